What follows belongs to an exercise in optimizing a design on an open flow for small area, a short achievable clock period and few clock cycles per item; a production flow would make more cautious choices. RTL that was checked went through simulation tests only; none was proved equivalent to the original. The runs stand in the order in which they began. Some may have run side by side, so a run need not build on the results above it, and the first need not be the original design. Some runs may be left out. An edit can pass the tests and still lose a function that they never use. Only the layout flow was run in runs 3, 4, 8, 10 to 13, 15 to 17 and 19; the RTL was not checked for function there. Power and IR drop assume default switching activity.

==> run.sh <==
#!/bin/bash
# synth_recipe.tcl (not shown) runs the flow's synth.tcl, then flattens the netlist and writes it again
# the make line also repeats each setting of config.mk as NAME=value (left out here)
make -C /OpenROAD-flow-scripts/flow DESIGN_CONFIG=/design/flow/config.mk WORK_HOME=/design/flow/orfs CLKGATE_MAP_FILE= SYNTH_SCRIPT=/design/flow/synth_recipe.tcl finish
==> constraint.sdc <==
create_clock -name core_clock -period 7.0 [get_ports {i_clk}]
set_input_delay 1.4000 -clock core_clock [delete_from_list [all_inputs] [get_ports {i_clk}]]
set_output_delay 1.4000 -clock core_clock [all_outputs]
set_load 0.01 [all_outputs]
==> config.mk <==
export PLATFORM = sky130hd
export DESIGN_NAME = rgb_matrix_row_scan_controller
export DESIGN_NICKNAME = rgb_matrix_row_scan_controller
export VERILOG_FILES = /design/flow/design.v
export SDC_FILE = /design/flow/constraint.sdc
export NUM_CORES = 4
export LEC_CHECK = 0
export CAP_MARGIN = 20
export CORE_MARGIN = 2
export CORE_UTILIZATION = 40
export SLEW_MARGIN = 20
export SYNTH_MEMORY_MAX_BITS = 16384
==> design.v <==
`default_nettype none
package rmrs_pkg;
    localparam int RMRS_COLUMNS   = 16;
    localparam int RMRS_ROWS      = 8;
    localparam int RMRS_CHANNELS  = 48;
    localparam int RMRS_MSG_DEPTH = 64;
    localparam int NUM_COLORS = 3;
    localparam int WIRED      = 48;
    localparam logic [11:0] BRIGHT_RESET = 12'hFFF;
    localparam logic [2:0] CMD_WRITE_COL = 3'd0;
    localparam logic [2:0] CMD_LOAD_MSG  = 3'd1;
    localparam logic [2:0] CMD_SCROLL    = 3'd2;
    localparam logic [2:0] CMD_SCAN      = 3'd3;
    localparam logic [2:0] CMD_BLANK     = 3'd4;
    localparam logic [WIRED*4-1:0] SLOT_COL = {
        4'd8, 4'd9, 4'd9, 4'd10, 4'd11, 4'd11, 4'd12, 4'd13,
        4'd13, 4'd14, 4'd15, 4'd15, 4'd7, 4'd7, 4'd6, 4'd5,
        4'd5, 4'd4, 4'd3, 4'd3, 4'd2, 4'd1, 4'd1, 4'd0,
        4'd0, 4'd0, 4'd1, 4'd2, 4'd2, 4'd3, 4'd4, 4'd4,
        4'd5, 4'd6, 4'd6, 4'd7, 4'd15, 4'd14, 4'd14, 4'd13,
        4'd12, 4'd12, 4'd11, 4'd10, 4'd10, 4'd9, 4'd8, 4'd8
    };
    localparam logic [WIRED*2-1:0] SLOT_CLR = {
        2'd2, 2'd1, 2'd0, 2'd2, 2'd1, 2'd0, 2'd1, 2'd2,
        2'd0, 2'd1, 2'd2, 2'd0, 2'd0, 2'd2, 2'd1, 2'd0,
        2'd2, 2'd1, 2'd0, 2'd1, 2'd2, 2'd0, 2'd1, 2'd2,
        2'd1, 2'd0, 2'd2, 2'd1, 2'd0, 2'd2, 2'd2, 2'd0,
        2'd1, 2'd2, 2'd0, 2'd1, 2'd1, 2'd0, 2'd2, 2'd1,
        2'd0, 2'd2, 2'd2, 2'd0, 2'd1, 2'd2, 2'd0, 2'd1
    };
    typedef struct packed {
        logic [2:0] cmd;
        logic [1:0] color;
        logic [3:0] column;
        logic [7:0] msg_index;
        logic [7:0] value;
        logic [8:0] shift;
        logic [8:0] msg_len;
        logic [2:0] row;
    } t_req;
    typedef struct packed {
        logic [5:0]  channel;
        logic [11:0] level;
        logic [7:0]  row_select;
        logic        last;
    } t_res;
    typedef struct packed {
        logic load;
        logic wr_col;
        logic wr_msg;
        logic scroll;
        logic scan;
    } t_ctl;
    typedef struct packed {
        logic [2:0] cmd;
        logic       color_ok;
        logic       col_last;
        logic       ch_last;
    } t_sts;
endpackage
`default_nettype wire
`default_nettype none
module rmrs_ctrl
(
    input  wire logic i_clk,
    input  wire logic i_rst_n,
    input  wire logic i_start,
    input  rmrs_pkg::t_sts      i_sts,
    output rmrs_pkg::t_ctl      o_ctl,
    output logic      o_busy
);
    localparam logic [2:0] S_IDLE   = 3'd0;
    localparam logic [2:0] S_DECODE = 3'd1;
    localparam logic [2:0] S_SCROLL = 3'd2;
    localparam logic [2:0] S_SCAN   = 3'd3;
    localparam logic [2:0] S_FLUSH  = 3'd4;
    logic [2:0] r_state;
    logic [2:0] n_state;
    always_ff @(posedge i_clk) begin
        if (!i_rst_n) begin
            r_state <= S_IDLE;
        end else begin
            r_state <= n_state;
        end
    end
    always_comb begin
        n_state = r_state;
        o_ctl   = '0;
        unique case (r_state)
            S_IDLE: begin
                if (i_start) begin
                    o_ctl.load = 1'b1;
                    n_state    = S_DECODE;
                end
            end
            S_DECODE: begin
                unique case (i_sts.cmd)
                    rmrs_pkg::CMD_WRITE_COL: begin
                        o_ctl.wr_col = 1'b1;
                        n_state      = S_IDLE;
                    end
                    rmrs_pkg::CMD_LOAD_MSG: begin
                        o_ctl.wr_msg = 1'b1;
                        n_state      = S_IDLE;
                    end
                    rmrs_pkg::CMD_SCROLL: begin
                        n_state = i_sts.color_ok ? S_SCROLL : S_IDLE;
                    end
                    rmrs_pkg::CMD_SCAN, rmrs_pkg::CMD_BLANK: begin
                        n_state = S_SCAN;
                    end
                    default: begin
                        n_state = S_IDLE;
                    end
                endcase
            end
            S_SCROLL: begin
                o_ctl.scroll = 1'b1;
                if (i_sts.col_last) begin
                    n_state = S_FLUSH;
                end
            end
            S_SCAN: begin
                o_ctl.scan = 1'b1;
                if (i_sts.ch_last) begin
                    n_state = S_FLUSH;
                end
            end
            S_FLUSH: begin
                n_state = S_IDLE;
            end
            default: begin
                n_state = S_IDLE;
            end
        endcase
    end
    assign o_busy = (r_state != S_IDLE);
endmodule
`default_nettype wire
`default_nettype none
module rmrs_dp
#(
    parameter int COLUMNS   = rmrs_pkg::RMRS_COLUMNS,
    parameter int ROWS      = rmrs_pkg::RMRS_ROWS,
    parameter int CHANNELS  = rmrs_pkg::RMRS_CHANNELS,
    parameter int MSG_DEPTH = rmrs_pkg::RMRS_MSG_DEPTH
) (
    input  wire logic        i_clk,
    input  wire logic        i_rst_n,
    input  rmrs_pkg::t_req             i_req,
    input  rmrs_pkg::t_ctl             i_ctl,
    output rmrs_pkg::t_sts             o_sts,
    input  wire logic        i_cfg_we,
    input  wire logic [11:0] i_cfg_data,
    output logic             o_res_strobe,
    output rmrs_pkg::t_res             o_res
);
    localparam int FD  = rmrs_pkg::NUM_COLORS * COLUMNS;
    localparam int FAW = $clog2(FD);
    localparam int MD  = rmrs_pkg::NUM_COLORS * MSG_DEPTH;
    localparam int MAW = $clog2(MD);
    localparam int CW  = $clog2(CHANNELS > COLUMNS ? CHANNELS : COLUMNS);
    rmrs_pkg::t_req        r_req;
    logic [CW-1:0] r_cnt;
    logic [11:0] r_bright;
    logic [7:0] r_fs_mem [FD];
    logic       r_fs_vld [FD];
    logic [7:0] r_fs_rd;
    logic       r_fs_rdv;
    logic [7:0] r_ms_mem [MD];
    logic [7:0] r_ms_rd;
    logic           r_sc_wr;
    logic           r_sc_ok;
    logic [FAW-1:0] r_sc_fa;
    logic           r_sn_v;
    logic [5:0]     r_sn_ch;
    logic           r_sn_hit;
    logic           r_sn_last;
    logic           r_strobe;
    rmrs_pkg::t_res           r_res;
    logic           color_ok;
    logic           lit;
    logic [9:0]     sc_base;
    logic [9:0]     sc_pos;
    logic           sc_ok;
    logic [MAW-1:0] ms_ra;
    logic [FAW-1:0] sc_fa;
    logic           ms_we;
    logic [MAW-1:0] ms_wa;
    logic           fs_we;
    logic [FAW-1:0] fs_wa;
    logic [7:0]     fs_wd;
    logic           ch_wired;
    logic [5:0]     tab_idx;
    logic [3:0]     sn_col;
    logic [1:0]     sn_clr;
    logic           sn_hit;
    logic [FAW-1:0] fs_ra;
    assign color_ok = (32'(r_req.color) < rmrs_pkg::NUM_COLORS);
    assign lit      = (r_req.cmd == rmrs_pkg::CMD_SCAN) && (32'(r_req.row) < ROWS);
    always_ff @(posedge i_clk) begin
        if (i_ctl.load) begin
            r_req <= i_req;
        end
    end
    always_ff @(posedge i_clk) begin
        if (!i_rst_n) begin
            r_cnt <= '0;
        end else if (i_ctl.load) begin
            r_cnt <= '0;
        end else if (i_ctl.scroll || i_ctl.scan) begin
            r_cnt <= r_cnt + 1'b1;
        end
    end
    always_ff @(posedge i_clk) begin
        if (!i_rst_n) begin
            r_bright <= rmrs_pkg::BRIGHT_RESET;
        end else if (i_cfg_we) begin
            r_bright <= i_cfg_data;
        end
    end
    assign sc_base = 10'(r_req.shift) + 10'(r_cnt);
    assign sc_pos  = sc_base - 10'(COLUMNS);
    assign sc_ok   = (sc_base >= 10'(COLUMNS)) && (sc_pos < 10'(r_req.msg_len))
                     && (32'(sc_pos) < MSG_DEPTH);
    assign ms_ra   = sc_ok ? MAW'(32'(r_req.color) * MSG_DEPTH + 32'(sc_pos)) : '0;
    assign sc_fa   = FAW'(32'(r_req.color) * COLUMNS + 32'(r_cnt));
    assign ms_we = i_ctl.wr_msg && color_ok && (32'(r_req.msg_index) < MSG_DEPTH);
    assign ms_wa = ms_we ? MAW'(32'(r_req.color) * MSG_DEPTH + 32'(r_req.msg_index)) : '0;
    always_ff @(posedge i_clk) begin
        if (ms_we) begin
            r_ms_mem[ms_wa] <= r_req.value;
        end
        if (i_ctl.scroll) begin
            r_ms_rd <= r_ms_mem[ms_ra];
        end
    end
    always_ff @(posedge i_clk) begin
        if (!i_rst_n) begin
            r_sc_wr <= 1'b0;
        end else begin
            r_sc_wr <= i_ctl.scroll;
        end
    end
    always_ff @(posedge i_clk) begin
        r_sc_ok <= sc_ok;
        r_sc_fa <= sc_fa;
    end
    always_comb begin
        fs_we = 1'b0;
        fs_wa = '0;
        fs_wd = '0;
        if (r_sc_wr) begin
            fs_we = 1'b1;
            fs_wa = r_sc_fa;
            fs_wd = r_sc_ok ? r_ms_rd : 8'd0;
        end else if (i_ctl.wr_col && color_ok && (32'(r_req.column) < COLUMNS)) begin
            fs_we = 1'b1;
            fs_wa = FAW'(32'(r_req.color) * COLUMNS + 32'(r_req.column));
            fs_wd = r_req.value;
        end
    end
    assign ch_wired = (32'(r_cnt) < rmrs_pkg::WIRED);
    assign tab_idx  = ch_wired ? 6'(r_cnt) : '0;
    assign sn_col   = rmrs_pkg::SLOT_COL[tab_idx*4 +: 4];
    assign sn_clr   = rmrs_pkg::SLOT_CLR[tab_idx*2 +: 2];
    assign sn_hit   = lit && ch_wired && (32'(sn_col) < COLUMNS);
    assign fs_ra    = sn_hit ? FAW'(32'(sn_clr) * COLUMNS + 32'(sn_col)) : '0;
    always_ff @(posedge i_clk) begin
        if (fs_we) begin
            r_fs_mem[fs_wa] <= fs_wd;
        end
        if (i_ctl.scan) begin
            r_fs_rd <= r_fs_mem[fs_ra];
        end
    end
    always_ff @(posedge i_clk) begin
        if (!i_rst_n) begin
            for (int i = 0; i < FD; i++) begin
                r_fs_vld[i] <= 1'b0;
            end
            r_fs_rdv <= 1'b0;
        end else begin
            if (fs_we) begin
                r_fs_vld[fs_wa] <= 1'b1;
            end
            if (i_ctl.scan) begin
                r_fs_rdv <= r_fs_vld[fs_ra];
            end
        end
    end
    always_ff @(posedge i_clk) begin
        if (!i_rst_n) begin
            r_sn_v <= 1'b0;
        end else begin
            r_sn_v <= i_ctl.scan;
        end
    end
    always_ff @(posedge i_clk) begin
        r_sn_ch   <= 6'(r_cnt);
        r_sn_hit  <= sn_hit;
        r_sn_last <= (r_cnt == CW'(CHANNELS - 1));
    end
    always_ff @(posedge i_clk) begin
        if (!i_rst_n) begin
            r_strobe <= 1'b0;
        end else begin
            r_strobe <= r_sn_v;
        end
    end
    always_ff @(posedge i_clk) begin
        r_res.channel    <= r_sn_ch;
        r_res.level      <= (r_sn_hit && r_fs_rdv && r_fs_rd[~r_req.row]) ? r_bright : 12'd0;
        r_res.row_select <= lit ? (8'd1 << r_req.row) : 8'd0;
        r_res.last       <= r_sn_last;
    end
    assign o_sts.cmd      = r_req.cmd;
    assign o_sts.color_ok = color_ok;
    assign o_sts.col_last = (r_cnt == CW'(COLUMNS - 1));
    assign o_sts.ch_last  = (r_cnt == CW'(CHANNELS - 1));
    assign o_res_strobe = r_strobe;
    assign o_res        = r_res;
endmodule
`default_nettype wire
`default_nettype none
module rgb_matrix_row_scan_controller
#(
    parameter int COLUMNS   = rmrs_pkg::RMRS_COLUMNS,
    parameter int ROWS      = rmrs_pkg::RMRS_ROWS,
    parameter int CHANNELS  = rmrs_pkg::RMRS_CHANNELS,
    parameter int MSG_DEPTH = rmrs_pkg::RMRS_MSG_DEPTH
) (
    input  wire logic        i_clk,
    input  wire logic        i_rst_n,
    input  wire logic        start,
    input  rmrs_pkg::t_req             i_req,
    output logic             busy,
    input  wire logic        i_cfg_valid,
    output logic             o_cfg_ready,
    input  wire logic [11:0] i_cfg_data,
    output logic             o_res_strobe,
    output rmrs_pkg::t_res             o_res
);
    rmrs_pkg::t_ctl ctl;
    rmrs_pkg::t_sts sts;
    assign o_cfg_ready = 1'b1;
    rmrs_ctrl u_ctrl (
        .i_clk   (i_clk),
        .i_rst_n (i_rst_n),
        .i_start (start),
        .i_sts   (sts),
        .o_ctl   (ctl),
        .o_busy  (busy)
    );
    rmrs_dp #(
        .COLUMNS   (COLUMNS),
        .ROWS      (ROWS),
        .CHANNELS  (CHANNELS),
        .MSG_DEPTH (MSG_DEPTH)
    ) u_dp (
        .i_clk        (i_clk),
        .i_rst_n      (i_rst_n),
        .i_req        (i_req),
        .i_ctl        (ctl),
        .o_sts        (sts),
        .i_cfg_we     (i_cfg_valid && o_cfg_ready),
        .i_cfg_data   (i_cfg_data),
        .o_res_strobe (o_res_strobe),
        .o_res        (o_res)
    );
endmodule
`default_nettype wire
==> results of run 1 <==
-- layer usage --
| layer | track usage (%) | vias up | wire, um |
|---|---|---|---|
| li1 | - | 22720 | - |
| met1 | 33.83 | 27299 | 106100 |
| met2 | 36.37 | 3532 | 117800 |
| met3 | 5.470 | 652 | 30440 |
| met4 | 10.83 | 6 | 13370 |
| met5 | 0 | - | 34 |
-- through the flow --
stage | setup slack, ns | power, uW | cell area [um2] | std cells | hold WS, ns
2_1_floorplan | 0.9972 | 15260 | 84380 | 5772 | 0.3096
3_3_place_gp | 0.3495 | 16200 | 89340 | 8492 | 0.3156
3_5_place_dp | 0.3884 | 16220 | 89370 | 8493 | 0.3143
4_1_cts | 0.3386 | 27450 | 96330 | 8884 | 0.3329
5_1_grt | 0.05110 | 28050 | 96370 | 8885 | 0.3340
6_report | 0.2500 | 27410 | 96380 | 8887 | 0.3334
-- cells in the mapped netlist (all sizes together) (18+ instances only) --
library cell  instances
mux2i               274
inv                  34
clkbuf              214
a221oi               51
o221ai               75
a311oi               74
a221o                18
buf                 166
o22ai                69
a2111oi              18
a21oi               248
mux4                 32
nand3                93
mux2                 39
a22oi                21
nand2               724
and2                141
o211ai               50
edfxtp             1982
o21a                 57
dfxtp               127
a31oi               112
o21ai               178
nor2                383
nor4                 18
a211oi              207
nor3                 68
ha                   27
-- repair_timing --
| item | CTS | global route |
|---|---|---|
| resized for setup | 0 | 2 |
| hold endpoints to repair | 0 | 0 |
| setup endpoints to repair | 0 | 2 |
| hold buffers | 0 | 0 |
-- critical path, stage by stage, from the launching register on --
cell	delay (ns)
sky130_fd_sc_hd__dfxtp_1	0.39
sky130_fd_sc_hd__ha_4	0.16
sky130_fd_sc_hd__inv_1	0.04
sky130_fd_sc_hd__fa_2	0.38
sky130_fd_sc_hd__nand2b_1	0.19
sky130_fd_sc_hd__a21boi_0	0.27
sky130_fd_sc_hd__nor3_1	0.13
sky130_fd_sc_hd__nor2_1	0.15
sky130_fd_sc_hd__inv_1	0.08
sky130_fd_sc_hd__ha_1	0.27
sky130_fd_sc_hd__nand4_1	0.10
sky130_fd_sc_hd__o21ai_0	0.08
sky130_fd_sc_hd__a32oi_1	0.19
sky130_fd_sc_hd__xnor2_1	0.10
sky130_fd_sc_hd__ha_1	0.30
sky130_fd_sc_hd__nand3_1	0.08
sky130_fd_sc_hd__o21ai_0	0.64
sky130_fd_sc_hd__a2111oi_4	0.14
sky130_fd_sc_hd__o21ai_4	0.34
sky130_fd_sc_hd__buf_12	0.38
sky130_fd_sc_hd__o221ai_1	0.35
sky130_fd_sc_hd__o211ai_1	0.62
sky130_fd_sc_hd__a32oi_1	0.14
sky130_fd_sc_hd__and3_1	0.23
sky130_fd_sc_hd__nor3b_1	0.56
sky130_fd_sc_hd__a211oi_1	0.11
-- cells in the final DEF, fill, tap and decap left out, drive strengths merged, types with 21 or more instances in the layout --
master	Yosys	layout
nor3	68	68
ha	27	27
mux2	39	39
o21a	57	57
nor2	383	383
mux2i	274	274
and2	141	141
a221oi	51	51
buf	166	208
o21ai	178	178
nand3	93	93
a31oi	112	112
mux4	32	32
a211oi	207	207
clkbuf	214	261
o221ai	75	75
clkdlybuf4s50	0	89
inv	34	41
nand2	724	724
a22oi	21	21
dfxtp	127	127
clkinv	0	92
a311oi	74	74
o211ai	50	50
a21oi	248	248
o22ai	69	69
edfxtp	1982	1982
bufinv	0	22
-- power breakdown --
part | internal [uW] | total (uW) | switching (uW) | leakage, uW
Combinational | 537 | 2070 | 1530 | 0.00827
Clock | 6440 | 11400 | 4950 | 0.00339
Sequential | 13900 | 13900 | 45.0 | 0.0197
-- flip-flops by register name, summed over array words and instances (netlist names), 2 cells and up --
register	count
u_dp.r_ms_mem	1536
u_dp.r_fs_mem	384
u_dp.r_fs_vld	64
u_dp.r_req	46
u_dp.r_res	27
u_dp.r_bright	12
u_dp.r_fs_rd	8
u_dp.r_ms_rd	8
u_dp.r_cnt	6
u_dp.r_sn_ch	6
u_ctrl.r_state	3
u_dp.r_sc_fa	2
-- worst max-delay path by stage --
stage                   from         endpoint  slack (ns)  depth (start not counted)
2_1_floorplan  u_dp.r_cnt[0]  u_dp.r_ms_rd[2]         1.0                         24
3_3_place_gp   u_dp.r_cnt[0]  u_dp.r_ms_rd[7]        0.35                         26
3_5_place_dp   u_dp.r_cnt[0]  u_dp.r_ms_rd[1]        0.39                         26
4_1_cts        u_dp.r_cnt[0]  u_dp.r_ms_rd[7]        0.34                         26
5_1_grt        u_dp.r_cnt[0]  u_dp.r_ms_rd[1]        0.05                         26
6_report       u_dp.r_cnt[0]  u_dp.r_ms_rd[7]        0.25                         25
-- cell families (layout without fill, tap and decap cells) --
logic type	after synthesis	count (layout)	share of synthesized area [%]
buffers and inverters	414	722	2.085
other	1	3	0.004444
AO/OA/AOI/OAI	1349	1349	11.37
XOR/XNOR	19	19	0.2284
multiplexers	345	345	4.625
adder cells (fa/ha/maj)	28	28	0.4241
AND/OR/NAND/NOR	1507	1507	7.714
flip-flops	2109	2109	73.55
-- final cells by class --
type	count	area, um2
fillers	18194	113200
flip-flops and latches	2109	62060
multi-input cells	3249	20830
clock buffers	261	5515
well taps	2805	3510
repair buffers	297	2870
clock inverters	130	1448
inverters	34	137.6
diodes	2	5.005
==> impl_metrics.csv, run 1 <==
group,metric,value,unit
die,die_x,463.3,um
synth,postSynth.asyncResetShare,0,%
die,die_h,463.3,um
hold_path,hold-path-cell-count,0,
synth,synth_edf_count,1982,
timing,setup_violations,0,
global_routing,grt_use_total,24.29,%
power_and_ir_drop,powerDensity,284.4,nW/um2
critical_path,ff2ff_path_depth,25,
die,floorplan.initialDensity,40.26,%
synth,synth.top_cell.area_share,70.54,%
critical_path,r2r-start,"u_dp.r_cnt[0]",
route,first_pass_iters,8,
route,post_drt_via_cell_ratio,6.100,
global_routing,grt_pass1_vias,51159,
global_routing,number_of_antenna_violations_at_the_first_check_in_global_routing,6,
synth,netlist_top_cells_area,"sky130_fd_sc_hd__edfxtp_1, sky130_fd_sc_hd__mux2i_1, sky130_fd_sc_hd__nand2_1, sky130_fd_sc_hd__dfxtp_1, sky130_fd_sc_hd__a211oi_1",
critical_path,worst_setup_path_start_kind,"register",
synth,count_of_yosys_warnings_during_synthesis,2,
die,die_area,214600,um2
cts,cts_root_buf,"sky130_fd_sc_hd__clkbuf_16",
route,postRouteAntennaNets,0,
hold_path,min_to,"u_dp.r_res[0]",
critical_path,path_class,"reg -> reg",
timing,max_clock_freq,0.1481,GHz
route,vias,54209,
route,routed_wire_length_per_instance,30.13,um
die,fp.coreArea,209600,um2
timing,final-max-slew-violation-count,0,
hold_path,worst_hold_startpoint,"u_dp.r_sn_last",
synth,synth_flop_cell,"sky130_fd_sc_hd__edfxtp_1",
global_routing,grt_overflow_total,0,
finish,drive_gt1_share,11.10,%
timing,post-route-min-period,6.750,ns
synth,synth_top_cell_by_area,"sky130_fd_sc_hd__edfxtp_1",
timing,worst_clk_skew,0.06435,ns
place,numPortBuffers,90,
global_routing,pin_count_of_the_biggest_net_entering_global_routing,193,
critical_path,worst-endpoint-arrival,7.33,ns
timing,timing_worst_slew_pin_value,1.222,ns
power_and_ir_drop,leakagePower,0.03133,uW
die,floorplan.rows,168,
route,drc,0,
timing,maxSlewHeadroom,18.46,%
synth,ys_seq_elements,2109,
power_and_ir_drop,irDropWorstVdd,214.0,uV
critical_path,critical_path.endpoint_type,"register",
route,first_iter_violations,8258,
cts,clock_tree.htree_level_count,4,
cts,post-cts-setup-buffer-count,0,
synth,synth.cell_area,84380,um2
critical_path,regToRegEndpoint,"u_dp.r_ms_rd[7]",
critical_path,r2r_setup_slack,0.25,ns
synth,synth_area_per_cell,14.62,um2
timing,final.setup.tns,0,ns
status,result_of_the_run,"no timing/DRC/antenna violations",
synth,synth.yosys.seq_area_share,73.55,%
run,maxCapViolCount,0,
critical_path,critical_path_required,7.58,ns
die,floorplan.io_pins,92,
cts,numCtsBuffers,208,
critical_path,crit_fanout,47,
hold_path,hold_path.class,"reg -> reg",
timing,layout_worst_path_cycle_share,96.43,%
cts,clock_insertion_delay_worst_skew,0.87,ns
synth,synthDistinctLibCells,101,
finish,area_delta_synth_final,14.22,%
cts,cts.sink_count,2109,
cts,max-clock-path-buffers,3,
timing,rsz0062_at_grt,"false",
route,routed_wirelength,267.8,mm
synth,post_synth_inst_count,5772,
finish,num-nets-final,5989,
place,finalWeightedCongestion,0.9507,
global_routing,wire_length_of_the_first_global_routing_pass,380.3,mm
timing,timing_hold_violations_final,0,
cts,cts_tree,"built",
finish,core_utilization_of_the_finished_layout,45.99,%
cts,cts.reportedPaths.clkPinSlew,0.06,ns
place,dp.final_hpwl,164.8,mm
synth,synth_fp_nets,5862,
Testbench counts, summed over its fixed seeds: cycles 112,640, requests 3,156.
==> run 2: changes to the inputs <==
==> design.v (replaced) <==
`default_nettype none
package rmrs_pkg;
    localparam int RMRS_COLUMNS   = 16;
    localparam int RMRS_ROWS      = 8;
    localparam int RMRS_CHANNELS  = 48;
    localparam int RMRS_MSG_DEPTH = 64;
    localparam int NUM_COLORS = 3;
    localparam int MSG_BLOCK = 16;
    localparam logic [11:0] BRIGHT_RESET = 12'hFFF;
    localparam logic [2:0] CMD_WRITE_COL = 3'd0;
    localparam logic [2:0] CMD_LOAD_MSG  = 3'd1;
    localparam logic [2:0] CMD_SCROLL    = 3'd2;
    localparam logic [2:0] CMD_SCAN      = 3'd3;
    localparam logic [2:0] CMD_BLANK     = 3'd4;
    localparam logic [48*4-1:0] SLOT_COL = {
        4'd8, 4'd9, 4'd9, 4'd10, 4'd11, 4'd11, 4'd12, 4'd13,
        4'd13, 4'd14, 4'd15, 4'd15, 4'd7, 4'd7, 4'd6, 4'd5,
        4'd5, 4'd4, 4'd3, 4'd3, 4'd2, 4'd1, 4'd1, 4'd0,
        4'd0, 4'd0, 4'd1, 4'd2, 4'd2, 4'd3, 4'd4, 4'd4,
        4'd5, 4'd6, 4'd6, 4'd7, 4'd15, 4'd14, 4'd14, 4'd13,
        4'd12, 4'd12, 4'd11, 4'd10, 4'd10, 4'd9, 4'd8, 4'd8
    };
    localparam logic [48*2-1:0] SLOT_CLR = {
        2'd2, 2'd1, 2'd0, 2'd2, 2'd1, 2'd0, 2'd1, 2'd2,
        2'd0, 2'd1, 2'd2, 2'd0, 2'd0, 2'd2, 2'd1, 2'd0,
        2'd2, 2'd1, 2'd0, 2'd1, 2'd2, 2'd0, 2'd1, 2'd2,
        2'd1, 2'd0, 2'd2, 2'd1, 2'd0, 2'd2, 2'd2, 2'd0,
        2'd1, 2'd2, 2'd0, 2'd1, 2'd1, 2'd0, 2'd2, 2'd1,
        2'd0, 2'd2, 2'd2, 2'd0, 2'd1, 2'd2, 2'd0, 2'd1
    };
    typedef struct packed {
        logic [2:0] cmd;
        logic [1:0] color;
        logic [3:0] column;
        logic [7:0] msg_index;
        logic [7:0] value;
        logic [8:0] shift;
        logic [8:0] msg_len;
        logic [2:0] row;
    } t_req;
    typedef struct packed {
        logic [5:0]  channel;
        logic [11:0] level;
        logic [7:0]  row_select;
        logic        last;
    } t_res;
endpackage
`default_nettype wire
`default_nettype none
module rmrs_dp
#(
    parameter int MB = 16,
    parameter int NB  = 64 / MB,
    parameter int PW  = $clog2(MB),
    parameter int BW  = (NB > 1) ? $clog2(NB) : 1
) (
    input  wire logic          i_clk,
    input  wire logic [PW-1:0] i_phase,
    input  wire logic          i_we,
    input  wire logic [1:0]    i_wcolor,
    input  wire logic [5:0]    i_windex,
    input  wire logic [7:0]    i_wdata,
    input  wire logic [2:0][BW-1:0] i_rblk,
    output logic [2:0][7:0]    o_rdata
);
    logic [2:0][NB-1:0][MB-1:0][7:0] r_ring;
    always_ff @(posedge i_clk) begin
        for (int c = 0; c < 3; c++) begin
            for (int b = 0; b < NB; b++) begin
                if (i_we && (i_wcolor == 2'(c)) && (6'(i_windex) == 6'(b * MB + 32'(i_phase)))) begin
                    r_ring[c][b][0] <= i_wdata;
                end else begin
                    r_ring[c][b][0] <= r_ring[c][b][MB-1];
                end
                for (int k = 1; k < MB; k++) begin
                    r_ring[c][b][k] <= r_ring[c][b][k-1];
                end
            end
        end
    end
    always_comb begin
        for (int c = 0; c < 3; c++) begin
            o_rdata[c] = r_ring[c][(NB > 1) ? i_rblk[c] : '0][MB-1];
        end
    end
endmodule
`default_nettype wire
`default_nettype none
module rgb_matrix_row_scan_controller
#(
    parameter int COLUMNS   = rmrs_pkg::RMRS_COLUMNS,
    parameter int ROWS      = rmrs_pkg::RMRS_ROWS,
    parameter int CHANNELS  = rmrs_pkg::RMRS_CHANNELS,
    parameter int MSG_DEPTH = rmrs_pkg::RMRS_MSG_DEPTH
) (
    input  wire logic        i_clk,
    input  wire logic        i_rst_n,
    input  wire logic        start,
    input  rmrs_pkg::t_req             i_req,
    output logic             busy,
    input  wire logic        i_cfg_valid,
    output logic             o_cfg_ready,
    input  wire logic [11:0] i_cfg_data,
    output logic             o_res_strobe,
    output rmrs_pkg::t_res             o_res
);
    localparam int MB = rmrs_pkg::MSG_BLOCK;
    localparam int NB = 64 / MB;
    localparam int PW = $clog2(MB);
    localparam int BW = (NB > 1) ? $clog2(NB) : 1;
    localparam logic [1:0] SC_IDLE  = 2'd0;
    localparam logic [1:0] SC_WAIT  = 2'd1;
    localparam logic [1:0] SC_SHIFT = 2'd2;
    assign o_cfg_ready = 1'b1;
    logic          r_busy;
    logic [PW-1:0] r_phase;         
    logic          r_clear;         
    logic [3:0]    r_clr_cnt;
    logic [11:0]   r_bright;
    logic          r_wb_v;
    logic          r_wb_msg;
    logic [1:0]    r_wb_color;
    logic [5:0]    r_wb_addr;
    logic [7:0]    r_wb_val;
    logic [2:0][1:0]    r_sc_st;
    logic [2:0][9:0]    r_sc_p;     
    logic [2:0][6:0]    r_sc_l;     
    logic [2:0][15:0][7:0] r_fr;
    logic [2:0][3:0]    r_cn;
    logic          r_pv;
    logic          r_pfilled;
    logic [3:0]    r_fcnt;
    logic [2:0]    r_prow;
    logic          r_pblank;
    logic [11:0]   r_pbright;
    logic [47:0]   r_pbits;
    logic [46:0]   r_asr;
    logic [11:0]   r_abright;
    logic          r_strobe;
    logic [5:0]    r_ch;
    logic [11:0]   r_level;
    logic [7:0]    r_rowsel;
    logic          r_last;
    logic       acc;
    logic       color_ok;
    logic [2:0] cmd;
    assign cmd      = i_req.cmd;
    assign acc      = i_rst_n && start && !r_busy;
    assign color_ok = (i_req.color != 2'd3);
    logic any_scroll;
    logic unfilled;
    assign any_scroll = (r_sc_st[0] != SC_IDLE) || (r_sc_st[1] != SC_IDLE) || (r_sc_st[2] != SC_IDLE);
    assign unfilled   = r_pv && !r_pfilled;
    logic rdy_wcol, rdy_load, rdy_scan, rdy_any, rdy_req;
    logic [2:0] rdy_scroll;
    assign rdy_wcol = !r_wb_v && !any_scroll && !unfilled;
    assign rdy_load = !r_wb_v && !any_scroll;
    assign rdy_scan = !r_pv;
    always_comb begin
        for (int c = 0; c < 3; c++) rdy_scroll[c] = (r_sc_st[c] == SC_IDLE) && !unfilled;
    end
    assign rdy_any = rdy_wcol && rdy_load && rdy_scan && rdy_scroll[0] && rdy_scroll[1] && rdy_scroll[2];
    always_comb begin
        rdy_req = 1'b1;
        if (color_ok) begin
            case (cmd)
                rmrs_pkg::CMD_WRITE_COL: rdy_req = rdy_wcol;
                rmrs_pkg::CMD_LOAD_MSG:  rdy_req = rdy_load;
                rmrs_pkg::CMD_SCROLL:    rdy_req = rdy_scroll[i_req.color];
                default: ;
            endcase
        end
        if (cmd == rmrs_pkg::CMD_SCAN || cmd == rmrs_pkg::CMD_BLANK) rdy_req = rdy_scan;
    end
    always_ff @(posedge i_clk) begin
        if (!i_rst_n) begin
            r_busy <= 1'b1;
        end else begin
            r_busy <= acc || r_clear || (start ? !rdy_req : !rdy_any);
        end
    end
    assign busy = r_busy;
    always_ff @(posedge i_clk) begin
        if (!i_rst_n) begin
            r_bright <= rmrs_pkg::BRIGHT_RESET;
        end else if (i_cfg_valid) begin
            r_bright <= i_cfg_data;
        end
    end
    always_ff @(posedge i_clk) begin
        if (!i_rst_n) begin
            r_phase   <= '0;
            r_clear   <= 1'b1;
            r_clr_cnt <= '0;
        end else begin
            r_phase   <= r_phase + 1'b1;
            r_clr_cnt <= r_clr_cnt + 1'b1;
            if (r_clr_cnt == 4'd15) r_clear <= 1'b0;
        end
    end
    logic msg_hit;
    logic [2:0] col_hit;
    assign msg_hit = r_wb_v && r_wb_msg && (r_wb_addr[PW-1:0] == r_phase);
    always_comb begin
        for (int c = 0; c < 3; c++)
            col_hit[c] = r_wb_v && !r_wb_msg && (r_wb_color == 2'(c)) && (r_wb_addr[3:0] == r_cn[c]);
    end
    logic wb_set;
    assign wb_set = acc && color_ok && (cmd == rmrs_pkg::CMD_WRITE_COL ||
                    (cmd == rmrs_pkg::CMD_LOAD_MSG && i_req.msg_index[7:6] == 2'd0));
    always_ff @(posedge i_clk) begin
        if (!i_rst_n) begin
            r_wb_v <= 1'b0;
        end else if (wb_set) begin
            r_wb_v <= 1'b1;
        end else if (msg_hit || col_hit[0] || col_hit[1] || col_hit[2]) begin
            r_wb_v <= 1'b0;
        end
    end
    always_ff @(posedge i_clk) begin
        if (wb_set) begin
            r_wb_msg   <= cmd[0];
            r_wb_color <= i_req.color;
            r_wb_addr  <= cmd[0] ? i_req.msg_index[5:0] : {2'b00, i_req.column};
            r_wb_val   <= i_req.value;
        end
    end
    logic [2:0][BW-1:0] rblk;
    logic [2:0][7:0]    rdata;
    logic [2:0][5:0]    sc_idx;
    always_comb begin
        for (int c = 0; c < 3; c++) begin
            sc_idx[c] = r_sc_p[c][5:0] - 6'd16;
            rblk[c]   = (NB > 1) ? BW'(sc_idx[c] >> PW) : '0;
        end
    end
    rmrs_dp #(.MB(MB)) u_dp (
        .i_clk    (i_clk),
        .i_phase  (r_phase),
        .i_we     (msg_hit),
        .i_wcolor (r_wb_color),
        .i_windex (r_wb_addr),
        .i_wdata  (r_wb_val),
        .i_rblk   (rblk),
        .o_rdata  (rdata)
    );
    logic [2:0] sc_go;
    logic [2:0] sc_valid;
    always_comb begin
        for (int c = 0; c < 3; c++) begin
            sc_go[c]    = (r_sc_st[c] == SC_WAIT) && !r_wb_v &&
                          (PW'(r_phase + 1'b1) == sc_idx[c][PW-1:0]);
            sc_valid[c] = (r_sc_p[c] >= 10'd16) && (r_sc_p[c] < 10'(r_sc_l[c]));
        end
    end
    always_ff @(posedge i_clk) begin
        for (int c = 0; c < 3; c++) begin
            if (!i_rst_n) begin
                r_sc_st[c] <= SC_IDLE;
            end else if (acc && cmd == rmrs_pkg::CMD_SCROLL && i_req.color == 2'(c)) begin
                r_sc_st[c] <= SC_WAIT;
            end else if (sc_go[c]) begin
                r_sc_st[c] <= SC_SHIFT;
            end else if (r_sc_st[c] == SC_SHIFT && r_cn[c] == 4'd15) begin
                r_sc_st[c] <= SC_IDLE;
            end
        end
    end
    always_ff @(posedge i_clk) begin
        for (int c = 0; c < 3; c++) begin
            if (acc && cmd == rmrs_pkg::CMD_SCROLL && i_req.color == 2'(c)) begin
                r_sc_p[c] <= {1'b0, i_req.shift};
                r_sc_l[c] <= (i_req.msg_len[8:6] != 3'd0) ? 7'd80 : 7'(i_req.msg_len[5:0]) + 7'd16;
            end else if (r_sc_st[c] == SC_SHIFT) begin
                r_sc_p[c] <= r_sc_p[c] + 1'b1;
            end
        end
    end
    logic [2:0][7:0] fin;
    always_comb begin
        for (int c = 0; c < 3; c++) begin
            if (r_sc_st[c] == SC_SHIFT)  fin[c] = sc_valid[c] ? rdata[c] : 8'd0;
            else if (col_hit[c])         fin[c] = r_wb_val;
            else if (r_clear)            fin[c] = 8'd0;
            else                         fin[c] = r_fr[c][15];
        end
    end
    always_ff @(posedge i_clk) begin
        for (int c = 0; c < 3; c++) begin
            r_fr[c][0] <= fin[c];
            for (int k = 1; k < 16; k++) r_fr[c][k] <= r_fr[c][k-1];
        end
    end
    always_ff @(posedge i_clk) begin
        for (int c = 0; c < 3; c++) begin
            if (!i_rst_n || sc_go[c]) r_cn[c] <= 4'd0;
            else                      r_cn[c] <= r_cn[c] + 1'b1;
        end
    end
    logic fill;
    logic [2:0] tbit;
    assign fill = unfilled && !any_scroll && !(r_wb_v && !r_wb_msg) && !r_clear;
    always_comb begin
        for (int c = 0; c < 3; c++) tbit[c] = r_fr[c][15][3'd7 - r_prow];
    end
    logic run_start;
    assign run_start = r_pv && r_pfilled && (!r_strobe || r_last);
    always_ff @(posedge i_clk) begin
        if (!i_rst_n) begin
            r_pv      <= 1'b0;
            r_pfilled <= 1'b0;
            r_fcnt    <= '0;
        end else begin
            if (acc && (cmd == rmrs_pkg::CMD_SCAN || cmd == rmrs_pkg::CMD_BLANK)) begin
                r_pv      <= 1'b1;
                r_pfilled <= (cmd == rmrs_pkg::CMD_BLANK);
            end else if (run_start) begin
                r_pv <= 1'b0;
            end else if (fill && r_fcnt == 4'd15) begin
                r_pfilled <= 1'b1;
            end
            if (fill) r_fcnt <= r_fcnt + 1'b1;
        end
    end
    always_ff @(posedge i_clk) begin
        if (acc && (cmd == rmrs_pkg::CMD_SCAN || cmd == rmrs_pkg::CMD_BLANK)) begin
            r_prow    <= i_req.row;
            r_pblank  <= (cmd == rmrs_pkg::CMD_BLANK);
            r_pbright <= (cmd == rmrs_pkg::CMD_BLANK) ? 12'd0 :
                         (i_cfg_valid ? i_cfg_data : r_bright);
        end
    end
    always_ff @(posedge i_clk) begin
        for (int ch = 0; ch < 48; ch++) begin
            if (fill && r_cn[rmrs_pkg::SLOT_CLR[ch*2 +: 2]] == rmrs_pkg::SLOT_COL[ch*4 +: 4]) begin
                r_pbits[ch] <= tbit[rmrs_pkg::SLOT_CLR[ch*2 +: 2]];
            end
        end
    end
    always_ff @(posedge i_clk) begin
        if (!i_rst_n) begin
            r_strobe <= 1'b0;
        end else if (run_start) begin
            r_strobe <= 1'b1;
        end else if (r_last) begin
            r_strobe <= 1'b0;
        end
    end
    always_ff @(posedge i_clk) begin
        if (run_start) begin
            r_ch      <= 6'd0;
            r_last    <= 1'b0;
            r_level   <= r_pbits[0] ? r_pbright : 12'd0;
            r_rowsel  <= r_pblank ? 8'd0 : (8'd1 << r_prow);
            r_asr     <= r_pbits[47:1];
            r_abright <= r_pbright;
        end else begin
            r_ch      <= r_ch + 1'b1;
            r_last    <= (r_ch == 6'd46);
            r_level   <= r_asr[0] ? r_abright : 12'd0;
            r_asr     <= {1'b0, r_asr[46:1]};
        end
    end
    assign o_res_strobe      = r_strobe;
    assign o_res.channel     = r_ch;
    assign o_res.level       = r_level;
    assign o_res.row_select  = r_rowsel;
    assign o_res.last        = r_last;
endmodule
`default_nettype wire
==> run 2 against run 1 <==
Largest cell class unchanged. Clock-buffer cell count grew 28. Global-route usage shrank 12 points. Register-to-register slack gained 3.9 ns. Sequential power shrank 9%. Utilization grew 1.8 points. Routed wire length shrank 70%. Critical path depth shrank 18. Power shrank 14%. Area after synthesis shrank 38%. Die area shrank 38%. Non-clock buffer count shrank 187.
==> impl_metrics.csv, run 2 <==
group,metric,value,unit
timing,final.setup.tns,0,ns
synth,ys_seq_elements,2186,
synth,netlist_top_cells_area,"sky130_fd_sc_hd__dfxtp_1, sky130_fd_sc_hd__edfxtp_1, sky130_fd_sc_hd__mux2_2, sky130_fd_sc_hd__mux4_2, sky130_fd_sc_hd__ha_1",
critical_path,ff2ff_path_depth,5,
global_routing,grt_overflow_total,0,
hold_path,hold-path-cell-count,0,
hold_path,worst_hold_startpoint,"u_dp.r_ring[1372]",
route,vias,21824,
synth,postSynth.asyncResetShare,0,%
critical_path,r2r-start,"r_wb_addr[0]",
finish,number_of_flip_flops_in_the_largest_register,1536,
route,postRouteAntennaNets,0,
die,die_area,134000,um2
finish,layout_common_cells,"sky130_fd_sc_hd__dfxtp_1, sky130_fd_sc_hd__clkbuf_16, sky130_fd_sc_hd__edfxtp_1",
synth,synth_edf_count,149,
power_and_ir_drop,powerDensity,379.2,nW/um2
cts,clock_insertion_delay_worst_skew,0.77,ns
critical_path,worstPathBufferInverterCount,3,
critical_path,r2r_setup_slack,4.16,ns
finish,multiInputGateArea,6689,um2
place,finalWeightedCongestion,0.8019,
cts,ctsResizeCount,0,
route,routed_wirelength,81.51,mm
finish,sequential_cell_area,45250,um2
route,first_pass_iters,5,
finish,fin_area,62090,um2
finish,layout_commonest_cell,"sky130_fd_sc_hd__dfxtp_1",
critical_path,crit_fanout,28,
route,routed_wire_length_per_instance,15.51,um
global_routing,grt_use_total,12.31,%
cts,cts.hold.buffers_added,0,
global_routing,number_of_antenna_violations_at_the_first_check_in_global_routing,4,
die,die_x,366.1,um
synth,synthDistinctLibCells,60,
synth,synth_flop_cell,"sky130_fd_sc_hd__dfxtp_1",
die,die_h,366.1,um
status,result_of_the_run,"no timing/DRC/antenna violations",
route,post_drt_via_cell_ratio,4.153,
power_and_ir_drop,leakagePower,0.02427,uW
timing,final-max-slew-violation-count,0,
finish,layout.filler_cells,11012,
run,maxCapViolCount,0,
synth,yosysMostFrequentCell,"sky130_fd_sc_hd__dfxtp_1",
die,floorplan.io_pins,92,
hold_path,hold_path.class,"reg -> reg",
finish,diodes,0,
synth,synth.top_cell.area_share,77.77,%
synth,yosys-top-cells-count,"sky130_fd_sc_hd__dfxtp_1, sky130_fd_sc_hd__edfxtp_1, sky130_fd_sc_hd__mux2_2",
timing,worst_clk_skew,0.02602,ns
finish,reg_top3,"u_dp.r_ring: 1536 flops, r_fr: 384 flops, r_pbits: 48 flops",
cts,clock_tree.htree_level_count,4,
finish,num-nets-final,3461,
critical_path,regToRegEndpoint,"u_dp.r_ring[1031]",
global_routing,pin_count_of_the_biggest_net_entering_global_routing,62,
synth,count_of_yosys_warnings_during_synthesis,2,
synth,synth.cell_area,52440,um2
critical_path,worst-endpoint-arrival,4.29,ns
timing,maxSlewHeadroom,28.64,%
route,first_iter_violations,1409,
die,fp.coreArea,129800,um2
timing,max_clock_freq,0.2614,GHz
die,floorplan.rows,132,
power_and_ir_drop,irDropWorstVdd,242.9,uV
finish,drive_gt1_share,15.40,%
critical_path,critical_path_required,7.47,ns
synth,synth_area_per_cell,16.84,um2
timing,timing_worst_slew_pin_value,1.065,ns
critical_path,path_class,"in -> reg",
timing,layout_worst_path_cycle_share,54.65,%
power_and_ir_drop,totalPowerFinal,23540,uW
finish,max_flop_register,"u_dp.r_ring",
timing,setup_violations,0,
critical_path,worst_setup_path_start_kind,"input pin",
synth,post_synth_inst_count,3114,
place,dp.final_hpwl,48.94,mm
cts,max-clock-path-buffers,3,
cts,cts_root_buf,"sky130_fd_sc_hd__clkbuf_16",
cts,cts.reportedPaths.clkPinSlew,0.06,ns
route,drc,0,
critical_path,timing.critical_path.cells,"clkdlybuf4s50_1 > buf_4 > nand3b_2 > or4b_4 > or3b_1 > inv_1 > or2_2",
cts,cts.sink_count,2186,
timing,timing_hold_violations_final,0,
cts,numCtsBuffers,194,
synth,synth.yosys.seq_area_share,86.30,%
place,numPortBuffers,90,
global_routing,wire_length_of_the_first_global_routing_pass,127.1,mm
critical_path,critPathTopFamily,"simple AND/OR/NAND/NOR gates",
timing,post-route-min-period,3.826,ns
place,place_area,55370,um2
critical_path,cpPeakStageDelay,0.63,ns
global_routing,grt_pass1_vias,21966,
finish,area_delta_synth_final,18.42,%
cts,post-cts-setup-buffer-count,0,
die,floorplan.initialDensity,40.39,%
cts,cts_tree,"built",
critical_path,worst_path_slowest_cell,"sky130_fd_sc_hd__or3b_1",
synth,synth_top_cell_by_area,"sky130_fd_sc_hd__dfxtp_1",
timing,rsz0062_at_grt,"false",
hold_path,min_to,"u_dp.r_ring[1380]",
synth,synth_fp_nets,3227,
critical_path,critical_path.endpoint_type,"register",
[run 2: cell types whose count changed after synthesis, moves of 81 or more]
cell / delta
sky130_fd_sc_hd__dfxtp_1: +1910
sky130_fd_sc_hd__edfxtp_1: -1833
sky130_fd_sc_hd__nand2_1: -648
sky130_fd_sc_hd__nor2_1: -306
sky130_fd_sc_hd__mux2i_1: -238
sky130_fd_sc_hd__a21oi_1: -226
sky130_fd_sc_hd__a211oi_1: -197
sky130_fd_sc_hd__clkbuf_1: -166
sky130_fd_sc_hd__o21ai_0: -122
sky130_fd_sc_hd__a31oi_1: -109
sky130_fd_sc_hd__and2_1: -99
sky130_fd_sc_hd__mux2_2: +96
sky130_fd_sc_hd__buf_2: -81
[run 2: cell type report]
type                            instances  area share (%)
Multi-Input combinational cell        801           10.77
Sequential cell                      2186           72.88
Tap cell                             1742           3.510
Timing Repair Buffer                  110           1.725
Inverter                               55          0.3345
Clock inverter                         72           1.487
Clock buffer                          289           9.293
[run 2: where the power goes]
group	leakage [uW]	switching [uW]	internal [uW]
clock	0.00328	4420	6290
sequential	0.0177	36.0	12600
combinational	0.00329	93.6	106
[run 2: how the worst max path moves through the flow]
stage,start,slack (ns),end,depth (start not counted)
2_1_floorplan,i_rst_n,2.93,r_wb_addr[0],3
5_1_grt,i_rst_n,3.01,r_sc_p[10],7
4_1_cts,i_rst_n,3.23,r_sc_p[10],7
6_report,i_rst_n,3.17,r_sc_p[10],7
3_5_place_dp,i_rst_n,2.39,r_sc_p[15],7
3_3_place_gp,i_rst_n,2.45,r_sc_p[12],7
[run 2: routing by layer]
metal	track usage, %	up-vias	share of wire, %	wire [um]
met5	0	-	0	0
met4	4.345	0	2.2	1809
met3	2.989	135	4.6	3712
met2	18.14	391	43	34890
met1	17.62	10571	50	41100
li1	-	10727	-	-
[run 2: logic make-up after synthesis]
family          count (synthesis)  synth area share (%)
mux                           217                 5.333
simple gates                  357                 3.558
buf+inv                       127                 1.021
compound gates                106                 1.315
fa+ha+maj                      51                 1.217
xor+xnor                       69                 1.246
other cells                     1              0.007152
flops                        2186                 86.30
[run 2: metrics by stage]
step / instances / hold slack, ns / utilization [%] / worst slack [ns]
after floorplan: 3114 / 0.3096 / - / 2.930
final: 5255 / 0.3054 / 47.83 / 3.174
after global placement: 4892 / 0.3095 / 42.65 / 2.454
after global routing: 5255 / 0.3119 / 47.83 / 3.005
after detailed placement: 4892 / 0.3121 / 42.65 / 2.392
after CTS: 5253 / 0.3068 / 47.81 / 3.233
Testbench counts for the RTL of run 2, summed over its fixed seeds: cycles 92,909, requests 3,156.
==> run 3: changes to the inputs <==
--- a/design.v
+++ b/design.v
@@ -146,5 +146,5 @@
     logic [2:0] cmd;
     assign cmd      = i_req.cmd;
-    assign acc      = i_rst_n && start && !r_busy;
+    assign acc      = start && !r_busy;    
     assign color_ok = (i_req.color != 2'd3);
     logic any_scroll;
@@ -219,5 +219,5 @@
     end
     always_ff @(posedge i_clk) begin
-        if (wb_set) begin
+        if (!r_wb_v) begin
             r_wb_msg   <= cmd[0];
             r_wb_color <= i_req.color;
@@ -269,5 +269,5 @@
     always_ff @(posedge i_clk) begin
         for (int c = 0; c < 3; c++) begin
-            if (acc && cmd == rmrs_pkg::CMD_SCROLL && i_req.color == 2'(c)) begin
+            if (r_sc_st[c] == SC_IDLE) begin
                 r_sc_p[c] <= {1'b0, i_req.shift};
                 r_sc_l[c] <= (i_req.msg_len[8:6] != 3'd0) ? 7'd80 : 7'(i_req.msg_len[5:0]) + 7'd16;
@@ -324,5 +324,5 @@
     end
     always_ff @(posedge i_clk) begin
-        if (acc && (cmd == rmrs_pkg::CMD_SCAN || cmd == rmrs_pkg::CMD_BLANK)) begin
+        if (!r_pv) begin
             r_prow    <= i_req.row;
             r_pblank  <= (cmd == rmrs_pkg::CMD_BLANK);
--- a/config.mk
+++ b/config.mk
@@ -8,5 +8,6 @@
 export CAP_MARGIN = 20
 export CORE_MARGIN = 2
-export CORE_UTILIZATION = 40
+export CORE_UTILIZATION = 70
+export CTS_BUF_LIST = sky130_fd_sc_hd__clkbuf_4 sky130_fd_sc_hd__clkbuf_8
 export SLEW_MARGIN = 20
 export SYNTH_MEMORY_MAX_BITS = 16384
==> run 3 against run 2 <==
Critical endpoint is now busy. Critical path depth shrank 6. Die area shrank 43%. Still clean. Synthesized cell count is essentially flat. Global-route usage grew 12 points. Sequential share of layout area grew 1.7 points. Utilization grew 34 points. Register-to-register slack lost 0.43 ns. Power shrank 2.4%. Largest cell class unchanged. Worst setup slack gained 0.53 ns. Critical path type is now reg -> out.
==> impl_metrics.csv, run 3 <==
group,metric,value,unit
status,result_of_the_run,"no timing/DRC/antenna violations",
finish,max_flop_register,"u_dp.r_ring",
cts,numCtsBuffers,311,
timing,maxSlewHeadroom,22.65,%
place,dp.final_hpwl,49.92,mm
route,routed_wire_length_per_instance,19.60,um
critical_path,worst-endpoint-arrival,1.89,ns
critical_path,cpPeakStageDelay,0.61,ns
finish,layout_common_cells,"sky130_fd_sc_hd__dfxtp_1, sky130_fd_sc_hd__clkbuf_8, sky130_fd_sc_hd__edfxtp_1",
finish,area_delta_synth_final,15.91,%
global_routing,number_of_antenna_violations_at_the_first_check_in_global_routing,2,
cts,cts_tree,"built",
timing,post-route-min-period,3.294,ns
timing,setup_violations,0,
cts,cts.sink_count,2186,
place,finalWeightedCongestion,0.8505,
synth,count_of_yosys_warnings_during_synthesis,2,
place,placed_cells,4120,
timing,worst_clk_skew,0.1081,ns
die,die_area,77010,um2
timing,max_clock_freq,0.3036,GHz
power_and_ir_drop,leakagePower,0.02438,uW
finish,drive_gt1_share,19.93,%
finish,finish.cell_count_without_fillers,4642,
cts,clock_insertion_delay_worst_skew,0.92,ns
global_routing,pin_count_of_the_biggest_net_entering_global_routing,101,
critical_path,path_class,"reg -> out",
timing,timing_worst_slew_pin_value,1.160,ns
timing,final-max-slew-violation-count,0,
finish,layout.filler_cells,3493,
synth,synth.yosys.seq_area_share,86.42,%
route,drc,0,
cts,cts.reportedPaths.clkPinSlew,0.06,ns
critical_path,critPathTopFamily,"buffers and inverters",
synth,ys_seq_elements,2186,
route,routed_wirelength,90.99,mm
die,fp.coreArea,74200,um2
synth,postSynth.asyncResetShare,0,%
cts,ctsResizeCount,0,
die,floorplan.rows,100,
route,vias,22941,
synth,synth_top_cell_by_area,"sky130_fd_sc_hd__dfxtp_1",
critical_path,r2r_setup_slack,3.73,ns
place,numPortBuffers,90,
cts,post-cts-setup-buffer-count,0,
timing,timing_hold_violations_final,0,
synth,yosysMostFrequentCell,"sky130_fd_sc_hd__dfxtp_1",
critical_path,crit_fanout,4,
power_and_ir_drop,irDropWorstVdd,346.6,uV
critical_path,critical_path.endpoint_type,"output pin",
cts,max-clock-path-buffers,4,
finish,fin_area,60700,um2
timing,rsz0062_at_grt,"false",
power_and_ir_drop,powerDensity,378.7,nW/um2
synth,post_synth_inst_count,3117,
synth,synth_flop_cell,"sky130_fd_sc_hd__dfxtp_1",
critical_path,worst_path_slowest_cell,"sky130_fd_sc_hd__clkdlybuf4s50_1",
synth,synth_edf_count,149,
global_routing,grt_pass1_vias,25063,
die,die_h,277.5,um
timing,final.setup.tns,0,ns
die,floorplan.io_pins,92,
hold_path,hold_path.class,"reg -> reg",
cts,cts.hold.buffers_added,0,
synth,synth.cell_area,52370,um2
global_routing,grt_use_total,24.12,%
die,die_x,277.5,um
route,postRouteAntennaNets,0,
synth,synth_area_per_cell,16.80,um2
critical_path,worstPathBufferInverterCount,1,
run,maxCapViolCount,0,
die,floorplan.initialDensity,70.58,%
timing,layout_worst_path_cycle_share,47.05,%
global_routing,wire_length_of_the_first_global_routing_pass,140.9,mm
finish,core_utilization_of_the_finished_layout,81.81,%
place,place_area,54330,um2
global_routing,grt_overflow_total,0,
finish,num-nets-final,3577,
timing,hold_ws,0.2572,ns
route,post_drt_via_cell_ratio,4.942,
critical_path,critical_path_required,5.60,ns
critical_path,worst_setup_path_start_kind,"register",
synth,netlist_top_cells_area,"sky130_fd_sc_hd__dfxtp_1, sky130_fd_sc_hd__edfxtp_1, sky130_fd_sc_hd__mux2_2, sky130_fd_sc_hd__mux4_2, sky130_fd_sc_hd__ha_1",
critical_path,timing.critical_path.cells,"clkdlybuf4s50_1",
finish,multiInputGateArea,6638,um2
synth,synthDistinctLibCells,53,
cts,cts_root_buf,"sky130_fd_sc_hd__clkbuf_8",
finish,reg_top3,"u_dp.r_ring: 1536 flops, r_fr: 384 flops, r_pbits: 48 flops",
cts,clock_tree.htree_level_count,5,
route,first_pass_iters,5,
synth,synth.top_cell.area_share,77.87,%
synth,yosys-top-cells-count,"sky130_fd_sc_hd__dfxtp_1, sky130_fd_sc_hd__edfxtp_1, sky130_fd_sc_hd__mux2_2",
synth,synth_fp_nets,3230,
finish,sequential_cell_area,45250,um2
finish,number_of_flip_flops_in_the_largest_register,1536,
finish,layout_commonest_cell,"sky130_fd_sc_hd__dfxtp_1",
route,first_iter_violations,1190,
run 3: cell count changes after synthesis, moves of 7 or more:
| cell | before | now |
|---|---|---|
| sky130_fd_sc_hd__o21ai_0 | 39 | 50 |
| sky130_fd_sc_hd__mux2_1 | 0 | 8 |
| sky130_fd_sc_hd__mux2_2 | 135 | 144 |
| sky130_fd_sc_hd__nor3_1 | 17 | 24 |
| sky130_fd_sc_hd__mux2_4 | 16 | 0 |
| sky130_fd_sc_hd__and2_1 | 33 | 22 |
| sky130_fd_sc_hd__nand2_2 | 2 | 9 |
run 3: stage by stage:
| step | power, uW | setup WS, ns |
|---|---|---|
| global route | 23720 | 3.621 |
| finish | 22990 | 3.706 |
| global placement | 13250 | 3.551 |
| floorplan | 13110 | 4.567 |
| detailed placement | 13260 | 3.549 |
| CTS | 23190 | 3.643 |
run 3: logic make-up (layout without fill, tap and decap cells):
kind of cell	Yosys count	in the layout	synth area share, %
XOR/XNOR	68	68	1.216
adder cells (fa/ha/maj)	51	51	1.219
AND/OR/NAND/NOR	356	356	3.589
flip-flops	2186	2186	86.42
multiplexers	218	218	5.247
other	1	2	0.007161
buffers and inverters	129	684	0.9773
AO/OA/AOI/OAI	108	108	1.326
run 3: power by group:
part	total (uW)	switching [uW]	internal (uW)
Sequential	12700	93.2	12600
Clock	9990	4420	5570
Combinational	277	137	141
Total	23000	4650	18300
run 3: path summary, 6_finish.rpt:
| check | from | cells past startpoint | endpoint |
|---|---|---|---|
| setup reg to reg | r_wb_addr[1] | 5 | u_dp.r_ring[1413] |
| hold / removal | u_dp.r_ring[1469] | 0 | u_dp.r_ring[1477] |
| setup / recovery | r_busy | 1 | busy |
| hold reg to reg | u_dp.r_ring[1469] | 0 | u_dp.r_ring[1477] |
run 3: area by class of cell:
cell class                      count  share of cell area, %
Inverter                           59                 0.3649
Multi-Input combinational cell    802                  10.94
Timing Repair Buffer              104                  1.664
Antenna cell                        1               0.004123
Clock buffer                      483                  9.932
Tap cell                          969                  1.997
Sequential cell                  2186                  74.56
Clock inverter                     38                 0.5442
run 3: routing by layer:
layer	vias to the layer above	GRT usage (%)	part of all wire, %	wire length (um)
li1	10992	-	-	-
met1	11258	31.58	45	40850
met2	504	39.88	49	44680
met3	187	4.624	3.4	3106
met4	0	9.894	2.6	2355
met5	-	0	0	0
==> run 4: changes to the inputs <==
--- a/config.mk
+++ b/config.mk
@@ -10,4 +10,5 @@
 export CORE_UTILIZATION = 70
 export CTS_BUF_LIST = sky130_fd_sc_hd__clkbuf_4 sky130_fd_sc_hd__clkbuf_8
+export SETUP_SLACK_MARGIN = 4.0
 export SLEW_MARGIN = 20
 export SYNTH_MEMORY_MAX_BITS = 16384
==> run 4 against run 3 <==
Register-to-register slack improved by 0.39 ns. Worst setup slack improved by 0.30 ns. Global-route usage about the same. Cell count is the same. Largest power group unchanged.
==> impl_metrics.csv, run 4 <==
group,metric,value,unit
critical_path,critical_path_required,5.60,ns
hold_path,hold_path.class,"reg -> reg",
synth,synth_edf_count,149,
power_and_ir_drop,p_seq_share,55.3,%
finish,num-nets-final,3577,
die,die_h,277.5,um
synth,synth_fp_nets,3230,
finish,layout_commonest_cell,"sky130_fd_sc_hd__dfxtp_1",
synth,yosysMostFrequentCell,"sky130_fd_sc_hd__dfxtp_1",
route,first_iter_violations,1207,
power_and_ir_drop,intPower,18330,uW
finish,layout_common_cells,"sky130_fd_sc_hd__dfxtp_1, sky130_fd_sc_hd__clkbuf_8, sky130_fd_sc_hd__edfxtp_1",
synth,post_synth_inst_count,3117,
timing,layout_worst_path_cycle_share,42.72,%
power_and_ir_drop,power_switching,4649,uW
global_routing,grt_use_total,24.13,%
critical_path,timing.critical_path.cells,"clkdlybuf4s15_1",
global_routing,pin_count_of_the_biggest_net_entering_global_routing,101,
cts,post-cts-setup-buffer-count,0,
route,post_drt_via_cell_ratio,4.954,
finish,max_flop_register,"u_dp.r_ring",
global_routing,grt_overflow_total,0,
synth,synth.cell_area,52370,um2
finish,number_of_flip_flops_in_the_largest_register,1536,
cts,cts_root_buf,"sky130_fd_sc_hd__clkbuf_8",
timing,rsz0062_at_grt,"true",
route,drc,0,
global_routing,grt_pass1_vias,25070,
place,numPortBuffers,90,
synth,synthDistinctLibCells,53,
critical_path,crit_fanout,4,
synth,postSynth.asyncResetShare,0,%
timing,maxSlewHeadroom,23.58,%
power_and_ir_drop,leakagePower,0.02446,uW
finish,drive_gt1_share,20.15,%
cts,ctsResizeCount,39,
critical_path,worst_setup_path_start_kind,"register",
place,dp.final_hpwl,49.92,mm
cts,cts.hold.buffers_added,0,
die,floorplan.initialDensity,70.58,%
timing,timing_worst_slew_pin_value,1.146,ns
global_routing,number_of_antenna_violations_at_the_first_check_in_global_routing,2,
power_and_ir_drop,clkPwrFrac,43.5,%
place,finalWeightedCongestion,0.8505,
route,routed_wirelength,91.09,mm
timing,setup_violations,0,
timing,final-max-slew-violation-count,0,
finish,reg_top3,"u_dp.r_ring: 1536 flops, r_fr: 384 flops, r_pbits: 48 flops",
status,result_of_the_run,"no timing/DRC/antenna violations",
synth,synth.yosys.seq_area_share,86.42,%
finish,layout.filler_cells,3503,
die,floorplan.io_pins,92,
die,floorplan.rows,100,
synth,ys_seq_elements,2186,
power_and_ir_drop,totalPowerFinal,22980,uW
power_and_ir_drop,comb_power_share,1.2,%
timing,max_clock_freq,0.3344,GHz
synth,count_of_yosys_warnings_during_synthesis,2,
timing,timing_hold_violations_final,0,
cts,max-clock-path-buffers,4,
synth,synth_top_cell_by_area,"sky130_fd_sc_hd__dfxtp_1",
critical_path,critical_path.endpoint_type,"output pin",
critical_path,worstPathBufferInverterCount,1,
die,fp.coreArea,74200,um2
die,die_area,77010,um2
critical_path,worst_path_slowest_cell,"sky130_fd_sc_hd__dfxtp_1",
global_routing,wire_length_of_the_first_global_routing_pass,141.0,mm
cts,clock_tree.htree_level_count,5,
synth,synth.top_cell.area_share,77.87,%
route,first_pass_iters,5,
cts,cts.sink_count,2186,
route,postRouteAntennaNets,0,
route,vias,22998,
synth,yosys-top-cells-count,"sky130_fd_sc_hd__dfxtp_1, sky130_fd_sc_hd__edfxtp_1, sky130_fd_sc_hd__mux2_2",
critical_path,critPathTopFamily,"flip-flops",
cts,clock_insertion_delay_worst_skew,0.92,ns
run,maxCapViolCount,0,
timing,final.setup.tns,0,ns
synth,netlist_top_cells_area,"sky130_fd_sc_hd__dfxtp_1, sky130_fd_sc_hd__edfxtp_1, sky130_fd_sc_hd__mux2_2, sky130_fd_sc_hd__mux4_2, sky130_fd_sc_hd__ha_1",
route,routed_wire_length_per_instance,19.62,um
critical_path,path_class,"reg -> out",
cts,cts.reportedPaths.clkPinSlew,0.07,ns
critical_path,cpPeakStageDelay,0.39,ns
cts,numCtsBuffers,311,
timing,worst_clk_skew,0.1086,ns
power_and_ir_drop,powerDensity,378.6,nW/um2
synth,synth_flop_cell,"sky130_fd_sc_hd__dfxtp_1",
cts,cts_tree,"built",
finish,area_delta_synth_final,15.90,%
power_and_ir_drop,p_sw_share,20.23,%
synth,synth_area_per_cell,16.80,um2
timing,post-route-min-period,2.990,ns
die,die_x,277.5,um
critical_path,worst-endpoint-arrival,1.59,ns
power_and_ir_drop,irDropWorstVdd,346.6,uV
run 4: cell counts after synthesis:
No cell type changed its count.
run 4: worst paths after layout:
path	start	endpoint	slack, ns	depth (start not counted)
max reg2reg	r_wb_addr[1]	u_dp.r_ring[261]	4.12	5
min reg2reg	u_dp.r_ring[1365]	u_dp.r_ring[1373]	0.26	0
min	u_dp.r_ring[1365]	u_dp.r_ring[1373]	0.26	0
max	r_busy	busy	4.01	1
run 4: area by class of cell:
type | instances | area, um2 | area share [%]
antenna | 1 | 2.502 | 0.004123
multi-input combinational | 802 | 6655 | 10.97
clock inverter | 38 | 330.3 | 0.5443
tap | 969 | 1212 | 1.998
inverter | 59 | 221.5 | 0.3649
sequential | 2186 | 45260 | 74.58
clock buffer | 483 | 6028 | 9.933
timing repair buffer | 104 | 978.4 | 1.612
run 4: through the flow:
step | setup slack, ns | hold slack [ns] | utilization [%] | instance area [um2] | instances
2_1_floorplan | 4.567 | 0.3096 | - | 52370 | 3117
3_3_place_gp | 3.551 | 0.3097 | 73.21 | 54320 | 4120
3_5_place_dp | 3.549 | 0.3121 | 73.23 | 54330 | 4120
4_1_cts | 3.920 | 0.2509 | 81.77 | 60670 | 4641
5_1_grt | 3.946 | 0.2612 | 81.80 | 60690 | 4642
6_report | 4.010 | 0.2551 | 81.80 | 60690 | 4642
run 4: logic make-up (layout without fill, tap and decap cells):
family,Yosys count,count (layout),synth area share [%]
buffers and inverters,129,684,0.9773
adder cells (fa/ha/maj),51,51,1.219
other,1,2,0.007161
AO/OA/AOI/OAI,108,108,1.326
AND/OR/NAND/NOR,356,356,3.589
flip-flops,2186,2186,86.42
multiplexers,218,218,5.247
XOR/XNOR,68,68,1.216
run 4: power by group through the flow:
stage	Clock (uW)	Sequential (uW)	Combinational (uW)
floorplan	0	12900	166
global placement	0	13000	261
detailed placement	0	13000	273
CTS	10200	12700	268
global route	10700	12700	294
finish	9990	12700	270
run 4: worst reg2reg max path, stage by stage (launching register included):
cell and delay (ns):
sky130_fd_sc_hd__edfxtp_1 0.51, sky130_fd_sc_hd__xnor2_1 0.30, sky130_fd_sc_hd__nand4_2 0.35, sky130_fd_sc_hd__nor3b_2 0.77, sky130_fd_sc_hd__nand2_2 0.40, sky130_fd_sc_hd__mux2_2 0.38
run 4: routing by layer:
metal	vias to the layer above	share of wire [%]	GRT usage (%)
met5	-	0	0
met4	0	2.7	9.936
met3	191	3.9	4.599
met2	543	49	39.92
met1	11260	44	31.58
li1	11004	-	-
==> run 5: changes to the inputs <==
--- a/design.v
+++ b/design.v
@@ -53,13 +53,13 @@
     parameter int NB  = 64 / MB,
     parameter int PW  = $clog2(MB),
-    parameter int BW  = (NB > 1) ? $clog2(NB) : 1
+    parameter int BW  = (NB > 1) ? $clog2(NB) : 1,
+    parameter int NT  = MB / 16,
+    parameter int TW  = (NT > 1) ? $clog2(NT) : 1
 ) (
     input  wire logic          i_clk,
-    input  wire logic [PW-1:0] i_phase,
-    input  wire logic          i_we,
-    input  wire logic [1:0]    i_wcolor,
-    input  wire logic [5:0]    i_windex,
+    input  wire logic [3*NB-1:0] i_we,      
     input  wire logic [7:0]    i_wdata,
     input  wire logic [2:0][BW-1:0] i_rblk,
+    input  wire logic [2:0][TW-1:0] i_rtap,
     output logic [2:0][7:0]    o_rdata
 );
@@ -68,5 +68,5 @@
         for (int c = 0; c < 3; c++) begin
             for (int b = 0; b < NB; b++) begin
-                if (i_we && (i_wcolor == 2'(c)) && (6'(i_windex) == 6'(b * MB + 32'(i_phase)))) begin
+                if (i_we[c*NB+b]) begin
                     r_ring[c][b][0] <= i_wdata;
                 end else begin
@@ -81,5 +81,5 @@
     always_comb begin
         for (int c = 0; c < 3; c++) begin
-            o_rdata[c] = r_ring[c][(NB > 1) ? i_rblk[c] : '0][MB-1];
+            o_rdata[c] = r_ring[c][(NB > 1) ? i_rblk[c] : '0][MB - 1 - 16 * ((NT > 1) ? 32'(i_rtap[c]) : 0)];
         end
     end
@@ -109,6 +109,9 @@
     localparam int PW = $clog2(MB);
     localparam int BW = (NB > 1) ? $clog2(NB) : 1;
+    localparam int NT = MB / 16;
+    localparam int TW = (NT > 1) ? $clog2(NT) : 1;
     localparam logic [1:0] SC_IDLE  = 2'd0;
-    localparam logic [1:0] SC_WAIT  = 2'd1;
+    localparam logic [1:0] SC_PREP  = 2'd1;
+    localparam logic [1:0] SC_WAIT  = 2'd3;
     localparam logic [1:0] SC_SHIFT = 2'd2;
     assign o_cfg_ready = 1'b1;
@@ -124,6 +127,7 @@
     logic [7:0]    r_wb_val;
     logic [2:0][1:0]    r_sc_st;
-    logic [2:0][9:0]    r_sc_p;     
+    logic [2:0][8:0]    r_sc_s;     
     logic [2:0][6:0]    r_sc_l;     
+    logic [2:0][3:0]    r_sc_k;     
     logic [2:0][15:0][7:0] r_fr;
     logic [2:0][3:0]    r_cn;
@@ -199,10 +203,18 @@
         end
     end
-    logic msg_hit;
-    logic [2:0] col_hit;
-    assign msg_hit = r_wb_v && r_wb_msg && (r_wb_addr[PW-1:0] == r_phase);
-    always_comb begin
-        for (int c = 0; c < 3; c++)
-            col_hit[c] = r_wb_v && !r_wb_msg && (r_wb_color == 2'(c)) && (r_wb_addr[3:0] == r_cn[c]);
+    logic [3*NB-1:0] r_mwe;
+    logic [2:0]      col_hit;
+    always_ff @(posedge i_clk) begin
+        for (int c = 0; c < 3; c++) begin
+            for (int b = 0; b < NB; b++) begin
+                if (!i_rst_n) r_mwe[c*NB+b] <= 1'b0;
+                else          r_mwe[c*NB+b] <= r_wb_v && r_wb_msg && (r_wb_color == 2'(c)) &&
+                                               (32'(r_wb_addr) / MB == b) &&
+                                               (r_wb_addr[PW-1:0] == PW'(r_phase + 1'b1));
+            end
+            if (!i_rst_n) col_hit[c] <= 1'b0;
+            else          col_hit[c] <= r_wb_v && !r_wb_msg && (r_wb_color == 2'(c)) &&
+                                        (r_wb_addr[3:0] == 4'(r_cn[c] + 1'b1));
+        end
     end
     logic wb_set;
@@ -214,5 +226,5 @@
         end else if (wb_set) begin
             r_wb_v <= 1'b1;
-        end else if (msg_hit || col_hit[0] || col_hit[1] || col_hit[2]) begin
+        end else if ((|r_mwe) || (|col_hit)) begin
             r_wb_v <= 1'b0;
         end
@@ -227,29 +239,36 @@
     end
     logic [2:0][BW-1:0] rblk;
+    logic [2:0][TW-1:0] rtap;
     logic [2:0][7:0]    rdata;
     logic [2:0][5:0]    sc_idx;
     always_comb begin
         for (int c = 0; c < 3; c++) begin
-            sc_idx[c] = r_sc_p[c][5:0] - 6'd16;
+            sc_idx[c] = {2'(r_sc_s[c][5:4] + 2'(sc_sum[c][4]) - 2'd1), sc_sum[c][3:0]};
             rblk[c]   = (NB > 1) ? BW'(sc_idx[c] >> PW) : '0;
+            rtap[c]   = (NT > 1) ? TW'(PW'(PW'(sc_idx[c]) - r_phase) >> 4) : '0;
         end
     end
     rmrs_dp #(.MB(MB)) u_dp (
         .i_clk    (i_clk),
-        .i_phase  (r_phase),
-        .i_we     (msg_hit),
-        .i_wcolor (r_wb_color),
-        .i_windex (r_wb_addr),
+        .i_we     (r_mwe),
         .i_wdata  (r_wb_val),
         .i_rblk   (rblk),
+        .i_rtap   (rtap),
         .o_rdata  (rdata)
     );
-    logic [2:0] sc_go;
-    logic [2:0] sc_valid;
+    logic [2:0]          sc_go;
+    logic [2:0]          sc_valid;
+    logic [2:0][3:0]     sc_j0;
+    logic [2:0][4:0]     sc_sum;
+    logic [2:0][4:0]     sc_hi;
+    logic [2:0][9:0]     sc_rem;
     always_comb begin
         for (int c = 0; c < 3; c++) begin
-            sc_go[c]    = (r_sc_st[c] == SC_WAIT) && !r_wb_v &&
-                          (PW'(r_phase + 1'b1) == sc_idx[c][PW-1:0]);
-            sc_valid[c] = (r_sc_p[c] >= 10'd16) && (r_sc_p[c] < 10'(r_sc_l[c]));
+            sc_j0[c]    = 4'(r_phase + 1'b1) - 4'(r_sc_s[c]);
+            sc_go[c]    = (r_sc_st[c] == SC_WAIT) && !r_wb_v;
+            sc_sum[c]   = 5'(r_sc_s[c][3:0]) + 5'(r_cn[c]);
+            sc_valid[c] = (sc_sum[c][4] || (r_sc_s[c][8:4] != 5'd0)) && (5'(r_cn[c]) < r_sc_l[c][4:0]);
+            sc_rem[c]   = 10'(r_sc_l[c]) - 10'(r_sc_s[c]);
+            sc_hi[c]    = sc_rem[c][9] ? 5'd0 : (sc_rem[c] > 10'd16) ? 5'd16 : 5'(sc_rem[c]);
         end
     end
@@ -259,8 +278,10 @@
                 r_sc_st[c] <= SC_IDLE;
             end else if (acc && cmd == rmrs_pkg::CMD_SCROLL && i_req.color == 2'(c)) begin
+                r_sc_st[c] <= SC_PREP;
+            end else if (r_sc_st[c] == SC_PREP) begin
                 r_sc_st[c] <= SC_WAIT;
             end else if (sc_go[c]) begin
                 r_sc_st[c] <= SC_SHIFT;
-            end else if (r_sc_st[c] == SC_SHIFT && r_cn[c] == 4'd15) begin
+            end else if (r_sc_st[c] == SC_SHIFT && r_sc_k[c] == 4'd15) begin
                 r_sc_st[c] <= SC_IDLE;
             end
@@ -270,9 +291,11 @@
         for (int c = 0; c < 3; c++) begin
             if (r_sc_st[c] == SC_IDLE) begin
-                r_sc_p[c] <= {1'b0, i_req.shift};
+                r_sc_s[c] <= i_req.shift;
                 r_sc_l[c] <= (i_req.msg_len[8:6] != 3'd0) ? 7'd80 : 7'(i_req.msg_len[5:0]) + 7'd16;
-            end else if (r_sc_st[c] == SC_SHIFT) begin
-                r_sc_p[c] <= r_sc_p[c] + 1'b1;
+            end else if (r_sc_st[c] == SC_PREP) begin
+                r_sc_l[c] <= 7'(sc_hi[c]);
             end
+            if (r_sc_st[c] == SC_SHIFT) r_sc_k[c] <= r_sc_k[c] + 1'b1;
+            else                        r_sc_k[c] <= 4'd0;
         end
     end
@@ -294,6 +317,7 @@
     always_ff @(posedge i_clk) begin
         for (int c = 0; c < 3; c++) begin
-            if (!i_rst_n || sc_go[c]) r_cn[c] <= 4'd0;
-            else                      r_cn[c] <= r_cn[c] + 1'b1;
+            if (!i_rst_n)      r_cn[c] <= 4'd0;
+            else if (sc_go[c]) r_cn[c] <= sc_j0[c];
+            else               r_cn[c] <= r_cn[c] + 1'b1;
         end
     end
--- a/config.mk
+++ b/config.mk
@@ -9,6 +9,8 @@
 export CORE_MARGIN = 2
 export CORE_UTILIZATION = 70
-export CTS_BUF_LIST = sky130_fd_sc_hd__clkbuf_4 sky130_fd_sc_hd__clkbuf_8
-export SETUP_SLACK_MARGIN = 4.0
+export CTS_BUF_LIST = sky130_fd_sc_hd__clkbuf_16
+export CTS_CLUSTER_DIAMETER = 80
+export CTS_CLUSTER_SIZE = 20
+export SETUP_SLACK_MARGIN = 4.5
 export SLEW_MARGIN = 20
 export SYNTH_MEMORY_MAX_BITS = 16384
==> run 5 against run 4 <==
Die area grew 2.1%. Via count shrank 1.1%. Register-to-register slack gained 0.42 ns. Synthesized cell count grew 3.8%. Global-route usage shrank 0.62 points. Clock power shrank 31%. Clock-buffer cell count shrank 363.
==> impl_metrics.csv, run 5 <==
group,metric,value,unit
status,result_of_the_run,"no timing/DRC/antenna violations",
route,first_iter_violations,1243,
critical_path,r2r_setup_slack,4.54,ns
timing,max_clock_freq,0.3786,GHz
power_and_ir_drop,intPower,16080,uW
timing,rsz0062_at_grt,"true",
critical_path,crit_fanout,1,
place,numPortBuffers,90,
finish,area_delta_synth_final,10.80,%
timing,maxSlewHeadroom,19.76,%
global_routing,grt_use_total,23.51,%
route,first_pass_iters,4,
critical_path,timing.critical_path.cells,"buf_2",
critical_path,worst_setup_path_start_kind,"register",
run,maxCapViolCount,0,
critical_path,critical_path.endpoint_type,"output pin",
critical_path,worst-endpoint-arrival,1.24,ns
place,dp.final_hpwl,53.08,mm
power_and_ir_drop,p_seq_share,63.6,%
power_and_ir_drop,powerDensity,340.4,nW/um2
finish,drive_gt1_share,13.67,%
global_routing,wire_length_of_the_first_global_routing_pass,138.4,mm
route,routed_wirelength,90.70,mm
global_routing,number_of_antenna_violations_at_the_first_check_in_global_routing,5,
cts,numCtsBuffers,120,
cts,cts.hold.buffers_added,0,
synth,yosysMostFrequentCell,"sky130_fd_sc_hd__dfxtp_1",
die,die_area,78650,um2
synth,synth.yosys.seq_area_share,85.49,%
route,post_drt_via_cell_ratio,5.140,
die,die_h,280.4,um
synth,synth_edf_count,149,
route,route.met3.wl,3.447,mm
critical_path,regToRegEndpoint,"r_fr[263]",
synth,yosys-top-cells-count,"sky130_fd_sc_hd__dfxtp_1, sky130_fd_sc_hd__edfxtp_1, sky130_fd_sc_hd__mux2_2",
critical_path,r2r-start,"r_sc_s[19]",
route,postRouteAntennaNets,0,
cts,cts_root_buf,"sky130_fd_sc_hd__clkbuf_16",
critical_path,worstPathBufferInverterCount,1,
finish,layout_common_cells,"sky130_fd_sc_hd__dfxtp_1, sky130_fd_sc_hd__mux2_2, sky130_fd_sc_hd__edfxtp_1",
critical_path,path_class,"reg -> out",
synth,postSynth.asyncResetShare,0,%
timing,final-max-slew-violation-count,0,
timing,post-route-min-period,2.641,ns
synth,synth_top_cell_by_area,"sky130_fd_sc_hd__dfxtp_1",
timing,layout_worst_path_cycle_share,37.73,%
finish,num-nets-final,3558,
route,drc,0,
hold_path,worst_hold_startpoint,"u_dp.r_ring[230]",
synth,synth_flop_cell,"sky130_fd_sc_hd__dfxtp_1",
finish,number_of_flip_flops_in_the_largest_register,1536,
finish,layout_commonest_cell,"sky130_fd_sc_hd__dfxtp_1",
power_and_ir_drop,irDropWorstVdd,255.0,uV
cts,cts.sink_count,2210,
finish,reg_top3,"u_dp.r_ring: 1536 flops, r_fr: 384 flops, r_pbits: 48 flops",
critical_path,ff2ff_path_depth,7,
finish,max_flop_register,"u_dp.r_ring",
die,die_x,280.4,um
route,route.layer.met1.wl,41.10,mm
global_routing,grt_overflow_total,0,
die,floorplan.rows,101,
synth,synth.top_cell.area_share,77.13,%
power_and_ir_drop,comb_power_share,2.3,%
global_routing,grt_pass1_vias,23746,
cts,clock_tree.htree_level_count,3,
power_and_ir_drop,p_sw_share,20.29,%
finish,sequential_cell_area,45780,um2
die,floorplan.io_pins,92,
critical_path,critPathTopFamily,"flip-flops",
synth,synth_area_per_cell,16.53,um2
synth,ys_seq_elements,2210,
power_and_ir_drop,power_switching,4094,uW
synth,netlist_top_cells_area,"sky130_fd_sc_hd__dfxtp_1, sky130_fd_sc_hd__edfxtp_1, sky130_fd_sc_hd__mux2_2, sky130_fd_sc_hd__ha_1, sky130_fd_sc_hd__mux4_2",
die,floorplan.initialDensity,70.55,%
cts,clock_insertion_delay_worst_skew,0.74,ns
route,top_layer,"met4",
critical_path,cpPeakStageDelay,0.39,ns
route,vias,22745,
route,routed-wl-met2,43.65,mm
timing,final.setup.tns,0,ns
cts,cts_tree,"built",
hold_path,hold_path.class,"reg -> reg",
power_and_ir_drop,totalPowerFinal,20170,uW
power_and_ir_drop,leakagePower,0.02347,uW
timing,timing_hold_violations_final,0,
hold_path,hold-path-cell-count,0,
power_and_ir_drop,clkPwrFrac,34.1,%
synth,synthDistinctLibCells,76,
timing,setup_violations,0,
synth,post_synth_inst_count,3236,
critical_path,worst_path_slowest_cell,"sky130_fd_sc_hd__edfxtp_1",
die,fp.coreArea,75820,um2
finish,layout.filler_cells,3964,
cts,cts.reportedPaths.clkPinSlew,0.08,ns
place,finalWeightedCongestion,0.8351,
timing,timing_worst_slew_pin_value,1.204,ns
cts,max-clock-path-buffers,3,
critical_path,critical_path_required,5.60,ns
timing,worst_clk_skew,0.07578,ns
finish,multiInputGateArea,7466,um2
synth,synth_fp_nets,3376,
synth,count_of_yosys_warnings_during_synthesis,2,
hold_path,min_to,"u_dp.r_ring[238]",
route,routed_wire_length_per_instance,20.50,um
synth,synth.cell_area,53500,um2
global_routing,pin_count_of_the_biggest_net_entering_global_routing,100,
[run 5: cell count changes in the layout (fill, tap and decap cells not counted), sizes merged, moves of 25 or more]
cell and delta:
nor2 +27, clkbuf -362, buf +48, dlygate4sd2 -25, inv +41
[run 5: stage by stage]
step / utilization (%) / cell area (um2) / setup WS (ns) / cells / hold WS, ns
global placement: 73.05 / 55390 / 3.378 / 4244 / 0.3097
finish: 78.17 / 59270 / 4.359 / 4425 / 0.2922
global route: 78.16 / 59270 / 4.323 / 4423 / 0.2829
detailed placement: 73.05 / 55390 / 3.352 / 4244 / 0.3121
CTS: 77.76 / 58960 / 4.327 / 4416 / 0.2811
floorplan: - / 53510 / 4.503 / 3236 / 0.3096
[run 5: power groups by stage]
stage / logic, uW / clock network (uW) / registers (uW)
after global placement: 362 / 0 / 13100
after detailed placement: 375 / 0 / 13100
final: 464 / 6890 / 12800
after CTS: 439 / 7030 / 12800
after floorplan: 245 / 0 / 13100
after global routing: 505 / 7450 / 12800
[run 5: cell families (layout without fill, tap and decap cells)]
kind of cell             count (synthesis)  count (layout)  share of synthesized area, %
other                                    1               3                      0.007010
multiplexers                           193             193                         4.661
AND/OR/NAND/NOR                        366             366                         3.602
AO/OA/AOI/OAI                          184             184                         2.292
flip-flops                            2210            2210                         85.49
adder cells (fa/ha/maj)                 78              78                         1.909
XOR/XNOR                                56              56                        0.9309
buffers and inverters                  148             357                         1.106
[run 5: final cells by class]
type	instances	share of cell area, %
Antenna cell	2	0.008444
Clock buffer	120	5.066
Clock inverter	29	0.4560
Inverter	84	0.5446
Multi-Input combinational cell	878	12.60
Sequential cell	2210	77.24
Tap cell	978	2.065
Timing Repair Buffer	124	2.027
[run 5: worst max path at each step]
stage,startpoint,end,slack (ns),cells past startpoint
after floorplan,i_req[10],r_sc_l[4],4.50,4
after global placement,i_req[43],r_pfilled,3.38,6
after detailed placement,i_req[43],r_pfilled,3.35,6
after CTS,r_rowsel[0],o_res[1],4.33,1
after global routing,r_rowsel[0],o_res[1],4.32,1
final,r_rowsel[0],o_res[1],4.36,1
[run 5: metal layers]
metal,vias to the layer above,track usage [%]
met3,162,3.356
met5,-,0
met1,11190,32.28
li1,10922,-
met2,471,38.84
met4,0,8.008
[run 5: what timing repair did]
action,CTS,global route
resized for setup,180,53
setup endpoints to repair,118,90
setup buffers,23,6
hold endpoints to repair,0,0
pin swaps,14,12
Testbench counts for the RTL of run 5, summed over its fixed seeds: cycles 92,699, requests 3,156.
==> run 6: changes to the inputs <==
--- a/config.mk
+++ b/config.mk
@@ -10,6 +10,6 @@
 export CORE_UTILIZATION = 70
 export CTS_BUF_LIST = sky130_fd_sc_hd__clkbuf_16
-export CTS_CLUSTER_DIAMETER = 80
-export CTS_CLUSTER_SIZE = 20
+export CTS_CLUSTER_DIAMETER = 100
+export CTS_CLUSTER_SIZE = 24
 export SETUP_SLACK_MARGIN = 4.5
 export SLEW_MARGIN = 20
==> run 6 against run 5 <==
Register-to-register slack worse by 0.02 ns. Still clean. Design area shrank 0.82%. Synthesized cell count is the same. Critical path depth is the same. Largest cell class unchanged. Critical path type unchanged. Global-route usage shrank 0.51 points. Worst setup slack improved by 0.054 ns. First-iteration DRC count up 8.8%. Clock power decreased by 7.7%. Area after synthesis unchanged. Die area unchanged.
==> impl_metrics.csv, run 6 <==
group,metric,value,unit
status,result_of_the_run,"no timing/DRC/antenna violations",
place,finalWeightedCongestion,0.8351,
place,numPortBuffers,90,
run,maxCapViolCount,0,
synth,synth_fp_nets,3376,
cts,clock_insertion_delay_worst_skew,0.71,ns
global_routing,number_of_antenna_violations_at_the_first_check_in_global_routing,4,
critical_path,critical_path_required,5.60,ns
global_routing,wire_length_of_the_first_global_routing_pass,135.5,mm
synth,post_synth_inst_count,3236,
critical_path,critical_path.endpoint_type,"output pin",
critical_path,path_class,"reg -> out",
place,post-place-ws,3.352,ns
synth,synth_area_per_cell,16.53,um2
die,floorplan.io_pins,92,
synth,synth.cell_area,53500,um2
finish,number_of_flip_flops_in_the_largest_register,1536,
synth,synth_top_cell_by_area,"sky130_fd_sc_hd__dfxtp_1",
die,die_area,78650,um2
place,dp.final_hpwl,53.08,mm
synth,synth.yosys.seq_area_share,85.49,%
global_routing,grt_use_total,23.00,%
route,first_iter_violations,1353,
timing,setup_violations,0,
timing,worst_clk_skew,0.05632,ns
synth,synth.top_cell.area_share,77.13,%
route,drc,0,
finish,reg_top3,"u_dp.r_ring: 1536 flops, r_fr: 384 flops, r_pbits: 48 flops",
die,die_x,280.4,um
timing,timing_hold_violations_final,0,
cts,max-clock-path-buffers,3,
timing,timing_worst_slew_pin_value,1.155,ns
critical_path,worst_setup_path_start_kind,"register",
finish,layout_commonest_cell,"sky130_fd_sc_hd__dfxtp_1",
finish,layout_common_cells,"sky130_fd_sc_hd__dfxtp_1, sky130_fd_sc_hd__mux2_2, sky130_fd_sc_hd__edfxtp_1",
critical_path,worstPathBufferInverterCount,1,
timing,rsz0062_at_grt,"true",
global_routing,grt_pass1_vias,23242,
critical_path,crit_fanout,1,
finish,drive_gt1_share,13.63,%
finish,num-nets-final,3538,
synth,count_of_yosys_warnings_during_synthesis,2,
die,fp.coreArea,75820,um2
power_and_ir_drop,leakagePower,0.02321,uW
cts,cts.reportedPaths.clkPinSlew,0.10,ns
critical_path,critPathTopFamily,"flip-flops",
timing,hold_ws,0.3027,ns
global_routing,pin_count_of_the_biggest_net_entering_global_routing,100,
route,vias,22558,
synth,yosys-top-cells-count,"sky130_fd_sc_hd__dfxtp_1, sky130_fd_sc_hd__edfxtp_1, sky130_fd_sc_hd__mux2_2",
cts,numCtsBuffers,102,
route,post_drt_via_cell_ratio,5.128,
synth,synthDistinctLibCells,76,
finish,finish.cell_count_without_fillers,4399,
critical_path,worst-endpoint-arrival,1.19,ns
cts,cts.hold.buffers_added,0,
route,routed_wirelength,88.98,mm
route,routed_wire_length_per_instance,20.23,um
die,floorplan.rows,101,
timing,max_clock_freq,0.3864,GHz
route,first_pass_iters,5,
cts,clock_tree.htree_level_count,3,
die,floorplan.initialDensity,70.55,%
place,placed_cells,4244,
power_and_ir_drop,powerDensity,334.2,nW/um2
timing,timing.final.ws_setup,4.412,ns
timing,maxSlewHeadroom,22.99,%
cts,cts_root_buf,"sky130_fd_sc_hd__clkbuf_16",
timing,layout_worst_path_cycle_share,36.97,%
critical_path,timing.critical_path.cells,"buf_2",
cts,cts_tree,"built",
timing,post-route-min-period,2.588,ns
synth,postSynth.asyncResetShare,0,%
global_routing,grt_overflow_total,0,
synth,synth_edf_count,149,
route,postRouteAntennaNets,0,
synth,synth_flop_cell,"sky130_fd_sc_hd__dfxtp_1",
synth,ys_seq_elements,2210,
critical_path,cpPeakStageDelay,0.38,ns
critical_path,worst_path_slowest_cell,"sky130_fd_sc_hd__edfxtp_1",
synth,netlist_top_cells_area,"sky130_fd_sc_hd__dfxtp_1, sky130_fd_sc_hd__edfxtp_1, sky130_fd_sc_hd__mux2_2, sky130_fd_sc_hd__ha_1, sky130_fd_sc_hd__mux4_2",
power_and_ir_drop,irDropWorstVdd,336.7,uV
hold_path,hold_path.class,"reg -> reg",
finish,max_flop_register,"u_dp.r_ring",
timing,final.setup.tns,0,ns
timing,final-max-slew-violation-count,0,
synth,yosysMostFrequentCell,"sky130_fd_sc_hd__dfxtp_1",
cts,cts.sink_count,2210,
die,die_h,280.4,um
finish,area_delta_synth_final,9.884,%
-- run 6: worst paths after layout --
path              depth (start not counted)         from   endpoint  slack, ns
setup / recovery                          1  r_rowsel[3]   o_res[4]       4.41
hold / removal                            0    r_fr[240]  r_fr[248]       0.30
setup reg to reg                          8   r_sc_s[19]  r_fr[261]       4.52
hold reg to reg                           0    r_fr[240]  r_fr[248]       0.30
-- run 6: cell type report --
type                       instances  area (um2)
sequential                      2210       45780
timing repair buffer             122        1159
multi-input combinational        878        7495
inverter                          84       325.3
antenna                            1       2.502
clock inverter                    22       198.9
tap                              978        1224
fill                            4076       17040
clock buffer                     104        2603
-- run 6: repair_timing --
action | in CTS | in global routing
setup buffers | 21 | 5
resized for setup | 193 | 53
setup endpoints to repair | 124 | 88
endpoints found under the hold margin | 0 | 0
pin swaps | 20 | 16
-- run 6: metal layers --
metal	global-route usage, %	part of all wire, %	wire, um
met5	0	0	0
met4	6.774	2.4	2135
met3	3.972	4.4	3895
met2	37.81	48	42280
met1	31.71	46	40670
-- run 6: through the flow --
| stage | area, um2 | util [%] | total power [uW] |
|---|---|---|---|
| finish | 58780 | 77.53 | 19640 |
| global placement | 55390 | 73.05 | 13480 |
| detailed placement | 55390 | 73.05 | 13500 |
| floorplan | 53510 | - | 13330 |
| CTS | 58520 | 77.18 | 19770 |
| global route | 58780 | 77.52 | 20240 |
-- run 6: cell families after synthesis --
| group | Yosys count | synth area share, % |
|---|---|---|
| AO/OA/AOI/OAI | 184 | 2.292 |
| buffers and inverters | 148 | 1.106 |
| multiplexers | 193 | 4.661 |
| other | 1 | 0.007010 |
| adder cells (fa/ha/maj) | 78 | 1.909 |
| flip-flops | 2210 | 85.49 |
| XOR/XNOR | 56 | 0.9309 |
| AND/OR/NAND/NOR | 366 | 3.602 |
-- run 6: power by group --
group          internal (uW)  switching [uW]
Sequential             12700            77.1
Combinational            232             220
Clock                   2700            3660
==> run 7: changes to the inputs <==
--- a/config.mk
+++ b/config.mk
@@ -12,5 +12,5 @@
 export CTS_CLUSTER_DIAMETER = 100
 export CTS_CLUSTER_SIZE = 24
-export SETUP_SLACK_MARGIN = 4.5
+export SETUP_SLACK_MARGIN = 5.0
 export SLEW_MARGIN = 20
 export SYNTH_MEMORY_MAX_BITS = 16384
==> run 7 against run 6 <==
Critical endpoint is now o_res[6]. Combinational power increased by 15%. Area after synthesis unchanged. Cell count increased by 1.1%.
==> impl_metrics.csv, run 7 <==
group,metric,value,unit
status,result_of_the_run,"no timing/DRC/antenna violations",
synth,yosysMostFrequentCell,"sky130_fd_sc_hd__dfxtp_1",
global_routing,grt_use_total,24.33,%
finish,area_delta_synth_final,11.76,%
global_routing,grt_pass1_vias,24360,
timing,setup_violations,0,
die,fp.coreArea,75820,um2
timing,post-route-min-period,2.625,ns
synth,synth_flop_cell,"sky130_fd_sc_hd__dfxtp_1",
run,maxCapViolCount,0,
finish,number_of_flip_flops_in_the_largest_register,1536,
die,floorplan.rows,101,
route,drc,0,
die,die_area,78650,um2
place,finalWeightedCongestion,0.8651,
timing,worst_clk_skew,0.04269,ns
synth,synth_xor_xnor_area_share,0.9309,%
synth,synth.top_cell.area_share,77.13,%
die,floorplan.initialDensity,70.55,%
critical_path,crit_fanout,1,
route,routed_wire_length_per_instance,21.28,um
place,numPortBuffers,90,
hold_path,hold_path.class,"reg -> reg",
critical_path,worst-endpoint-arrival,1.22,ns
finish,num-nets-final,3586,
timing,final-max-slew-violation-count,0,
synth,count_of_yosys_warnings_during_synthesis,2,
global_routing,grt_overflow_total,0,
critical_path,worst_path_slowest_cell,"sky130_fd_sc_hd__edfxtp_1",
critical_path,cpPeakStageDelay,0.39,ns
cts,numCtsBuffers,102,
cts,cts_tree,"built",
synth,synth_fp_nets,3376,
finish,drive_gt1_share,17.02,%
power_and_ir_drop,totalPowerFinal,19700,uW
synth,postSynth.asyncResetShare,0,%
cts,max-clock-path-buffers,3,
route,vias,22898,
synth,post_synth_inst_count,3236,
global_routing,number_of_antenna_violations_at_the_first_check_in_global_routing,1,
critical_path,path_class,"reg -> out",
finish,layout_common_cells,"sky130_fd_sc_hd__dfxtp_1, sky130_fd_sc_hd__edfxtp_1, sky130_fd_sc_hd__mux2_2",
critical_path,worstPathBufferInverterCount,1,
synth,synth.yosys.seq_area_share,85.49,%
global_routing,pin_count_of_the_biggest_net_entering_global_routing,64,
synth,synth_top_cell_by_area,"sky130_fd_sc_hd__dfxtp_1",
finish,max_flop_register,"u_dp.r_ring",
die,die_x,280.4,um
place,dp.final_hpwl,54.08,mm
synth,yosys-top-cells-count,"sky130_fd_sc_hd__dfxtp_1, sky130_fd_sc_hd__edfxtp_1, sky130_fd_sc_hd__mux2_2",
critical_path,critPathTopFamily,"flip-flops",
timing,max_clock_freq,0.3810,GHz
finish,layout.filler_cells,3877,
finish,reg_top3,"u_dp.r_ring: 1536 flops, r_fr: 384 flops, r_pbits: 48 flops",
cts,clock_insertion_delay_worst_skew,0.69,ns
timing,final.setup.tns,0,ns
cts,cts.sink_count,2210,
route,post_drt_via_cell_ratio,5.149,
power_and_ir_drop,leakagePower,0.02363,uW
die,floorplan.io_pins,92,
timing,rsz0062_at_grt,"true",
synth,netlist_top_cells_area,"sky130_fd_sc_hd__dfxtp_1, sky130_fd_sc_hd__edfxtp_1, sky130_fd_sc_hd__mux2_2, sky130_fd_sc_hd__ha_1, sky130_fd_sc_hd__mux4_2",
critical_path,critical_path_required,5.60,ns
synth,synth.cell_area,53500,um2
die,die_h,280.4,um
route,first_pass_iters,4,
critical_path,timing.critical_path.cells,"buf_2",
timing,timing_hold_violations_final,0,
timing,maxSlewHeadroom,13.35,%
route,first_iter_violations,1314,
synth,synth-compound-area-share,2.292,%
power_and_ir_drop,irDropWorstVdd,311.3,uV
synth,ys_seq_elements,2210,
synth,synth_comb_area_leader,"multiplexers",
global_routing,wire_length_of_the_first_global_routing_pass,143.4,mm
synth,post_synth_and_or_nand_nor_area_fraction,3.602,%
synth,synth_edf_count,149,
critical_path,worst_setup_path_start_kind,"register",
finish,layout_commonest_cell,"sky130_fd_sc_hd__dfxtp_1",
synth,synth_area_per_cell,16.53,um2
synth,yosys.area_share.adder,1.909,%
critical_path,critical_path.endpoint_type,"output pin",
route,routed_wirelength,94.63,mm
synth,synth.mux.area_fraction,4.661,%
cts,clock_tree.htree_level_count,3,
cts,cts_root_buf,"sky130_fd_sc_hd__clkbuf_16",
cts,cts.reportedPaths.clkPinSlew,0.09,ns
synth,synthDistinctLibCells,76,
power_and_ir_drop,powerDensity,329.4,nW/um2
finish,core_utilization_of_the_finished_layout,78.85,%
timing,layout_worst_path_cycle_share,37.50,%
route,postRouteAntennaNets,0,
timing,timing_worst_slew_pin_value,1.295,ns
## run 7: changes by cell type in the layout (fill, tap and decap cells not counted), sizes merged, moves of 2 or more
cell,before,now
bufbuf,0,2
buf,61,106
clkdlybuf4s50,61,51
dlygate4sd2,0,7
clkdlybuf4s15,0,2
## run 7: metrics by stage
stage / setup slack (ns) / hold slack [ns] / instances / instance area, um2
2_1_floorplan: 4.589 / 0.3096 / 3236 / 53710
3_3_place_gp: 3.766 / 0.3097 / 4247 / 55550
3_5_place_dp: 3.758 / 0.3121 / 4247 / 55550
4_1_cts: 4.337 / 0.3000 / 4433 / 59370
5_1_grt: 4.321 / 0.3061 / 4446 / 59780
6_report: 4.375 / 0.3029 / 4447 / 59790
## run 7: final timing paths
kind | start | depth (start not counted) | end | slack (ns)
setup / recovery | r_rowsel[5] | 1 | o_res[6] | 4.38
hold / removal | u_dp.r_ring[314] | 0 | u_dp.r_ring[322] | 0.30
setup reg to reg | r_cn[6] | 7 | r_fr[128] | 4.52
hold reg to reg | u_dp.r_ring[314] | 0 | u_dp.r_ring[322] | 0.30
## run 7: what timing repair did
action                     CTS  global route
setup buffers               57            11
cloned                       4             0
pin swaps                   49            26
hold buffers                 0             0
gates resized for setup    295            78
setup endpoints to repair  292           125
## run 7: cell type report
type | instances | area (um2) | area share (%)
timing repair buffer | 168 | 1584 | 2.649
sequential | 2210 | 45810 | 76.61
antenna | 2 | 5.005 | 0.008371
inverter | 84 | 369.1 | 0.6174
clock buffer | 103 | 2577 | 4.311
clock inverter | 22 | 200.2 | 0.3348
multi-input combinational | 879 | 8014 | 13.40
timing repair inverter | 1 | 8.758 | 0.01465
tap | 978 | 1224 | 2.047
## run 7: logic make-up after synthesis
kind of cell               count (synthesis)
buffers and inverters                    148
muxes                                    193
adders and majority gates                 78
and+or+nand+nor                          366
other                                      1
DFF                                     2210
xor gates and xnor gates                  56
AOI/OAI and AO/OA                        184
## run 7: worst reg2reg max path: stages, from the launching register on
cell	delay, ns
sky130_fd_sc_hd__dfxtp_2	0.63
sky130_fd_sc_hd__ha_1	0.32
sky130_fd_sc_hd__a21o_1	0.20
sky130_fd_sc_hd__a21oi_4	0.18
sky130_fd_sc_hd__ha_4	0.30
sky130_fd_sc_hd__mux4_2	0.53
sky130_fd_sc_hd__nand2_1	0.08
sky130_fd_sc_hd__o22ai_1	0.07
## run 7: where the power goes
part	switching (uW)	internal (uW)	total [uW]
Combinational	257	265	522
Clock	3670	2680	6350
Sequential	76.0	12800	12800
Total	4000	15700	19700
## run 7: per-layer routing
| metal | global-route usage [%] | vias to the layer above | wire [um] |
|---|---|---|---|
| li1 | - | 10993 | - |
| met3 | 3.572 | 164 | 3485 |
| met4 | 7.350 | 0 | 2505 |
| met2 | 40.78 | 436 | 45930 |
| met5 | 0 | - | 0 |
| met1 | 33.19 | 11305 | 42700 |
==> run 8: changes to the inputs <==
--- a/design.v
+++ b/design.v
@@ -119,5 +119,5 @@
     logic [PW-1:0] r_phase;         
     logic          r_clear;         
-    logic [3:0]    r_clr_cnt;
+    logic          ph_last;         
     logic [11:0]   r_bright;
     logic          r_wb_v;
@@ -129,5 +129,4 @@
     logic [2:0][8:0]    r_sc_s;     
     logic [2:0][6:0]    r_sc_l;     
-    logic [2:0][3:0]    r_sc_k;     
     logic [2:0][15:0][7:0] r_fr;
     logic [2:0][3:0]    r_cn;
@@ -196,11 +195,10 @@
             r_phase   <= '0;
             r_clear   <= 1'b1;
-            r_clr_cnt <= '0;
         end else begin
             r_phase   <= r_phase + 1'b1;
-            r_clr_cnt <= r_clr_cnt + 1'b1;
-            if (r_clr_cnt == 4'd15) r_clear <= 1'b0;
+            if (ph_last) r_clear <= 1'b0;
         end
     end
+    assign ph_last = (r_phase[3:0] == 4'd15);
     logic [3*NB-1:0] r_mwe;
     logic [2:0]      col_hit;
@@ -266,5 +264,5 @@
         for (int c = 0; c < 3; c++) begin
             sc_j0[c]    = 4'(r_phase + 1'b1) - 4'(r_sc_s[c]);
-            sc_go[c]    = (r_sc_st[c] == SC_WAIT) && !r_wb_v;
+            sc_go[c]    = (r_sc_st[c] == SC_WAIT) && !r_wb_v && ph_last;
             sc_sum[c]   = 5'(r_sc_s[c][3:0]) + 5'(r_cn[c]);
             sc_valid[c] = (sc_sum[c][4] || (r_sc_s[c][8:4] != 5'd0)) && (5'(r_cn[c]) < r_sc_l[c][4:0]);
@@ -283,5 +281,5 @@
             end else if (sc_go[c]) begin
                 r_sc_st[c] <= SC_SHIFT;
-            end else if (r_sc_st[c] == SC_SHIFT && r_sc_k[c] == 4'd15) begin
+            end else if (r_sc_st[c] == SC_SHIFT && ph_last) begin
                 r_sc_st[c] <= SC_IDLE;
             end
@@ -296,6 +294,4 @@
                 r_sc_l[c] <= 7'(sc_hi[c]);
             end
-            if (r_sc_st[c] == SC_SHIFT) r_sc_k[c] <= r_sc_k[c] + 1'b1;
-            else                        r_sc_k[c] <= 4'd0;
         end
     end
--- a/config.mk
+++ b/config.mk
@@ -12,5 +12,5 @@
 export CTS_CLUSTER_DIAMETER = 100
 export CTS_CLUSTER_SIZE = 24
-export SETUP_SLACK_MARGIN = 5.0
+export SETUP_SLACK_MARGIN = 4.5
 export SLEW_MARGIN = 20
 export SYNTH_MEMORY_MAX_BITS = 16384
==> run 8 against run 7 <==
Critical path depth did not move. Routed wire length shrank 5.7%. Sequential power about the same. Design area decreased by 2.6%. Critical path type unchanged.
==> impl_metrics.csv, run 8 <==
group,metric,value,unit
timing,max_clock_freq,0.3790,GHz
synth,yosysMostFrequentCell,"sky130_fd_sc_hd__dfxtp_1",
finish,max_flop_register,"u_dp.r_ring",
critical_path,crit_path_start,"r_rowsel[1]",
critical_path,cpPeakStageDelay,0.39,ns
critical_path,critPathTopFamily,"flip-flops",
synth,postSynth.asyncResetShare,0,%
global_routing,grt_overflow_total,0,
place,place_area,54980,um2
synth,yosys-top-cells-count,"sky130_fd_sc_hd__dfxtp_1, sky130_fd_sc_hd__edfxtp_1, sky130_fd_sc_hd__mux2_2",
route,vias,22272,
critical_path,worst-path-stages,1,
synth,synth_edf_count,149,
power_and_ir_drop,irDropWorstVdd,326.0,uV
die,die_area,77990,um2
timing,timing_hold_violations_final,0,
finish,layout_common_cells,"sky130_fd_sc_hd__dfxtp_1, sky130_fd_sc_hd__mux2_2, sky130_fd_sc_hd__edfxtp_1",
die,die_x,279.3,um
finish,sequential_cell_area,45450,um2
cts,cts_root_buf,"sky130_fd_sc_hd__clkbuf_16",
power_and_ir_drop,leakagePower,0.02307,uW
synth,synthDistinctLibCells,68,
critical_path,critical_path.endpoint_type,"output pin",
critical_path,path_class,"reg -> out",
timing,worst_clk_skew,0.04713,ns
power_and_ir_drop,totalPowerFinal,19510,uW
place,placed_cells,4184,
critical_path,worst-endpoint-arrival,1.24,ns
status,result_of_the_run,"no timing/DRC/antenna violations",
critical_path,timing.critical_path.cells,"buf_2",
finish,number_of_flip_flops_in_the_largest_register,1536,
critical_path,worst_setup_path_start_kind,"register",
timing,final.setup.tns,0,ns
critical_path,critical_path_required,5.60,ns
route,first_pass_iters,5,
cts,clock_insertion_delay_worst_skew,0.69,ns
timing,layout_worst_path_cycle_share,37.69,%
critical_path,r2r-start,"r_sc_s[0]",
place,finalWeightedCongestion,0.8488,
power_and_ir_drop,powerDensity,334.9,nW/um2
synth,synth.yosys.seq_area_share,85.62,%
cts,clock_tree.htree_level_count,3,
die,floorplan.rows,100,
cts,cts.sink_count,2194,
run,maxCapViolCount,0,
cts,cts.reportedPaths.clkPinSlew,0.09,ns
hold_path,worst_hold_startpoint,"u_dp.r_ring[232]",
synth,post_synth_inst_count,3179,
route,first_iter_violations,1168,
hold_path,hold_path.class,"reg -> reg",
global_routing,grt_use_total,23.25,%
finish,num-nets-final,3482,
die,floorplan.initialDensity,71.01,%
timing,final-max-slew-violation-count,0,
global_routing,number_of_antenna_violations_at_the_first_check_in_global_routing,2,
synth,synth.cell_area,53040,um2
finish,fin_area,58250,um2
critical_path,worst_path_slowest_cell,"sky130_fd_sc_hd__edfxtp_1",
die,die_h,279.3,um
timing,rsz0062_at_grt,"true",
route,routed_wire_length_per_instance,20.57,um
timing,hold_ws,0.3032,ns
synth,synth_top_cell_by_area,"sky130_fd_sc_hd__dfxtp_1",
die,floorplan.io_pins,92,
cts,numCtsBuffers,101,
die,fp.coreArea,74700,um2
synth,synth_area_per_cell,16.68,um2
global_routing,wire_length_of_the_first_global_routing_pass,136.4,mm
synth,count_of_yosys_warnings_during_synthesis,2,
finish,drive_gt1_share,13.48,%
cts,cts.hold.buffers_added,0,
route,post_drt_via_cell_ratio,5.132,
synth,synth_fp_nets,3315,
global_routing,pin_count_of_the_biggest_net_entering_global_routing,78,
route,drc,0,
place,numPortBuffers,90,
critical_path,r2r_setup_slack,4.52,ns
critical_path,last_element_of_the_critical_path,"o_res[2]",
cts,cts_tree,"built",
synth,netlist_top_cells_area,"sky130_fd_sc_hd__dfxtp_1, sky130_fd_sc_hd__edfxtp_1, sky130_fd_sc_hd__mux2_2, sky130_fd_sc_hd__ha_1, sky130_fd_sc_hd__mux4_2",
critical_path,ff2ff_path_depth,8,
finish,multiInputGateArea,7347,um2
timing,setup_violations,0,
timing,maxSlewHeadroom,29.34,%
finish,finish.cell_count_without_fillers,4340,
place,dp.final_hpwl,52.83,mm
global_routing,grt_pass1_vias,23311,
finish,area_delta_synth_final,9.830,%
timing,timing_worst_slew_pin_value,1.060,ns
critical_path,crit_fanout,1,
finish,reg_top3,"u_dp.r_ring: 1536 flops, r_fr: 384 flops, r_pbits: 48 flops",
route,routed_wirelength,89.27,mm
critical_path,worstPathBufferInverterCount,1,
route,postRouteAntennaNets,0,
critical_path,regToRegEndpoint,"r_sc_l[3]",
finish,layout_commonest_cell,"sky130_fd_sc_hd__dfxtp_1",
cts,max-clock-path-buffers,3,
timing,post-route-min-period,2.638,ns
finish,layout.filler_cells,3961,
synth,synth_flop_cell,"sky130_fd_sc_hd__dfxtp_1",
synth,synth.top_cell.area_share,77.19,%
synth,ys_seq_elements,2194,
-- run 8: through the flow --
stage / setup WS [ns] / util, %
after global placement: 3.158 / 73.59
final: 4.362 / 77.99
after global routing: 4.320 / 77.98
after CTS: 4.308 / 77.70
after detailed placement: 3.067 / 73.61
after floorplan: 4.424 / -
-- run 8: kinds of logic after synthesis --
family          count (synthesis)  share of synthesized area (%)
flops                        2194                          85.62
other cells                     1                       0.007070
compound gates                184                          2.397
mux                           196                          4.758
simple gates                  343                          3.505
xor+xnor                       50                         0.8398
buf+inv                       137                          1.040
fa+ha+maj                      74                          1.831
-- run 8: worst min-delay path by stage --
stage	to	cells after the start	slack, ns
final	u_dp.r_ring[240]	0	0.30
after global routing	u_dp.r_ring[121]	0	0.31
after CTS	u_dp.r_ring[446]	0	0.30
after detailed placement	r_fr[295]	0	0.31
after global placement	r_fr[139]	0	0.31
after floorplan	r_fr[100]	0	0.31
-- run 8: final cells by class --
| type | instances | area share (%) |
|---|---|---|
| clock inverter | 23 | 0.3780 |
| tap | 969 | 2.081 |
| sequential | 2194 | 78.02 |
| inverter | 72 | 0.4704 |
| multi-input combinational | 848 | 12.61 |
| clock buffer | 103 | 4.425 |
| timing repair buffer | 129 | 2.002 |
| antenna | 2 | 0.008591 |
-- run 8: per-layer routing --
layer,part of all wire [%],vias to the layer above,track usage (%)
li1,-,10779,-
met1,45,10965,31.91
met2,49,397,39.35
met3,3.5,131,3.096
met4,2.2,0,6.369
met5,0,-,0
-- run 8: timing repair --
action | in CTS | in global routing
pin swaps | 13 | 21
endpoints found under the setup margin | 165 | 84
gates resized for setup | 190 | 38
setup buffers | 17 | 11
-- run 8: power by group --
group          switching (uW)  leakage, uW  total (uW)  internal, uW
registers                60.5       0.0179       12700         12700
logic                     238      0.00372         463           225
clock network            3650      0.00142        6330          2680
total                    3940       0.0231       19500         15600
==> run 9: changes to the inputs <==
--- a/design.v
+++ b/design.v
@@ -140,4 +140,5 @@
     logic [46:0]   r_asr;
     logic [11:0]   r_abright;
+    logic [3:0]    r_arow;          
     logic          r_strobe;
     logic [5:0]    r_ch;
@@ -372,5 +373,5 @@
             r_last    <= 1'b0;
             r_level   <= r_pbits[0] ? r_pbright : 12'd0;
-            r_rowsel  <= r_pblank ? 8'd0 : (8'd1 << r_prow);
+            r_arow    <= {r_pblank, r_prow};
             r_asr     <= r_pbits[47:1];
             r_abright <= r_pbright;
@@ -385,4 +386,9 @@
     assign o_res.channel     = r_ch;
     assign o_res.level       = r_level;
+    logic [3:0] nrow;
+    assign nrow = run_start ? {r_pblank, r_prow} : r_arow;
+    always_ff @(posedge i_clk) begin
+        r_rowsel <= nrow[3] ? 8'd0 : (8'd1 << nrow[2:0]);
+    end
     assign o_res.row_select  = r_rowsel;
     assign o_res.last        = r_last;
==> run 9 against run 8 <==
Sequential share of layout area increased by 0.062 points. Largest cell class unchanged. Still clean. Critical path depth did not move. Sequential cell count grew 4. Sequential power hardly changed.
==> impl_metrics.csv, run 9 <==
group,metric,value,unit
run,maxCapViolCount,0,
finish,area_delta_synth_final,9.793,%
critical_path,crit_fanout,2,
synth,synth.yosys.seq_area_share,85.65,%
finish,diodes,0,
place,numPortBuffers,90,
critical_path,worst_path_slowest_cell,"sky130_fd_sc_hd__dfxtp_4",
global_routing,number_of_antenna_violations_at_the_first_check_in_global_routing,3,
synth,postSynth.asyncResetShare,0,%
timing,timing_worst_slew_pin_value,1.086,ns
synth,ys_seq_elements,2198,
power_and_ir_drop,irDropWorstVdd,320.7,uV
synth,synth.top_cell.area_share,77.66,%
die,floorplan.initialDensity,70.99,%
cts,cts_root_buf,"sky130_fd_sc_hd__clkbuf_16",
critical_path,critPathTopFamily,"flip-flops",
power_and_ir_drop,leakagePower,0.02328,uW
finish,number_of_flip_flops_in_the_largest_register,1536,
synth,synth_edf_count,141,
synth,yosysMostFrequentCell,"sky130_fd_sc_hd__dfxtp_1",
route,post_drt_via_cell_ratio,5.138,
synth,synth_flop_cell,"sky130_fd_sc_hd__dfxtp_1",
finish,layout_commonest_cell,"sky130_fd_sc_hd__dfxtp_1",
synth,yosys-top-cells-count,"sky130_fd_sc_hd__dfxtp_1, sky130_fd_sc_hd__mux2_2, sky130_fd_sc_hd__edfxtp_1",
route,first_pass_iters,5,
synth,synth_area_per_cell,16.67,um2
status,result_of_the_run,"no timing/DRC/antenna violations",
cts,cts.hold.buffers_added,0,
critical_path,critical_path_required,5.60,ns
synth,post_synth_inst_count,3180,
route,first_iter_violations,1263,
global_routing,pin_count_of_the_biggest_net_entering_global_routing,65,
synth,synth.cell_area,53020,um2
route,drc,0,
cts,numCtsBuffers,101,
critical_path,worstPathBufferInverterCount,1,
finish,num-nets-final,3488,
die,die_area,77970,um2
cts,clock_insertion_delay_worst_skew,0.68,ns
power_and_ir_drop,powerDensity,333.6,nW/um2
critical_path,path_class,"reg -> out",
global_routing,grt_pass1_vias,23422,
synth,synth_top_cell_by_area,"sky130_fd_sc_hd__dfxtp_1",
finish,multiInputGateArea,7313,um2
die,die_h,279.2,um
finish,layout_common_cells,"sky130_fd_sc_hd__dfxtp_1, sky130_fd_sc_hd__mux2_2, sky130_fd_sc_hd__edfxtp_1",
hold_path,hold_path.class,"reg -> reg",
critical_path,cpPeakStageDelay,0.36,ns
timing,timing_hold_violations_final,0,
critical_path,worst_setup_path_start_kind,"register",
die,floorplan.rows,100,
finish,sequential_cell_area,45460,um2
critical_path,r2r_setup_slack,4.53,ns
die,die_x,279.2,um
finish,drive_gt1_share,13.64,%
finish,core_utilization_of_the_finished_layout,77.94,%
cts,cts_tree,"built",
finish,max_flop_register,"u_dp.r_ring",
critical_path,critical_path.endpoint_type,"output pin",
timing,setup_violations,0,
cts,cts.reportedPaths.clkPinSlew,0.09,ns
route,vias,22310,
synth,synthDistinctLibCells,67,
global_routing,wire_length_of_the_first_global_routing_pass,134.0,mm
place,finalWeightedCongestion,0.8548,
cts,max-clock-path-buffers,3,
cts,cts.sink_count,2198,
critical_path,timing.critical_path.cells,"buf_6",
route,postRouteAntennaNets,0,
finish,reg_top3,"u_dp.r_ring: 1536 flops, r_fr: 384 flops, r_pbits: 48 flops",
synth,count_of_yosys_warnings_during_synthesis,2,
timing,layout_worst_path_cycle_share,36.54,%
die,floorplan.io_pins,92,
timing,max_clock_freq,0.3910,GHz
route,routed_wirelength,87.06,mm
global_routing,grt_use_total,22.58,%
timing,final.setup.tns,0,ns
finish,layout.filler_cells,4028,
timing,worst_clk_skew,0.03050,ns
timing,post-route-min-period,2.558,ns
place,dp.final_hpwl,51.27,mm
die,fp.coreArea,74700,um2
timing,final-max-slew-violation-count,0,
timing,rsz0062_at_grt,"true",
route,routed_wire_length_per_instance,20.05,um
critical_path,worst-endpoint-arrival,1.16,ns
timing,maxSlewHeadroom,27.58,%
cts,clock_tree.htree_level_count,3,
synth,synth_fp_nets,3316,
global_routing,grt_overflow_total,0,
synth,netlist_top_cells_area,"sky130_fd_sc_hd__dfxtp_1, sky130_fd_sc_hd__edfxtp_1, sky130_fd_sc_hd__mux2_2, sky130_fd_sc_hd__ha_1, sky130_fd_sc_hd__mux4_2",
run 9: layout make-up:
type	count	share of cell area (%)
Sequential cell	2198	78.08
Timing Repair Buffer	137	2.207
Clock buffer	101	4.341
Clock inverter	23	0.2966
Inverter	65	0.4255
Multi-Input combinational cell	849	12.56
Tap cell	969	2.083
run 9: worst paths after layout:
path                    startpoint          endpoint  depth (start not counted)
hold reg to reg   u_dp.r_ring[147]  u_dp.r_ring[155]                          0
setup / recovery           r_ch[2]         o_res[23]                          1
hold / removal    u_dp.r_ring[147]  u_dp.r_ring[155]                          0
setup reg to reg        r_sc_s[10]         r_fr[131]                          8
run 9: metal layers:
metal | global-route usage (%) | part of all wire (%)
met3 | 3.129 | 3.7
met2 | 37.29 | 47
met4 | 7.706 | 3.0
met5 | 0 | 0
met1 | 31.09 | 46
run 9: repair_timing:
| item | 4_1_cts | 5_1_grt |
|---|---|---|
| setup buffers | 17 | 17 |
| resized for setup | 186 | 41 |
| pin swaps | 16 | 11 |
| cloned | 1 | 1 |
| endpoints found under the hold margin | 0 | 0 |
| endpoints found under the setup margin | 198 | 94 |
run 9: kinds of logic (layout without fill, tap and decap cells):
family	Yosys count	count (layout)	share of synthesized area (%)
adders and majority gates	74	74	1.831
and+or+nand+nor	344	345	3.551
other	1	1	0.007072
buffers and inverters	134	326	1.059
xor gates and xnor gates	50	50	0.8400
DFF	2198	2198	85.65
AOI/OAI and AO/OA	175	175	2.147
muxes	204	204	4.918
run 9: stage by stage:
| step | area [um2] | instances | total power (uW) | setup WS [ns] | hold WS (ns) |
|---|---|---|---|---|---|
| final | 58220 | 4342 | 19420 | 4.442 | 0.3059 |
| after global routing | 58220 | 4342 | 20010 | 4.400 | 0.3151 |
| after CTS | 57900 | 4324 | 19530 | 4.327 | 0.3155 |
| after detailed placement | 54930 | 4182 | 13410 | 3.318 | 0.3121 |
| after global placement | 54920 | 4182 | 13390 | 3.377 | 0.3097 |
| after floorplan | 53030 | 3180 | 13240 | 4.505 | 0.3096 |
run 9: power by group:
group          total [uW]  leakage [uW]  switching (uW)  internal [uW]
clock                6230       0.00138            3600           2630
sequential          12700        0.0181            67.2          12700
combinational         453       0.00381             224            229
total               19400        0.0233            3890          15500
Testbench counts for the RTL of run 9, summed over its fixed seeds: cycles 92,859, requests 3,156.
==> run 10: changes to the inputs <==
--- a/design.v
+++ b/design.v
@@ -112,6 +112,5 @@
     localparam int TW = (NT > 1) ? $clog2(NT) : 1;
     localparam logic [1:0] SC_IDLE  = 2'd0;
-    localparam logic [1:0] SC_PREP  = 2'd1;
-    localparam logic [1:0] SC_WAIT  = 2'd3;
+    localparam logic [1:0] SC_WAIT  = 2'd1;
     localparam logic [1:0] SC_SHIFT = 2'd2;
     assign o_cfg_ready = 1'b1;
@@ -127,6 +126,6 @@
     logic [7:0]    r_wb_val;
     logic [2:0][1:0]    r_sc_st;
-    logic [2:0][8:0]    r_sc_s;     
-    logic [2:0][6:0]    r_sc_l;     
+    logic [2:0][6:0]    r_sc_s;     
+    logic [2:0][4:0]    r_sc_l;     
     logic [2:0][15:0][7:0] r_fr;
     logic [2:0][3:0]    r_cn;
@@ -260,6 +259,10 @@
     logic [2:0][3:0]     sc_j0;
     logic [2:0][4:0]     sc_sum;
-    logic [2:0][4:0]     sc_hi;
-    logic [2:0][9:0]     sc_rem;
+    logic [6:0]          in_l;
+    logic [9:0]          in_rem;
+    logic [4:0]          in_hi;
+    assign in_l   = (i_req.msg_len[8:6] != 3'd0) ? 7'd80 : 7'(i_req.msg_len[5:0]) + 7'd16;
+    assign in_rem = 10'(in_l) - 10'(i_req.shift);
+    assign in_hi  = in_rem[9] ? 5'd0 : (in_rem > 10'd16) ? 5'd16 : 5'(in_rem);
     always_comb begin
         for (int c = 0; c < 3; c++) begin
@@ -267,7 +270,5 @@
             sc_go[c]    = (r_sc_st[c] == SC_WAIT) && !r_wb_v && ph_last;
             sc_sum[c]   = 5'(r_sc_s[c][3:0]) + 5'(r_cn[c]);
-            sc_valid[c] = (sc_sum[c][4] || (r_sc_s[c][8:4] != 5'd0)) && (5'(r_cn[c]) < r_sc_l[c][4:0]);
-            sc_rem[c]   = 10'(r_sc_l[c]) - 10'(r_sc_s[c]);
-            sc_hi[c]    = sc_rem[c][9] ? 5'd0 : (sc_rem[c] > 10'd16) ? 5'd16 : 5'(sc_rem[c]);
+            sc_valid[c] = (sc_sum[c][4] || r_sc_s[c][6]) && (5'(r_cn[c]) < r_sc_l[c]);
         end
     end
@@ -277,6 +278,4 @@
                 r_sc_st[c] <= SC_IDLE;
             end else if (acc && cmd == rmrs_pkg::CMD_SCROLL && i_req.color == 2'(c)) begin
-                r_sc_st[c] <= SC_PREP;
-            end else if (r_sc_st[c] == SC_PREP) begin
                 r_sc_st[c] <= SC_WAIT;
             end else if (sc_go[c]) begin
@@ -290,8 +289,6 @@
         for (int c = 0; c < 3; c++) begin
             if (r_sc_st[c] == SC_IDLE) begin
-                r_sc_s[c] <= i_req.shift;
-                r_sc_l[c] <= (i_req.msg_len[8:6] != 3'd0) ? 7'd80 : 7'(i_req.msg_len[5:0]) + 7'd16;
-            end else if (r_sc_st[c] == SC_PREP) begin
-                r_sc_l[c] <= 7'(sc_hi[c]);
+                r_sc_s[c] <= {(i_req.shift[8:4] != 5'd0), i_req.shift[5:0]};
+                r_sc_l[c] <= in_hi;
             end
         end
==> run 10 against run 9 <==
Sequential share of layout area up 0.44 points. Cell count decreased by 3.3%. Worst setup slack worse by 0.32 ns. Routed wire length increased by 5.7%. Area after synthesis is 2.2% lower. Global-route usage up 0.92 points. Largest cell class unchanged. Clock-buffer cell count is 1 higher. Via count decreased by 2.7%. Combinational power about the same. Clock skew up 0.012 ns. Utilization increased by 0.53 points. First-iteration DRC count up 18%.
==> impl_metrics.csv, run 10 <==
group,metric,value,unit
global_routing,grt_overflow_total,0,
cts,cts_tree,"built",
synth,synth_fp_nets,3169,
timing,rsz0062_at_grt,"true",
synth,synth.cell_area,51850,um2
power_and_ir_drop,intPower,15490,uW
finish,max_flop_register,"u_dp.r_ring",
route,routed_wire_length_per_instance,21.92,um
finish,layout_common_cells,"sky130_fd_sc_hd__dfxtp_1, sky130_fd_sc_hd__mux2_2, sky130_fd_sc_hd__edfxtp_1",
power_and_ir_drop,leakagePower,0.02284,uW
synth,ys_seq_elements,2186,
critical_path,critical_path.endpoint_type,"register",
place,dp.final_hpwl,49.25,mm
die,floorplan.rows,99,
power_and_ir_drop,comb_power_share,2.3,%
timing,final.setup.tns,0,ns
cts,clock_insertion_delay_worst_skew,0.70,ns
timing,timing_worst_slew_pin_value,1.217,ns
synth,synth_edf_count,129,
finish,number_of_flip_flops_in_the_largest_register,1536,
timing,post-route-min-period,2.878,ns
run,maxCapViolCount,0,
place,post-place-ws,2.977,ns
route,vias,21702,
critical_path,critical_path_required,7.48,ns
finish,area_delta_synth_final,10.77,%
route,routed_wirelength,92.06,mm
power_and_ir_drop,clkPwrFrac,32.6,%
global_routing,wire_length_of_the_first_global_routing_pass,135.5,mm
power_and_ir_drop,power_switching,3982,uW
die,die_h,276.2,um
die,die_area,76270,um2
timing,setup_violations,0,
finish,diodes,0,
synth,synth_top_cell_by_area,"sky130_fd_sc_hd__dfxtp_1",
place,finalWeightedCongestion,0.8279,
synth,count_of_yosys_warnings_during_synthesis,2,
finish,layout_commonest_cell,"sky130_fd_sc_hd__dfxtp_1",
die,floorplan.initialDensity,70.83,%
global_routing,pin_count_of_the_biggest_net_entering_global_routing,53,
global_routing,grt_pass1_vias,22911,
synth,synth.yosys.seq_area_share,86.88,%
synth,postSynth.asyncResetShare,0,%
timing,max_clock_freq,0.3475,GHz
synth,netlist_top_cells_area,"sky130_fd_sc_hd__dfxtp_1, sky130_fd_sc_hd__edfxtp_1, sky130_fd_sc_hd__mux2_2, sky130_fd_sc_hd__ha_1, sky130_fd_sc_hd__mux4_2",
cts,max-clock-path-buffers,3,
finish,fin_area,57440,um2
finish,drive_gt1_share,15.24,%
place,numPortBuffers,90,
cts,cts.reportedPaths.clkPinSlew,0.09,ns
timing,timing_hold_violations_final,0,
global_routing,number_of_antenna_violations_at_the_first_check_in_global_routing,2,
critical_path,crit_fanout,4,
cts,cts.sink_count,2186,
timing,final-max-slew-violation-count,0,
die,floorplan.io_pins,92,
power_and_ir_drop,irDropWorstVdd,287.1,uV
route,first_iter_violations,1488,
cts,cts.hold.buffers_added,0,
finish,reg_top3,"u_dp.r_ring: 1536 flops, r_fr: 384 flops, r_pbits: 48 flops",
route,drc,0,
route,postRouteAntennaNets,0,
timing,worst_clk_skew,0.04215,ns
finish,num-nets-final,3340,
power_and_ir_drop,p_sw_share,20.45,%
global_routing,grt_use_total,23.49,%
die,fp.coreArea,73210,um2
timing,maxSlewHeadroom,18.36,%
cts,clock_tree.htree_level_count,3,
synth,synth.top_cell.area_share,79.41,%
route,first_pass_iters,6,
critical_path,worst_setup_path_start_kind,"input pin",
synth,synth_flop_cell,"sky130_fd_sc_hd__dfxtp_1",
power_and_ir_drop,powerDensity,339.0,nW/um2
cts,numCtsBuffers,101,
power_and_ir_drop,p_seq_share,65.0,%
critical_path,worst-endpoint-arrival,3.36,ns
synth,post_synth_inst_count,3049,
status,result_of_the_run,"no timing/DRC/antenna violations",
critical_path,path_class,"in -> reg",
synth,yosysMostFrequentCell,"sky130_fd_sc_hd__dfxtp_1",
place,place_area,53870,um2
die,die_x,276.2,um
cts,cts_root_buf,"sky130_fd_sc_hd__clkbuf_16",
synth,synthDistinctLibCells,52,
synth,synth_area_per_cell,17.01,um2
timing,layout_worst_path_cycle_share,41.11,%
timing,timing.final.ws_setup,4.122,ns
synth,yosys-top-cells-count,"sky130_fd_sc_hd__dfxtp_1, sky130_fd_sc_hd__mux2_2, sky130_fd_sc_hd__edfxtp_1",
route,post_drt_via_cell_ratio,5.167,
hold_path,hold_path.class,"reg -> reg",
==> run 10: cell count changes in the layout (fill, tap and decap cells not counted), moves of 13 or more <==
cell / change
sky130_fd_sc_hd__and2_1: -16
sky130_fd_sc_hd__nor3_1: -26
sky130_fd_sc_hd__ha_1: -20
sky130_fd_sc_hd__inv_1: -21
sky130_fd_sc_hd__o32ai_2: +13
sky130_fd_sc_hd__o22ai_1: -22
sky130_fd_sc_hd__o21ai_0: -14
sky130_fd_sc_hd__nand2_1: -33
sky130_fd_sc_hd__inv_2: +21
==> run 10: cell type report <==
class                      count  area [um2]
clock inverter                22       231.5
fill                        3705       15770
sequential                  2186       45110
inverter                      66       251.5
multi-input combinational    732        6849
tap                          959        1200
clock buffer                 102        2552
timing repair inverter         1       5.005
timing repair buffer         132        1245
==> run 10: stage by stage <==
| stage | hold WS, ns | power (uW) | std cells | utilization (%) |
|---|---|---|---|---|
| floorplan | 0.3096 | 13130 | 3049 | - |
| global placement | 0.3096 | 13290 | 4041 | 73.57 |
| detailed placement | 0.3121 | 13310 | 4041 | 73.59 |
| CTS | 0.3045 | 19510 | 4194 | 78.04 |
| global route | 0.2998 | 20020 | 4200 | 78.46 |
| finish | 0.3052 | 19470 | 4200 | 78.46 |
==> run 10: final timing paths <==
check	startpoint	endpoint	slack (ns)	depth (start not counted)
worst max-delay path	i_req[10]	r_sc_l[4]	4.12	10
worst min-delay path	r_fr[113]	r_fr[121]	0.31	0
worst max register to register	r_sc_s[15]	r_fr[262]	4.41	10
worst min register to register	r_fr[113]	r_fr[121]	0.31	0
==> run 10: logic make-up after synthesis <==
logic type	share of synthesized area, %
xor+xnor	0.8566
mux	4.978
simple gates	2.990
flops	86.88
other cells	0.007232
fa+ha+maj	1.457
buf+inv	0.9989
compound gates	1.829
==> run 10: routing by layer <==
metal  vias to the layer above  global-route usage [%]  routed length [um]
li1                      10301                       -                   -
met4                         2                   6.431                2003
met3                       147                   3.938                3730
met5                         -                       0                  13
met2                       478                   39.14               45590
met1                     10774                   32.34               40720
==> run 10: power groups by stage <==
stage          clock network [uW]  logic, uW  registers, uW
5_1_grt                      6850        492          12700
6_report                     6350        455          12700
3_3_place_gp                    0        335          13000
2_1_floorplan                   0        209          12900
4_1_cts                      6420        430          12700
3_5_place_dp                    0        346          13000
==> run 10: repair_timing <==
action,in CTS,in global routing
cloned,2,1
endpoints found under the setup margin,130,143
resized for setup,226,59
setup buffers,27,4
pin swaps,23,14
==> run 10: critical path, cell delays in order <==
cell	delay, ns
sky130_fd_sc_hd__buf_6	0.10
sky130_fd_sc_hd__nor3_4	0.22
sky130_fd_sc_hd__nand2_1	0.08
sky130_fd_sc_hd__ha_2	0.20
sky130_fd_sc_hd__fa_2	0.36
sky130_fd_sc_hd__nand2b_4	0.16
sky130_fd_sc_hd__a211oi_4	0.31
sky130_fd_sc_hd__o22ai_2	0.11
sky130_fd_sc_hd__xnor2_1	0.15
sky130_fd_sc_hd__a211oi_2	0.27
==> run 11: changes to the inputs <==
--- a/config.mk
+++ b/config.mk
@@ -10,6 +10,6 @@
 export CORE_UTILIZATION = 70
 export CTS_BUF_LIST = sky130_fd_sc_hd__clkbuf_16
-export CTS_CLUSTER_DIAMETER = 100
-export CTS_CLUSTER_SIZE = 24
+export CTS_CLUSTER_DIAMETER = 90
+export CTS_CLUSTER_SIZE = 27
 export SETUP_SLACK_MARGIN = 4.5
 export SLEW_MARGIN = 20
==> run 11 against run 10 <==
Power down 2.1%. Sequential share of layout area up 0.55 points. Worst setup slack worse by 0.024 ns. Non-clock buffer count down 5. Die area unchanged. Utilization down 0.55 points. Sequential cell count unchanged. Area after synthesis unchanged. Clock-buffer cell count down 10.
==> impl_metrics.csv, run 11 <==
group,metric,value,unit
global_routing,grt_pass1_vias,22280,
synth,yosysMostFrequentCell,"sky130_fd_sc_hd__dfxtp_1",
timing,worst_clk_skew,0.04596,ns
cts,cts.sink_count,2186,
cts,cts.reportedPaths.clkPinSlew,0.10,ns
cts,numCtsBuffers,92,
route,routed_wirelength,84.55,mm
die,die_x,276.2,um
synth,ys_seq_elements,2186,
timing,post-route-min-period,2.901,ns
synth,synth.top_cell.area_share,79.41,%
synth,synth_area_per_cell,17.01,um2
synth,synth_edf_count,129,
synth,post_synth_inst_count,3049,
finish,max_flop_register,"u_dp.r_ring",
critical_path,critical_path_required,7.40,ns
cts,max-clock-path-buffers,3,
route,first_iter_violations,1585,
timing,hold_ws,0.2949,ns
hold_path,hold_path.class,"reg -> reg",
synth,yosys-top-cells-count,"sky130_fd_sc_hd__dfxtp_1, sky130_fd_sc_hd__mux2_2, sky130_fd_sc_hd__edfxtp_1",
cts,cts_tree,"built",
route,postRouteAntennaNets,0,
die,fp.coreArea,73210,um2
timing,layout_worst_path_cycle_share,41.45,%
critical_path,path_class,"in -> reg",
timing,timing_worst_slew_pin_value,1.154,ns
finish,drive_gt1_share,14.51,%
route,first_pass_iters,5,
power_and_ir_drop,irDropWorstVdd,273.8,uV
timing,timing.final.ws_setup,4.099,ns
synth,synthDistinctLibCells,52,
finish,layout.filler_cells,3790,
synth,postSynth.asyncResetShare,0,%
timing,final-max-slew-violation-count,0,
cts,clock_tree.htree_level_count,3,
place,numPortBuffers,90,
timing,maxSlewHeadroom,23.04,%
finish,reg_top3,"u_dp.r_ring: 1536 flops, r_fr: 384 flops, r_pbits: 48 flops",
die,floorplan.rows,99,
timing,timing_hold_violations_final,0,
global_routing,pin_count_of_the_biggest_net_entering_global_routing,53,
synth,synth.cell_area,51850,um2
finish,layout_common_cells,"sky130_fd_sc_hd__dfxtp_1, sky130_fd_sc_hd__mux2_2, sky130_fd_sc_hd__edfxtp_1",
global_routing,number_of_antenna_violations_at_the_first_check_in_global_routing,2,
finish,number_of_flip_flops_in_the_largest_register,1536,
die,floorplan.io_pins,92,
route,routed_wire_length_per_instance,20.20,um
timing,max_clock_freq,0.3447,GHz
place,dp.final_hpwl,49.25,mm
critical_path,worst_path_slowest_cell,"sky130_fd_sc_hd__fa_2",
synth,count_of_yosys_warnings_during_synthesis,2,
finish,layout_commonest_cell,"sky130_fd_sc_hd__dfxtp_1",
timing,rsz0062_at_grt,"true",
place,place_area,53870,um2
power_and_ir_drop,powerDensity,334.4,nW/um2
place,post-place-ws,2.977,ns
global_routing,wire_length_of_the_first_global_routing_pass,130.5,mm
finish,area_delta_synth_final,9.997,%
place,finalWeightedCongestion,0.8279,
run,maxCapViolCount,0,
critical_path,critical_path.endpoint_type,"register",
timing,setup_violations,0,
synth,synth_flop_cell,"sky130_fd_sc_hd__dfxtp_1",
critical_path,crit_fanout,4,
route,post_drt_via_cell_ratio,5.121,
cts,cts_root_buf,"sky130_fd_sc_hd__clkbuf_16",
cts,clock_insertion_delay_worst_skew,0.69,ns
synth,synth.yosys.seq_area_share,86.88,%
global_routing,grt_overflow_total,0,
die,die_area,76270,um2
critical_path,worst-endpoint-arrival,3.30,ns
status,result_of_the_run,"no timing/DRC/antenna violations",
finish,fin_area,57040,um2
synth,netlist_top_cells_area,"sky130_fd_sc_hd__dfxtp_1, sky130_fd_sc_hd__edfxtp_1, sky130_fd_sc_hd__mux2_2, sky130_fd_sc_hd__ha_1, sky130_fd_sc_hd__mux4_2",
timing,final.setup.tns,0,ns
die,floorplan.initialDensity,70.83,%
die,die_h,276.2,um
synth,synth_top_cell_by_area,"sky130_fd_sc_hd__dfxtp_1",
critical_path,timing.critical_path.cells,"buf_6 > nor3_4 > nand2_1 > ha_2 > fa_2 > nand2b_4 > a211oi_4 > buf_4 > nor2_2 > o22ai_4 > nor3_2",
synth,synth_fp_nets,3169,
finish,num-nets-final,3326,
critical_path,cpPeakStageDelay,0.34,ns
power_and_ir_drop,leakagePower,0.02268,uW
route,drc,0,
global_routing,grt_use_total,22.46,%
route,vias,21432,
critical_path,worst_setup_path_start_kind,"input pin",
-- run 11: cell count changes in the layout (fill, tap and decap cells not counted), moves of 3 or more --
cell	change
sky130_fd_sc_hd__buf_6	-3
sky130_fd_sc_hd__o32ai_2	-6
sky130_fd_sc_hd__o32ai_1	+7
sky130_fd_sc_hd__dlygate4sd2_1	+3
sky130_fd_sc_hd__buf_12	-3
sky130_fd_sc_hd__inv_16	+3
sky130_fd_sc_hd__clkdlybuf4s50_1	-5
sky130_fd_sc_hd__clkinv_16	-3
sky130_fd_sc_hd__clkbuf_16	-10
-- run 11: repair_timing --
item | in CTS | in global routing
gates cloned | 2 | 1
setup endpoints to repair | 132 | 89
setup buffers | 22 | 5
pin swaps | 21 | 23
hold buffers | 0 | 0
resized for setup | 222 | 57
-- run 11: layout make-up --
| class | instances | area, um2 | area share, % |
|---|---|---|---|
| multi-input cells | 732 | 6790 | 11.90 |
| diodes | 1 | 2.502 | 0.004387 |
| inverters | 66 | 251.5 | 0.4409 |
| clock inverters | 21 | 217.7 | 0.3817 |
| repair buffers | 127 | 1167 | 2.047 |
| repair inverters | 1 | 5.005 | 0.008774 |
| well taps | 959 | 1200 | 2.104 |
| flip-flops and latches | 2186 | 45100 | 79.07 |
| clock buffers | 92 | 2302 | 4.036 |
-- run 11: metal layers --
| layer | global-route usage [%] | vias up | part of all wire [%] | routed length [um] |
|---|---|---|---|---|
| met2 | 36.62 | 441 | 47 | 40020 |
| met3 | 3.152 | 106 | 3.8 | 3190 |
| met1 | 32.06 | 10606 | 47 | 39570 |
| met5 | 0 | - | 0.025 | 21 |
| met4 | 6.165 | 4 | 2.1 | 1751 |
| li1 | - | 10275 | - | - |
-- run 11: critical path: cells and delay by family --
family                     cells  cell delay [ns]
and+or+nand+nor                5             0.59
buffers and inverters          2             0.27
AOI/OAI and AO/OA              2             0.50
adders and majority gates      2             0.52
-- run 11: where the power goes --
group | total [uW] | switching (uW) | internal [uW]
clock | 5960 | 3530 | 2430
combinational | 444 | 215 | 229
sequential | 12700 | 74.6 | 12600
total | 19100 | 3820 | 15300
-- run 11: final timing paths --
check,startpoint,endpoint,slack (ns),cells after the start
worst max-delay path,i_req[9],r_sc_l[1],4.10,11
worst min-delay path,r_fr[69],r_fr[77],0.29,0
worst max register to register,r_cn[11],r_fr[262],4.41,7
worst min register to register,r_fr[69],r_fr[77],0.29,0
-- run 11: cell families (layout without fill, tap and decap cells) --
group,count (synthesis),after routing,synth area share (%)
muxes,201,201,4.978
AOI/OAI and AO/OA,131,131,1.829
adders and majority gates,58,58,1.457
xor gates and xnor gates,46,46,0.8566
buffers and inverters,133,307,0.9989
DFF,2186,2186,86.88
other,1,2,0.007232
and+or+nand+nor,293,295,2.990
-- run 11: metrics by stage --
step                      util [%]  cells  total power [uW]
after global routing         77.91   4184             19650
after CTS                    77.54   4178             19160
after detailed placement     73.59   4041             13310
after floorplan                  -   3049             13130
after global placement       73.57   4041             13290
final                        77.91   4185             19070
==> run 12: changes to the inputs <==
--- a/design.v
+++ b/design.v
@@ -126,6 +126,6 @@
     logic [7:0]    r_wb_val;
     logic [2:0][1:0]    r_sc_st;
-    logic [2:0][6:0]    r_sc_s;     
-    logic [2:0][4:0]    r_sc_l;     
+    logic [2:0][8:0]    r_sc_s;     
+    logic [2:0][6:0]    r_sc_l;     
     logic [2:0][15:0][7:0] r_fr;
     logic [2:0][3:0]    r_cn;
@@ -242,5 +242,5 @@
     always_comb begin
         for (int c = 0; c < 3; c++) begin
-            sc_idx[c] = {2'(r_sc_s[c][5:4] + 2'(sc_sum[c][4]) - 2'd1), sc_sum[c][3:0]};
+            sc_idx[c] = {sc_hi[c][1:0], r_phase[3:0]};
             rblk[c]   = (NB > 1) ? BW'(sc_idx[c] >> PW) : '0;
             rtap[c]   = (NT > 1) ? TW'(PW'(PW'(sc_idx[c]) - r_phase) >> 4) : '0;
@@ -258,17 +258,15 @@
     logic [2:0]          sc_valid;
     logic [2:0][3:0]     sc_j0;
-    logic [2:0][4:0]     sc_sum;
-    logic [6:0]          in_l;
-    logic [9:0]          in_rem;
-    logic [4:0]          in_hi;
-    assign in_l   = (i_req.msg_len[8:6] != 3'd0) ? 7'd80 : 7'(i_req.msg_len[5:0]) + 7'd16;
-    assign in_rem = 10'(in_l) - 10'(i_req.shift);
-    assign in_hi  = in_rem[9] ? 5'd0 : (in_rem > 10'd16) ? 5'd16 : 5'(in_rem);
+    logic [2:0]          sc_low;
+    logic [2:0][4:0]     sc_hi;
     always_comb begin
         for (int c = 0; c < 3; c++) begin
             sc_j0[c]    = 4'(r_phase + 1'b1) - 4'(r_sc_s[c]);
             sc_go[c]    = (r_sc_st[c] == SC_WAIT) && !r_wb_v && ph_last;
-            sc_sum[c]   = 5'(r_sc_s[c][3:0]) + 5'(r_cn[c]);
-            sc_valid[c] = (sc_sum[c][4] || r_sc_s[c][6]) && (5'(r_cn[c]) < r_sc_l[c]);
+            sc_low[c]   = (r_phase[3:0] >= r_sc_s[c][3:0]);
+            sc_hi[c]    = r_sc_s[c][8:4] - 5'(sc_low[c]);
+            sc_valid[c] = !(sc_low[c] && r_sc_s[c][8:4] == 5'd0) &&
+                          ((sc_hi[c] < 5'(r_sc_l[c][6:4])) ||
+                           ((sc_hi[c] == 5'(r_sc_l[c][6:4])) && (r_phase[3:0] < r_sc_l[c][3:0])));
         end
     end
@@ -289,6 +287,6 @@
         for (int c = 0; c < 3; c++) begin
             if (r_sc_st[c] == SC_IDLE) begin
-                r_sc_s[c] <= {(i_req.shift[8:4] != 5'd0), i_req.shift[5:0]};
-                r_sc_l[c] <= in_hi;
+                r_sc_s[c] <= i_req.shift;
+                r_sc_l[c] <= (i_req.msg_len[8:6] != 3'd0) ? 7'd64 : 7'(i_req.msg_len[5:0]);
             end
         end
--- a/config.mk
+++ b/config.mk
@@ -10,6 +10,6 @@
 export CORE_UTILIZATION = 70
 export CTS_BUF_LIST = sky130_fd_sc_hd__clkbuf_16
-export CTS_CLUSTER_DIAMETER = 90
-export CTS_CLUSTER_SIZE = 27
+export CTS_CLUSTER_DIAMETER = 100
+export CTS_CLUSTER_SIZE = 24
 export SETUP_SLACK_MARGIN = 4.5
 export SLEW_MARGIN = 20
==> run 12 against run 11 <==
Cell count is 0.96% higher. Critical path depth increased by 4. Sequential share of layout area is 0.42 points lower. Area after synthesis up 0.80%. Utilization hardly changed. Critical endpoint is now r_fr[259]. Highest routed layer is now met4.
==> impl_metrics.csv, run 12 <==
group,metric,value,unit
route,routed_wirelength,83.62,mm
power_and_ir_drop,leakagePower,0.02309,uW
cts,numCtsBuffers,101,
finish,max_flop_register,"u_dp.r_ring",
place,dp.final_hpwl,49.40,mm
power_and_ir_drop,p_sw_share,19.89,%
synth,synth_area_per_cell,17.06,um2
timing,timing_hold_violations_final,0,
critical_path,ff2ff_path_depth,15,
cts,cts_tree,"built",
critical_path,worst_setup_path_start_kind,"register",
finish,finish.cell_count_without_fillers,4225,
hold_path,hold-path-cell-count,0,
timing,final-max-slew-violation-count,0,
die,floorplan.io_pins,92,
die,floorplan.rows,100,
status,result_of_the_run,"no timing/DRC/antenna violations",
global_routing,grt_overflow_total,0,
synth,synthDistinctLibCells,59,
timing,maxSlewHeadroom,16.65,%
critical_path,worst-endpoint-arrival,3.73,ns
cts,clock_insertion_delay_worst_skew,0.68,ns
power_and_ir_drop,irDropWorstVdd,259.9,uV
critical_path,critical_path.endpoint_type,"register",
finish,diodes,0,
power_and_ir_drop,powerDensity,335.8,nW/um2
finish,layout_common_cells,"sky130_fd_sc_hd__dfxtp_1, sky130_fd_sc_hd__mux2_2, sky130_fd_sc_hd__edfxtp_1",
timing,max_clock_freq,0.3192,GHz
cts,cts.hold.buffers_added,0,
timing,rsz0062_at_grt,"true",
global_routing,number_of_antenna_violations_at_the_first_check_in_global_routing,1,
critical_path,path_class,"reg -> reg",
timing,layout_worst_path_cycle_share,44.76,%
critical_path,crit_fanout,3,
finish,drive_gt1_share,14.19,%
timing,setup_violations,0,
route,routed_wire_length_per_instance,19.79,um
global_routing,grt_pass1_vias,22143,
cts,cts.sink_count,2198,
power_and_ir_drop,comb_power_share,2.4,%
route,postRouteAntennaNets,0,
synth,yosysMostFrequentCell,"sky130_fd_sc_hd__dfxtp_1",
die,fp.coreArea,74200,um2
timing,worst_clk_skew,0.02461,ns
hold_path,hold_path.class,"reg -> reg",
timing,final.setup.tns,0,ns
synth,post_synth_inst_count,3064,
synth,synth_edf_count,141,
cts,max-clock-path-buffers,3,
cts,cts_root_buf,"sky130_fd_sc_hd__clkbuf_16",
finish,layout.filler_cells,3903,
critical_path,critical_path_required,7.60,ns
place,finalWeightedCongestion,0.8809,
synth,synth_flop_cell,"sky130_fd_sc_hd__dfxtp_1",
cts,cts.reportedPaths.clkPinSlew,0.11,ns
timing,timing_worst_slew_pin_value,1.250,ns
synth,synth.cell_area,52270,um2
synth,synth_fp_nets,3190,
timing,post-route-min-period,3.133,ns
place,numPortBuffers,90,
route,first_iter_violations,1416,
route,drc,0,
synth,count_of_yosys_warnings_during_synthesis,2,
die,floorplan.initialDensity,70.45,%
global_routing,pin_count_of_the_biggest_net_entering_global_routing,86,
route,post_drt_via_cell_ratio,5.047,
synth,netlist_top_cells_area,"sky130_fd_sc_hd__dfxtp_1, sky130_fd_sc_hd__edfxtp_1, sky130_fd_sc_hd__mux2_2, sky130_fd_sc_hd__ha_1, sky130_fd_sc_hd__mux4_2",
power_and_ir_drop,clkPwrFrac,31.9,%
route,vias,21325,
finish,reg_top3,"u_dp.r_ring: 1536 flops, r_fr: 384 flops, r_pbits: 48 flops",
critical_path,r2r_setup_slack,3.87,ns
finish,number_of_flip_flops_in_the_largest_register,1536,
finish,num-nets-final,3359,
die,die_h,277.3,um
place,placed_cells,4062,
route,first_pass_iters,5,
die,die_area,76870,um2
cts,clock_tree.htree_level_count,3,
synth,synth.yosys.seq_area_share,86.89,%
power_and_ir_drop,intPower,15540,uW
finish,layout_commonest_cell,"sky130_fd_sc_hd__dfxtp_1",
finish,area_delta_synth_final,10.55,%
run,maxCapViolCount,0,
global_routing,wire_length_of_the_first_global_routing_pass,128.8,mm
die,die_x,277.3,um
synth,synth.top_cell.area_share,78.79,%
synth,yosys-top-cells-count,"sky130_fd_sc_hd__dfxtp_1, sky130_fd_sc_hd__mux2_2, sky130_fd_sc_hd__edfxtp_1",
synth,synth_top_cell_by_area,"sky130_fd_sc_hd__dfxtp_1",
power_and_ir_drop,power_switching,3860,uW
synth,ys_seq_elements,2198,
global_routing,grt_use_total,22.11,%
power_and_ir_drop,p_seq_share,65.7,%
synth,postSynth.asyncResetShare,0,%
==> run 12: metrics by stage <==
step                      util (%)  setup WS (ns)  instance area (um2)  total power, uW  hold slack [ns]
after floorplan                  -          4.049                52550            13260           0.3096
after global placement       73.31          3.382                54390            13420           0.3096
after detailed placement     73.31          3.286                54390            13440           0.3121
after CTS                    77.57          3.895                57550            19520           0.3065
after global routing         77.88          3.755                57780            20000           0.3149
final                        77.88          3.867                57780            19400           0.3146
==> run 12: power by group through the flow <==
stage	clock [uW]	combinational (uW)	sequential, uW
2_1_floorplan	0	244	13000
3_3_place_gp	0	377	13000
3_5_place_dp	0	391	13000
4_1_cts	6320	455	12700
5_1_grt	6730	512	12800
6_report	6180	474	12700
==> run 12: final cells by class <==
| cell class | count | area, um2 | share of cell area [%] |
|---|---|---|---|
| repair buffers | 131 | 1236 | 2.139 |
| flip-flops and latches | 2198 | 45450 | 78.66 |
| clock buffers | 101 | 2527 | 4.374 |
| well taps | 969 | 1212 | 2.098 |
| inverters | 63 | 249.0 | 0.4309 |
| clock inverters | 25 | 187.7 | 0.3248 |
| multi-input cells | 738 | 6920 | 11.98 |
==> run 12: cells by family (layout without fill, tap and decap cells) <==
logic type	count (synthesis)	after routing	synth area share, %
AND/OR/NAND/NOR	297	297	3.050
multiplexers	199	199	4.891
AO/OA/AOI/OAI	134	134	1.877
adder cells (fa/ha/maj)	64	64	1.575
XOR/XNOR	43	43	0.7493
other	1	1	0.007175
flip-flops	2198	2198	86.89
buffers and inverters	128	320	0.9647
==> run 12: path summary, 6_finish.rpt <==
| check | start | endpoint |
|---|---|---|
| hold reg to reg | u_dp.r_ring[1] | u_dp.r_ring[9] |
| hold / removal | u_dp.r_ring[1] | u_dp.r_ring[9] |
| setup reg to reg | r_phase[0] | r_fr[259] |
| setup / recovery | r_phase[0] | r_fr[259] |
==> run 12: worst max-delay path, stage by stage, from the launching register on <==
cell and delay, ns:
sky130_fd_sc_hd__dfxtp_4 0.38, sky130_fd_sc_hd__inv_6 0.05, sky130_fd_sc_hd__ha_4 0.23, sky130_fd_sc_hd__nand2b_4 0.15
sky130_fd_sc_hd__a211oi_4 0.25, sky130_fd_sc_hd__o21bai_4 0.13, sky130_fd_sc_hd__ha_4 0.18, sky130_fd_sc_hd__ha_4 0.16
sky130_fd_sc_hd__xor2_2 0.15, sky130_fd_sc_hd__ha_4 0.28, sky130_fd_sc_hd__nand4b_1 0.20, sky130_fd_sc_hd__o2bb2ai_2 0.23
sky130_fd_sc_hd__a21oi_2 0.07, sky130_fd_sc_hd__a2111oi_4 0.25, sky130_fd_sc_hd__buf_4 0.21, sky130_fd_sc_hd__o2bb2ai_4 0.11
==> run 12: per-layer routing <==
layer | track usage [%] | vias up | share of wire (%)
li1 | - | 10303 | -
met1 | 31.70 | 10387 | 47
met2 | 35.11 | 470 | 46
met3 | 3.318 | 165 | 3.8
met4 | 7.358 | 0 | 3.0
met5 | 0 | - | 0
==> run 12: what timing repair did <==
action | CTS | global route
gates resized for setup | 184 | 33
setup buffers | 28 | 8
gates cloned | 1 | 0
endpoints found under the setup margin | 124 | 115
pin swaps | 32 | 9
==> run 13: changes to the inputs <==
--- a/config.mk
+++ b/config.mk
@@ -10,6 +10,6 @@
 export CORE_UTILIZATION = 70
 export CTS_BUF_LIST = sky130_fd_sc_hd__clkbuf_16
-export CTS_CLUSTER_DIAMETER = 100
-export CTS_CLUSTER_SIZE = 24
+export CTS_CLUSTER_DIAMETER = 90
+export CTS_CLUSTER_SIZE = 27
 export SETUP_SLACK_MARGIN = 4.5
 export SLEW_MARGIN = 20
==> run 13 against run 12 <==
Synthesized cell count unchanged. Still clean. Area after synthesis unchanged. Largest power group unchanged. Non-clock buffer count increased by 2.
==> impl_metrics.csv, run 13 <==
group,metric,value,unit
status,result_of_the_run,"no timing/DRC/antenna violations",
critical_path,cp_common_cell,"sky130_fd_sc_hd__ha_4",
synth,post_synth_and_or_nand_nor_area_fraction,3.050,%
synth,ys_seq_elements,2198,
synth,synth.top_cell.area_share,78.79,%
hold_path,hold_path.class,"reg -> reg",
cts,max-clock-path-buffers,3,
synth,synth-compound-area-share,1.877,%
route,vias,21045,
synth,synth_comb_area_leader,"multiplexers",
synth,yosys-top-cells-count,"sky130_fd_sc_hd__dfxtp_1, sky130_fd_sc_hd__mux2_2, sky130_fd_sc_hd__edfxtp_1",
synth,synth_flop_cell,"sky130_fd_sc_hd__dfxtp_1",
finish,finish.cell_count_without_fillers,4214,
cts,clock_tree.htree_level_count,3,
place,numPortBuffers,90,
synth,post_synth_inst_count,3064,
die,floorplan.io_pins,92,
timing,setup_violations,0,
finish,diodes,0,
finish,multiInputGateArea,6827,um2
critical_path,worst-endpoint-arrival,3.77,ns
global_routing,wire_length_of_the_first_global_routing_pass,127.6,mm
synth,count_of_yosys_warnings_during_synthesis,2,
die,die_h,277.3,um
die,fp.coreArea,74200,um2
route,drc,0,
finish,number_of_flip_flops_in_the_largest_register,1536,
timing,post-route-min-period,3.163,ns
finish,layout.filler_cells,3959,
power_and_ir_drop,powerDensity,333.1,nW/um2
die,die_area,76870,um2
global_routing,number_of_antenna_violations_at_the_first_check_in_global_routing,3,
finish,drive_gt1_share,13.84,%
synth,synth.mux.area_fraction,4.891,%
timing,worst_clk_skew,0.03394,ns
critical_path,worst_path_slowest_cell,"sky130_fd_sc_hd__edfxtp_1",
finish,core_utilization_of_the_finished_layout,77.42,%
route,routed_wire_length_per_instance,19.68,um
critical_path,crit_fanout,5,
power_and_ir_drop,irDropWorstVdd,260.1,uV
die,floorplan.rows,100,
critical_path,path_class,"reg -> reg",
cts,cts.hold.buffers_added,0,
route,top_layer,"met5",
run,maxCapViolCount,0,
route,routed-wl-met2,38.30,mm
route,routed_wirelength,82.95,mm
synth,synth_edf_count,141,
finish,num-nets-final,3351,
critical_path,cpPeakStageDelay,0.45,ns
power_and_ir_drop,comb_power_share,2.4,%
critical_path,worstPathBufferInverterCount,1,
synth,synth_xor_xnor_area_share,0.7493,%
global_routing,grt_use_total,21.81,%
route,first_pass_iters,6,
synth,synth.cell_area,52270,um2
synth,postSynth.asyncResetShare,0,%
synth,synthDistinctLibCells,59,
finish,layout_common_cells,"sky130_fd_sc_hd__dfxtp_1, sky130_fd_sc_hd__mux2_2, sky130_fd_sc_hd__edfxtp_1",
timing,timing_hold_violations_final,0,
power_and_ir_drop,intPower,15320,uW
synth,synth_top_cell_by_area,"sky130_fd_sc_hd__dfxtp_1",
power_and_ir_drop,leakagePower,0.02295,uW
global_routing,pin_count_of_the_biggest_net_entering_global_routing,86,
synth,synth_area_per_cell,17.06,um2
critical_path,timing.critical_path.cells,"ha_4 > nand2b_4 > a211oi_4 > o21bai_2 > ha_2 > ha_4 > xor2_2 > ha_1 > nand4b_1 > o2bb2ai_2 > a21oi_2 > a2111oi_4 > buf_6 > o2bb2ai_1",
place,finalWeightedCongestion,0.8809,
synth,yosysMostFrequentCell,"sky130_fd_sc_hd__dfxtp_1",
timing,layout_worst_path_cycle_share,45.19,%
critical_path,critPathTopFamily,"adder cells",
cts,cts.reportedPaths.clkPinSlew,0.10,ns
finish,area_delta_synth_final,9.901,%
critical_path,critical_path_required,7.60,ns
finish,layout_commonest_cell,"sky130_fd_sc_hd__dfxtp_1",
cts,clock_insertion_delay_worst_skew,0.67,ns
synth,synth.yosys.seq_area_share,86.89,%
critical_path,critical_path.endpoint_type,"register",
die,floorplan.initialDensity,70.45,%
finish,max_flop_register,"u_dp.r_ring",
finish,reg_top3,"u_dp.r_ring: 1536 flops, r_fr: 384 flops, r_pbits: 48 flops",
die,die_x,277.3,um
critical_path,worst_setup_path_start_kind,"register",
route,route.layer.met1.wl,39.85,mm
synth,netlist_top_cells_area,"sky130_fd_sc_hd__dfxtp_1, sky130_fd_sc_hd__edfxtp_1, sky130_fd_sc_hd__mux2_2, sky130_fd_sc_hd__ha_1, sky130_fd_sc_hd__mux4_2",
timing,final.setup.tns,0,ns
cts,cts_tree,"built",
cts,cts.sink_count,2198,
power_and_ir_drop,power_switching,3812,uW
place,placed_cells,4062,
cts,numCtsBuffers,91,
cts,cts_root_buf,"sky130_fd_sc_hd__clkbuf_16",
finish,sequential_cell_area,45450,um2
timing,rsz0062_at_grt,"true",
route,first_iter_violations,1529,
power_and_ir_drop,p_seq_share,66.6,%
timing,timing_worst_slew_pin_value,1.166,ns
timing,final-max-slew-violation-count,0,
power_and_ir_drop,p_sw_share,19.92,%
route,postRouteAntennaNets,0,
place,dp.final_hpwl,49.40,mm
power_and_ir_drop,clkPwrFrac,30.9,%
synth,synth_fp_nets,3190,
synth,yosys.area_share.adder,1.575,%
route,route.met3.wl,3.365,mm
global_routing,grt_pass1_vias,21792,
timing,maxSlewHeadroom,22.28,%
route,post_drt_via_cell_ratio,4.994,
global_routing,grt_overflow_total,0,
timing,max_clock_freq,0.3161,GHz
run 13: cell count changes in the layout (fill, tap and decap cells not counted), sizes merged:
cell           previous run  this run
clkbuf                  101        92
clkdlybuf4s15             0         1
inv                      85        79
clkinv                    3         5
dlygate4sd2               1         0
buf                      69        71
run 13: path summary, 6_finish.rpt:
path,startpoint,slack (ns),cells after the start,to
setup / recovery,r_sc_s[18],3.84,14,r_fr[260]
hold / removal,u_dp.r_ring[937],0.32,0,u_dp.r_ring[945]
setup reg to reg,r_sc_s[18],3.84,14,r_fr[260]
hold reg to reg,u_dp.r_ring[937],0.32,0,u_dp.r_ring[945]
run 13: cell families (layout without fill, tap and decap cells):
kind of cell               after synthesis  count (layout)
xor gates and xnor gates                43              43
other                                    1               1
DFF                                   2198            2198
adders and majority gates               64              64
and+or+nand+nor                        297             297
AOI/OAI and AO/OA                      134             134
buffers and inverters                  128             309
muxes                                  199             199
run 13: repair_timing:
item / 4_1_cts / 5_1_grt
setup endpoints to repair: 125 / 116
cloned: 1 / 0
pin swaps: 33 / 19
setup buffers: 35 / 3
gates resized for setup: 174 / 32
run 13: layout make-up:
cell class / count / area share [%]
Inverter: 63 / 0.4335
Clock inverter: 21 / 0.2744
Timing Repair Buffer: 133 / 2.169
Multi-Input combinational cell: 738 / 11.88
Tap cell: 969 / 2.111
Sequential cell: 2198 / 79.12
Clock buffer: 92 / 4.008
run 13: per-layer routing:
metal | global-route usage (%) | up-vias
li1 | - | 10263
met1 | 31.92 | 10265
met2 | 34.85 | 410
met3 | 3.116 | 105
met4 | 5.546 | 2
met5 | 0 | -
run 13: stage by stage:
step	cell area [um2]	hold slack (ns)	setup slack [ns]	total power [uW]
after global placement	54390	0.3096	3.382	13420
after CTS	57280	0.3071	3.877	19240
after floorplan	52550	0.3096	4.049	13260
final	57440	0.3190	3.837	19130
after detailed placement	54390	0.3121	3.286	13440
after global routing	57440	0.3222	3.681	19720
run 13: power groups by stage:
stage | registers, uW | clock network (uW) | logic, uW
3_5_place_dp | 13000 | 0 | 391
2_1_floorplan | 13000 | 0 | 244
5_1_grt | 12800 | 6450 | 506
3_3_place_gp | 13000 | 0 | 377
4_1_cts | 12700 | 6040 | 456
6_report | 12800 | 5910 | 467
==> run 14: changes to the inputs <==
==> design.v: back to that of run 9 <==
==> run 14 against run 13 <==
Maximum frequency increased by 24%. Hold slack lost 0.012 ns. Sequential cell count did not move. Register-to-register slack better by 0.68 ns. First-iteration DRC count is 18% lower. Sequential power is essentially flat. Critical path depth decreased by 13. Utilization increased by 0.22 points. Critical endpoint is now o_res[23]. Largest cell class unchanged. Highest routed layer is now met4.
==> impl_metrics.csv, run 14 <==
group,metric,value,unit
finish,core_utilization_of_the_finished_layout,77.64,%
die,die_h,279.2,um
power_and_ir_drop,clkPwrFrac,31.1,%
die,fp.coreArea,74700,um2
die,floorplan.initialDensity,70.99,%
critical_path,worst-endpoint-arrival,1.15,ns
synth,synthDistinctLibCells,67,
cts,cts.hold.buffers_added,0,
timing,rsz0062_at_grt,"true",
critical_path,critical_path.endpoint_type,"output pin",
die,die_x,279.2,um
power_and_ir_drop,intPower,15310,uW
power_and_ir_drop,power_switching,3837,uW
route,routed_wirelength,86.27,mm
place,numPortBuffers,90,
synth,post_synth_inst_count,3180,
synth,synth_flop_cell,"sky130_fd_sc_hd__dfxtp_1",
power_and_ir_drop,powerDensity,330.2,nW/um2
die,die_area,77970,um2
route,vias,22154,
synth,netlist_top_cells_area,"sky130_fd_sc_hd__dfxtp_1, sky130_fd_sc_hd__edfxtp_1, sky130_fd_sc_hd__mux2_2, sky130_fd_sc_hd__ha_1, sky130_fd_sc_hd__mux4_2",
route,postRouteAntennaNets,0,
cts,clock_tree.htree_level_count,3,
finish,max_flop_register,"u_dp.r_ring",
cts,max-clock-path-buffers,3,
cts,cts_root_buf,"sky130_fd_sc_hd__clkbuf_16",
critical_path,ff2ff_path_depth,8,
timing,final.setup.tns,0,ns
global_routing,wire_length_of_the_first_global_routing_pass,132.7,mm
synth,count_of_yosys_warnings_during_synthesis,2,
timing,setup_violations,0,
power_and_ir_drop,irDropWorstVdd,305.9,uV
global_routing,pin_count_of_the_biggest_net_entering_global_routing,65,
critical_path,path_class,"reg -> out",
critical_path,critPathTopFamily,"flip-flops",
synth,yosysMostFrequentCell,"sky130_fd_sc_hd__dfxtp_1",
route,post_drt_via_cell_ratio,5.118,
synth,synth_area_per_cell,16.67,um2
timing,max_clock_freq,0.3921,GHz
finish,layout_common_cells,"sky130_fd_sc_hd__dfxtp_1, sky130_fd_sc_hd__mux2_2, sky130_fd_sc_hd__edfxtp_1",
finish,number_of_flip_flops_in_the_largest_register,1536,
synth,yosys-top-cells-count,"sky130_fd_sc_hd__dfxtp_1, sky130_fd_sc_hd__mux2_2, sky130_fd_sc_hd__edfxtp_1",
power_and_ir_drop,totalPowerFinal,19150,uW
critical_path,critical_path_required,5.60,ns
finish,reg_top3,"u_dp.r_ring: 1536 flops, r_fr: 384 flops, r_pbits: 48 flops",
timing,timing_hold_violations_final,0,
power_and_ir_drop,comb_power_share,2.4,%
finish,drive_gt1_share,13.48,%
finish,num-nets-final,3475,
global_routing,grt_pass1_vias,23187,
hold_path,hold_path.class,"reg -> reg",
die,floorplan.rows,100,
synth,postSynth.asyncResetShare,0,%
critical_path,worst_path_slowest_cell,"sky130_fd_sc_hd__dfxtp_4",
critical_path,worst-path-stages,1,
power_and_ir_drop,p_sw_share,20.04,%
route,routed_wire_length_per_instance,19.93,um
status,result_of_the_run,"no timing/DRC/antenna violations",
place,finalWeightedCongestion,0.8548,
cts,numCtsBuffers,91,
synth,synth.yosys.seq_area_share,85.65,%
critical_path,crit_fanout,2,
cts,cts_tree,"built",
timing,post-route-min-period,2.551,ns
synth,ys_seq_elements,2198,
finish,layout_commonest_cell,"sky130_fd_sc_hd__dfxtp_1",
cts,clock_insertion_delay_worst_skew,0.69,ns
finish,diodes,0,
finish,area_delta_synth_final,9.373,%
hold_path,hold-path-cell-count,0,
timing,maxSlewHeadroom,26.78,%
global_routing,number_of_antenna_violations_at_the_first_check_in_global_routing,2,
power_and_ir_drop,leakagePower,0.02316,uW
die,floorplan.io_pins,92,
synth,synth_edf_count,141,
place,dp.final_hpwl,51.27,mm
synth,synth.top_cell.area_share,77.66,%
critical_path,worst_setup_path_start_kind,"register",
timing,final-max-slew-violation-count,0,
synth,synth.cell_area,53020,um2
run,maxCapViolCount,0,
route,first_iter_violations,1251,
cts,cts.sink_count,2198,
timing,layout_worst_path_cycle_share,36.44,%
global_routing,grt_overflow_total,0,
critical_path,cpPeakStageDelay,0.36,ns
critical_path,worstPathBufferInverterCount,1,
synth,synth_fp_nets,3316,
timing,timing_worst_slew_pin_value,1.098,ns
power_and_ir_drop,p_seq_share,66.5,%
route,drc,0,
route,first_pass_iters,5,
critical_path,timing.critical_path.cells,"buf_6",
timing,worst_clk_skew,0.02822,ns
global_routing,grt_use_total,22.41,%
synth,synth_top_cell_by_area,"sky130_fd_sc_hd__dfxtp_1",
cts,cts.reportedPaths.clkPinSlew,0.12,ns
## run 14: area by class of cell
cell class / instances / area, um2
multi-input cells: 849 / 7327
fillers: 4023 / 16700
flip-flops and latches: 2198 / 45450
clock inverters: 22 / 182.7
inverters: 65 / 247.7
well taps: 969 / 1212
repair buffers: 134 / 1271
clock buffers: 92 / 2302
## run 14: final timing paths
kind | from | to | slack [ns]
max | r_ch[2] | o_res[23] | 4.45
min | u_dp.r_ring[1433] | u_dp.r_ring[1441] | 0.31
max reg2reg | r_sc_s[10] | r_fr[132] | 4.52
min reg2reg | u_dp.r_ring[1433] | u_dp.r_ring[1441] | 0.31
## run 14: cells by family after synthesis
kind of cell | count (synthesis) | synth area share (%)
simple gates | 344 | 3.551
fa+ha+maj | 74 | 1.831
compound gates | 175 | 2.147
buf+inv | 134 | 1.059
other cells | 1 | 0.007072
xor+xnor | 50 | 0.8400
mux | 204 | 4.918
flops | 2198 | 85.65
## run 14: power by group through the flow
| stage | registers (uW) | logic, uW | clock network [uW] |
|---|---|---|---|
| final | 12700 | 452 | 5960 |
| after global routing | 12800 | 490 | 6480 |
| after CTS | 12700 | 429 | 6080 |
| after detailed placement | 13000 | 378 | 0 |
| after global placement | 13000 | 364 | 0 |
| after floorplan | 13000 | 237 | 0 |
## run 14: what timing repair did
item,4_1_cts,5_1_grt
cloned,1,1
endpoints found under the setup margin,198,95
pin swaps,13,20
resized for setup,184,43
hold endpoints to repair,0,0
setup buffers,17,14
## run 14: routing by layer
layer | wire length (um) | vias to the layer above | track usage (%)
met2 | 40380 | 464 | 36.62
li1 | - | 10718 | -
met3 | 3112 | 146 | 3.414
met5 | 0 | - | 0
met4 | 2310 | 0 | 7.100
met1 | 40470 | 10826 | 31.23
## run 14: stage by stage
step	cells	hold WS, ns	setup WS [ns]	instance area, um2
finish	4329	0.3073	4.449	57990
global route	4329	0.3185	4.394	57990
CTS	4314	0.3065	4.410	57680
detailed placement	4182	0.3121	3.318	54930
global placement	4182	0.3097	3.377	54920
floorplan	3180	0.3096	4.505	53030
Testbench counts for the RTL of run 14, summed over its fixed seeds: cycles 92,859, requests 3,156.
==> run 15: changes to the inputs <==
--- a/design.v
+++ b/design.v
@@ -112,6 +112,5 @@
     localparam int TW = (NT > 1) ? $clog2(NT) : 1;
     localparam logic [1:0] SC_IDLE  = 2'd0;
-    localparam logic [1:0] SC_PREP  = 2'd1;
-    localparam logic [1:0] SC_WAIT  = 2'd3;
+    localparam logic [1:0] SC_WAIT  = 2'd1;
     localparam logic [1:0] SC_SHIFT = 2'd2;
     assign o_cfg_ready = 1'b1;
@@ -243,5 +242,5 @@
     always_comb begin
         for (int c = 0; c < 3; c++) begin
-            sc_idx[c] = {2'(r_sc_s[c][5:4] + 2'(sc_sum[c][4]) - 2'd1), sc_sum[c][3:0]};
+            sc_idx[c] = {sc_low[c] ? sc_hm1[c] : r_sc_s[c][5:4], r_phase[3:0]};
             rblk[c]   = (NB > 1) ? BW'(sc_idx[c] >> PW) : '0;
             rtap[c]   = (NT > 1) ? TW'(PW'(PW'(sc_idx[c]) - r_phase) >> 4) : '0;
@@ -259,15 +258,22 @@
     logic [2:0]          sc_valid;
     logic [2:0][3:0]     sc_j0;
-    logic [2:0][4:0]     sc_sum;
-    logic [2:0][4:0]     sc_hi;
-    logic [2:0][9:0]     sc_rem;
+    logic [2:0]          sc_low;
+    logic [2:0]          sc_vlow;       
+    logic [2:0]          sc_vhigh;      
+    logic [2:0][1:0]     sc_hm1;
+    logic [2:0]          sc_klt;
     always_comb begin
         for (int c = 0; c < 3; c++) begin
-            sc_j0[c]    = 4'(r_phase + 1'b1) - 4'(r_sc_s[c]);
+            sc_j0[c]    = 4'd0 - r_sc_s[c][3:0];
             sc_go[c]    = (r_sc_st[c] == SC_WAIT) && !r_wb_v && ph_last;
-            sc_sum[c]   = 5'(r_sc_s[c][3:0]) + 5'(r_cn[c]);
-            sc_valid[c] = (sc_sum[c][4] || (r_sc_s[c][8:4] != 5'd0)) && (5'(r_cn[c]) < r_sc_l[c][4:0]);
-            sc_rem[c]   = 10'(r_sc_l[c]) - 10'(r_sc_s[c]);
-            sc_hi[c]    = sc_rem[c][9] ? 5'd0 : (sc_rem[c] > 10'd16) ? 5'd16 : 5'(sc_rem[c]);
+            sc_hm1[c]   = r_sc_s[c][5:4] - 2'd1;
+            sc_low[c]   = (r_phase[3:0] >= r_sc_s[c][3:0]);
+            sc_klt[c]   = (r_phase[3:0] < r_sc_l[c][3:0]);
+            sc_vlow[c]  = (r_sc_s[c][8:4] != 5'd0) &&
+                          ((r_sc_s[c][8:4] <= 5'(r_sc_l[c][6:4])) ||
+                           ((r_sc_s[c][8:4] == 5'(r_sc_l[c][6:4]) + 5'd1) && sc_klt[c]));
+            sc_vhigh[c] = (r_sc_s[c][8:4] < 5'(r_sc_l[c][6:4])) ||
+                          ((r_sc_s[c][8:4] == 5'(r_sc_l[c][6:4])) && sc_klt[c]);
+            sc_valid[c] = sc_low[c] ? sc_vlow[c] : sc_vhigh[c];
         end
     end
@@ -277,6 +283,4 @@
                 r_sc_st[c] <= SC_IDLE;
             end else if (acc && cmd == rmrs_pkg::CMD_SCROLL && i_req.color == 2'(c)) begin
-                r_sc_st[c] <= SC_PREP;
-            end else if (r_sc_st[c] == SC_PREP) begin
                 r_sc_st[c] <= SC_WAIT;
             end else if (sc_go[c]) begin
@@ -291,7 +295,5 @@
             if (r_sc_st[c] == SC_IDLE) begin
                 r_sc_s[c] <= i_req.shift;
-                r_sc_l[c] <= (i_req.msg_len[8:6] != 3'd0) ? 7'd80 : 7'(i_req.msg_len[5:0]) + 7'd16;
-            end else if (r_sc_st[c] == SC_PREP) begin
-                r_sc_l[c] <= 7'(sc_hi[c]);
+                r_sc_l[c] <= (i_req.msg_len[8:6] != 3'd0) ? 7'd64 : 7'(i_req.msg_len[5:0]);
             end
         end
==> run 15 against run 14 <==
Still clean on timing, DRC and antenna. Maximum frequency shrank 0.44%. Cell count grew 0.14%. Global-route usage is essentially flat. Power grew 0.29%. Register-to-register slack lost 0.04 ns. Sequential share of layout area shrank 0.32 points. Via count grew 0.90%. Clock skew grew 0.017 ns. Largest power group unchanged. Highest routed layer is now met5.
==> impl_metrics.csv, run 15 <==
group,metric,value,unit
die,fp.coreArea,75570,um2
finish,area_delta_synth_final,9.389,%
finish,diodes,0,
critical_path,worstPathBufferInverterCount,1,
critical_path,crit_path_start,"r_busy",
critical_path,critical_path_required,5.60,ns
route,drc,0,
place,finalWeightedCongestion,0.8442,
synth,synth_top_cell_by_area,"sky130_fd_sc_hd__dfxtp_1",
synth,synth_fp_nets,3303,
critical_path,worst_setup_path_start_kind,"register",
place,numPortBuffers,90,
cts,cts.sink_count,2198,
run,maxCapViolCount,0,
finish,max_flop_register,"u_dp.r_ring",
cts,cts_tree,"built",
cts,clock_tree.htree_level_count,3,
finish,drive_gt1_share,12.63,%
route,first_pass_iters,11,
timing,maxSlewHeadroom,18.90,%
critical_path,r2r_setup_slack,4.48,ns
route,first_iter_violations,1409,
power_and_ir_drop,leakagePower,0.02314,uW
synth,yosys-top-cells-count,"sky130_fd_sc_hd__dfxtp_1, sky130_fd_sc_hd__mux2_2, sky130_fd_sc_hd__edfxtp_1",
finish,number_of_flip_flops_in_the_largest_register,1536,
critical_path,worst-path-stages,1,
timing,worst_clk_skew,0.04551,ns
power_and_ir_drop,powerDensity,329.9,nW/um2
synth,yosysMostFrequentCell,"sky130_fd_sc_hd__dfxtp_1",
die,floorplan.io_pins,92,
timing,rsz0062_at_grt,"true",
status,result_of_the_run,"no timing/DRC/antenna violations",
synth,postSynth.asyncResetShare,0,%
timing,final.setup.tns,0,ns
die,die_x,279.8,um
cts,max-clock-path-buffers,3,
critical_path,r2r-start,"r_phase[3]",
finish,sequential_cell_area,45440,um2
critical_path,worst-endpoint-arrival,1.16,ns
cts,numCtsBuffers,91,
finish,num-nets-final,3450,
cts,clock_insertion_delay_worst_skew,0.70,ns
timing,setup_violations,0,
route,vias,22353,
critical_path,critical_path.endpoint_type,"output pin",
synth,synth.cell_area,53230,um2
timing,timing_hold_violations_final,0,
hold_path,hold_path.class,"reg -> reg",
cts,cts.reportedPaths.clkPinSlew,0.12,ns
synth,synth.yosys.seq_area_share,85.32,%
power_and_ir_drop,irDropWorstVdd,282.4,uV
place,place_area,55090,um2
global_routing,number_of_antenna_violations_at_the_first_check_in_global_routing,4,
global_routing,grt_overflow_total,0,
route,postRouteAntennaNets,0,
synth,synth_area_per_cell,16.71,um2
synth,post_synth_inst_count,3186,
critical_path,worst_path_slowest_cell,"sky130_fd_sc_hd__dfxtp_2",
place,dp.final_hpwl,52.79,mm
synth,netlist_top_cells_area,"sky130_fd_sc_hd__dfxtp_1, sky130_fd_sc_hd__edfxtp_1, sky130_fd_sc_hd__mux2_2, sky130_fd_sc_hd__mux2i_1, sky130_fd_sc_hd__ha_1",
global_routing,grt_pass1_vias,22994,
route,routed_wire_length_per_instance,20.13,um
die,die_area,78260,um2
synth,synthDistinctLibCells,60,
critical_path,last_element_of_the_critical_path,"busy",
global_routing,grt_use_total,22.40,%
synth,synth.top_cell.area_share,77.37,%
critical_path,path_class,"reg -> out",
critical_path,crit_fanout,2,
synth,synth_edf_count,141,
synth,count_of_yosys_warnings_during_synthesis,2,
critical_path,cpPeakStageDelay,0.37,ns
route,routed_wirelength,87.27,mm
critical_path,ff2ff_path_depth,6,
die,floorplan.initialDensity,70.43,%
cts,cts_root_buf,"sky130_fd_sc_hd__clkbuf_16",
critical_path,critPathTopFamily,"flip-flops",
timing,timing_worst_slew_pin_value,1.216,ns
finish,layout_commonest_cell,"sky130_fd_sc_hd__dfxtp_1",
timing,post-route-min-period,2.562,ns
finish,fin_area,58220,um2
route,post_drt_via_cell_ratio,5.156,
critical_path,timing.critical_path.cells,"buf_6",
synth,ys_seq_elements,2198,
global_routing,wire_length_of_the_first_global_routing_pass,132.5,mm
finish,layout_common_cells,"sky130_fd_sc_hd__dfxtp_1, sky130_fd_sc_hd__mux2_2, sky130_fd_sc_hd__edfxtp_1",
die,die_h,279.8,um
cts,cts.hold.buffers_added,0,
finish,reg_top3,"u_dp.r_ring: 1536 flops, r_fr: 384 flops, r_pbits: 48 flops",
timing,max_clock_freq,0.3903,GHz
critical_path,regToRegEndpoint,"r_fr[6]",
finish,layout.filler_cells,4228,
timing,layout_worst_path_cycle_share,36.60,%
global_routing,pin_count_of_the_biggest_net_entering_global_routing,86,
finish,multiInputGateArea,7562,um2
timing,final-max-slew-violation-count,0,
synth,synth_flop_cell,"sky130_fd_sc_hd__dfxtp_1",
die,floorplan.rows,101,
[run 15: what timing repair did]
item | in CTS | in global routing
gates resized for setup | 173 | 37
endpoints found under the setup margin | 107 | 88
setup buffers | 23 | 12
pin swaps | 5 | 4
[run 15: logic make-up (layout without fill, tap and decap cells)]
family	count (synthesis)	count (layout)	synth area share [%]
mux	279	279	6.232
fa+ha+maj	55	55	1.293
compound gates	137	137	2.031
buf+inv	143	314	1.065
simple gates	326	326	3.277
flops	2198	2198	85.32
other cells	1	1	0.007045
xor+xnor	47	47	0.7734
[run 15: per-stage QoR]
step                      hold slack [ns]  setup WS [ns]  utilization, %  power [uW]  std cells
final                              0.3010          4.438           77.05       19210       4335
after global routing               0.2966          4.324           77.05       19790       4335
after CTS                          0.2927          4.387           76.62       19310       4323
after detailed placement           0.3121          3.235           72.90       13410       4183
after global placement             0.3096          3.245           72.90       13400       4183
after floorplan                    0.3096          4.519               -       13240       3186
[run 15: worst min-delay path by stage]
| stage | from | endpoint | slack [ns] | cells after the start |
|---|---|---|---|---|
| 5_1_grt | u_dp.r_ring[289] | u_dp.r_ring[297] | 0.30 | 0 |
| 2_1_floorplan | r_fr[92] | r_fr[100] | 0.31 | 0 |
| 3_5_place_dp | r_fr[277] | r_fr[285] | 0.31 | 0 |
| 4_1_cts | u_dp.r_ring[289] | u_dp.r_ring[297] | 0.29 | 0 |
| 6_report | u_dp.r_ring[289] | u_dp.r_ring[297] | 0.30 | 0 |
| 3_3_place_gp | u_dp.r_ring[496] | u_dp.r_ring[504] | 0.31 | 0 |
[run 15: area by class of cell]
type | instances | share of cell area, %
clock buffer | 94 | 4.040
clock inverter | 23 | 0.3137
inverter | 66 | 0.4448
multi-input combinational | 845 | 12.99
sequential | 2198 | 78.05
tap | 978 | 2.102
timing repair buffer | 131 | 2.061
[run 15: layer usage]
layer,vias to the layer above,track usage (%),wire length [um]
met1,10962,31.95,41040
met3,161,3.428,4047
met2,438,35.90,39930
li1,10786,-,-
met5,-,0,33
met4,6,6.842,2218
[run 15: report_power, final]
part | switching [uW] | leakage, uW | total [uW] | internal (uW)
clock network | 3540 | 0.00130 | 5990 | 2460
logic | 234 | 0.00374 | 464 | 230
registers | 74.6 | 0.0181 | 12800 | 12700
==> run 16: changes to the inputs <==
--- a/config.mk
+++ b/config.mk
@@ -12,5 +12,5 @@
 export CTS_CLUSTER_DIAMETER = 90
 export CTS_CLUSTER_SIZE = 27
-export SETUP_SLACK_MARGIN = 4.5
+export SETUP_SLACK_MARGIN = 4.35
 export SLEW_MARGIN = 20
 export SYNTH_MEMORY_MAX_BITS = 16384
==> run 16 against run 15 <==
Clock skew shrank 0.017 ns. Utilization fell by 0.49 points. Routed wire length is 0.26% lower. Synthesized cell count stayed put. Clock power decreased by 0.7%. Area after synthesis is the same.
==> impl_metrics.csv, run 16 <==
group,metric,value,unit
timing,maxSlewHeadroom,34.10,%
finish,drive_gt1_share,11.91,%
route,routed_wirelength,87.04,mm
finish,reg_top3,"u_dp.r_ring: 1536 flops, r_fr: 384 flops, r_pbits: 48 flops",
global_routing,grt_use_total,22.31,%
route,drc,0,
route,postRouteAntennaNets,0,
cts,max-clock-path-buffers,3,
synth,netlist_top_cells_area,"sky130_fd_sc_hd__dfxtp_1, sky130_fd_sc_hd__edfxtp_1, sky130_fd_sc_hd__mux2_2, sky130_fd_sc_hd__mux2i_1, sky130_fd_sc_hd__ha_1",
timing,max_clock_freq,0.3851,GHz
route,vias,22300,
hold_path,hold-path-cell-count,0,
critical_path,worst-endpoint-arrival,1.20,ns
synth,count_of_yosys_warnings_during_synthesis,2,
synth,synthDistinctLibCells,60,
synth,synth.top_cell.area_share,77.37,%
finish,number_of_flip_flops_in_the_largest_register,1536,
synth,ys_seq_elements,2198,
global_routing,grt_pass1_vias,22752,
power_and_ir_drop,powerDensity,330.5,nW/um2
cts,cts_root_buf,"sky130_fd_sc_hd__clkbuf_16",
critical_path,worstPathBufferInverterCount,1,
cts,clock_insertion_delay_worst_skew,0.68,ns
synth,synth_edf_count,141,
status,result_of_the_run,"no timing/DRC/antenna violations",
timing,final-max-slew-violation-count,0,
critical_path,timing.critical_path.cells,"clkdlybuf4s15_2",
die,floorplan.io_pins,92,
cts,cts.reportedPaths.clkPinSlew,0.10,ns
route,post_drt_via_cell_ratio,5.150,
cts,cts_tree,"built",
route,first_iter_violations,1483,
critical_path,ff2ff_path_depth,7,
timing,worst_clk_skew,0.02897,ns
power_and_ir_drop,leakagePower,0.02306,uW
finish,area_delta_synth_final,8.688,%
place,finalWeightedCongestion,0.8520,
timing,layout_worst_path_cycle_share,37.09,%
die,fp.coreArea,75570,um2
global_routing,number_of_antenna_violations_at_the_first_check_in_global_routing,0,
synth,postSynth.asyncResetShare,0,%
timing,rsz0062_at_grt,"false",
synth,synth_area_per_cell,16.71,um2
finish,core_utilization_of_the_finished_layout,76.55,%
critical_path,critPathTopFamily,"flip-flops",
timing,timing_worst_slew_pin_value,0.9809,ns
place,placed_cells,4188,
timing,post-route-min-period,2.596,ns
cts,numCtsBuffers,91,
finish,layout.filler_cells,4238,
synth,synth_top_cell_by_area,"sky130_fd_sc_hd__dfxtp_1",
synth,yosys-top-cells-count,"sky130_fd_sc_hd__dfxtp_1, sky130_fd_sc_hd__mux2_2, sky130_fd_sc_hd__edfxtp_1",
synth,yosysMostFrequentCell,"sky130_fd_sc_hd__dfxtp_1",
finish,num-nets-final,3443,
power_and_ir_drop,totalPowerFinal,19120,uW
die,die_x,279.8,um
finish,finish.cell_count_without_fillers,4330,
finish,layout_common_cells,"sky130_fd_sc_hd__dfxtp_1, sky130_fd_sc_hd__mux2_2, sky130_fd_sc_hd__edfxtp_1",
critical_path,critical_path.endpoint_type,"output pin",
power_and_ir_drop,irDropWorstVdd,257.2,uV
place,numPortBuffers,90,
cts,cts.hold.buffers_added,0,
critical_path,cpPeakStageDelay,0.32,ns
cts,cts.sink_count,2198,
critical_path,worst_path_slowest_cell,"sky130_fd_sc_hd__dfxtp_1",
timing,timing.final.ws_setup,4.404,ns
critical_path,worst-path-stages,1,
timing,timing_hold_violations_final,0,
timing,final.setup.tns,0,ns
die,floorplan.rows,101,
global_routing,wire_length_of_the_first_global_routing_pass,131.8,mm
die,die_area,78260,um2
global_routing,pin_count_of_the_biggest_net_entering_global_routing,85,
cts,clock_tree.htree_level_count,3,
global_routing,grt_overflow_total,0,
critical_path,crit_fanout,1,
synth,post_synth_inst_count,3186,
timing,setup_violations,0,
hold_path,hold_path.class,"reg -> reg",
synth,synth_fp_nets,3303,
synth,synth.cell_area,53230,um2
critical_path,r2r_setup_slack,4.46,ns
finish,layout_commonest_cell,"sky130_fd_sc_hd__dfxtp_1",
route,first_pass_iters,5,
run,maxCapViolCount,0,
critical_path,path_class,"reg -> out",
synth,synth_flop_cell,"sky130_fd_sc_hd__dfxtp_1",
critical_path,critical_path_required,5.60,ns
place,post-place-ws,3.372,ns
synth,synth.yosys.seq_area_share,85.32,%
place,dp.final_hpwl,54.00,mm
critical_path,worst_setup_path_start_kind,"register",
die,die_h,279.8,um
die,floorplan.initialDensity,70.43,%
finish,max_flop_register,"u_dp.r_ring",
route,routed_wire_length_per_instance,20.10,um
==> run 16: cell types whose count changed in the layout (fill, tap and decap cells not counted), moves of 3 or more <==
| cell | change |
|---|---|
| sky130_fd_sc_hd__buf_12 | -3 |
| sky130_fd_sc_hd__buf_2 | +8 |
| sky130_fd_sc_hd__buf_4 | -3 |
| sky130_fd_sc_hd__buf_6 | -16 |
| sky130_fd_sc_hd__clkbuf_2 | +3 |
| sky130_fd_sc_hd__clkdlybuf4s15_2 | +4 |
| sky130_fd_sc_hd__clkinv_8 | -3 |
| sky130_fd_sc_hd__inv_6 | +3 |
| sky130_fd_sc_hd__nor4_1 | +3 |
| sky130_fd_sc_hd__nor4_2 | -3 |
| sky130_fd_sc_hd__o32ai_1 | +11 |
| sky130_fd_sc_hd__o32ai_2 | -11 |
==> run 16: logic make-up (layout without fill, tap and decap cells) <==
kind of cell,after synthesis,in the layout,synth area share (%)
AO/OA/AOI/OAI,137,137,2.031
XOR/XNOR,47,47,0.7734
adder cells (fa/ha/maj),55,55,1.293
buffers and inverters,143,308,1.065
flip-flops,2198,2198,85.32
multiplexers,279,279,6.232
other,1,2,0.007045
AND/OR/NAND/NOR,326,326,3.277
==> run 16: through the flow <==
stage / instance area [um2] / hold slack (ns)
after detailed placement: 55130 / 0.3121
after CTS: 57760 / 0.3020
final: 57850 / 0.3126
after global placement: 55130 / 0.3095
after global routing: 57850 / 0.3175
after floorplan: 53240 / 0.3096
==> run 16: path summary, 6_finish.rpt <==
| kind | start | to |
|---|---|---|
| worst max-delay path | r_rowsel[0] | o_res[1] |
| worst min-delay path | r_fr[204] | r_fr[212] |
| worst max register to register | r_sc_s[18] | r_fr[262] |
| worst min register to register | r_fr[204] | r_fr[212] |
==> run 16: power by group <==
part           total, uW  internal (uW)  switching, uW  leakage (uW)
registers          12700          12700           56.0        0.0181
clock network       5950           2430           3520       0.00129
logic                438            199            240       0.00366
==> run 16: cell type report <==
type	count	area, um2	share of cell area (%)
Timing Repair Buffer	124	1045	1.806
Sequential cell	2198	45450	78.56
Antenna cell	1	2.502	0.004326
Clock inverter	25	182.7	0.3158
Tap cell	978	1224	2.115
Inverter	66	251.5	0.4347
Clock buffer	93	2327	4.023
Multi-Input combinational cell	845	7371	12.74
==> run 16: per-layer routing <==
metal	vias to the layer above	wire [um]	track usage, %
met1	10920	41260	31.93
li1	10758	-	-
met4	0	2646	7.459
met2	448	39330	35.42
met3	174	3808	3.294
met5	-	0	0
==> run 16: repair_timing <==
| action | in CTS | in global routing |
|---|---|---|
| hold endpoints to repair | 0 | 0 |
| setup endpoints to repair | 78 | 43 |
| resized for setup | 125 | 32 |
| pin swaps | 4 | 3 |
| setup buffers | 15 | 8 |
==> run 17: changes to the inputs <==
--- a/design.v
+++ b/design.v
@@ -126,6 +126,7 @@
     logic [7:0]    r_wb_val;
     logic [2:0][1:0]    r_sc_st;
-    logic [2:0][8:0]    r_sc_s;     
-    logic [2:0][6:0]    r_sc_l;     
+    logic [2:0][5:0]    r_sc_s;     
+    logic [2:0][3:0]    r_sc_l;     
+    logic [2:0][3:0]    r_sc_f;     
     logic [2:0][15:0][7:0] r_fr;
     logic [2:0][3:0]    r_cn;
@@ -263,4 +264,12 @@
     logic [2:0][1:0]     sc_hm1;
     logic [2:0]          sc_klt;
+    logic [4:0] in_s4;
+    logic [4:0] in_a;
+    logic [3:0] in_f;
+    assign in_s4 = i_req.shift[8:4];
+    assign in_a  = (i_req.msg_len[8:6] != 3'd0) ? 5'd4 : 5'(i_req.msg_len[5:4]);
+    assign in_f  = {(in_s4 == in_a), (in_s4 < in_a),
+                    (in_s4 != 5'd0) && (in_s4 == in_a + 5'd1),
+                    (in_s4 != 5'd0) && (in_s4 <= in_a)};
     always_comb begin
         for (int c = 0; c < 3; c++) begin
@@ -270,9 +279,6 @@
             sc_low[c]   = (r_phase[3:0] >= r_sc_s[c][3:0]);
             sc_klt[c]   = (r_phase[3:0] < r_sc_l[c][3:0]);
-            sc_vlow[c]  = (r_sc_s[c][8:4] != 5'd0) &&
-                          ((r_sc_s[c][8:4] <= 5'(r_sc_l[c][6:4])) ||
-                           ((r_sc_s[c][8:4] == 5'(r_sc_l[c][6:4]) + 5'd1) && sc_klt[c]));
-            sc_vhigh[c] = (r_sc_s[c][8:4] < 5'(r_sc_l[c][6:4])) ||
-                          ((r_sc_s[c][8:4] == 5'(r_sc_l[c][6:4])) && sc_klt[c]);
+            sc_vlow[c]  = r_sc_f[c][0] || (r_sc_f[c][1] && sc_klt[c]);
+            sc_vhigh[c] = r_sc_f[c][2] || (r_sc_f[c][3] && sc_klt[c]);
             sc_valid[c] = sc_low[c] ? sc_vlow[c] : sc_vhigh[c];
         end
@@ -294,6 +300,7 @@
         for (int c = 0; c < 3; c++) begin
             if (r_sc_st[c] == SC_IDLE) begin
-                r_sc_s[c] <= i_req.shift;
-                r_sc_l[c] <= (i_req.msg_len[8:6] != 3'd0) ? 7'd64 : 7'(i_req.msg_len[5:0]);
+                r_sc_s[c] <= i_req.shift[5:0];
+                r_sc_l[c] <= (i_req.msg_len[8:6] != 3'd0) ? 4'd0 : i_req.msg_len[3:0];
+                r_sc_f[c] <= in_f;
             end
         end
--- a/config.mk
+++ b/config.mk
@@ -12,5 +12,5 @@
 export CTS_CLUSTER_DIAMETER = 90
 export CTS_CLUSTER_SIZE = 27
-export SETUP_SLACK_MARGIN = 4.35
+export SETUP_SLACK_MARGIN = 4.5
 export SLEW_MARGIN = 20
 export SYNTH_MEMORY_MAX_BITS = 16384
==> run 17 against run 16 <==
Highest routed layer is now met5. Still clean. Synthesized cell count rose by 4.4%. Largest power group unchanged. Cell count grew 3.0%. Largest cell class unchanged. Global-route usage increased by 1.3 points.
==> impl_metrics.csv, run 17 <==
group,metric,value,unit
status,result_of_the_run,"no timing/DRC/antenna violations",
critical_path,ff2ff_path_depth,10,
critical_path,critical_path.endpoint_type,"output pin",
cts,clock_tree.htree_level_count,3,
synth,ys_seq_elements,2192,
power_and_ir_drop,p_sw_share,20.34,%
finish,area_delta_synth_final,9.481,%
route,first_pass_iters,6,
finish,num-nets-final,3568,
cts,cts_root_buf,"sky130_fd_sc_hd__clkbuf_16",
power_and_ir_drop,irDropWorstVdd,314.5,uV
global_routing,pin_count_of_the_biggest_net_entering_global_routing,50,
power_and_ir_drop,intPower,15300,uW
die,fp.coreArea,74700,um2
global_routing,grt_use_total,23.62,%
synth,synth.yosys.seq_area_share,85.36,%
synth,count_of_yosys_warnings_during_synthesis,2,
power_and_ir_drop,leakagePower,0.02310,uW
finish,drive_gt1_share,11.41,%
synth,synth_area_per_cell,15.93,um2
finish,layout_commonest_cell,"sky130_fd_sc_hd__dfxtp_1",
hold_path,hold_path.class,"reg -> reg",
die,die_x,279.1,um
cts,cts_tree,"built",
critical_path,worst_setup_path_start_kind,"register",
finish,number_of_flip_flops_in_the_largest_register,1536,
power_and_ir_drop,p_seq_share,66.2,%
route,routed_wire_length_per_instance,20.78,um
synth,synthDistinctLibCells,69,
timing,worst_clk_skew,0.04699,ns
route,postRouteAntennaNets,0,
finish,reg_top3,"u_dp.r_ring: 1536 flops, r_fr: 384 flops, r_pbits: 48 flops",
critical_path,critPathTopFamily,"flip-flops",
finish,max_flop_register,"u_dp.r_ring",
synth,postSynth.asyncResetShare,0,%
cts,clock_insertion_delay_worst_skew,0.70,ns
hold_path,worst_hold_startpoint,"r_fr[17]",
synth,netlist_top_cells_area,"sky130_fd_sc_hd__dfxtp_1, sky130_fd_sc_hd__edfxtp_1, sky130_fd_sc_hd__mux2_2, sky130_fd_sc_hd__ha_1, sky130_fd_sc_hd__o21ai_0",
hold_path,min_to,"r_fr[25]",
global_routing,number_of_antenna_violations_at_the_first_check_in_global_routing,6,
finish,layout_common_cells,"sky130_fd_sc_hd__dfxtp_1, sky130_fd_sc_hd__edfxtp_1, sky130_fd_sc_hd__mux2_2",
cts,numCtsBuffers,91,
synth,synth.top_cell.area_share,77.71,%
die,floorplan.initialDensity,70.94,%
timing,setup_violations,0,
die,die_h,279.1,um
timing,rsz0062_at_grt,"true",
critical_path,worst-endpoint-arrival,1.17,ns
global_routing,wire_length_of_the_first_global_routing_pass,139.2,mm
cts,cts.sink_count,2192,
critical_path,regToRegEndpoint,"r_fr[256]",
synth,synth_top_cell_by_area,"sky130_fd_sc_hd__dfxtp_1",
route,post_drt_via_cell_ratio,5.286,
synth,yosysMostFrequentCell,"sky130_fd_sc_hd__dfxtp_1",
route,first_iter_violations,1488,
critical_path,cpPeakStageDelay,0.38,ns
global_routing,grt_pass1_vias,24026,
critical_path,path_class,"reg -> out",
cts,cts.reportedPaths.clkPinSlew,0.10,ns
hold_path,hold-path-cell-count,0,
power_and_ir_drop,comb_power_share,2.7,%
power_and_ir_drop,power_switching,3907,uW
synth,synth_fp_nets,3432,
place,numPortBuffers,90,
cts,max-clock-path-buffers,3,
die,floorplan.rows,100,
timing,maxSlewHeadroom,24.91,%
critical_path,crit_fanout,2,
synth,post_synth_inst_count,3326,
critical_path,r2r_setup_slack,4.57,ns
timing,max_clock_freq,0.3885,GHz
timing,layout_worst_path_cycle_share,36.77,%
route,drc,0,
synth,synth.cell_area,52990,um2
finish,core_utilization_of_the_finished_layout,77.66,%
run,maxCapViolCount,0,
power_and_ir_drop,powerDensity,331.0,nW/um2
critical_path,timing.critical_path.cells,"buf_6",
timing,timing_worst_slew_pin_value,1.126,ns
critical_path,worst-path-stages,1,
timing,post-route-min-period,2.574,ns
die,floorplan.io_pins,92,
timing,final.setup.tns,0,ns
timing,final-max-slew-violation-count,0,
critical_path,critical_path_required,5.60,ns
critical_path,worst_path_slowest_cell,"sky130_fd_sc_hd__dfxtp_4",
power_and_ir_drop,clkPwrFrac,31.1,%
place,dp.final_hpwl,54.78,mm
route,vias,23564,
power_and_ir_drop,totalPowerFinal,19200,uW
critical_path,worstPathBufferInverterCount,1,
global_routing,grt_overflow_total,0,
timing,timing_hold_violations_final,0,
critical_path,r2r-start,"r_phase[0]",
synth,yosys-top-cells-count,"sky130_fd_sc_hd__dfxtp_1, sky130_fd_sc_hd__edfxtp_1, sky130_fd_sc_hd__mux2_2",
die,die_area,77910,um2
route,routed_wirelength,92.62,mm
place,finalWeightedCongestion,0.8575,
synth,synth_flop_cell,"sky130_fd_sc_hd__dfxtp_1",
synth,synth_edf_count,135,
[run 17: cell count changes in the layout (fill, tap and decap cells not counted), sizes merged, moves of 15 or more]
| cell | previous run | this run |
|---|---|---|
| a2111oi | 4 | 26 |
| buf | 56 | 80 |
| inv | 86 | 101 |
| mux2 | 149 | 127 |
| mux2i | 103 | 17 |
| mux4 | 27 | 6 |
| nand3 | 33 | 70 |
| nor2 | 58 | 77 |
| nor2b | 17 | 49 |
| nor4 | 33 | 18 |
| o211a | 9 | 32 |
| o21ai | 21 | 105 |
| o32a | 0 | 15 |
[run 17: logic make-up (layout without fill, tap and decap cells)]
group / after synthesis / in the layout / synth area share (%)
fa+ha+maj: 44 / 44 / 1.039
buf+inv: 181 / 341 / 1.511
other cells: 1 / 2 / 0.007077
simple gates: 423 / 425 / 4.144
xor+xnor: 38 / 38 / 0.6281
mux: 150 / 150 / 3.275
flops: 2192 / 2192 / 85.36
compound gates: 297 / 297 / 4.031
[run 17: cell type report]
class,count,area [um2]
Inverter,79,300.3
Antenna cell,1,2.502
Timing Repair Buffer,143,1426
Sequential cell,2192,45270
Clock inverter,27,211.5
Tap cell,969,1212
Fill cell,4103,16680
Clock buffer,92,2302
Multi-Input combinational cell,955,7283
[run 17: worst max path at each step]
stage | startpoint | to | slack (ns)
floorplan | i_req[11] | r_sc_f[0] | 4.19
global placement | r_phase[2] | r_fr[2] | 3.42
detailed placement | i_req[43] | r_pfilled | 3.32
CTS | r_strobe | o_res_strobe | 4.38
global route | r_strobe | o_res_strobe | 4.38
finish | r_strobe | o_res_strobe | 4.43
[run 17: metrics by stage]
step	hold slack [ns]	area, um2	setup WS, ns	std cells
6_report	0.3095	58010	4.426	4458
5_1_grt	0.3117	58010	4.383	4457
4_1_cts	0.3029	57630	4.384	4437
3_5_place_dp	0.3121	54710	3.321	4291
3_3_place_gp	0.3097	54710	3.424	4291
2_1_floorplan	0.3096	53030	4.189	3326
[run 17: power by group through the flow]
stage	logic (uW)	clock network (uW)	registers, uW
global placement	369	0	13000
finish	517	5980	12700
global route	557	6510	12700
CTS	462	6090	12700
detailed placement	388	0	13000
floorplan	252	0	13000
[run 17: layer usage]
layer  GRT usage, %  vias to the layer above  routed length, um
met1          31.48                    11473              40960
met2          39.53                      625              44440
met5              0                        -                 34
li1               -                    11259                  -
met4          8.258                        6               3290
met3          3.908                      201               3894
[run 17: repair_timing]
item                       CTS  global route
setup endpoints to repair  199            68
gates cloned                 3             1
gates resized for setup    197            42
hold buffers                 0             0
setup buffers               24            14
pin swaps                   15             5
==> run 18: changes to the inputs <==
==> design.v: back to that of run 9 <==
--- a/config.mk
+++ b/config.mk
@@ -6,4 +6,5 @@
 export NUM_CORES = 4
 export LEC_CHECK = 0
+export ABC_AREA = 1
 export CAP_MARGIN = 20
 export CORE_MARGIN = 2
==> run 18 against run 17 <==
Design area increased by 0.73%. Clock skew is essentially flat. Area after synthesis grew 1.2%. Hold slack lost 0.0024 ns. Clock power rose by 2%. Routed wire length grew 2.4%. Via count grew 8.6%. Power rose by 1.2%. Critical path depth did not move. Still clean on timing, DRC and antenna.
==> impl_metrics.csv, run 18 <==
group,metric,value,unit
critical_path,critical_path_required,5.60,ns
finish,layout_common_cells,"sky130_fd_sc_hd__dfxtp_1, sky130_fd_sc_hd__nand2_1, sky130_fd_sc_hd__inv_1",
place,finalWeightedCongestion,0.9258,
synth,synth_flop_cell,"sky130_fd_sc_hd__dfxtp_1",
die,die_area,78820,um2
finish,fin_area,58440,um2
synth,synth_area_per_cell,13.81,um2
finish,max_flop_register,"u_dp.r_ring",
finish,number_of_flip_flops_in_the_largest_register,1536,
timing,timing_hold_violations_final,0,
synth,yosys-top-cells-count,"sky130_fd_sc_hd__dfxtp_1, sky130_fd_sc_hd__nand2_1, sky130_fd_sc_hd__inv_1",
route,vias,25579,
critical_path,worstPathBufferInverterCount,1,
timing,timing_worst_slew_pin_value,0.9459,ns
route,first_iter_violations,2167,
critical_path,path_class,"reg -> out",
die,die_h,280.8,um
synth,synth.top_cell.area_share,76.81,%
cts,clock_insertion_delay_worst_skew,0.69,ns
timing,post-route-min-period,2.552,ns
power_and_ir_drop,power_switching,3989,uW
route,routed_wirelength,94.85,mm
route,routed_wire_length_per_instance,18.85,um
power_and_ir_drop,intPower,15450,uW
cts,cts.reportedPaths.clkPinSlew,0.09,ns
die,die_x,280.8,um
global_routing,grt_busiest_layer,"met2",
cts,cts_root_buf,"sky130_fd_sc_hd__clkbuf_16",
critical_path,regToRegEndpoint,"r_fr[261]",
timing,layout_worst_path_cycle_share,36.46,%
timing,rsz0062_at_grt,"true",
finish,area_delta_synth_final,8.994,%
power_and_ir_drop,irDropWorstVdd,289.3,uV
global_routing,pin_count_of_the_biggest_net_entering_global_routing,83,
status,result_of_the_run,"no timing/DRC/antenna violations",
synth,postSynth.asyncResetShare,0,%
critical_path,cpPeakStageDelay,0.36,ns
synth,netlist_top_cells_area,"sky130_fd_sc_hd__dfxtp_1, sky130_fd_sc_hd__edfxtp_1, sky130_fd_sc_hd__nand2_1, sky130_fd_sc_hd__o21ai_0, sky130_fd_sc_hd__inv_1",
critical_path,ff2ff_path_depth,10,
synth,synth_edf_count,141,
hold_path,worst_hold_startpoint,"u_dp.r_ring[1354]",
global_routing,grt_use_total,24.28,%
global_routing,met3_usage,3.209,%
synth,yosysMostFrequentCell,"sky130_fd_sc_hd__dfxtp_1",
timing,setup_violations,0,
hold_path,hold_path.class,"reg -> reg",
place,dp.final_hpwl,59.03,mm
route,post_drt_via_cell_ratio,5.084,
cts,cts.hold.buffers_added,0,
critical_path,timing.critical_path.cells,"buf_6",
critical_path,r2r-start,"r_sc_s[19]",
synth,synth_top_cell_by_area,"sky130_fd_sc_hd__dfxtp_1",
synth,post_synth_inst_count,3881,
route,postRouteAntennaNets,0,
finish,layout_commonest_cell,"sky130_fd_sc_hd__dfxtp_1",
place,place_area,55590,um2
critical_path,critPathTopFamily,"flip-flops",
die,floorplan.initialDensity,70.71,%
cts,cts.sink_count,2198,
critical_path,crit_fanout,3,
power_and_ir_drop,clkPwrFrac,31.5,%
critical_path,r2r_setup_slack,4.63,ns
timing,hold_ws,0.3071,ns
timing,max_clock_freq,0.3918,GHz
timing,final-max-slew-violation-count,0,
power_and_ir_drop,p_sw_share,20.53,%
synth,synth.yosys.seq_area_share,84.70,%
die,floorplan.rows,101,
critical_path,critical_path.endpoint_type,"output pin",
synth,synth.cell_area,53610,um2
critical_path,worst-endpoint-arrival,1.15,ns
timing,worst_clk_skew,0.04736,ns
route,drc,0,
route,first_pass_iters,7,
power_and_ir_drop,powerDensity,332.6,nW/um2
synth,count_of_yosys_warnings_during_synthesis,2,
global_routing,groute.layer.met2.usage,39.90,%
hold_path,min_to,"u_dp.r_ring[1362]",
timing,maxSlewHeadroom,36.85,%
run,maxCapViolCount,0,
global_routing,grt_overflow_total,0,
die,fp.coreArea,75820,um2
global_routing,number_of_antenna_violations_at_the_first_check_in_global_routing,2,
timing,final.setup.tns,0,ns
finish,num-nets-final,4165,
global_routing,grt_use_met1,33.40,%
critical_path,worst_path_slowest_cell,"sky130_fd_sc_hd__dfxtp_4",
finish,layout.filler_cells,4339,
cts,numCtsBuffers,92,
global_routing,grt_pass1_vias,25958,
cts,cts_tree,"built",
power_and_ir_drop,leakagePower,0.02408,uW
power_and_ir_drop,p_seq_share,65.6,%
critical_path,worst_setup_path_start_kind,"register",
synth,ys_seq_elements,2198,
synth,synth_fp_nets,4017,
hold_path,hold-path-cell-count,0,
power_and_ir_drop,comb_power_share,2.9,%
cts,max-clock-path-buffers,3,
finish,drive_gt1_share,5.775,%
finish,reg_top3,"u_dp.r_ring: 1536 flops, r_fr: 384 flops, r_pbits: 48 flops",
synth,synthDistinctLibCells,47,
global_routing,wire_length_of_the_first_global_routing_pass,145.1,mm
place,numPortBuffers,90,
cts,clock_tree.htree_level_count,3,
die,floorplan.io_pins,92,
## run 18: changes by cell type in the layout (fill, tap and decap cells not counted), moves of 23 or more
cell,change
sky130_fd_sc_hd__nand2_1,+476
sky130_fd_sc_hd__inv_1,+158
sky130_fd_sc_hd__mux2_2,-127
sky130_fd_sc_hd__nor2_1,+122
sky130_fd_sc_hd__o21ai_0,+94
sky130_fd_sc_hd__a21oi_1,+66
sky130_fd_sc_hd__nor2b_1,-43
sky130_fd_sc_hd__o211a_1,-32
sky130_fd_sc_hd__nor3_1,-31
sky130_fd_sc_hd__o211ai_1,+28
sky130_fd_sc_hd__ha_1,+23
## run 18: layout make-up
| cell class | count | area [um2] | area share [%] |
|---|---|---|---|
| multi-input combinational | 1364 | 7062 | 12.08 |
| clock inverter | 24 | 285.3 | 0.4882 |
| tap | 978 | 1224 | 2.094 |
| antenna | 1 | 2.502 | 0.004282 |
| inverter | 254 | 962.2 | 1.647 |
| timing repair buffer | 118 | 1120 | 1.916 |
| clock buffer | 93 | 2327 | 3.983 |
| timing repair inverter | 1 | 7.507 | 0.01285 |
| sequential | 2198 | 45450 | 77.77 |
## run 18: how the worst max path moves through the flow
stage	startpoint	slack, ns	endpoint	cells after the start
final	r_ch[0]	4.45	o_res[21]	1
after global routing	r_ch[0]	4.40	o_res[21]	1
after CTS	r_ch[2]	4.24	o_res[23]	1
after detailed placement	i_req[43]	3.63	r_pfilled	6
after global placement	i_req[43]	3.27	r_busy	8
after floorplan	i_req[10]	4.58	r_sc_l[13]	5
## run 18: kinds of logic (layout without fill, tap and decap cells)
kind of cell,Yosys count,in the layout,share of synthesized area [%]
AOI/OAI and AO/OA,343,343,3.459
adders and majority gates,74,74,1.811
DFF,2198,2198,84.70
and+or+nand+nor,906,906,7.018
xor gates and xnor gates,28,28,0.4854
buffers and inverters,319,490,2.292
muxes,12,12,0.2240
other,1,2,0.006994
## run 18: metal layers
| layer | wire length [um] | up-vias |
|---|---|---|
| met5 | 0 | - |
| met1 | 42960 | 12213 |
| li1 | - | 12502 |
| met3 | 3785 | 211 |
| met4 | 3592 | 0 |
| met2 | 44510 | 653 |
## run 18: timing repair
item	CTS	global route
hold endpoints to repair	0	0
resized for setup	158	28
pin swaps	0	1
setup buffers	4	9
setup endpoints to repair	59	93
gates cloned	1	0
## run 18: power by group through the flow
stage | Sequential, uW | Clock [uW] | Combinational (uW)
global route | 12800 | 6630 | 622
global placement | 13000 | 0 | 477
finish | 12800 | 6120 | 568
detailed placement | 13000 | 0 | 502
CTS | 12800 | 6220 | 533
floorplan | 13000 | 0 | 293
## run 18: metrics by stage
step	util, %	total power (uW)	setup WS [ns]	std cells
finish	77.07	19430	4.448	5031
global route	77.07	20010	4.397	5030
CTS	76.84	19510	4.245	5021
detailed placement	73.32	13540	3.631	4899
global placement	73.32	13510	3.273	4899
floorplan	-	13320	4.583	3881
Testbench counts for the RTL of run 18, summed over its fixed seeds: cycles 92,859, requests 3,156.
==> run 19: changes to the inputs <==
==> design.v: back to that of run 17 <==
==> run 19 against run 18 <==
Still clean on timing, DRC and antenna. Clock power shrank 2%. Sequential share of layout area is 1.2 points higher. Routed wire length rose by 4.3%. Maximum frequency shrank 3.1%. Sequential power is essentially flat. Hold slack got worse by 0.0081 ns. Die area fell by 2.1%. Power is 0.91% lower. Global-route usage is 1.1 points higher.
==> impl_metrics.csv, run 19 <==
group,metric,value,unit
die,floorplan.rows,100,
die,die_h,277.9,um
timing,setup_violations,0,
critical_path,critPathTopFamily,"simple AND/OR/NAND/NOR gates",
global_routing,grt_overflow_total,0,
route,postRouteAntennaNets,0,
cts,clock_tree.htree_level_count,3,
route,post_drt_via_cell_ratio,5.052,
finish,layout_commonest_cell,"sky130_fd_sc_hd__dfxtp_1",
finish,layout.filler_cells,4245,
die,die_x,277.9,um
finish,area_delta_synth_final,9.233,%
power_and_ir_drop,p_sw_share,20.70,%
power_and_ir_drop,irDropWorstVdd,333.6,uV
place,place_area,54450,um2
global_routing,pin_count_of_the_biggest_net_entering_global_routing,82,
synth,synth_top_cell_by_area,"sky130_fd_sc_hd__dfxtp_1",
route,vias,24664,
route,routed_wirelength,98.96,mm
power_and_ir_drop,intPower,15270,uW
timing,maxSlewHeadroom,33.68,%
power_and_ir_drop,leakagePower,0.02403,uW
timing,post-route-min-period,2.634,ns
place,dp.final_hpwl,59.30,mm
cts,cts.reportedPaths.clkPinSlew,0.11,ns
timing,worst_clk_skew,0.04072,ns
timing,rsz0062_at_grt,"true",
global_routing,number_of_antenna_violations_at_the_first_check_in_global_routing,0,
critical_path,crit_fanout,4,
synth,netlist_top_cells_area,"sky130_fd_sc_hd__dfxtp_1, sky130_fd_sc_hd__edfxtp_1, sky130_fd_sc_hd__nand2_1, sky130_fd_sc_hd__inv_1, sky130_fd_sc_hd__nand3_1",
critical_path,path_class,"in -> reg",
synth,yosysMostFrequentCell,"sky130_fd_sc_hd__dfxtp_1",
critical_path,worstPathBufferInverterCount,4,
run,maxCapViolCount,0,
finish,reg_top3,"u_dp.r_ring: 1536 flops, r_fr: 384 flops, r_pbits: 48 flops",
cts,cts.sink_count,2192,
synth,synth_flop_cell,"sky130_fd_sc_hd__dfxtp_1",
timing,layout_worst_path_cycle_share,37.63,%
power_and_ir_drop,p_seq_share,66.0,%
critical_path,critical_path_required,7.42,ns
critical_path,worst_setup_path_start_kind,"input pin",
power_and_ir_drop,powerDensity,335.8,nW/um2
synth,postSynth.asyncResetShare,0,%
synth,post_synth_inst_count,3730,
die,fp.coreArea,74320,um2
synth,synth_area_per_cell,14.07,um2
place,post-place-ws,3.267,ns
timing,max_clock_freq,0.3796,GHz
power_and_ir_drop,clkPwrFrac,31.3,%
critical_path,worst-endpoint-arrival,3.06,ns
die,floorplan.io_pins,92,
synth,synth.cell_area,52500,um2
status,result_of_the_run,"no timing/DRC/antenna violations",
timing,final-max-slew-violation-count,0,
finish,number_of_flip_flops_in_the_largest_register,1536,
timing,final.setup.tns,0,ns
synth,synth_edf_count,135,
critical_path,critical_path.endpoint_type,"register",
die,die_area,77200,um2
die,floorplan.initialDensity,70.63,%
finish,layout_common_cells,"sky130_fd_sc_hd__dfxtp_1, sky130_fd_sc_hd__nand2_1, sky130_fd_sc_hd__inv_1",
critical_path,cpPeakStageDelay,0.44,ns
hold_path,hold_path.class,"reg -> reg",
cts,cts_root_buf,"sky130_fd_sc_hd__clkbuf_16",
critical_path,timing.critical_path.cells,"buf_6 > or3_4 > inv_4 > nand2_4 > ha_4 > inv_4 > o311ai_4 > inv_2 > nor2_4 > nor2_4",
global_routing,grt_pass1_vias,25295,
power_and_ir_drop,comb_power_share,2.8,%
finish,fin_area,57340,um2
finish,max_flop_register,"u_dp.r_ring",
timing,timing.final.ws_setup,4.366,ns
synth,synth.yosys.seq_area_share,86.16,%
cts,cts.hold.buffers_added,0,
route,drc,0,
global_routing,wire_length_of_the_first_global_routing_pass,147.0,mm
route,first_pass_iters,7,
cts,cts_tree,"built",
global_routing,grt_use_total,25.33,%
cts,max-clock-path-buffers,3,
place,finalWeightedCongestion,0.8983,
synth,synth_fp_nets,3836,
cts,numCtsBuffers,91,
cts,clock_insertion_delay_worst_skew,0.68,ns
power_and_ir_drop,power_switching,3986,uW
finish,num-nets-final,3992,
route,first_iter_violations,2061,
timing,timing_hold_violations_final,0,
timing,hold_ws,0.2990,ns
place,numPortBuffers,90,
route,routed_wire_length_per_instance,20.27,um
synth,count_of_yosys_warnings_during_synthesis,2,
synth,synth.top_cell.area_share,78.44,%
synth,yosys-top-cells-count,"sky130_fd_sc_hd__dfxtp_1, sky130_fd_sc_hd__nand2_1, sky130_fd_sc_hd__inv_1",
finish,drive_gt1_share,6.825,%
critical_path,worst_path_slowest_cell,"sky130_fd_sc_hd__or3_4",
synth,synthDistinctLibCells,49,
synth,ys_seq_elements,2192,
timing,timing_worst_slew_pin_value,0.9948,ns
==> run 19: cell types whose count changed in the layout (fill, tap and decap cells not counted), moves of 12 or more <==
cell and delta:
sky130_fd_sc_hd__nand3_1 +103, sky130_fd_sc_hd__nor2_1 -72, sky130_fd_sc_hd__a21oi_1 -57, sky130_fd_sc_hd__o21ai_0 -40, sky130_fd_sc_hd__ha_1 -24, sky130_fd_sc_hd__nand2_1 -24
sky130_fd_sc_hd__o211ai_1 -21, sky130_fd_sc_hd__mux2i_1 -12, sky130_fd_sc_hd__nand2_2 +12, sky130_fd_sc_hd__nand4_1 -12
==> run 19: timing repair <==
action,CTS,global route
resized for setup,175,38
cloned,0,2
setup buffers,11,9
pin swaps,6,11
setup endpoints to repair,111,87
==> run 19: per-layer routing <==
metal / vias up / share of wire (%) / global-route usage (%) / routed length (um)
met1: 11811 / 44 / 34.42 / 43710
li1: 11966 / - / - / -
met4: 0 / 4.1 / 9.841 / 4045
met3: 210 / 4.3 / 3.470 / 4226
met5: - / 0 / 0 / 0
met2: 677 / 47 / 41.78 / 46980
==> run 19: worst paths after layout <==
kind / start / end / slack [ns] / cells past startpoint
worst min register to register: r_fr[71] / r_fr[79] / 0.30 / 0
worst max register to register: r_sc_s[2] / r_fr[2] / 4.57 / 13
worst min-delay path: r_fr[71] / r_fr[79] / 0.30 / 0
worst max-delay path: i_req[11] / r_sc_f[8] / 4.37 / 10
==> run 19: cell type report <==
class	instances	area, um2	area share, %
timing repair buffer	122	1089	1.898
inverter	261	994.7	1.735
tap	969	1212	2.114
clock inverter	27	221.5	0.3862
clock buffer	92	2302	4.015
sequential	2192	45260	78.93
antenna	1	2.502	0.004364
timing repair inverter	2	10.01	0.01746
multi-input combinational	1216	6251	10.90
==> run 19: cell families after synthesis <==
logic type / synth area share, %
other: 0.007143
flip-flops: 86.16
adder cells (fa/ha/maj): 1.049
AND/OR/NAND/NOR: 7.467
XOR/XNOR: 0.4504
AO/OA/AOI/OAI: 2.453
buffers and inverters: 2.410
==> run 19: power by group through the flow <==
stage	registers, uW	logic, uW	clock network, uW
4_1_cts	12700	505	6080
3_5_place_dp	13000	462	0
5_1_grt	12700	574	6530
3_3_place_gp	13000	443	0
2_1_floorplan	13000	257	0
6_report	12700	533	6020
==> run 19: worst register-to-register path: cells and delay by family (launching register included) <==
kind	cells	cell delay, ns
AND/OR/NAND/NOR	9	1.27
buffers and inverters	3	0.39
adder cells (fa/ha/maj)	1	0.25
flip-flops	1	0.45
==> run 19: through the flow <==
step | utilization (%) | std cells | power [uW]
after floorplan | - | 3730 | 13230
after global placement | 73.25 | 4740 | 13430
after detailed placement | 73.26 | 4740 | 13450
after CTS | 76.82 | 4870 | 19290
after global routing | 77.15 | 4881 | 19810
final | 77.16 | 4882 | 19260
==> run 20: changes to the inputs <==
==> design.v: back to that of run 9 <==
--- a/config.mk
+++ b/config.mk
@@ -6,5 +6,4 @@
 export NUM_CORES = 4
 export LEC_CHECK = 0
-export ABC_AREA = 1
 export CAP_MARGIN = 20
 export CORE_MARGIN = 2
@@ -13,4 +12,5 @@
 export CTS_CLUSTER_DIAMETER = 90
 export CTS_CLUSTER_SIZE = 27
+export PLACE_DENSITY = 0.75
 export SETUP_SLACK_MARGIN = 4.5
 export SLEW_MARGIN = 20
==> run 20 against run 19 <==
Still clean on timing, DRC and antenna. Critical path depth down 2. Clock power hardly changed. Cell count down 12%. Hold slack better by 0.0066 ns. Largest cell class unchanged. Highest routed layer unchanged.
==> impl_metrics.csv, run 20 <==
group,metric,value,unit
synth,synth.cell_area,53020,um2
route,postRouteAntennaNets,0,
synth,netlist_top_cells_area,"sky130_fd_sc_hd__dfxtp_1, sky130_fd_sc_hd__edfxtp_1, sky130_fd_sc_hd__mux2_2, sky130_fd_sc_hd__ha_1, sky130_fd_sc_hd__mux4_2",
synth,synth.yosys.seq_area_share,85.65,%
finish,max_flop_register,"u_dp.r_ring",
critical_path,critPathTopFamily,"compound AO/OA/AOI/OAI gates",
synth,synth_flop_cell,"sky130_fd_sc_hd__dfxtp_1",
finish,area_delta_synth_final,9.097,%
synth,count_of_yosys_warnings_during_synthesis,2,
power_and_ir_drop,p_seq_share,66.5,%
hold_path,worst_hold_startpoint,"u_dp.r_ring[714]",
critical_path,worst_setup_path_start_kind,"register",
timing,post-route-min-period,2.570,ns
power_and_ir_drop,p_sw_share,20.10,%
timing,setup_violations,0,
critical_path,crit_fanout,8,
power_and_ir_drop,irDropWorstVdd,323.0,uV
synth,synth_area_per_cell,16.67,um2
die,die_area,77970,um2
synth,yosys-top-cells-count,"sky130_fd_sc_hd__dfxtp_1, sky130_fd_sc_hd__mux2_2, sky130_fd_sc_hd__edfxtp_1",
global_routing,number_of_antenna_violations_at_the_first_check_in_global_routing,0,
cts,numCtsBuffers,92,
die,die_h,279.2,um
die,floorplan.initialDensity,70.99,%
global_routing,grt_pass1_vias,23253,
timing,rsz0062_at_grt,"true",
finish,layout_commonest_cell,"sky130_fd_sc_hd__dfxtp_1",
cts,cts.reportedPaths.clkPinSlew,0.10,ns
global_routing,grt_use_total,22.29,%
place,finalWeightedCongestion,0.8547,
finish,diodes,0,
critical_path,worst-path-stages,8,
synth,synthDistinctLibCells,67,
cts,clock_insertion_delay_worst_skew,0.69,ns
route,first_pass_iters,5,
die,fp.coreArea,74700,um2
cts,cts.hold.buffers_added,0,
route,routed_wirelength,85.02,mm
cts,cts_tree,"built",
place,dp.final_hpwl,52.07,mm
critical_path,ff2ff_path_depth,8,
critical_path,cpPeakStageDelay,0.52,ns
die,die_x,279.2,um
timing,final-max-slew-violation-count,0,
hold_path,hold_path.class,"reg -> reg",
critical_path,critical_path.endpoint_type,"register",
status,result_of_the_run,"no timing/DRC/antenna violations",
cts,max-clock-path-buffers,3,
synth,yosysMostFrequentCell,"sky130_fd_sc_hd__dfxtp_1",
global_routing,wire_length_of_the_first_global_routing_pass,132.9,mm
synth,ys_seq_elements,2198,
power_and_ir_drop,clkPwrFrac,31.3,%
finish,drive_gt1_share,12.88,%
global_routing,pin_count_of_the_biggest_net_entering_global_routing,81,
finish,fin_area,57850,um2
route,post_drt_via_cell_ratio,5.112,
finish,num-nets-final,3460,
route,vias,22057,
timing,timing_hold_violations_final,0,
critical_path,timing.critical_path.cells,"ha_1 > a31o_2 > a21o_1 > a21oi_4 > ha_4 > mux4_2 > nand2_1 > o22ai_1",
finish,core_utilization_of_the_finished_layout,77.44,%
route,routed_wire_length_per_instance,19.70,um
die,floorplan.io_pins,92,
synth,synth_top_cell_by_area,"sky130_fd_sc_hd__dfxtp_1",
place,place_area,54890,um2
power_and_ir_drop,powerDensity,331.4,nW/um2
critical_path,r2r_setup_slack,4.43,ns
timing,worst_clk_skew,0.04012,ns
power_and_ir_drop,power_switching,3854,uW
critical_path,critical_path_required,7.51,ns
finish,reg_top3,"u_dp.r_ring: 1536 flops, r_fr: 384 flops, r_pbits: 48 flops",
hold_path,hold-path-cell-count,0,
synth,synth_fp_nets,3316,
power_and_ir_drop,leakagePower,0.02309,uW
timing,max_clock_freq,0.3891,GHz
cts,cts.sink_count,2198,
die,floorplan.rows,100,
power_and_ir_drop,comb_power_share,2.3,%
synth,postSynth.asyncResetShare,0,%
critical_path,worstPathBufferInverterCount,0,
timing,timing_worst_slew_pin_value,1.128,ns
timing,maxSlewHeadroom,24.32,%
timing,layout_worst_path_cycle_share,36.71,%
timing,hold_ws,0.3056,ns
power_and_ir_drop,totalPowerFinal,19170,uW
synth,synth.top_cell.area_share,77.66,%
critical_path,worst-endpoint-arrival,3.08,ns
power_and_ir_drop,intPower,15320,uW
critical_path,crit_path_start,"r_sc_s[10]",
cts,cts_root_buf,"sky130_fd_sc_hd__clkbuf_16",
critical_path,path_class,"reg -> reg",
finish,layout_common_cells,"sky130_fd_sc_hd__dfxtp_1, sky130_fd_sc_hd__mux2_2, sky130_fd_sc_hd__edfxtp_1",
global_routing,grt_overflow_total,0,
critical_path,r2r-start,"r_sc_s[10]",
cts,clock_tree.htree_level_count,3,
critical_path,worst_path_slowest_cell,"sky130_fd_sc_hd__mux4_2",
synth,synth_edf_count,141,
synth,post_synth_inst_count,3180,
route,drc,0,
finish,number_of_flip_flops_in_the_largest_register,1536,
place,numPortBuffers,90,
route,first_iter_violations,1355,
timing,final.setup.tns,0,ns
run,maxCapViolCount,0,
[run 20: logic make-up (layout without fill, tap and decap cells)]
logic type | after synthesis | in the layout | share of synthesized area [%]
fa+ha+maj | 74 | 74 | 1.831
xor+xnor | 50 | 50 | 0.8400
simple gates | 344 | 344 | 3.551
flops | 2198 | 2198 | 85.65
other cells | 1 | 1 | 0.007072
compound gates | 175 | 175 | 2.147
mux | 204 | 204 | 4.918
buf+inv | 134 | 300 | 1.059
[run 20: path summary, 6_finish.rpt]
path / end
worst max-delay path: r_fr[133]
worst min-delay path: u_dp.r_ring[722]
worst max register to register: r_fr[133]
worst min register to register: u_dp.r_ring[722]
[run 20: worst reg2reg max path: stages (launching register included)]
cell and delay [ns]:
sky130_fd_sc_hd__edfxtp_1 0.41, sky130_fd_sc_hd__ha_1 0.28, sky130_fd_sc_hd__a31o_2 0.23, sky130_fd_sc_hd__a21o_1 0.19, sky130_fd_sc_hd__a21oi_4 0.27, sky130_fd_sc_hd__ha_4 0.30
sky130_fd_sc_hd__mux4_2 0.53, sky130_fd_sc_hd__nand2_1 0.11, sky130_fd_sc_hd__o22ai_1 0.11
[run 20: area by class of cell]
type	instances	area (um2)
Fill cell	4087	16850
Tap cell	969	1212
Inverter	65	247.7
Multi-Input combinational cell	848	7306
Clock inverter	24	245.2
Timing Repair Buffer	119	1082
Sequential cell	2198	45450
Clock buffer	92	2302
[run 20: timing repair]
item                                    in CTS  in global routing
endpoints found under the setup margin     124                139
setup buffers                               13                  7
gates resized for setup                    181                 34
pin swaps                                   15                 19
cloned                                       0                  1
hold endpoints to repair                     0                  0
[run 20: metal layers]
layer  track usage [%]  wire, um
met5                 0         0
met4             6.079      2202
met3             3.514      3589
met2             37.25     40600
met1             30.64     38620
[run 20: power groups by stage]
stage               Sequential, uW  Clock, uW  Combinational, uW
floorplan                    13000          0                237
global placement             13000          0                354
detailed placement           13000          0                370
CTS                          12700       6120                425
global route                 12800       6530                476
finish                       12700       5990                433
[run 20: through the flow]
stage / instances / setup slack (ns)
after global routing: 4315 / 4.382
after detailed placement: 4178 / 3.659
after floorplan: 3180 / 4.505
final: 4315 / 4.430
after global placement: 4178 / 3.751
after CTS: 4307 / 4.391
Testbench counts for the RTL of run 20, summed over its fixed seeds: cycles 92,859, requests 3,156.

-- static timing again, ports no longer ideal --
The results above use ideal ports. As a check the final layouts listed here were re-extracted and re-timed, cells and wires unchanged. Step 1 assumes that a clkbuf_16 drives the clock port and a buf_2 every other input. Step 2 moves the port delays by t, midway between the first and last clock arrival at a register: inputs arrive t later, outputs are due t later. That takes back most of the time a late clock gives input paths. Three values: no drivers, after step 1, after step 2; two values: the first two.
| run | t (ns) | setup WS [ns] | worst register clock-pin slew, ns | pins driven straight from the clock port |
|---|---|---|---|---|
| run 1 | 0.918 | 0.250 / 0.250 / 0.250 | 0.07 / 0.07 | 1 |
| run 2 | 0.831 | 3.174 / 3.224 / 2.393 | 0.07 / 0.07 | 1 |
| run 3 | 0.937 | 3.706 / 3.639 / 3.536 | 0.08 / 0.08 | 1 |
| run 4 | 0.935 | 4.010 / 3.943 / 3.544 | 0.08 / 0.08 | 1 |
| run 5 | 0.765 | 4.359 / 4.293 / 3.799 | 0.10 / 0.10 | 1 |
| run 6 | 0.744 | 4.412 / 4.347 / 3.819 | 0.11 / 0.11 | 1 |
| run 7 | 0.730 | 4.375 / 4.310 / 4.171 | 0.11 / 0.11 | 1 |
| run 8 | 0.740 | 4.362 / 4.293 / 3.805 | 0.10 / 0.10 | 1 |
| run 9 | 0.732 | 4.442 / 4.377 / 3.869 | 0.10 / 0.10 | 1 |
| run 10 | 0.745 | 4.122 / 4.157 / 3.412 | 0.10 / 0.10 | 1 |
| run 11 | 0.729 | 4.099 / 4.124 / 3.395 | 0.11 / 0.11 | 1 |
| run 12 | 0.726 | 3.867 / 3.867 / 3.867 | 0.11 / 0.11 | 1 |
| run 13 | 0.722 | 3.837 / 3.837 / 3.837 | 0.10 / 0.10 | 1 |
| run 14 | 0.735 | 4.449 / 4.383 / 3.882 | 0.12 / 0.12 | 1 |
| run 15 | 0.744 | 4.438 / 4.374 / 3.809 | 0.12 / 0.12 | 1 |
| run 16 | 0.722 | 4.404 / 4.340 / 3.717 | 0.11 / 0.11 | 1 |
| run 17 | 0.738 | 4.426 / 4.361 / 3.807 | 0.11 / 0.11 | 1 |
| run 18 | 0.730 | 4.448 / 4.385 / 3.858 | 0.11 / 0.11 | 1 |
| run 19 | 0.733 | 4.366 / 4.386 / 3.653 | 0.12 / 0.12 | 1 |
| run 20 | 0.730 | 4.430 / 4.372 / 3.804 | 0.11 / 0.11 | 1 |
After both steps setup and hold are still met in every run listed. The setup slack of run 2, which loses most, moves by +0.050 ns with the drivers and by -0.781 ns with both steps.
